Background: an optimization exercise with open tools, aiming at small area and few clock cycles per item. Do not read the settings as production practice.
RTL that was checked went through simulation tests only; none was proved equivalent to the original.
The runs stand in the order in which they began. Some may have run side by side, so a run need not build on the results above it, and the first need not be the original design.
Not every run is shown, and edits may drop behaviour that the tests do not exercise.
The RTL of runs 1 to 12 was laid out without a check of its function.
Power is estimated from default activity; no workload was simulated.

File: flow/constraint.sdc
create_clock -name core_clock -period 6.0 [get_ports {clk}]
set_input_delay 1.2000 -clock core_clock [delete_from_list [all_inputs] [get_ports {clk}]]
set_output_delay 1.2000 -clock core_clock [all_outputs]
set_load 0.01 [all_outputs]
File: flow/run.sh
#!/bin/bash
# synth_recipe.tcl (not shown) runs the flow's synth.tcl, then flattens the netlist and writes it again
# the make line also repeats each setting of config.mk as NAME=value (left out here)
make -C /OpenROAD-flow-scripts/flow DESIGN_CONFIG=/design/flow/config.mk WORK_HOME=/design/flow/orfs CLKGATE_MAP_FILE= SYNTH_SCRIPT=/design/flow/synth_recipe.tcl finish
File: flow/config.mk
export PLATFORM = sky130hd
export DESIGN_NAME = cell_hist_accum
export DESIGN_NICKNAME = cell_hist_accum
export VERILOG_FILES = /design/flow/design.v
export SDC_FILE = /design/flow/constraint.sdc
export NUM_CORES = 4
export LEC_CHECK = 0
export CAP_MARGIN = 20
export CORE_MARGIN = 2
export CORE_UTILIZATION = 40
export SLEW_MARGIN = 20
File: flow/design.v
module cell_hist_accum #(
  parameter int IMAGE_WIDTH        = 64,
  parameter int IMAGE_HEIGHT       = 480,
  parameter int CELL_ROW_PIXELS    = 8,
  parameter int CELL_COLUMN_PIXELS = 8,
  parameter int BIN_WIDTH          = 14,
  parameter int BINS               = 9,
  parameter int MAG_WIDTH          = 8,
  parameter int HISTOGRAM_WIDTH    = BIN_WIDTH*(BINS+1)
) (
  input  logic                       clk,
  input  logic                       rst,
  input  logic                       in_valid,
  output logic                       in_ready,
  input  logic [3:0]                 bin_index,
  input  logic [MAG_WIDTH-1:0]       magnitude,
  output logic                       out_valid,
  input  logic                       out_ready,
  output logic [HISTOGRAM_WIDTH-1:0] cell_histogram,
  output logic                       out_last
);
  logic [5:0]  ph;         
  logic [2:0]  cx, px;     
  logic [2:0]  yl;         
  logic [5:0]  yr;         
  logic [7:0]  pending;    
  logic [2:0]  cap_col;    
  logic accept, acc_last;
  logic first_row, last_row, frame_end;
  assign first_row = (yl == 3'd0);
  assign last_row  = (yl == 3'd7);
  assign frame_end = last_row && (yr == 6'd59) && (cx == 3'd7);
  assign in_ready = (ph[5:3] == cx) && ((px != 3'd7) || (ph[2:0] == 3'd7)) &&
                    !((px == 3'd0) && first_row && pending[cx]);
  assign accept   = in_valid && in_ready && !rst;
  assign acc_last = accept && (px == 3'd7);
  always_ff @(posedge clk) begin
    if (rst) begin
      ph <= 6'd57;
      cx <= '0; px <= '0; yl <= '0; yr <= '0;
    end else begin
      ph <= ph + 6'd1;
      if (accept) begin
        px <= px + 3'd1;
        if (px == 3'd7) begin
          cx <= cx + 3'd1;
          if (cx == 3'd7) begin
            yl <= yl + 3'd1;
            if (yl == 3'd7) yr <= (yr == 6'd59) ? 6'd0 : yr + 6'd1;
          end
        end
      end
    end
  end
  logic [13:0] ra [64];
  logic        pv;         
  logic [3:0]  pq;         
  logic [7:0]  pm;         
  always_ff @(posedge clk) begin
    pv <= accept && !bin_index[3];
    pq <= {1'b0, bin_index[2:0]} + {1'b0, ph[2:0]};
    pm <= magnitude;
  end
  logic [5:0] gph;
  logic [2:0] gc;
  logic       clr;
  assign gph = ph + 6'd7;
  assign gc  = gph[5:3];
  assign clr = !pending[gc] && !((gc == cx) && (px != 3'd0)) &&
               ((gc < cx) ? last_row : first_row);
  always_ff @(posedge clk) begin
    ra[0] <= clr ? 14'd0 : ra[63];
    for (int q = 0; q < 15; q++)
      ra[q+1] <= ra[q] + ((pv && pq == 4'(q)) ? {6'd0, pm} : 14'd0);
    for (int s = 16; s < 64; s++)
      ra[s] <= ra[s-1];
  end
  logic [10:0] r8, r8_next;
  logic [1:0]  r8s [8];    
  logic        r8_mask;    
  logic        bcy;        
  logic [1:0]  rb [64];
  logic [2:0]  bsum;
  assign r8_next = ((px == 3'd0) ? 11'd0 : r8) + ((bin_index == 4'd8) ? {3'd0, magnitude} : 11'd0);
  always_ff @(posedge clk) begin
    if (accept) r8 <= r8_next;
    if (acc_last) begin
      for (int k = 0; k < 5; k++) r8s[k] <= r8_next[2*k +: 2];
      r8s[5] <= {1'b0, r8_next[10]};
      r8s[6] <= 2'b00;
      r8s[7] <= {1'b0, frame_end};
    end else begin
      for (int k = 0; k < 7; k++) r8s[k] <= r8s[k+1];
      r8s[7] <= 2'b00;
    end
    if (ph[2:0] == 3'd7) r8_mask <= acc_last && first_row;
  end
  assign bsum = (r8_mask ? 3'd0 : {1'b0, rb[63]}) + {1'b0, r8s[0]} +
                {2'b00, bcy && (ph[2:0] != 3'd0)};
  always_ff @(posedge clk) begin
    bcy   <= bsum[2];
    rb[0] <= bsum[1:0];
    for (int s = 1; s < 64; s++) rb[s] <= rb[s-1];
  end
  logic [13:0] oa [8];
  logic [1:0]  ob [8];
  logic [13:0] tot;
  logic        o_fill;
  logic        start, shift;
  logic [2:0]  k;
  logic [13:0] bterm;
  assign k     = ph[2:0];
  assign start = (k == 3'd0) && pending[cap_col] && (ph[5:3] == cap_col + 3'd2) &&
                 (!out_valid || out_ready);
  assign shift = start || o_fill;
  assign bterm = 14'(rb[7]) << (2*k);
  always_ff @(posedge clk) begin
    if (rst) begin
      pending   <= '0;
      cap_col   <= '0;
      o_fill    <= 1'b0;
      out_valid <= 1'b0;
    end else begin
      if (acc_last && last_row) pending[cx] <= 1'b1;
      if (start) begin
        pending[cap_col] <= 1'b0;
        cap_col <= cap_col + 3'd1;
      end
      o_fill <= start || (o_fill && (k != 3'd7));
      if (o_fill && (k == 3'd7)) out_valid <= 1'b1;
      else if (out_ready)        out_valid <= 1'b0;
    end
  end
  always_ff @(posedge clk) begin
    if (shift) begin
      oa[0] <= ra[22];
      for (int i = 1; i < 8; i++) oa[i] <= oa[i-1];
      ob[7] <= rb[7];
      for (int i = 0; i < 7; i++) ob[i] <= ob[i+1];
      tot <= (start ? 14'd0 : tot) + ra[22] + bterm;
    end
  end
  always_comb begin
    for (int b = 0; b < 8; b++) cell_histogram[14*b +: 14] = oa[b];
    for (int i = 0; i < 7; i++) cell_histogram[112 + 2*i +: 2] = ob[i];
    cell_histogram[126 +: 14] = tot;
  end
  assign out_last = ob[7][0];
endmodule
==> results of run 1 <==
[worst max-delay path: stages, from the launching register on]
cell       delay [ns]
dfxtp_1          0.50
inv_1            0.14
ha_1             0.33
xnor2_1          0.15
nand4b_1         0.19
nor3_2           0.59
buf_12           0.22
nor2b_1          0.06
fa_1             0.49
ha_1             0.16
inv_1            0.05
fa_1             0.41
nor2b_1          0.19
o2111ai_1        0.15
nand3_1          0.20
a41oi_1          0.18
xnor2_1          0.16
[final cells by class]
| type | count | area, um^2 |
|---|---|---|
| Clock buffer | 159 | 3310 |
| Clock inverter | 51 | 681 |
| Fill cell | 8051 | 48500 |
| Inverter | 120 | 450 |
| Multi-Input combinational cell | 1428 | 10700 |
| Sequential cell | 1239 | 26300 |
| Tap cell | 1254 | 1570 |
| Timing Repair Buffer | 165 | 1660 |
[path summary, 6_finish.rpt]
kind / to / depth (start not counted) / from
worst max register to register: tot[13]$_DFFE_PP_ / 16 / cap_col[1]$_SDFFE_PP0P_
worst min-delay path: rb[7][1]$_DFF_P_ / 0 / rb[6][1]$_DFF_P_
worst min register to register: rb[7][1]$_DFF_P_ / 0 / rb[6][1]$_DFF_P_
worst max-delay path: tot[13]$_DFFE_PP_ / 16 / cap_col[1]$_SDFFE_PP0P_
[cells in the final DEF (no fill, tap or decap), types with 11 or more instances in the layout]
cell type and n:
and2_1 139, clkbuf_16 119, xor2_1 29, inv_1 121, a21o_1 18, clkbuf_1 22
nand2_1 111, and3_1 30, a211oi_1 14, a31oi_1 27, dfxtp_1 1085, clkinv_2 19
nor3_1 44, nor2b_1 55, o21ai_0 73, nand2b_1 45, o211ai_1 11, nand3_1 30
nor2_1 137, or3_1 17, a21oi_1 74, clkdlybuf4s50_1 158, xnor2_1 176, a41oi_1 33
fa_1 33, ha_1 168, o2111ai_1 24, edfxtp_1 154, clkbuf_8 18, o21a_1 33
[power groups by stage]
stage          Combinational [mW]  Sequential, mW  Clock, mW
2_1_floorplan                1.10            10.5          0
3_5_place_dp                 1.37            10.7          0
6_report                     1.37            10.6       7.36
5_1_grt                      1.56            10.7       7.91
3_3_place_gp                 1.34            10.7          0
4_1_cts                      1.38            10.6       7.57
[metrics by stage]
| step | worst slack, ns | area, um^2 | power (mW) | hold WS [ns] | util [%] |
|---|---|---|---|---|---|
| after detailed placement | 0.885 | 40700 | 12.1 | 0.312 | 43.7 |
| after CTS | 1.58 | 44700 | 19.6 | 0.288 | 47.9 |
| after global placement | 0.941 | 40700 | 12.1 | 0.310 | 43.7 |
| after floorplan | 0.288 | 37600 | 11.6 | 0.310 | - |
| after global routing | 1.32 | 44700 | 20.2 | 0.296 | 47.9 |
| final | 1.59 | 44700 | 19.3 | 0.293 | 47.9 |
[routing by layer]
metal,GRT usage [%],vias up,routed length (um)
met5,0,-,13
met4,4.59,2,1580
met3,3.41,129,3360
met2,22.0,380,29500
met1,17.0,9706,29300
li1,-,10080,-
[cell families after synthesis]
logic type | synth area share (%)
AOI/OAI and AO/OA | 6.52
muxes | 0.656
DFF | 70.1
and+or+nand+nor | 9.01
buffers and inverters | 1.56
adders and majority gates | 7.35
xor gates and xnor gates | 4.78
[sequential cells by signal (all words and copies together), names as in the netlist, 8 cells and up]
register / flops
oa: 112
r8s: 13
r8: 11
ra: 896
ob: 16
pm: 8
pending: 8
rb: 128
tot: 14
==> summary.txt, run 1 <==
status timing/DRC/antenna clean; Logic pwr share approximately 7.1%; first-pass GRT wire length 104000 um; Synth Warn # 6; remaining global-route overflow 0; cell-internal power about 15 mW; initial antenna violation count 2; post-synthesis register bit count ~1200; share of layout cells above drive strength 1 approximately 6.9%; Switching Fraction 22.8%; Worst Skew between 0.05 and 0.06 ns; net load switching power ~4.4 mW; Reg2Reg Setup Slack about 1.6 ns; Sink Count 1239; max-cap violations 0; post-synth top area cell dfxtp_1; time the worst path needs with I/O delays and setup 4.41 ns; dominant cells by area after synthesis dfxtp_1 58%, edfxtp_1 12%, ha_1 5.6%; Final GP Congestion about 0.80; Initial Util between 40% and 50%; Least-Margin Pin Slew 1.02 ns; placed cell count 4206; Hold Vio Cnt, Final 0; top_reg_cell synth dfxtp_1; Synth top area share 57.8%; Post-DRT Antenna Nets 0; max-slew violations 0; Rows between 100 and 150; Peak VDD IR approximately 0.00033 V; vias in the first global route approximately 21000; CP max FO 15; pin count of the biggest net entering global routing between 90 and 100; Worst EP arrival about 4.9 ns; first-iteration detailed-routing DRC count approximately 1000; Chip Height 310 um; IO Count around 160; slew margin rel. 32.0%; core area ~93000 um^2; hold crit path type flip-flop to flip-flop; synthesized instance count roughly 2800; critical path required time between 6 and 7 ns; Syn Area/Cell approximately 13 um^2; Worst setup EP type flip-flop; achievable clock frequency between 200 and 250 MHz; clk latency of the worst-skew pair about 0.68 ns; Synth async-reset ratio 0%; GRT Overall Usage a little over an eighth; CTS buffer count about 110; die extent in x between 300 and 400 um; clock share of power 38.1%; synth cell count leaders 1085 x dfxtp_1, 176 x xnor2_1, 168 x ha_1, 154 x edfxtp_1, 139 x and2_1; Worst-path clk slew ~0.07 ns; # hold bufs at CTS 0; Finished Layout Cells 4416; setup repair bufs after CTS 0; HPWL Detailed between 40000 and 50000 um; Mapped Area 37600 um^2; pwr dens 432 nW/um^2; htree depth 3; RSZ-0062 raised after global routing false; unique cell type count in the Yosys netlist between 60 and 70; detailed-route via count ~20000; CTS resizes 0; Layout Nets 3283; Post-route DRC 0; area grow syn2layout 18.9%; clk buf depth 3; Post-synth EDFFs ~150; final WL approximately 64000 um; Startpoint Class flip-flop; antenna diode count 0; Avg WL per Cell 14.4 um; Leak ~18 nW; final setup violation count 0; Via density approximately 4.6; root buf cell clkbuf_16; Synth Net Count just over 3000; most frequent cell after synthesis dfxtp_1; Worst Setup Path Type flip-flop to flip-flop; CTS tree built; fin crit share between 70% and 80%; TNS Setup 0 ns; post-synthesis sequential area ratio roughly 70%; die area ~96000 um^2; sequential share of power between 50% and 60%; TritonRoute pass-1 iters 5; PortBufs about 160
==> run 2, diff against run 1 <==
--- a/flow/config.mk
+++ b/flow/config.mk
@@ -7,5 +7,6 @@
 export LEC_CHECK = 0
 export CAP_MARGIN = 20
 export CORE_MARGIN = 2
-export CORE_UTILIZATION = 40
+export CORE_UTILIZATION = 65
+export CTS_BUF_LIST = sky130_fd_sc_hd__clkbuf_8
 export SLEW_MARGIN = 20
==> summary.txt, run 2 <==
status timing/DRC/antenna clean (unchanged); commonest cells after routing, fill and taps aside 1085 x dfxtp_1, 211 x clkbuf_8, 177 x inv_1, 176 x xnor2_1, 168 x ha_1 (was 1085 x dfxtp_1, 176 x xnor2_1, 168 x ha_1, 158 x clkdlybuf4s50_1, 154 x edfxtp_1); TritonRoute pass-1 iters 5 (unchanged); PortBufs 158 (unchanged); Chip Height 244 um (was 310 um); Mapped Area 37600 um^2 (unchanged); final WL 68700 um (was 63800 um); initial antenna violation count 3 (was 2); clk latency of the worst-skew pair 0.82 ns (was 0.68 ns); HPWL Detailed 43400 um (was 43300 um); Avg WL per Cell 17.1 um (was 14.4 um); CTS tree built (unchanged); hold crit path type flip-flop to flip-flop (unchanged); hold slack 0.310 ns (was 0.293 ns); pwr dens 425 nW/um^2 (was 432 nW/um^2); core area 57400 um^2 (was 93200 um^2); dominant cells by area after synthesis dfxtp_1 58%, edfxtp_1 12%, ha_1 5.6% (unchanged); slowest CP cell nor3_2 (unchanged); Post-DRT Antenna Nets 0 (unchanged); Post-synth EDFFs 154 (unchanged); pin count of the biggest net entering global routing 61 (was 95); post-synthesis sequential area ratio 70.1% (unchanged); R2R depth 16 (unchanged); Synth top area share 57.8% (unchanged); most frequent cell after synthesis dfxtp_1 (unchanged); Post-route DRC 0 (unchanged); Final GP Congestion 0.849 (was 0.804); first-pass GRT wire length 113000 um (was 104000 um); Least-Margin Pin Slew 1.01 ns (was 1.02 ns); Via density 5.22 (was 4.60); die area 59700 um^2 (was 96400 um^2); detailed-route via count 20984 (was 20297); GRT Overall Usage 23.7% (was 13.3%); Reg2Reg Setup Slack 1.52 ns (was 1.59 ns); Layout Nets 3350 (was 3283); synth cell count leaders 1085 x dfxtp_1, 176 x xnor2_1, 168 x ha_1, 154 x edfxtp_1, 139 x and2_1 (unchanged); vias in the first global route 22175 (was 20839); RSZ-0062 raised after global routing false (unchanged); Hold Vio Cnt, Final 0 (unchanged); unique cell type count in the Yosys netlist 65 (unchanged); Rows 88 (was 112); time the worst path needs with I/O delays and setup 4.48 ns (was 4.41 ns); Crit path largest cell delay 0.53 ns (was 0.59 ns); Worst Setup Path Type flip-flop to flip-flop (unchanged); Stages on worst setup path 16 (unchanged); Leak 18.1 nW (was 18.0 nW); post-synthesis register bit count 1239 (unchanged); most common cell after layout, fill and taps aside dfxtp_1 (unchanged); fin crit share 74.6% (was 73.5%); CP startpoint cap_col[1]$_SDFFE_PP0P_ (unchanged); Startpoint Class flip-flop (unchanged); worst reg2reg startpoint cap_col[1]$_SDFFE_PP0P_ (unchanged); root buf cell clkbuf_8 (was clkbuf_16); Worst setup EP type flip-flop (unchanged); worst setup path endpoint tot[13]$_DFFE_PP_ (unchanged); Synth Net Count 3033 (unchanged); share of layout cells above drive strength 1 8.57% (was 6.93%); area grow syn2layout 16.1% (was 18.9%); post-synth top area cell dfxtp_1 (unchanged); synthesized instance count 2816 (unchanged); setup repair bufs after CTS 0 (unchanged); Synth async-reset ratio 0% (unchanged); max FFs per register 896 (unchanged); Worst-path clk slew 0.07 ns (about the same); Peak VDD IR 0.000249 V (was 0.000333 V); die extent in x 244 um (was 310 um); # hold bufs at CTS 0 (unchanged); CP delay by family, top adder cells (unchanged); max-cap violations 0 (unchanged); Worst Skew 0.0444 ns (was 0.0517 ns); first-iteration detailed-routing DRC count 1274 (was 1033); final setup violation count 0 (unchanged); Syn Area/Cell 13.3 um^2 (unchanged); Worst EP arrival 5.00 ns (was 4.85 ns); critical path required time 6.52 ns (was 6.44 ns); htree depth 4 (was 3); Reg-to-Reg End tot[13]$_DFFE_PP_ (unchanged); Worst Path Buf+Inv 3 (unchanged); IO Count 159 (unchanged); clk buf depth 3 (unchanged); top_reg_cell synth dfxtp_1 (unchanged); TNS Setup 0 ns (unchanged); Regs by FF count ra (896), rb (128), oa (112) (unchanged); crit-path cells inv_1 -> ha_1 -> xnor2_1 -> nand4b_1 -> nor3_2 -> buf_4 -> nor2b_1 -> fa_1 -> ha_1 -> inv_1 -> fa_1 -> nor2b_1 -> o2111ai_1 -> nand3_1 -> a41oi_1 -> xnor2_1 (was inv_1 -> ha_1 -> xnor2_1 -> nand4b_1 -> nor3_2 -> buf_12 -> nor2b_1 -> fa_1 -> ha_1 -> inv_1 -> fa_1 -> nor2b_1 -> o2111ai_1 -> nand3_1 -> a41oi_1 -> xnor2_1); CP max FO 8 (was 15); Final Util 76.0% (was 47.9%); achievable clock frequency 223 MHz (was 227 MHz); CTS resizes 0 (unchanged); slew margin rel. 32.5% (was 32.0%); remaining global-route overflow 0 (unchanged); Synth Warn # 6 (unchanged); max-slew violations 0 (unchanged); Initial Util 65.5% (was 40.3%); CTS buffer count 176 (was 112); Sink Count 1239 (unchanged); Biggest register ra (unchanged)
-- run 2: how the worst min path moves through the flow --
stage	startpoint	to	slack [ns]	depth (start not counted)
floorplan	ra[15][0]$_DFF_P_	ra[16][0]$_DFF_P_	0.31	0
global placement	ra[30][7]$_DFF_P_	ra[31][7]$_DFF_P_	0.31	0
finish	ra[36][6]$_DFF_P_	ra[37][6]$_DFF_P_	0.31	0
global route	rb[13][0]$_DFF_P_	rb[14][0]$_DFF_P_	0.31	0
detailed placement	ra[17][11]$_DFF_P_	ra[18][11]$_DFF_P_	0.31	0
CTS	ra[36][6]$_DFF_P_	ra[37][6]$_DFF_P_	0.30	0
-- run 2: worst reg2reg max path: stages (launching register included) --
cell	delay (ns)
dfxtp_1	0.50
inv_1	0.14
ha_1	0.34
xnor2_1	0.16
nand4b_1	0.19
nor3_2	0.53
buf_4	0.28
nor2b_1	0.07
fa_1	0.49
ha_1	0.18
inv_1	0.06
fa_1	0.39
nor2b_1	0.20
o2111ai_1	0.17
nand3_1	0.19
a41oi_1	0.16
xnor2_1	0.16
-- run 2: report_power, final --
group	switching (mW)	leakage (nW)	internal, mW
Clock	3.13	2.03	3.37
Sequential	0.683	10.4	9.93
Combinational	0.749	5.61	0.658
-- run 2: final cells by class --
class                           count  area, um^2
Multi-Input combinational cell   1428       10600
Antenna cell                        1        2.50
Timing Repair Buffer              168        1670
Sequential cell                  1239       26300
Tap cell                          765         957
Inverter                          120         450
Clock buffer                      211        2900
Fill cell                        3492       13800
Clock inverter                     90         634
-- run 2: cell families (layout without fill, tap and decap cells) --
kind of cell | count (synthesis) | in the layout | synth area share [%]
AO/OA/AOI/OAI | 356 | 356 | 6.52
XOR/XNOR | 205 | 205 | 4.78
adder cells (fa/ha/maj) | 201 | 201 | 7.35
buffers and inverters | 149 | 589 | 1.56
flip-flops | 1239 | 1239 | 70.1
multiplexers | 17 | 17 | 0.656
other | 0 | 1 | 0
AND/OR/NAND/NOR | 649 | 649 | 9.01
-- run 2: through the flow --
stage	instances	cell area, um^2	total power [mW]	worst slack, ns
4_1_cts	4021	43600	18.7	1.55
6_report	4022	43600	18.5	1.52
3_5_place_dp	3720	40100	12.1	0.879
2_1_floorplan	2816	37600	11.6	0.288
5_1_grt	4022	43600	19.4	1.17
3_3_place_gp	3720	40100	12.0	0.958
-- run 2: routing by layer --
metal	GRT usage, %	part of all wire [%]
met5	0	0
met1	29.8	43
met3	5.13	4.6
met2	40.7	50
met4	8.43	2.2
==> run 3, diff against run 2 <==
--- a/flow/config.mk
+++ b/flow/config.mk
@@ -9,4 +9,6 @@
 export CORE_MARGIN = 2
 export CORE_UTILIZATION = 65
 export CTS_BUF_LIST = sky130_fd_sc_hd__clkbuf_8
+export CTS_CLUSTER_DIAMETER = 60
+export CTS_CLUSTER_SIZE = 20
 export SLEW_MARGIN = 20
==> summary.txt, run 3 <==
status timing/DRC/antenna clean (unchanged); CP delay by family, top adder cells (unchanged); IO Count 159 (unchanged); Avg WL per Cell 16.7 um (was 17.1 um); synth cell count leaders 1085 x dfxtp_1, 176 x xnor2_1, 168 x ha_1, 154 x edfxtp_1, 139 x and2_1 (unchanged); Least-Margin Pin Slew 0.980 ns (was 1.01 ns); Synth Warn # 6 (unchanged); Worst EP arrival 4.91 ns (was 5.00 ns); crit-path cells inv_1 -> ha_1 -> xnor2_1 -> nand4b_1 -> nor3_2 -> buf_4 -> nor2b_1 -> fa_1 -> ha_1 -> inv_1 -> fa_1 -> nor2b_1 -> o2111ai_1 -> nand3_1 -> a41oi_1 -> xnor2_1 (unchanged); Hold Vio Cnt, Final 0 (unchanged); Sink Count 1239 (unchanged); Regs by FF count ra (896), rb (128), oa (112) (unchanged); Reg-to-Reg End tot[13]$_DFFE_PP_ (unchanged); Worst-path clk slew 0.12 ns (was 0.07 ns); die area 59700 um^2 (unchanged); fin crit share 74.5% (was 74.6%); max FFs per register 896 (unchanged); most frequent cell after synthesis dfxtp_1 (unchanged); slew margin rel. 34.4% (was 32.5%); top_reg_cell synth dfxtp_1 (unchanged); final WL 64200 um (was 68700 um); post-synthesis sequential area ratio 70.1% (unchanged); post-synth top area cell dfxtp_1 (unchanged); Reg2Reg Setup Slack 1.53 ns (was 1.52 ns); dominant cells by area after synthesis dfxtp_1 58%, edfxtp_1 12%, ha_1 5.6% (unchanged); Chip Height 244 um (unchanged); critical path required time 6.43 ns (was 6.52 ns); post-synthesis adder-cell area fraction 7.35% (unchanged); unique cell type count in the Yosys netlist 65 (unchanged); max-cap violations 0 (unchanged); pin count of the biggest net entering global routing 61 (unchanged); hold crit path type flip-flop to flip-flop (unchanged); post-synthesis xor/xnor area fraction 4.78% (unchanged); Crit path largest cell delay 0.52 ns (was 0.53 ns); Stages on worst setup path 16 (unchanged); final setup violation count 0 (unchanged); GR Util met2 37.2% (was 40.7%); Leak 16.8 nW (was 18.1 nW); TNS Setup 0 ns (unchanged); area grow syn2layout 10.4% (was 16.1%); worst reg2reg startpoint cap_col[1]$_SDFFE_PP0P_ (unchanged); GR Layer Usage met1 29.0% (was 29.8%); Synth Net Count 3033 (unchanged); CTS buffer count 78 (was 176); largest family of logic cells by synthesized area simple AND/OR/NAND/NOR gates (unchanged); initial antenna violation count 3 (unchanged); Post-DRT Antenna Nets 0 (unchanged); CTS tree built (unchanged); CTS resizes 0 (unchanged); GR peak layer met2 (unchanged); Rows 88 (unchanged); GRT Overall Usage 21.8% (was 23.7%); post-synthesis mux area share 0.656% (unchanged); max-slew violations 0 (unchanged); Simple-Gate Fraction of Synth Area 9.01% (unchanged); R2R depth 16 (unchanged); Initial Util 65.5% (unchanged); Biggest register ra (unchanged); GRT met3 Usage 3.73% (was 5.13%); Final GP Congestion 0.849 (unchanged); PortBufs 158 (unchanged); most common cell after layout, fill and taps aside dfxtp_1 (unchanged); time the worst path needs with I/O delays and setup 4.47 ns (was 4.48 ns); htree depth 3 (was 4); Worst Path Buf+Inv 3 (unchanged); first-pass GRT wire length 105000 um (was 113000 um); pwr dens 381 nW/um^2 (was 425 nW/um^2); placed cell count 3720 (unchanged); TritonRoute pass-1 iters 5 (unchanged); vias in the first global route 20612 (was 22175); RSZ-0062 raised after global routing false (unchanged); Hold Crit Endpoint ra[62][1]$_DFF_P_ (was ra[37][6]$_DFF_P_); area fraction in compound gates after synthesis 6.52% (unchanged); share of layout cells above drive strength 1 4.53% (was 8.57%); # hold bufs at CTS 0 (unchanged); remaining global-route overflow 0 (unchanged); Finished Layout Cells 3836 (was 4022); setup repair bufs after CTS 0 (unchanged); Syn Area/Cell 13.3 um^2 (unchanged); root buf cell clkbuf_8 (unchanged); Peak VDD IR 0.000263 V (was 0.000249 V); hold slack 0.318 ns (was 0.310 ns); Synth async-reset ratio 0% (unchanged); Startpoint Class flip-flop (unchanged); Worst setup EP type flip-flop (unchanged); Mapped Area 37600 um^2 (unchanged); commonest cells after routing, fill and taps aside 1085 x dfxtp_1, 176 x xnor2_1, 168 x ha_1, 158 x clkdlybuf4s50_1, 154 x edfxtp_1 (was 1085 x dfxtp_1, 211 x clkbuf_8, 177 x inv_1, 176 x xnor2_1, 168 x ha_1); slowest CP cell dfxtp_1 (was nor3_2); first-iteration detailed-routing DRC count 1275 (was 1274); Post-route DRC 0 (unchanged); synthesized instance count 2816 (unchanged); hold path cells 0 (unchanged); Worst Setup Path Type flip-flop to flip-flop (unchanged); detailed-route via count 20152 (was 20984); clk buf depth 3 (unchanged); Synth top area share 57.8% (unchanged); Layout Nets 3252 (was 3350); HPWL Detailed 43400 um (unchanged); Final Util 72.3% (was 76.0%); achievable clock frequency 224 MHz (was 223 MHz); die extent in x 244 um (unchanged); Via density 5.25 (was 5.22); hold path start ra[61][1]$_DFF_P_ (was ra[36][6]$_DFF_P_); core area 57400 um^2 (unchanged); Post-synth EDFFs 154 (unchanged); post-synthesis register bit count 1239 (unchanged); CP max FO 8 (unchanged); Worst Skew 0.0419 ns (was 0.0444 ns); clk latency of the worst-skew pair 0.70 ns (was 0.82 ns)
run 3: cell counts after synthesis:
No cell type changed its count.
run 3: worst reg2reg max path: cells and delay by family, from the launching register on:
family	cells	cell delay (ns)
adder cells (fa/ha/maj)	4	1.39
AND/OR/NAND/NOR	5	1.17
flip-flops	1	0.52
buffers and inverters	3	0.47
AO/OA/AOI/OAI	2	0.33
XOR/XNOR	2	0.32
run 3: stage by stage:
stage / total power, mW / cell area (um^2) / worst slack [ns]
3_5_place_dp: 12.1 / 40100 / 0.879
3_3_place_gp: 12.0 / 40100 / 0.958
6_report: 15.8 / 41500 / 1.53
5_1_grt: 16.5 / 41500 / 1.17
2_1_floorplan: 11.6 / 37600 / 0.288
4_1_cts: 16.0 / 41500 / 1.55
run 3: worst max-delay path by stage:
| stage | startpoint | to |
|---|---|---|
| after global routing | cap_col[1]$_SDFFE_PP0P_ | tot[13]$_DFFE_PP_ |
| after detailed placement | out_ready | tot[13]$_DFFE_PP_ |
| after CTS | cap_col[1]$_SDFFE_PP0P_ | tot[13]$_DFFE_PP_ |
| after floorplan | out_ready | oa[0][0]$_DFFE_PP_ |
| final | cap_col[1]$_SDFFE_PP0P_ | tot[13]$_DFFE_PP_ |
| after global placement | out_ready | tot[13]$_DFFE_PP_ |
run 3: final cells by class:
cell class / count / area, um^2
tap: 765 / 957
clock inverter: 36 / 324
fill: 3809 / 15900
inverter: 120 / 450
timing repair buffer: 168 / 1670
sequential: 1239 / 26300
antenna: 1 / 2.50
multi-input combinational: 1428 / 10600
clock buffer: 79 / 1090
run 3: routing by layer:
| layer | share of wire, % | up-vias | wire [um] |
|---|---|---|---|
| li1 | - | 9969 | - |
| met5 | 0 | - | 0 |
| met1 | 46 | 9686 | 29300 |
| met2 | 49 | 391 | 31200 |
| met3 | 3.8 | 106 | 2450 |
| met4 | 1.9 | 0 | 1250 |
run 3: kinds of logic (layout without fill, tap and decap cells):
logic type | count (synthesis) | after routing
adders and majority gates | 201 | 201
xor gates and xnor gates | 205 | 205
buffers and inverters | 149 | 403
muxes | 17 | 17
and+or+nand+nor | 649 | 649
AOI/OAI and AO/OA | 356 | 356
other | 0 | 1
DFF | 1239 | 1239
run 3: power breakdown:
part / total (mW) / internal (mW) / switching (mW)
combinational: 1.40 / 0.657 / 0.742
clock: 3.85 / 1.34 / 2.51
sequential: 10.6 / 9.91 / 0.656
==> run 4, diff against run 3 <==
--- a/flow/config.mk
+++ b/flow/config.mk
@@ -8,7 +8,7 @@
 export CAP_MARGIN = 20
 export CORE_MARGIN = 2
 export CORE_UTILIZATION = 65
-export CTS_BUF_LIST = sky130_fd_sc_hd__clkbuf_8
-export CTS_CLUSTER_DIAMETER = 60
-export CTS_CLUSTER_SIZE = 20
+export CTS_BUF_LIST = sky130_fd_sc_hd__clkbuf_4 sky130_fd_sc_hd__clkbuf_8
+export CTS_CLUSTER_DIAMETER = 40
+export CTS_CLUSTER_SIZE = 16
 export SLEW_MARGIN = 20
==> summary.txt, run 4 <==
CP max FO 8 (unchanged); Crit path largest cell delay 0.51 ns (was 0.52 ns); htree depth 3 (unchanged); DR WL met2 31700 um (was 31200 um); hold crit path type flip-flop to flip-flop (unchanged); Least-Margin Pin Slew 1.04 ns (was 0.980 ns); time the worst path needs with I/O delays and setup 4.42 ns (was 4.47 ns); IO Count 159 (unchanged); post-synthesis adder-cell area fraction 7.35% (unchanged); Worst Skew 0.0305 ns (was 0.0419 ns); Simple-Gate Fraction of Synth Area 9.01% (unchanged); pin count of the biggest net entering global routing 61 (unchanged); CTS resizes 0 (unchanged); Synth Net Count 3033 (unchanged); met3 WL 2700 um (was 2450 um); Synth async-reset ratio 0% (unchanged); Regs by FF count ra (896), rb (128), oa (112) (unchanged); initial antenna violation count 2 (was 3); post-synthesis xor/xnor area fraction 4.78% (unchanged); Syn Area/Cell 13.3 um^2 (unchanged); CP delay by family, top adder cells (unchanged); clk buf depth 3 (unchanged); most common cell after layout, fill and taps aside dfxtp_1 (unchanged); clk latency of the worst-skew pair 0.74 ns (was 0.70 ns); Sink Count 1239 (unchanged); status timing/DRC/antenna clean (unchanged); largest family of logic cells by synthesized area simple AND/OR/NAND/NOR gates (unchanged); first-iteration detailed-routing DRC count 1123 (was 1275); post-synthesis mux area share 0.656% (unchanged); CTS tree built (unchanged); RSZ-0062 raised after global routing false (unchanged); slew margin rel. 30.7% (was 34.4%); max-cap violations 0 (unchanged); Hold Vio Cnt, Final 0 (unchanged); Post-route DRC 0 (unchanged); Post-DRT Antenna Nets 0 (unchanged); most frequent cell after synthesis dfxtp_1 (unchanged); Rows 88 (unchanged); Layout Nets 3292 (was 3252); slowest CP cell dfxtp_1 (unchanged); area grow syn2layout 13.2% (was 10.4%); synth cell count leaders 1085 x dfxtp_1, 176 x xnor2_1, 168 x ha_1, 154 x edfxtp_1, 139 x and2_1 (unchanged); overall power 17.1 mW (was 15.8 mW); TritonRoute pass-1 iters 5 (unchanged); post-synthesis register bit count 1239 (unchanged); Chip Height 244 um (unchanged); Startpoint Class flip-flop (unchanged); commonest cells after routing, fill and taps aside 1085 x dfxtp_1, 176 x xnor2_1, 168 x ha_1, 158 x clkdlybuf4s50_1, 154 x edfxtp_1 (unchanged); Worst EP arrival 4.90 ns (was 4.91 ns); Avg WL per Cell 16.6 um (was 16.7 um); first-pass GRT wire length 107000 um (was 105000 um); Worst Path Buf+Inv 3 (unchanged); Synth Warn # 6 (unchanged); Initial Util 65.5% (unchanged); Mapped Area 37600 um^2 (unchanged); TNS Setup 0 ns (unchanged); Worst Setup Path Type flip-flop to flip-flop (unchanged); WL met1 29100 um (was 29300 um); dominant cells by area after synthesis dfxtp_1 58%, edfxtp_1 12%, ha_1 5.6% (unchanged); Final GP Congestion 0.849 (unchanged); crit-path cells inv_1 -> ha_1 -> xnor2_1 -> nand4b_1 -> nor3_2 -> buf_4 -> nor2b_1 -> fa_1 -> ha_1 -> inv_1 -> fa_1 -> nor2b_1 -> o2111ai_1 -> nand3_1 -> a41oi_1 -> xnor2_1 (unchanged); fin crit share 73.7% (was 74.5%); critical path required time 6.48 ns (was 6.43 ns); achievable clock frequency 226 MHz (was 224 MHz); Leak 17.3 nW (was 16.8 nW); HPWL Detailed 43400 um (unchanged); post-synthesis sequential area ratio 70.1% (unchanged); Peak VDD IR 0.000281 V (was 0.000263 V); max-slew violations 0 (unchanged); top_reg_cell synth dfxtp_1 (unchanged); setup repair bufs after CTS 0 (unchanged); remaining global-route overflow 0 (unchanged); # hold bufs at CTS 0 (unchanged); root buf cell clkbuf_8 (unchanged); vias in the first global route 21205 (was 20612); GRT Overall Usage 22.2% (was 21.8%); core area 57400 um^2 (unchanged); detailed-route via count 20484 (was 20152); final WL 65100 um (was 64200 um); Worst-path clk slew 0.10 ns (was 0.12 ns); Synth top area share 57.8% (unchanged); Worst setup EP type flip-flop (unchanged); PortBufs 158 (unchanged); Via density 5.23 (was 5.25); pwr dens 403 nW/um^2 (was 381 nW/um^2); top layer in use met4 (unchanged); post-synth top area cell dfxtp_1 (unchanged); die area 59700 um^2 (unchanged); Cell Area, Placed 40100 um^2 (unchanged); area fraction in compound gates after synthesis 6.52% (unchanged); die extent in x 244 um (unchanged); unique cell type count in the Yosys netlist 65 (unchanged); synthesized instance count 2816 (unchanged); Biggest register ra (unchanged); Post-synth EDFFs 154 (unchanged); share of layout cells above drive strength 1 7.27% (was 4.53%); max FFs per register 896 (unchanged); Final Cell Area 42500 um^2 (was 41500 um^2); CTS buffer count 118 (was 78); final setup violation count 0 (unchanged)
[run 4: cell counts after synthesis]
No cell type changed its count.
[run 4: final cells by class]
class,count,area [um^2]
tap,765,957
clock inverter,62,676
inverter,120,450
timing repair buffer,168,1670
fill,3685,14900
multi-input combinational,1428,10600
sequential,1239,26300
antenna,2,5.00
clock buffer,132,1760
[run 4: worst paths after layout]
path	startpoint	to	slack, ns	cells past startpoint
max	cap_col[1]$_SDFFE_PP0P_	tot[13]$_DFFE_PP_	1.58	16
min	ra[21][7]$_DFF_P_	ra[22][7]$_DFF_P_	0.32	0
max reg2reg	cap_col[1]$_SDFFE_PP0P_	tot[13]$_DFFE_PP_	1.58	16
min reg2reg	ra[21][7]$_DFF_P_	ra[22][7]$_DFF_P_	0.32	0
[run 4: logic make-up after synthesis]
group           after synthesis
fa+ha+maj                   201
mux                          17
simple gates                649
compound gates              356
buf+inv                     149
flops                      1239
xor+xnor                    205
[run 4: power breakdown]
group	leakage (nW)	internal, mW	switching, mW
Sequential	10.4	9.92	0.670
Combinational	5.61	0.657	0.743
Clock	1.25	2.26	2.90
[run 4: metrics by stage]
step	worst slack [ns]	utilization, %	cells	hold slack [ns]
final	1.58	74.1	3916	0.319
after global routing	1.19	74.1	3915	0.316
after CTS	1.57	74.1	3914	0.321
after detailed placement	0.879	69.9	3720	0.312
after global placement	0.958	69.9	3720	0.310
after floorplan	0.288	-	2816	0.310
[run 4: layer usage]
| layer | vias to the layer above | track usage, % |
|---|---|---|
| li1 | 10089 | - |
| met1 | 9797 | 29.1 |
| met2 | 453 | 37.8 |
| met3 | 145 | 4.15 |
| met4 | 0 | 6.62 |
| met5 | - | 0 |
==> run 5, diff against run 4 <==
--- a/flow/config.mk
+++ b/flow/config.mk
@@ -8,7 +8,6 @@
 export CAP_MARGIN = 20
 export CORE_MARGIN = 2
 export CORE_UTILIZATION = 65
-export CTS_BUF_LIST = sky130_fd_sc_hd__clkbuf_4 sky130_fd_sc_hd__clkbuf_8
-export CTS_CLUSTER_DIAMETER = 40
-export CTS_CLUSTER_SIZE = 16
+export CTS_BUF_LIST = sky130_fd_sc_hd__clkbuf_8 sky130_fd_sc_hd__clkbuf_16
+export CTS_CLUSTER_SIZE = 24
 export SLEW_MARGIN = 20
==> summary.txt, run 5 <==
status timing/DRC/antenna clean (unchanged); die extent in x 244 um (unchanged); slew margin rel. 34.0% (was 30.7%); root buf cell clkbuf_16 (was clkbuf_8); post-synth top area cell dfxtp_1 (unchanged); Worst Setup Path Type input port to flip-flop (was flip-flop to flip-flop); remaining global-route overflow 0 (unchanged); Syn Area/Cell 13.3 um^2 (unchanged); CTS buffer count 109 (was 118); hold crit path type flip-flop to flip-flop (unchanged); DR WL met2 37000 um (was 31700 um); vias in the first global route 22256 (was 21205); CTS tree built (unchanged); TritonRoute pass-1 iters 7 (was 5); antenna diode count 0 (was 2); post-synthesis sequential area ratio 70.1% (unchanged); Avg WL per Cell 18.6 um (was 16.6 um); top layer in use met4 (unchanged); die area 59700 um^2 (unchanged); Post-synth EDFFs 154 (unchanged); final WL 72900 um (was 65100 um); time the worst path needs with I/O delays and setup 4.49 ns (was 4.42 ns); Sink Count 1239 (unchanged); htree depth 3 (unchanged); achievable clock frequency 223 MHz (was 226 MHz); share of layout cells above drive strength 1 6.68% (was 7.27%); Reg area 26300 um^2 (unchanged); most frequent cell after synthesis dfxtp_1 (unchanged); GRT Overall Usage 24.8% (was 22.2%); Worst setup EP type flip-flop (unchanged); fin crit share 74.8% (was 73.7%); critical path required time 6.39 ns (was 6.48 ns); CTS resizes 0 (unchanged); Synth Warn # 6 (unchanged); Finished Layout Cells 3923 (was 3916); IO Count 159 (unchanged); Post-DRT Antenna Nets 0 (unchanged); Synth top area share 57.8% (unchanged); detailed-route via count 20908 (was 20484); post-synthesis register bit count 1239 (unchanged); Final Cell Area 43800 um^2 (was 42500 um^2); Final Util 76.4% (was 74.1%); pin count of the biggest net entering global routing 61 (unchanged); CP delay by family, top simple AND/OR/NAND/NOR gates (was adder cells); Post-route DRC 0 (unchanged); top_reg_cell synth dfxtp_1 (unchanged); PortBufs 158 (unchanged); Biggest register ra (unchanged); Worst EP arrival 4.87 ns (was 4.90 ns); met3 WL 3210 um (was 2700 um); # hold bufs at CTS 0 (unchanged); initial antenna violation count 1 (was 2); slowest CP cell nor3_2 (was dfxtp_1); overall power 19.2 mW (was 17.1 mW); Mapped Area 37600 um^2 (unchanged); max-cap violations 0 (unchanged); final setup violation count 0 (unchanged); hold slack 0.298 ns (was 0.319 ns); TNS Setup 0 ns (unchanged); RSZ-0062 raised after global routing false (unchanged); core area 57400 um^2 (unchanged); HPWL Detailed 43400 um (unchanged); most common cell after layout, fill and taps aside dfxtp_1 (unchanged); Startpoint Class input port (was flip-flop); setup repair bufs after CTS 0 (unchanged); synthesized instance count 2816 (unchanged); Initial Util 65.5% (unchanged); post-route setup slack 1.51 ns (was 1.58 ns); Cell Area, Placed 40100 um^2 (unchanged); WL met1 30700 um (was 29100 um); dominant cells by area after synthesis dfxtp_1 58%, edfxtp_1 12%, ha_1 5.6% (unchanged); Via density 5.33 (was 5.23); area grow syn2layout 16.6% (was 13.2%); Leak 18.0 nW (was 17.3 nW); clk latency of the worst-skew pair 0.67 ns (was 0.74 ns); Rows 88 (unchanged); Chip Height 244 um (unchanged); clk buf depth 3 (unchanged); first-pass GRT wire length 118000 um (was 107000 um); Least-Margin Pin Slew 0.990 ns (was 1.04 ns); Peak VDD IR 0.000326 V (was 0.000281 V); Layout Nets 3283 (was 3292); Worst-path clk slew 0.06 ns (was 0.10 ns); Worst Skew 0.0328 ns (was 0.0305 ns); Worst Path Buf+Inv 3 (unchanged); max-slew violations 0 (unchanged); Synth Net Count 3033 (unchanged); CP max FO 8 (unchanged); first-iteration detailed-routing DRC count 1263 (was 1123); Crit path largest cell delay 0.52 ns (was 0.51 ns); max FFs per register 896 (unchanged); Synth async-reset ratio 0% (unchanged); Hold Vio Cnt, Final 0 (unchanged); pwr dens 437 nW/um^2 (was 403 nW/um^2); synth cell count leaders 1085 x dfxtp_1, 176 x xnor2_1, 168 x ha_1, 154 x edfxtp_1, 139 x and2_1 (unchanged); Fill cells 3444 (was 3685); dpl ws 0.879 ns (unchanged); multi-input combinational cell area 10600 um^2 (unchanged); crit-path cells clkdlybuf4s50_1 -> nand2b_1 -> nand4b_1 -> nor3_2 -> buf_4 -> nor2b_1 -> fa_1 -> ha_1 -> inv_1 -> fa_1 -> nor2b_1 -> o2111ai_1 -> nand3_1 -> a41oi_1 -> xnor2_1 (was inv_1 -> ha_1 -> xnor2_1 -> nand4b_1 -> nor3_2 -> buf_4 -> nor2b_1 -> fa_1 -> ha_1 -> inv_1 -> fa_1 -> nor2b_1 -> o2111ai_1 -> nand3_1 -> a41oi_1 -> xnor2_1); unique cell type count in the Yosys netlist 65 (unchanged); Final GP Congestion 0.849 (unchanged); placed cell count 3720 (unchanged); Regs by FF count ra (896), rb (128), oa (112) (unchanged); commonest cells after routing, fill and taps aside 1085 x dfxtp_1, 176 x xnor2_1, 168 x ha_1, 158 x clkdlybuf4s50_1, 154 x edfxtp_1 (unchanged)
-- run 5: cell counts after synthesis --
No cell type changed its count.
-- run 5: worst paths after layout --
path	startpoint	slack, ns	depth (start not counted)	to
setup / recovery	out_ready	1.51	15	tot[13]$_DFFE_PP_
hold / removal	ra[20][13]$_DFF_P_	0.30	0	ra[21][13]$_DFF_P_
setup reg to reg	cap_col[1]$_SDFFE_PP0P_	1.55	16	tot[13]$_DFFE_PP_
hold reg to reg	ra[20][13]$_DFF_P_	0.30	0	ra[21][13]$_DFF_P_
-- run 5: logic make-up (layout without fill, tap and decap cells) --
| kind of cell | count (synthesis) | in the layout | share of synthesized area [%] |
|---|---|---|---|
| compound gates | 356 | 356 | 6.52 |
| buf+inv | 149 | 491 | 1.56 |
| xor+xnor | 205 | 205 | 4.78 |
| simple gates | 649 | 649 | 9.01 |
| mux | 17 | 17 | 0.656 |
| flops | 1239 | 1239 | 70.1 |
| fa+ha+maj | 201 | 201 | 7.35 |
-- run 5: area by class of cell --
type,instances,area share (%)
clock buffer,137,7.26
multi-input combinational,1428,24.3
timing repair buffer,168,3.81
inverter,120,1.03
clock inverter,66,1.29
tap,765,2.18
sequential,1239,60.1
-- run 5: layer usage --
metal | GRT usage (%) | vias up
li1 | - | 10091
met1 | 30.7 | 10087
met2 | 44.3 | 550
met3 | 4.55 | 180
met4 | 7.48 | 0
met5 | 0 | -
-- run 5: power breakdown --
part	switching, mW	internal [mW]	leakage (nW)
clock	3.09	3.99	1.93
combinational	0.764	0.660	5.61
sequential	0.734	9.93	10.4
total	4.59	14.6	18.0
==> run 6, diff against run 5 <==
--- a/flow/design.v
+++ b/flow/design.v
@@ -19,6 +19,14 @@
   output logic [HISTOGRAM_WIDTH-1:0] cell_histogram,
   output logic                       out_last
 );
+  function automatic logic [13:0] radd(input logic [13:0] a, input logic [13:0] b);
+    logic c;
+    c = 1'b0;
+    for (int i = 0; i < 14; i++) begin
+      radd[i] = a[i] ^ b[i] ^ c;
+      c = (a[i] & b[i]) | (c & (a[i] ^ b[i]));
+    end
+  endfunction
   logic [5:0]  ph;         
   logic [2:0]  cx, px;     
   logic [2:0]  yl;         
@@ -53,13 +61,28 @@
     end
   end
   logic [13:0] ra [64];
-  logic        pv;         
-  logic [3:0]  pq;         
-  logic [7:0]  pm;         
+  logic        pv, dv;     
+  logic [3:0]  pq, dq;     
+  logic [7:0]  pm, dm;     
+  logic [7:0]  hc, hd;
+  logic [8:0]  m2;
+  logic [8:0]  addend [8];
   always_ff @(posedge clk) begin
     pv <= accept && !bin_index[3];
     pq <= {1'b0, bin_index[2:0]} + {1'b0, ph[2:0]};
     pm <= magnitude;
+    dv <= pv && pq[0];
+    dq <= pq;
+    dm <= pm;
+  end
+  assign m2 = 9'(radd({6'd0, pm}, {6'd0, dm}));
+  always_comb begin
+    for (int i = 0; i < 8; i++) begin
+      hc[i] = pv && !pq[0] && (pq[3:1] == 3'(i));
+      hd[i] = dv && (dq[3:1] + 3'd1 == 3'(i));
+      addend[i] = (hc[i] && hd[i]) ? m2 :
+                  {1'b0, (hc[i] ? pm : 8'd0) | (hd[i] ? dm : 8'd0)};
+    end
   end
   logic [5:0] gph;
   logic [2:0] gc;
@@ -70,8 +93,10 @@
                ((gc < cx) ? last_row : first_row);
   always_ff @(posedge clk) begin
     ra[0] <= clr ? 14'd0 : ra[63];
-    for (int q = 0; q < 15; q++)
-      ra[q+1] <= ra[q] + ((pv && pq == 4'(q)) ? {6'd0, pm} : 14'd0);
+    for (int i = 0; i < 8; i++) begin
+      ra[2*i+1] <= radd(ra[2*i], {5'd0, addend[i]});
+      if (i < 7) ra[2*i+2] <= ra[2*i+1];
+    end
     for (int s = 16; s < 64; s++)
       ra[s] <= ra[s-1];
   end
@@ -81,7 +106,7 @@
   logic        bcy;        
   logic [1:0]  rb [64];
   logic [2:0]  bsum;
-  assign r8_next = ((px == 3'd0) ? 11'd0 : r8) + ((bin_index == 4'd8) ? {3'd0, magnitude} : 11'd0);
+  assign r8_next = 11'(radd({3'd0, (px == 3'd0) ? 11'd0 : r8}, (bin_index == 4'd8) ? {6'd0, magnitude} : 14'd0));
   always_ff @(posedge clk) begin
     if (accept) r8 <= r8_next;
     if (acc_last) begin
@@ -137,7 +162,7 @@
       for (int i = 1; i < 8; i++) oa[i] <= oa[i-1];
       ob[7] <= rb[7];
       for (int i = 0; i < 7; i++) ob[i] <= ob[i+1];
-      tot <= (start ? 14'd0 : tot) + ra[22] + bterm;
+      tot <= radd(radd(start ? 14'd0 : tot, ra[22]), bterm);
     end
   end
   always_comb begin
--- a/flow/config.mk
+++ b/flow/config.mk
@@ -8,6 +8,7 @@
 export CAP_MARGIN = 20
 export CORE_MARGIN = 2
 export CORE_UTILIZATION = 65
-export CTS_BUF_LIST = sky130_fd_sc_hd__clkbuf_8 sky130_fd_sc_hd__clkbuf_16
-export CTS_CLUSTER_SIZE = 24
+export CTS_BUF_LIST = sky130_fd_sc_hd__clkbuf_8
+export CTS_CLUSTER_DIAMETER = 60
+export CTS_CLUSTER_SIZE = 20
 export SLEW_MARGIN = 20
==> summary.txt, run 6 <==
Syn Area/Cell 15.6 um^2 (was 13.3 um^2); Fill cells 3215 (was 3444); top_reg_cell synth dfxtp_1 (unchanged); Synth Net Count 2350 (was 3033); hold slack 0.314 ns (was 0.298 ns); Worst setup EP type flip-flop (unchanged); post-synth top area cell dfxtp_1 (unchanged); R2R depth 26 (was 16); PortBufs 158 (unchanged); time the worst path needs with I/O delays and setup 7.15 ns (was 4.49 ns); Worst Skew 0.0299 ns (was 0.0328 ns); max-slew violations 0 (unchanged); die extent in x 231 um (was 244 um); vias in the first global route 15930 (was 22256); area grow syn2layout 12.5% (was 16.6%); Via density 4.85 (was 5.33); post-synthesis register bit count 1251 (was 1239); detailed-route via count 15208 (was 20908); multi-input combinational cell area 6220 um^2 (was 10600 um^2); remaining global-route overflow 0 (unchanged); most common cell type on the critical path fa_2; status complete, but fails checks (was timing/DRC/antenna clean); Biggest register ra (unchanged); overall power 12.4 mW (was 19.2 mW); most common cell after layout, fill and taps aside dfxtp_1 (unchanged); first-pass GRT wire length 85700 um (was 118000 um); worst reg2reg startpoint cap_col[1]$_SDFFE_PP0P_ (unchanged); root buf cell clkbuf_8 (was clkbuf_16); Startpoint Class flip-flop (was input port); pin count of the biggest net entering global routing 86 (was 61); hold path cells 0 (unchanged); core area 51200 um^2 (was 57400 um^2); placed cell count 3009 (was 3720); clk latency of the worst-skew pair 0.69 ns (was 0.67 ns); initial antenna violation count 1 (unchanged); unique cell type count in the Yosys netlist 50 (was 65); Peak VDD IR 0.000252 V (was 0.000326 V); Worst Path Buf+Inv 2 (was 3); Sink Count 1251 (was 1239); RSZ-0062 raised after global routing true (was false); Regs by FF count ra (896), rb (128), oa (112) (unchanged); IO Count 159 (unchanged); Post-DRT Antenna Nets 0 (unchanged); Avg WL per Cell 17.1 um (was 18.6 um); Chip Height 231 um (was 244 um); dpl ws -2.33 ns (was 0.879 ns); pwr dens 327 nW/um^2 (was 437 nW/um^2); TritonRoute pass-1 iters 7 (unchanged); Layout Nets 2605 (was 3283); Fail Reasons negative setup slack; CP max FO 4 (was 8); most frequent cell after synthesis dfxtp_1 (unchanged); max-cap violations 0 (unchanged); TNS Setup -2.37 ns (was 0 ns); CTS buffer count 75 (was 109); Leak 15.3 nW (was 18.0 nW); hold crit path type flip-flop to flip-flop (unchanged); synth cell count leaders 1097 x dfxtp_1, 184 x inv_1, 154 x edfxtp_1, 105 x fa_1, 101 x nand2_1 (was 1085 x dfxtp_1, 176 x xnor2_1, 168 x ha_1, 154 x edfxtp_1, 139 x and2_1); share of layout cells above drive strength 1 9.17% (was 6.68%); Reg area 26600 um^2 (was 26300 um^2); Mapped Area 33600 um^2 (was 37600 um^2); Final GP Congestion 0.857 (was 0.849); Post-route DRC 0 (unchanged); Worst-path clk slew 0.12 ns (was 0.06 ns); max FFs per register 896 (unchanged); clk buf depth 3 (unchanged); fin crit share 119% (was 74.8%); Rows 83 (was 88); commonest cells after routing, fill and taps aside 1096 x dfxtp_1, 207 x inv_1, 157 x clkdlybuf4s50_1, 154 x edfxtp_1, 101 x nand2_1 (was 1085 x dfxtp_1, 176 x xnor2_1, 168 x ha_1, 158 x clkdlybuf4s50_1, 154 x edfxtp_1); achievable clock frequency 140 MHz (was 223 MHz); Synth async-reset ratio 0% (unchanged); CP delay by family, top adder cells (was simple AND/OR/NAND/NOR gates); Initial Util 65.6% (was 65.5%); Cell Area, Placed 36400 um^2 (was 40100 um^2); HPWL Detailed 35700 um (was 43400 um); Final Util 73.8% (was 76.4%); critical path required time 6.45 ns (was 6.39 ns); htree depth 3 (unchanged); post-route setup slack -1.15 ns (was 1.51 ns); die area 53500 um^2 (was 59700 um^2); final setup violation count 4 (was 0); Post-synth EDFFs 154 (unchanged); final WL 53500 um (was 72900 um); first-iteration detailed-routing DRC count 922 (was 1263); Least-Margin Pin Slew 1.04 ns (was 0.990 ns); Finished Layout Cells 3135 (was 3923); Final Cell Area 37800 um^2 (was 43800 um^2); Synth top area share 65.4% (was 57.8%); hold path start ra[20][12]$_DFF_P_ (was ra[20][13]$_DFF_P_); Worst Setup Path Type flip-flop to flip-flop (was input port to flip-flop); Reg-to-Reg End tot[13]$_DFFE_PP_ (unchanged); Hold Vio Cnt, Final 0 (unchanged); slew margin rel. 30.4% (was 34.0%); synthesized instance count 2155 (was 2816); Crit path largest cell delay 0.43 ns (was 0.52 ns); Synth Warn # 7 (was 6); GRT Overall Usage 20.8% (was 24.8%); Worst EP arrival 7.60 ns (was 4.87 ns); dominant cells by area after synthesis dfxtp_1 65%, edfxtp_1 14%, fa_1 6.3% (was dfxtp_1 58%, edfxtp_1 12%, ha_1 5.6%); slowest CP cell fa_1 (was nor3_2); post-synthesis sequential area ratio 79.2% (was 70.1%); Hold Crit Endpoint ra[21][12]$_DFF_P_ (was ra[21][13]$_DFF_P_); Reg2Reg Setup Slack -1.15 ns (was 1.55 ns); CTS tree built (unchanged)
[run 6: cell count changes after synthesis, sizes merged, moves of 37 or more]
cell	previous run	this run
xnor2	176	19
and2	139	17
nor2	137	37
ha	168	74
fa	33	105
inv	120	184
a21oi	75	14
a22oi	0	48
nor3	45	8
[run 6: worst reg2reg max path, stage by stage (launching register included)]
cell	delay [ns]
dfxtp_4	0.40
inv_4	0.04
ha_4	0.23
xor2_1	0.13
nor4_1	0.14
o21ai_1	0.10
or2_4	0.29
and2_4	0.18
ha_4	0.15
inv_2	0.05
fa_1	0.43
fa_2	0.36
fa_2	0.35
fa_2	0.34
fa_2	0.36
fa_2	0.36
fa_2	0.36
fa_2	0.35
fa_2	0.34
fa_2	0.34
fa_2	0.34
fa_2	0.36
fa_2	0.36
xnor2_2	0.17
xnor2_1	0.15
xnor2_1	0.15
xnor2_1	0.10
[run 6: kinds of logic after synthesis]
logic type | Yosys count | share of synthesized area [%]
compound gates | 166 | 3.24
xor+xnor | 32 | 0.835
buf+inv | 229 | 2.61
simple gates | 258 | 3.73
mux | 40 | 1.38
fa+ha+maj | 179 | 9.02
flops | 1251 | 79.2
[run 6: cell type report]
class / instances / share of cell area, %
clock buffer: 77 / 2.81
clock inverter: 44 / 0.676
timing repair buffer: 223 / 5.53
sequential: 1251 / 70.4
antenna: 1 / 0.00663
tap: 680 / 2.25
multi-input combinational: 675 / 16.5
inverter: 184 / 1.84
[run 6: where the power goes]
part	internal [mW]	total [mW]	switching (mW)
registers	8.46	8.49	0.0319
logic	0.0800	0.220	0.140
clock network	1.24	3.65	2.41
[run 6: timing repair]
| action | CTS | global route |
|---|---|---|
| setup buffers | 3 | 1 |
| hold buffers | 0 | 0 |
| pin swaps | 3 | 1 |
| gates resized for setup | 13 | 2 |
| endpoints found under the setup margin | 5 | 4 |
[run 6: layer usage]
metal | global-route usage [%] | vias to the layer above | part of all wire [%]
met5 | 0 | - | 0
met4 | 5.34 | 0 | 2.0
met3 | 4.69 | 83 | 5.0
met2 | 34.1 | 318 | 48
met1 | 28.4 | 7381 | 45
li1 | - | 7426 | -
[run 6: how the worst max path moves through the flow]
stage / slack (ns) / endpoint / start / depth (start not counted)
2_1_floorplan: -1.71 / tot[13]$_DFFE_PP_ / out_ready / 26
3_3_place_gp: -2.19 / tot[13]$_DFFE_PP_ / out_ready / 25
3_5_place_dp: -2.33 / tot[13]$_DFFE_PP_ / out_ready / 25
4_1_cts: -1.17 / tot[13]$_DFFE_PP_ / cap_col[1]$_SDFFE_PP0P_ / 26
5_1_grt: -1.48 / tot[13]$_DFFE_PP_ / cap_col[1]$_SDFFE_PP0P_ / 26
6_report: -1.15 / tot[13]$_DFFE_PP_ / cap_col[1]$_SDFFE_PP0P_ / 26
==> run 7, diff against run 6 <==
--- a/flow/config.mk
+++ b/flow/config.mk
@@ -8,7 +8,7 @@
 export CAP_MARGIN = 20
 export CORE_MARGIN = 2
 export CORE_UTILIZATION = 65
-export CTS_BUF_LIST = sky130_fd_sc_hd__clkbuf_8
-export CTS_CLUSTER_DIAMETER = 60
-export CTS_CLUSTER_SIZE = 20
+export CTS_BUF_LIST = sky130_fd_sc_hd__clkbuf_4 sky130_fd_sc_hd__clkbuf_8
+export CTS_CLUSTER_DIAMETER = 40
+export CTS_CLUSTER_SIZE = 16
 export SLEW_MARGIN = 20
==> summary.txt, run 7 <==
clk buf depth 3 (unchanged); Worst-path clk slew 0.10 ns (was 0.12 ns); post-synthesis sequential area ratio 79.2% (unchanged); CP max FO 2 (was 4); Peak VDD IR 0.000366 V (was 0.000252 V); core area 51200 um^2 (unchanged); Final Cell Area 39100 um^2 (was 37800 um^2); Worst EP arrival 7.68 ns (was 7.60 ns); IO Count 159 (unchanged); Syn Area/Cell 15.6 um^2 (unchanged); cell-internal power 11.2 mW (was 9.78 mW); post-synthesis register bit count 1251 (unchanged); GRT Overall Usage 21.7% (was 20.8%); net load switching power 3.06 mW (was 2.58 mW); top_reg_cell synth dfxtp_1 (unchanged); htree depth 3 (unchanged); # hold bufs at CTS 0 (unchanged); remaining global-route overflow 0 (unchanged); first-pass GRT wire length 89000 um (was 85700 um); Worst Skew 0.0300 ns (was 0.0299 ns); commonest cells after routing, fill and taps aside 1096 x dfxtp_1, 179 x inv_1, 157 x clkdlybuf4s50_1, 154 x edfxtp_1, 127 x clkbuf_8 (was 1096 x dfxtp_1, 207 x inv_1, 157 x clkdlybuf4s50_1, 154 x edfxtp_1, 101 x nand2_1); Logic pwr share 1.6% (was 1.8%); area grow syn2layout 16.5% (was 12.5%); final setup violation count 4 (unchanged); Sink Count 1251 (unchanged); Synth Warn # 7 (unchanged); RSZ-0062 raised after global routing true (unchanged); Avg WL per Cell 17.3 um (was 17.1 um); synthesized instance count 2155 (unchanged); post-route setup slack -1.22 ns (was -1.15 ns); Post-route DRC 0 (unchanged); Chip Height 231 um (unchanged); time the worst path needs with I/O delays and setup 7.22 ns (was 7.15 ns); post-synth top area cell dfxtp_1 (unchanged); TNS Setup -2.63 ns (was -2.37 ns); Worst setup EP type flip-flop (unchanged); final WL 55700 um (was 53500 um); vias in the first global route 16480 (was 15930); synth cell count leaders 1097 x dfxtp_1, 184 x inv_1, 154 x edfxtp_1, 105 x fa_1, 101 x nand2_1 (unchanged); Biggest register ra (unchanged); slew margin rel. 31.1% (was 30.4%); Synth top area share 65.4% (unchanged); Synth Net Count 2350 (unchanged); pwr dens 364 nW/um^2 (was 327 nW/um^2); sequential share of power 59.7% (was 68.7%); die area 53500 um^2 (unchanged); Layout Nets 2643 (was 2605); CTS tree built (unchanged); Synth async-reset ratio 0% (unchanged); Crit path largest cell delay 0.43 ns (about the same); max-slew violations 0 (unchanged); die extent in x 231 um (unchanged); TritonRoute pass-1 iters 7 (unchanged); Rows 83 (unchanged); max FFs per register 896 (unchanged); Via density 4.83 (was 4.85); Hold Vio Cnt, Final 0 (unchanged); antenna diode count 0 (was 1); Mapped Area 33600 um^2 (unchanged); pin count of the biggest net entering global routing 86 (unchanged); most common cell after layout, fill and taps aside dfxtp_1 (unchanged); achievable clock frequency 139 MHz (was 140 MHz); Leak 15.9 nW (was 15.3 nW); Post-synth EDFFs 154 (unchanged); share of layout cells above drive strength 1 13.4% (was 9.17%); HPWL Detailed 35700 um (unchanged); overall power 14.2 mW (was 12.4 mW); most frequent cell after synthesis dfxtp_1 (unchanged); CTS buffer count 113 (was 75); clk latency of the worst-skew pair 0.72 ns (was 0.69 ns); initial antenna violation count 0 (was 1); slowest CP cell fa_1 (unchanged); clock share of power 38.8% (was 29.5%); Fail Reasons negative setup slack (unchanged); fin crit share 120% (was 119%); hold crit path type flip-flop to flip-flop (unchanged); dominant cells by area after synthesis dfxtp_1 65%, edfxtp_1 14%, fa_1 6.3% (unchanged); critical path required time 6.47 ns (was 6.45 ns); detailed-route via count 15551 (was 15208); max-cap violations 0 (unchanged); unique cell type count in the Yosys netlist 50 (unchanged); root buf cell clkbuf_8 (unchanged); status complete, but fails checks (unchanged); most common cell type on the critical path fa_2 (unchanged); Cell Area, Placed 36400 um^2 (unchanged); PortBufs 158 (unchanged); Regs by FF count ra (896), rb (128), oa (112) (unchanged); Worst Setup Path Type input port to flip-flop (was flip-flop to flip-flop); Final GP Congestion 0.857 (unchanged); Least-Margin Pin Slew 1.03 ns (was 1.04 ns); Initial Util 65.6% (unchanged); first-iteration detailed-routing DRC count 888 (was 922); Startpoint Class input port (was flip-flop); Post-DRT Antenna Nets 0 (unchanged); Switching Fraction 21.5% (was 20.9%)
==> run 7: changes by cell type in the layout (fill, tap and decap cells not counted), moves of 4 or more <==
cell,change
bufinv_16,+10
clkbuf_4,+19
clkinv_2,+11
inv_1,-28
clkbuf_8,+50
inv_8,+8
inv_4,+4
clkinv_4,+5
==> run 7: cells by family after synthesis <==
| group | count (synthesis) | synth area share [%] |
|---|---|---|
| fa+ha+maj | 179 | 9.02 |
| flops | 1251 | 79.2 |
| xor+xnor | 32 | 0.835 |
| mux | 40 | 1.38 |
| compound gates | 166 | 3.24 |
| simple gates | 258 | 3.73 |
| buf+inv | 229 | 2.61 |
==> run 7: area by class of cell <==
cell class,instances,area [um^2]
clock buffer,146,1890
clock inverter,63,778
fill,3010,12100
inverter,184,693
multi-input combinational,675,6220
sequential,1251,26600
tap,680,851
timing repair buffer,223,2090
==> run 7: worst paths after layout <==
path | startpoint | to | slack (ns) | cells past startpoint
min | ra[42][6]$_DFF_P_ | ra[43][6]$_DFF_P_ | 0.31 | 0
min reg2reg | ra[42][6]$_DFF_P_ | ra[43][6]$_DFF_P_ | 0.31 | 0
max reg2reg | cap_col[1]$_SDFFE_PP0P_ | tot[13]$_DFFE_PP_ | -1.16 | 26
max | out_ready | tot[13]$_DFFE_PP_ | -1.22 | 25
==> run 7: repair_timing <==
action / 4_1_cts / 5_1_grt
gates resized for setup: 11 / 2
pin swaps: 3 / 1
setup buffers: 3 / 1
setup endpoints to repair: 5 / 4
gates cloned: 0 / 0
==> run 7: through the flow <==
step / util, % / setup slack [ns] / hold slack, ns / cells
2_1_floorplan: - / -1.71 / 0.310 / 2155
3_3_place_gp: 71.1 / -2.19 / 0.310 / 3009
3_5_place_dp: 71.1 / -2.33 / 0.312 / 3009
4_1_cts: 76.4 / -1.17 / 0.314 / 3221
5_1_grt: 76.4 / -1.47 / 0.314 / 3222
6_report: 76.4 / -1.22 / 0.315 / 3222
==> run 7: critical path, delay by kind of cell <==
| kind | cells | cell delay [ns] |
|---|---|---|
| and+or+nand+nor | 4 | 0.75 |
| AOI/OAI and AO/OA | 1 | 0.10 |
| buffers and inverters | 2 | 0.26 |
| xor gates and xnor gates | 4 | 0.58 |
| adders and majority gates | 14 | 4.76 |
==> run 7: power groups by stage <==
| stage | registers (mW) | logic, mW | clock network [mW] |
|---|---|---|---|
| floorplan | 8.67 | 0.134 | 0 |
| global placement | 8.69 | 0.214 | 0 |
| detailed placement | 8.69 | 0.220 | 0 |
| CTS | 8.49 | 0.222 | 5.66 |
| global route | 8.50 | 0.242 | 5.97 |
| finish | 8.49 | 0.222 | 5.52 |
==> run 7: per-layer routing <==
metal,part of all wire [%],track usage (%),up-vias
li1,-,-,7566
met1,45,28.8,7553
met2,48,35.7,333
met3,5.0,5.12,99
met4,2.0,6.57,0
met5,0,0,-
==> run 8, diff against run 7 <==
--- a/flow/design.v
+++ b/flow/design.v
@@ -162,7 +162,7 @@
       for (int i = 1; i < 8; i++) oa[i] <= oa[i-1];
       ob[7] <= rb[7];
       for (int i = 0; i < 7; i++) ob[i] <= ob[i+1];
-      tot <= radd(radd(start ? 14'd0 : tot, ra[22]), bterm);
+      tot <= ((k == 3'd0) ? 14'd0 : tot) + ra[22] + bterm;
     end
   end
   always_comb begin
--- a/flow/config.mk
+++ b/flow/config.mk
@@ -8,7 +8,7 @@
 export CAP_MARGIN = 20
 export CORE_MARGIN = 2
 export CORE_UTILIZATION = 65
-export CTS_BUF_LIST = sky130_fd_sc_hd__clkbuf_4 sky130_fd_sc_hd__clkbuf_8
-export CTS_CLUSTER_DIAMETER = 40
-export CTS_CLUSTER_SIZE = 16
+export CTS_BUF_LIST = sky130_fd_sc_hd__clkbuf_8
+export CTS_CLUSTER_DIAMETER = 60
+export CTS_CLUSTER_SIZE = 20
 export SLEW_MARGIN = 20
==> summary.txt, run 8 <==
Rows 83 (unchanged); Layout Nets 2605 (was 2643); achievable clock frequency 175 MHz (was 139 MHz); dominant cells by area after synthesis dfxtp_1 65%, edfxtp_1 14%, fa_1 5.6% (was dfxtp_1 65%, edfxtp_1 14%, fa_1 6.3%); slowest CP cell fa_1 (unchanged); sequential share of power 68.7% (was 59.7%); clk buf depth 3 (unchanged); Crit path largest cell delay 0.70 ns (was 0.43 ns); die area 53700 um^2 (was 53500 um^2); commonest cells after routing, fill and taps aside 1097 x dfxtp_1, 207 x inv_1, 158 x clkdlybuf4s50_1, 154 x edfxtp_1, 95 x fa_1 (was 1096 x dfxtp_1, 179 x inv_1, 157 x clkdlybuf4s50_1, 154 x edfxtp_1, 127 x clkbuf_8); CTS buffer count 76 (was 113); Regs by FF count ra (896), rb (128), oa (112) (unchanged); Startpoint Class flip-flop (was input port); post-synthesis xor/xnor area fraction 1.07% (was 0.835%); status timing/DRC/antenna clean (was complete, but fails checks); htree depth 3 (unchanged); detailed-route via count 15300 (was 15551); post-synth top area cell dfxtp_1 (unchanged); pwr dens 330 nW/um^2 (was 364 nW/um^2); most frequent cell after synthesis dfxtp_1 (unchanged); synthesized instance count 2187 (was 2155); max-cap violations 0 (unchanged); fin crit share 95.1% (was 120%); vias in the first global route 16209 (was 16480); largest family of logic cells by synthesized area adder cells (unchanged); setup repair bufs after CTS 0 (was 3); Worst Setup Path Type flip-flop to flip-flop (was input port to flip-flop); Syn Area/Cell 15.4 um^2 (was 15.6 um^2); Reg2Reg Setup Slack 0.29 ns (was -1.16 ns); Simple-Gate Fraction of Synth Area 3.92% (was 3.73%); post-route setup slack 0.293 ns (was -1.22 ns); max-slew violations 0 (unchanged); R2R depth 18 (was 26); Reg-to-Reg End ra[1][13]$_DFF_P_ (was tot[13]$_DFFE_PP_); clock share of power 29.6% (was 38.8%); RSZ-0062 raised after global routing false (was true); Post-DRT Antenna Nets 0 (unchanged); CP startpoint pm[1]$_DFF_P_ (was out_ready); final setup violation count 0 (was 4); Biggest register ra (unchanged); unique cell type count in the Yosys netlist 53 (was 50); HPWL Detailed 35500 um (was 35700 um); Hold Vio Cnt, Final 0 (unchanged); remaining global-route overflow 0 (unchanged); area grow syn2layout 11.3% (was 16.5%); hold path start ra[37][12]$_DFF_P_ (was ra[42][6]$_DFF_P_); hold path cells 0 (unchanged); most common cell after layout, fill and taps aside dfxtp_1 (unchanged); Synth Net Count 2383 (was 2350); core area 51300 um^2 (was 51200 um^2); initial antenna violation count 2 (was 0); Avg WL per Cell 17.3 um (about the same); critical path required time 6.61 ns (was 6.47 ns); post-synthesis register bit count 1251 (unchanged); CTS tree built (unchanged); post-synthesis sequential area ratio 78.9% (was 79.2%); first-pass GRT wire length 86700 um (was 89000 um); die extent in x 232 um (was 231 um); Peak VDD IR 0.000244 V (was 0.000366 V); time the worst path needs with I/O delays and setup 5.71 ns (was 7.22 ns); IO Count 159 (unchanged); root buf cell clkbuf_8 (unchanged); hold crit path type flip-flop to flip-flop (unchanged); # hold bufs at CTS 0 (unchanged); net load switching power 2.59 mW (was 3.06 mW); Synth async-reset ratio 0% (unchanged); GRT Overall Usage 20.9% (was 21.7%); Post-synth EDFFs 154 (unchanged); Via density 4.89 (was 4.83); synth cell count leaders 1097 x dfxtp_1, 185 x inv_1, 154 x edfxtp_1, 95 x fa_1, 89 x nand2_1 (was 1097 x dfxtp_1, 184 x inv_1, 154 x edfxtp_1, 105 x fa_1, 101 x nand2_1); crit-path cells inv_1 -> fa_1 -> fa_1 -> fa_1 -> fa_1 -> fa_1 -> fa_1 -> fa_1 -> o21ai_0 -> a22oi_1 -> fa_1 -> inv_1 -> fa_1 -> ha_1 -> ha_1 -> ha_1 -> ha_1 -> xor2_1; post-synthesis mux area share 1.06% (was 1.38%); Logic pwr share 1.7% (was 1.6%); Least-Margin Pin Slew 0.968 ns (was 1.03 ns); Worst EP arrival 6.31 ns (was 7.68 ns); PortBufs 158 (unchanged); CTS resizes 0 (was 11); Final GP Congestion 0.828 (was 0.857); share of layout cells above drive strength 1 6.17% (was 13.4%); Initial Util 65.7% (was 65.6%); Worst-path clk slew 0.12 ns (was 0.10 ns); Worst Skew 0.0373 ns (was 0.0300 ns); Mapped Area 33700 um^2 (was 33600 um^2); dpl ws 0.346 ns (was -2.33 ns); post-synthesis adder-cell area fraction 8.80% (was 9.02%); clk latency of the worst-skew pair 0.70 ns (was 0.72 ns); Hold Crit Endpoint ra[38][12]$_DFF_P_ (was ra[43][6]$_DFF_P_); area fraction in compound gates after synthesis 3.69% (was 3.24%); final WL 54100 um (was 55700 um); pin count of the biggest net entering global routing 85 (was 86); Chip Height 232 um (was 231 um); cell-internal power 9.79 mW (was 11.2 mW); first-iteration detailed-routing DRC count 790 (was 888); max FFs per register 896 (unchanged); Post-route DRC 0 (unchanged); Leak 15.1 nW (was 15.9 nW); Switching Fraction 20.9% (was 21.5%); Worst setup EP type flip-flop (unchanged); top_reg_cell synth dfxtp_1 (unchanged); Synth Warn # 7 (unchanged); most common cell type on the critical path fa_1 (was fa_2); Synth top area share 65.2% (was 65.4%); worst reg2reg startpoint pm[1]$_DFF_P_ (was cap_col[1]$_SDFFE_PP0P_); CP max FO 8 (was 2); TritonRoute pass-1 iters 5 (was 7); TNS Setup 0 ns (was -2.63 ns); Sink Count 1251 (unchanged); slew margin rel. 35.3% (was 31.1%)
==> run 8: cell types whose count changed after synthesis, sizes merged, moves of 8 or more <==
cell / previous run / this run
nor2b: 27 / 8
ha: 74 / 85
nor3: 8 / 19
and2: 17 / 43
fa: 105 / 95
nand2: 101 / 89
a22oi: 48 / 56
nor2: 37 / 52
nand3: 25 / 12
a21oi: 14 / 32
mux2i: 17 / 6
==> run 8: worst max-delay path by stage <==
stage	to	slack, ns	cells after the start
finish	ra[1][13]$_DFF_P_	0.29	18
global route	ra[9][13]$_DFF_P_	0.04	19
CTS	ra[1][13]$_DFF_P_	0.29	18
detailed placement	ra[1][13]$_DFF_P_	0.35	18
global placement	ra[13][13]$_DFF_P_	0.42	18
floorplan	ra[3][13]$_DFF_P_	0.62	19
==> run 8: power groups by stage <==
stage / logic (mW) / registers (mW) / clock network [mW]
after floorplan: 0.144 / 8.67 / 0
after global placement: 0.203 / 8.69 / 0
after detailed placement: 0.208 / 8.69 / 0
after CTS: 0.210 / 8.50 / 3.79
after global routing: 0.232 / 8.51 / 4.09
final: 0.211 / 8.50 / 3.67
==> run 8: logic make-up after synthesis <==
logic type | after synthesis
AO/OA/AOI/OAI | 192
XOR/XNOR | 41
adder cells (fa/ha/maj) | 180
buffers and inverters | 228
flip-flops | 1251
multiplexers | 27
AND/OR/NAND/NOR | 268
==> run 8: cell type report <==
cell class	count	area [um^2]
flip-flops and latches	1251	26600
fillers	3198	13800
multi-input cells	708	6250
repair buffers	187	1810
clock buffers	77	1060
well taps	680	851
inverters	185	694
clock inverters	40	262
diodes	1	2.50
==> run 8: critical path, delay by kind of cell, from the launching register on <==
family / cells / cell delay [ns]
adders and majority gates: 13 / 4.58
AOI/OAI and AO/OA: 2 / 0.36
DFF: 1 / 0.41
xor gates and xnor gates: 1 / 0.17
buffers and inverters: 2 / 0.13
==> run 8: stage by stage <==
stage                     power (mW)  hold slack, ns  std cells  util (%)  area, um^2
after CTS                       12.5           0.308       3128      73.1       37500
after global routing            12.8           0.303       3129      73.1       37500
after floorplan                 8.81           0.310       2187         -       33700
final                           12.4           0.306       3129      73.1       37500
after detailed placement        8.90           0.312       3011      70.5       36200
after global placement          8.89           0.310       3011      70.5       36200
==> run 8: per-layer routing <==
metal,track usage (%),vias to the layer above,wire length (um)
met5,0,-,0
met3,4.70,100,2590
met2,33.3,329,25000
met4,6.47,0,1260
li1,-,7493,-
met1,28.9,7378,25300
==> run 9, diff against run 8 <==
--- a/flow/design.v
+++ b/flow/design.v
@@ -19,7 +19,7 @@
   output logic [HISTOGRAM_WIDTH-1:0] cell_histogram,
   output logic                       out_last
 );
-  function automatic logic [13:0] radd(input logic [13:0] a, input logic [13:0] b);
+  function automatic logic [13:0] radd(input logic [13:0] a, input logic [14:0] b);
     logic c;
     c = 1'b0;
     for (int i = 0; i < 14; i++) begin
@@ -139,6 +139,8 @@
                  (!out_valid || out_ready);
   assign shift = start || o_fill;
   assign bterm = 14'(rb[7]) << (2*k);
+  logic [13:0] tsv;
+  assign tsv = (k == 3'd0) ? 14'd0 : tot;
   always_ff @(posedge clk) begin
     if (rst) begin
       pending   <= '0;
@@ -162,7 +164,7 @@
       for (int i = 1; i < 8; i++) oa[i] <= oa[i-1];
       ob[7] <= rb[7];
       for (int i = 0; i < 7; i++) ob[i] <= ob[i+1];
-      tot <= ((k == 3'd0) ? 14'd0 : tot) + ra[22] + bterm;
+      tot <= radd(tsv ^ ra[22] ^ bterm, {(tsv & ra[22]) | (tsv & bterm) | (ra[22] & bterm), 1'b0});
     end
   end
   always_comb begin
==> summary.txt, run 9 <==
slew margin rel. 52.2% (was 35.3%); CP delay by family, top adder cells (unchanged); most common cell type on the critical path fa_2 (was fa_1); crit-path cells inv_1 -> ha_1 -> nand2b_1 -> buf_4 -> and2_1 -> fa_1 -> ha_2 -> fa_2 -> fa_2 -> fa_2 -> fa_2 -> fa_2 -> fa_2 -> fa_2 -> fa_2 -> fa_2 -> fa_2 -> fa_2 -> xnor2_1 -> xnor2_1 -> xnor2_1 (was inv_1 -> fa_1 -> fa_1 -> fa_1 -> fa_1 -> fa_1 -> fa_1 -> fa_1 -> o21ai_0 -> a22oi_1 -> fa_1 -> inv_1 -> fa_1 -> ha_1 -> ha_1 -> ha_1 -> ha_1 -> xor2_1); remaining global-route overflow 0 (unchanged); vias in the first global route 15693 (was 16209); CTS buffer count 77 (was 76); synth cell count leaders 1097 x dfxtp_1, 185 x inv_1, 154 x edfxtp_1, 105 x fa_1, 94 x nand2_1 (was 1097 x dfxtp_1, 185 x inv_1, 154 x edfxtp_1, 95 x fa_1, 89 x nand2_1); pin count of the biggest net entering global routing 72 (was 85); HPWL Detailed 34400 um (was 35500 um); detailed-route via count 15055 (was 15300); Avg WL per Cell 16.8 um (was 17.3 um); Sink Count 1251 (unchanged); CTS tree built (unchanged); post-route setup slack -0.0173 ns (was 0.293 ns); Worst Skew 0.0261 ns (was 0.0373 ns); max-slew violations 0 (unchanged); Leak 15.3 nW (was 15.1 nW); Crit path largest cell delay 0.37 ns (was 0.70 ns); max-cap violations 0 (unchanged); RSZ-0062 raised after global routing true (was false); hold slack 0.304 ns (was 0.306 ns); Fail Reasons negative setup slack; most common cell after layout, fill and taps aside dfxtp_1 (unchanged); Post-route DRC 0 (unchanged); Initial Util 65.6% (was 65.7%); top_reg_cell synth dfxtp_1 (unchanged); Worst Setup Path Type flip-flop to flip-flop (unchanged); worst reg2reg startpoint ph[1]$_SDFF_PP0_ (was pm[1]$_DFF_P_); initial antenna violation count 1 (was 2); CP startpoint ph[1]$_SDFF_PP0_ (was pm[1]$_DFF_P_); Hold Vio Cnt, Final 0 (unchanged); Peak VDD IR 0.000288 V (was 0.000244 V); die area 53500 um^2 (was 53700 um^2); post-synthesis sequential area ratio 79.2% (was 78.9%); Synth Net Count 2354 (was 2383); Worst Path Buf+Inv 2 (unchanged); synthesized instance count 2161 (was 2187); Regs by FF count ra (896), rb (128), oa (112) (unchanged); Reg-to-Reg End tot[13]$_DFFE_PP_ (was ra[1][13]$_DFF_P_); Via density 4.85 (was 4.89); final setup violation count 1 (was 0); Final Util 73.3% (was 73.1%); post-synthesis register bit count 1251 (unchanged); dominant cells by area after synthesis dfxtp_1 65%, edfxtp_1 14%, fa_1 6.3% (was dfxtp_1 65%, edfxtp_1 14%, fa_1 5.6%); Synth async-reset ratio 0% (unchanged); final WL 52100 um (was 54100 um); Least-Margin Pin Slew 0.716 ns (was 0.968 ns); worst setup path endpoint tot[13]$_DFFE_PP_ (was ra[1][13]$_DFF_P_); clk buf depth 3 (unchanged); Rows 83 (unchanged); core area 51200 um^2 (was 51300 um^2); GRT Overall Usage 20.2% (was 20.9%); hold crit path type flip-flop to flip-flop (unchanged); Reg2Reg Setup Slack -0.02 ns (was 0.29 ns); pwr dens 333 nW/um^2 (was 330 nW/um^2); Layout Nets 2582 (was 2605); first-pass GRT wire length 83800 um (was 86700 um); CP max FO 5 (was 8); setup repair bufs after CTS 0 (unchanged); fin crit share 100% (was 95.1%); TNS Setup -0.0173 ns (was 0 ns); Synth top area share 65.4% (was 65.2%); share of layout cells above drive strength 1 7.46% (was 6.17%); Post-DRT Antenna Nets 0 (unchanged); PortBufs 158 (unchanged); Mapped Area 33600 um^2 (was 33700 um^2); IO Count 159 (unchanged); achievable clock frequency 166 MHz (was 175 MHz); Post-synth EDFFs 154 (unchanged); Synth Warn # 7 (unchanged); Worst setup EP type flip-flop (unchanged); Biggest register ra (unchanged); TritonRoute pass-1 iters 5 (unchanged); status complete, but fails checks (was timing/DRC/antenna clean); post-synth top area cell dfxtp_1 (unchanged); Chip Height 231 um (was 232 um); first-iteration detailed-routing DRC count 1011 (was 790); area grow syn2layout 11.8% (was 11.3%); unique cell type count in the Yosys netlist 54 (was 53); clk latency of the worst-skew pair 0.69 ns (was 0.70 ns); Startpoint Class flip-flop (unchanged); critical path required time 6.44 ns (was 6.61 ns); Syn Area/Cell 15.5 um^2 (was 15.4 um^2); max FFs per register 896 (unchanged); htree depth 3 (unchanged); Worst EP arrival 6.46 ns (was 6.31 ns); commonest cells after routing, fill and taps aside 1095 x dfxtp_1, 205 x inv_1, 158 x clkdlybuf4s50_1, 154 x edfxtp_1 (was 1097 x dfxtp_1, 207 x inv_1, 158 x clkdlybuf4s50_1, 154 x edfxtp_1, 95 x fa_1); root buf cell clkbuf_8 (unchanged); most frequent cell after synthesis dfxtp_1 (unchanged); slowest CP cell fa_1 (unchanged); time the worst path needs with I/O delays and setup 6.02 ns (was 5.71 ns); Worst-path clk slew 0.12 ns (about the same); R2R depth 21 (was 18); Stages on worst setup path 21 (was 18); Final GP Congestion 0.886 (was 0.828); die extent in x 231 um (was 232 um)
[run 9: cell families (layout without fill, tap and decap cells)]
group           after synthesis  in the layout  share of synthesized area (%)
xor+xnor                     32             32                          0.835
flops                      1251           1251                           79.2
mux                          37             37                           1.33
compound gates              170            170                           3.30
simple gates                260            260                           3.79
other cells                   0              1                              0
buf+inv                     234            499                           2.63
fa+ha+maj                   177            177                           8.94
[run 9: worst min path at each step]
stage                             startpoint            endpoint  slack, ns  cells past startpoint
after floorplan             ra[9][0]$_DFF_P_   ra[10][0]$_DFF_P_       0.31                      0
after global placement    ra[49][13]$_DFF_P_  ra[50][13]$_DFF_P_       0.31                      0
after detailed placement  ra[13][11]$_DFF_P_  ra[14][11]$_DFF_P_       0.31                      0
after CTS                  rb[31][1]$_DFF_P_   rb[32][1]$_DFF_P_       0.30                      0
after global routing       rb[36][1]$_DFF_P_   rb[37][1]$_DFF_P_       0.30                      0
final                      rb[31][1]$_DFF_P_   rb[32][1]$_DFF_P_       0.30                      0
[run 9: through the flow]
stage                     cell area (um^2)  instances  worst slack [ns]  total power [mW]
after floorplan                      33600       2161            -0.185              8.84
after global placement               36200       2990            0.0964              8.94
after detailed placement             36200       2990           -0.0523              8.95
after CTS                            37500       3106           -0.0196              12.6
after global routing                 37500       3107            -0.181              13.0
final                                37500       3107           -0.0173              12.5
[run 9: area by class of cell]
type / instances / area, um^2
inverters: 185 / 694
diodes: 1 / 2.50
well taps: 680 / 851
multi-input cells: 676 / 6160
flip-flops and latches: 1251 / 26600
clock buffers: 80 / 1100
repair buffers: 198 / 1890
fillers: 3208 / 13600
clock inverters: 36 / 259
[run 9: layer usage]
metal | part of all wire (%) | track usage (%) | up-vias
met5 | 0 | 0 | -
met4 | 2.3 | 5.95 | 0
met3 | 4.2 | 4.06 | 97
met2 | 47 | 32.4 | 301
met1 | 46 | 28.1 | 7276
li1 | - | - | 7381
[run 9: worst register-to-register path: cells and delay by family, from the launching register on]
| family | cells | cell delay (ns) |
|---|---|---|
| adder cells (fa/ha/maj) | 14 | 4.55 |
| flip-flops | 1 | 0.34 |
| buffers and inverters | 2 | 0.22 |
| AND/OR/NAND/NOR | 2 | 0.24 |
| XOR/XNOR | 3 | 0.40 |
[run 9: repair_timing]
item / CTS / global route
setup endpoints to repair: 1 / 3
cloned: 0 / 0
resized for setup: 1 / 1
hold buffers: 0 / 0
[run 9: power breakdown]
group	total (mW)	leakage (nW)	switching, mW	internal [mW]
clock	3.75	0.768	2.45	1.29
combinational	0.250	4.12	0.157	0.0924
sequential	8.52	10.4	0.0365	8.48
==> run 10, diff against run 9 <==
==> flow/flow/run.sh (new file) <==
#!/bin/bash
# The standard layout (standard.sh, unchanged synthesis, floorplan, power grid and
# routing), with two changes: the port buffers are the smallest buffer cell, and
# clock tree synthesis inserts no dummy loads.
set -euo pipefail
export BUFFER_PORTS_ARGS="-buffer_cell sky130_fd_sc_hd__buf_1"
export CTS_ARGS="-sink_clustering_enable -repair_clock_nets -dont_use_dummy_load -buf_list sky130_fd_sc_hd__clkbuf_8 -sink_clustering_size 20 -sink_clustering_max_diameter 60"
bash standard.sh > standard.log 2>&1
==> flow/standard.sh (new file) <==
#!/bin/bash
# synth_recipe.tcl (not shown) runs the flow's synth.tcl, then flattens the netlist and writes it again
# the make line also repeats each setting of config.mk as NAME=value (left out here)
make -C /OpenROAD-flow-scripts/flow DESIGN_CONFIG=/design/flow/config.mk WORK_HOME=/design/flow/orfs CLKGATE_MAP_FILE= SYNTH_SCRIPT=/design/flow/synth_recipe.tcl "${@:-finish}"
removed: flow/run.sh
==> summary.txt, run 10 <==
CTS tree built (unchanged); Via density 4.82 (was 4.85); most frequent cell after synthesis dfxtp_1 (unchanged); first-pass GRT wire length 81100 um (was 83800 um); clk buf depth 3 (unchanged); Finished Layout Cells 3071 (was 3107); final setup violation count 0 (was 1); IO Count 159 (unchanged); Startpoint Class flip-flop (unchanged); die extent in x 231 um (unchanged); die area 53500 um^2 (unchanged); Mapped Area 33600 um^2 (unchanged); critical path required time 6.38 ns (was 6.44 ns); RSZ-0062 raised after global routing true (unchanged); GRT Overall Usage 19.6% (was 20.2%); Rows 83 (unchanged); Peak VDD IR 0.000306 V (was 0.000288 V); Worst EP arrival 6.28 ns (was 6.46 ns); share of layout cells above drive strength 1 7.32% (was 7.46%); synthesized instance count 2161 (unchanged); Synth top area share 65.4% (unchanged); Final GP Congestion 0.917 (was 0.886); TritonRoute pass-1 iters 6 (was 5); clk latency of the worst-skew pair 0.68 ns (was 0.69 ns); crit-path cells inv_2 -> ha_4 -> nand2b_4 -> buf_4 -> and2_4 -> fa_2 -> ha_4 -> fa_2 -> fa_2 -> fa_2 -> fa_2 -> fa_2 -> fa_2 -> fa_2 -> fa_2 -> fa_2 -> fa_2 -> fa_2 -> xnor2_2 -> xnor2_1 -> xnor2_1 (was inv_1 -> ha_1 -> nand2b_1 -> buf_4 -> and2_1 -> fa_1 -> ha_2 -> fa_2 -> fa_2 -> fa_2 -> fa_2 -> fa_2 -> fa_2 -> fa_2 -> fa_2 -> fa_2 -> fa_2 -> fa_2 -> xnor2_1 -> xnor2_1 -> xnor2_1); Fill cells 3405 (was 3208); initial antenna violation count 2 (was 1); Worst-path clk slew 0.11 ns (was 0.12 ns); Sink Count 1251 (unchanged); TNS Setup 0 ns (was -0.0173 ns); Worst Skew 0.0875 ns (was 0.0261 ns); Crit path largest cell delay 0.36 ns (was 0.37 ns); Layout Nets 2585 (was 2582); Least-Margin Pin Slew 0.822 ns (was 0.716 ns); Chip Height 231 um (unchanged); first-iteration detailed-routing DRC count 875 (was 1011); Regs by FF count ra (896), rb (128), oa (112) (unchanged); Syn Area/Cell 15.5 um^2 (unchanged); core area 51200 um^2 (unchanged); achievable clock frequency 170 MHz (was 166 MHz); pin count of the biggest net entering global routing 79 (was 72); CP max FO 4 (was 5); Worst setup EP type flip-flop (unchanged); commonest cells after routing, fill and taps aside 1095 x dfxtp_1, 183 x inv_1, 158 x buf_1, 154 x edfxtp_1, 93 x fa_1 (was 1095 x dfxtp_1, 205 x inv_1, 158 x clkdlybuf4s50_1, 154 x edfxtp_1); CTS buffer count 76 (was 77); time the worst path needs with I/O delays and setup 5.90 ns (was 6.02 ns); HPWL Detailed 34200 um (was 34400 um); Synth Warn # 7 (unchanged); most common cell type on the critical path fa_2 (unchanged); Biggest register ra (unchanged); post-synthesis sequential area ratio 79.2% (unchanged); max-cap violations 0 (unchanged); most common cell after layout, fill and taps aside dfxtp_1 (unchanged); status timing/DRC/antenna clean (was complete, but fails checks); remaining global-route overflow 0 (unchanged); post-synth top area cell dfxtp_1 (unchanged); fin crit share 98.3% (was 100%); root buf cell clkbuf_8 (unchanged); PortBufs 158 (unchanged); post-synthesis register bit count 1251 (unchanged); htree depth 3 (unchanged); Worst Setup Path Type flip-flop to flip-flop (unchanged); Hold Vio Cnt, Final 0 (unchanged); vias in the first global route 15375 (was 15693); Synth Net Count 2354 (unchanged); slew margin rel. 44.8% (was 52.2%); top_reg_cell synth dfxtp_1 (unchanged); hold crit path type flip-flop to flip-flop (unchanged); Initial Util 65.6% (unchanged); final WL 50500 um (was 52100 um); Post-DRT Antenna Nets 0 (unchanged); max FFs per register 896 (unchanged); Synth async-reset ratio 0% (unchanged); pwr dens 334 nW/um^2 (was 333 nW/um^2); synth cell count leaders 1097 x dfxtp_1, 185 x inv_1, 154 x edfxtp_1, 105 x fa_1, 94 x nand2_1 (unchanged); unique cell type count in the Yosys netlist 54 (unchanged); dominant cells by area after synthesis dfxtp_1 65%, edfxtp_1 14%, fa_1 6.3% (unchanged); Leak 14.7 nW (was 15.3 nW); slowest CP cell fa_2 (was fa_1); setup repair bufs after CTS 0 (unchanged); overall power 12.1 mW (was 12.5 mW); max-slew violations 0 (unchanged); Post-route DRC 0 (unchanged); detailed-route via count 14813 (was 15055); Avg WL per Cell 16.4 um (was 16.8 um); Post-synth EDFFs 154 (unchanged); area grow syn2layout 8.20% (was 11.8%); placed cell count 2994 (was 2990)
-- run 10: changes by cell type in the layout (fill, tap and decap cells not counted), moves of 3 or more --
cell             before  now
clkinv_8              3    0
inv_6                 4    0
inv_8                 3    0
clkdlybuf4s50_1     158    0
clkbuf_8             80   76
buf_1                 0  158
inv_1               205  183
buf_4                39   43
-- run 10: logic make-up after synthesis --
logic type,count (synthesis),synth area share (%)
AND/OR/NAND/NOR,260,3.79
buffers and inverters,234,2.63
AO/OA/AOI/OAI,170,3.30
flip-flops,1251,79.2
XOR/XNOR,32,0.835
adder cells (fa/ha/maj),177,8.94
multiplexers,37,1.33
-- run 10: metrics by stage --
stage               instance area [um^2]  hold slack, ns  utilization (%)  setup slack [ns]
floorplan                          33600           0.310                -            -0.185
global placement                   35200           0.310             68.8            0.0871
detailed placement                 35200           0.312             68.8           -0.0236
CTS                                36300           0.237             70.8            0.0443
global route                       36300           0.237             71.0           -0.0400
finish                             36300           0.240             71.0             0.103
-- run 10: routing by layer --
metal	vias up	track usage, %	routed length (um)
li1	7345	-	-
met3	90	4.00	2270
met4	0	6.43	1380
met2	302	30.4	23200
met5	-	0	0
met1	7076	28.0	23600
-- run 10: final timing paths --
path                                       start                end  slack [ns]  depth (start not counted)
worst max-delay path            ph[0]$_SDFF_PP1_  tot[13]$_DFFE_PP_        0.10                         21
worst min-delay path            ra[5][6]$_DFF_P_   ra[6][6]$_DFF_P_        0.24                          0
worst max register to register  ph[0]$_SDFF_PP1_  tot[13]$_DFFE_PP_        0.10                         21
worst min register to register  ra[5][6]$_DFF_P_   ra[6][6]$_DFF_P_        0.24                          0
-- run 10: what timing repair did --
item	in CTS	in global routing
resized for setup	4	12
pin swaps	0	0
hold buffers	0	0
setup endpoints to repair	1	1
-- run 10: worst max-delay path, delay by kind of cell, from the launching register on --
family | cells | cell delay (ns)
xor gates and xnor gates | 3 | 0.40
adders and majority gates | 14 | 4.49
buffers and inverters | 2 | 0.22
and+or+nand+nor | 2 | 0.21
DFF | 1 | 0.33
-- run 10: power breakdown --
group	internal, mW	switching, mW	total [mW]	leakage [nW]
clock	1.15	2.22	3.36	0.546
sequential	8.48	0.0383	8.52	10.4
combinational	0.0894	0.159	0.249	3.74
total	9.71	2.41	12.1	14.7
-- run 10: cell type report --
type,instances,area [um^2],area share [%]
flip-flops and latches,1251,26600,73.2
multi-input cells,676,6220,17.1
clock buffers,76,1050,2.88
repair buffers,202,936,2.58
well taps,680,851,2.34
inverters,185,694,1.91
diodes,1,2.50,0.00689
==> run 11, diff against run 10 <==
--- a/flow/design.v
+++ b/flow/design.v
@@ -19,12 +19,12 @@
   output logic [HISTOGRAM_WIDTH-1:0] cell_histogram,
   output logic                       out_last
 );
-  function automatic logic [13:0] radd(input logic [13:0] a, input logic [14:0] b);
+  function automatic logic [13:0] radd(input logic [13:0] a, input logic [13:0] b);
     logic c;
     c = 1'b0;
     for (int i = 0; i < 14; i++) begin
       radd[i] = a[i] ^ b[i] ^ c;
-      c = (a[i] & b[i]) | (c & (a[i] ^ b[i]));
+      c = (a[i] & b[i]) | (a[i] & c) | (b[i] & c);
     end
   endfunction
   logic [5:0]  ph;         
@@ -65,7 +65,8 @@
   logic [3:0]  pq, dq;     
   logic [7:0]  pm, dm;     
   logic [7:0]  hc, hd;
-  logic [8:0]  m2;
+  logic [8:0]  m2, curm;
+  logic        same;
   logic [8:0]  addend [8];
   always_ff @(posedge clk) begin
     pv <= accept && !bin_index[3];
@@ -75,13 +76,14 @@
     dq <= pq;
     dm <= pm;
   end
-  assign m2 = 9'(radd({6'd0, pm}, {6'd0, dm}));
+  assign m2   = 9'(radd({6'd0, pm}, {6'd0, dm}));
+  assign same = pv && !pq[0] && dv && (pq == dq + 4'd1);
+  assign curm = same ? m2 : {1'b0, pm};
   always_comb begin
     for (int i = 0; i < 8; i++) begin
       hc[i] = pv && !pq[0] && (pq[3:1] == 3'(i));
       hd[i] = dv && (dq[3:1] + 3'd1 == 3'(i));
-      addend[i] = (hc[i] && hd[i]) ? m2 :
-                  {1'b0, (hc[i] ? pm : 8'd0) | (hd[i] ? dm : 8'd0)};
+      addend[i] = hc[i] ? curm : (hd[i] ? {1'b0, dm} : 9'd0);
     end
   end
   logic [5:0] gph;
@@ -91,10 +93,14 @@
   assign gc  = gph[5:3];
   assign clr = !pending[gc] && !((gc == cx) && (px != 3'd0)) &&
                ((gc < cx) ? last_row : first_row);
+  logic [13:0] wsum [8];
+  for (genvar i = 0; i < 8; i++) begin : g_add
+    cell_hist_add u_add (.a(ra[2*i]), .b(addend[i]), .s(wsum[i]));
+  end
   always_ff @(posedge clk) begin
     ra[0] <= clr ? 14'd0 : ra[63];
     for (int i = 0; i < 8; i++) begin
-      ra[2*i+1] <= radd(ra[2*i], {5'd0, addend[i]});
+      ra[2*i+1] <= wsum[i];
       if (i < 7) ra[2*i+2] <= ra[2*i+1];
     end
     for (int s = 16; s < 64; s++)
@@ -106,9 +112,10 @@
   logic        bcy;        
   logic [1:0]  rb [64];
   logic [2:0]  bsum;
-  assign r8_next = 11'(radd({3'd0, (px == 3'd0) ? 11'd0 : r8}, (bin_index == 4'd8) ? {6'd0, magnitude} : 14'd0));
+  assign r8_next = 11'(radd({3'd0, (accept && px == 3'd0) ? 11'd0 : r8},
+                            (accept && bin_index == 4'd8) ? {6'd0, magnitude} : 14'd0));
   always_ff @(posedge clk) begin
-    if (accept) r8 <= r8_next;
+    r8 <= r8_next;
     if (acc_last) begin
       for (int k = 0; k < 5; k++) r8s[k] <= r8_next[2*k +: 2];
       r8s[5] <= {1'b0, r8_next[10]};
@@ -139,8 +146,6 @@
                  (!out_valid || out_ready);
   assign shift = start || o_fill;
   assign bterm = 14'(rb[7]) << (2*k);
-  logic [13:0] tsv;
-  assign tsv = (k == 3'd0) ? 14'd0 : tot;
   always_ff @(posedge clk) begin
     if (rst) begin
       pending   <= '0;
@@ -164,7 +169,7 @@
       for (int i = 1; i < 8; i++) oa[i] <= oa[i-1];
       ob[7] <= rb[7];
       for (int i = 0; i < 7; i++) ob[i] <= ob[i+1];
-      tot <= radd(tsv ^ ra[22] ^ bterm, {(tsv & ra[22]) | (tsv & bterm) | (ra[22] & bterm), 1'b0});
+      tot <= ((k == 3'd0) ? 14'd0 : tot) + ra[22] + bterm;
     end
   end
   always_comb begin
@@ -174,3 +179,17 @@
   end
   assign out_last = ob[7][0];
 endmodule
+module cell_hist_add (
+  input  logic [13:0] a,
+  input  logic [8:0]  b,
+  output logic [13:0] s
+);
+  logic [14:0] c;
+  always_comb begin
+    c[0] = 1'b0;
+    for (int i = 0; i < 14; i++) begin
+      s[i]   = a[i] ^ (i < 9 ? b[i] : 1'b0) ^ c[i];
+      c[i+1] = (a[i] & (i < 9 ? b[i] : 1'b0)) | (a[i] & c[i]) | ((i < 9 ? b[i] : 1'b0) & c[i]);
+    end
+  end
+endmodule
==> flow/run.sh (new file) <==
#!/bin/bash
# synth_recipe.tcl (not shown) runs the flow's synth.tcl, then flattens the netlist and writes it again
# the make line also repeats each setting of config.mk as NAME=value (left out here)
make -C /OpenROAD-flow-scripts/flow DESIGN_CONFIG=/design/flow/config.mk WORK_HOME=/design/flow/orfs CLKGATE_MAP_FILE= SYNTH_SCRIPT=/design/flow/synth_recipe.tcl finish
--- a/flow/config.mk
+++ b/flow/config.mk
@@ -9,6 +9,7 @@
 export CORE_MARGIN = 2
 export CORE_UTILIZATION = 65
 export CTS_BUF_LIST = sky130_fd_sc_hd__clkbuf_8
-export CTS_CLUSTER_DIAMETER = 60
-export CTS_CLUSTER_SIZE = 20
+export CTS_CLUSTER_DIAMETER = 50
+export CTS_CLUSTER_SIZE = 18
 export SLEW_MARGIN = 20
+export SYNTH_HIERARCHICAL = 1
removed: flow/flow/run.sh
removed: flow/standard.sh
==> summary.txt, run 11 <==
Worst Path Buf+Inv 1 (was 2); achievable clock frequency 172 MHz (was 170 MHz); synthesized instance count 1994 (was 2161); Avg WL per Cell 16.6 um (was 16.4 um); clk buf depth 3 (unchanged); core area 49900 um^2 (was 51200 um^2); Regs by FF count ra (896), rb (128), oa (112) (unchanged); crit-path cells ha_2 -> xnor2_2 -> xnor2_1 -> or4_4 -> mux2i_4 -> buf_12 -> o21ai_1 -> ha_2 -> fa_2 -> fa_2 -> fa_2 -> fa_2 -> fa_2 -> fa_2 -> fa_2 -> fa_2 -> ha_1 -> ha_1 -> ha_1 -> ha_1 -> xor2_1 (was inv_2 -> ha_4 -> nand2b_4 -> buf_4 -> and2_4 -> fa_2 -> ha_4 -> fa_2 -> fa_2 -> fa_2 -> fa_2 -> fa_2 -> fa_2 -> fa_2 -> fa_2 -> fa_2 -> fa_2 -> fa_2 -> xnor2_2 -> xnor2_1 -> xnor2_1); area grow syn2layout 14.0% (was 8.20%); htree depth 3 (unchanged); Startpoint Class flip-flop (unchanged); Worst-path clk slew 0.10 ns (was 0.11 ns); unique cell type count in the Yosys netlist 54 (unchanged); Fill cells 3110 (was 3405); Worst EP arrival 6.41 ns (was 6.28 ns); share of layout cells above drive strength 1 10.8% (was 7.32%); slowest CP cell or4_4 (was fa_2); critical path required time 6.58 ns (was 6.38 ns); post-synthesis register bit count 1252 (was 1251); Stages on worst setup path 21 (unchanged); max-slew violations 0 (unchanged); top_reg_cell synth dfxtp_1 (unchanged); clk latency of the worst-skew pair 0.70 ns (was 0.68 ns); Mapped Area 32700 um^2 (was 33600 um^2); Post-route DRC 0 (unchanged); Syn Area/Cell 16.4 um^2 (was 15.5 um^2); first-iteration detailed-routing DRC count 743 (was 875); # hold bufs at CTS 0 (unchanged); RSZ-0062 raised after global routing true (unchanged); dominant cells by area after synthesis dfxtp_1 68%, edfxtp_1 13%, fa_1 5.8% (was dfxtp_1 65%, edfxtp_1 14%, fa_1 6.3%); first-pass GRT wire length 80000 um (was 81100 um); root buf cell clkbuf_8 (unchanged); Worst Skew 0.0261 ns (was 0.0875 ns); max FFs per register 896 (unchanged); pin count of the biggest net entering global routing 85 (was 79); Worst Setup Path Type flip-flop to flip-flop (unchanged); Final GP Congestion 0.853 (was 0.917); hold slack 0.312 ns (was 0.240 ns); HPWL Detailed 32600 um (was 34200 um); Post-DRT Antenna Nets 0 (unchanged); most common cell after layout, fill and taps aside dfxtp_1 (unchanged); Synth top area share 67.9% (was 65.4%); TritonRoute pass-1 iters 5 (was 6); fin crit share 97.2% (was 98.3%); Final Util 74.7% (was 71.0%); detailed-route via count 14249 (was 14813); vias in the first global route 14993 (was 15375); final WL 49200 um (was 50500 um); Cell Area, Placed 35300 um^2 (was 35200 um^2); Synth Net Count 2189 (was 2354); Rows 82 (was 83); die extent in x 228 um (was 231 um); Layout Nets 2440 (was 2585); Sink Count 1252 (was 1251); max-cap violations 0 (unchanged); dpl ws -0.420 ns (was -0.0236 ns); Worst setup EP type flip-flop (unchanged); GRT Overall Usage 19.7% (was 19.6%); commonest cells after routing, fill and taps aside 1108 x dfxtp_1, 158 x clkdlybuf4s50_1, 143 x edfxtp_1, 93 x nand2_1, 91 x clkbuf_8 (was 1095 x dfxtp_1, 183 x inv_1, 158 x buf_1, 154 x edfxtp_1, 93 x fa_1); die area 52100 um^2 (was 53500 um^2); hold path cells 0 (unchanged); Least-Margin Pin Slew 0.987 ns (was 0.822 ns); CTS buffer count 88 (was 76); Chip Height 228 um (was 231 um); Synth async-reset ratio 0% (unchanged); slew margin rel. 33.3% (was 44.8%); final setup violation count 0 (unchanged); remaining global-route overflow 0 (unchanged); status timing/DRC/antenna clean (unchanged); pwr dens 348 nW/um^2 (was 334 nW/um^2); Hold Vio Cnt, Final 0 (unchanged); most frequent cell after synthesis dfxtp_1 (unchanged); Initial Util 65.5% (was 65.6%); R2R depth 21 (unchanged); CP delay by family, top adder cells (unchanged); Crit path largest cell delay 0.59 ns (was 0.36 ns); CTS tree built (unchanged); PortBufs 158 (unchanged); post-route setup slack 0.170 ns (was 0.103 ns); post-synth top area cell dfxtp_1 (unchanged); antenna diode count 0 (was 1); Post-synth EDFFs 143 (was 154); CP max FO 8 (was 4); Via density 4.80 (was 4.82); hold crit path type flip-flop to flip-flop (unchanged); Synth Warn # 21 (was 7); Final Cell Area 37200 um^2 (was 36300 um^2); post-synthesis sequential area ratio 81.1% (was 79.2%); synth cell count leaders 1109 x dfxtp_1, 143 x edfxtp_1, 95 x fa_1, 93 x nand2_1, 84 x ha_1 (was 1097 x dfxtp_1, 185 x inv_1, 154 x edfxtp_1, 105 x fa_1, 94 x nand2_1); Leak 15.0 nW (was 14.7 nW); IO Count 159 (unchanged); overall power 12.9 mW (was 12.1 mW); most common cell type on the critical path fa_2 (unchanged); time the worst path needs with I/O delays and setup 5.83 ns (was 5.90 ns); Peak VDD IR 0.000273 V (was 0.000306 V); Biggest register ra (unchanged); initial antenna violation count 3 (was 2)
-- run 11: repair_timing --
| action | CTS | global route |
|---|---|---|
| setup buffers | 1 | 0 |
| setup endpoints to repair | 25 | 16 |
| resized for setup | 39 | 30 |
| pin swaps | 3 | 4 |
-- run 11: path summary, 6_finish.rpt --
path / end / start / slack, ns
worst max-delay path: ra[11][13]$_DFF_P_ / dq[0]$_DFF_P_ / 0.17
worst min-delay path: ra[6][8]$_DFF_P_ / ra[5][8]$_DFF_P_ / 0.31
worst max register to register: ra[11][13]$_DFF_P_ / dq[0]$_DFF_P_ / 0.17
worst min register to register: ra[6][8]$_DFF_P_ / ra[5][8]$_DFF_P_ / 0.31
-- run 11: cells by family (layout without fill, tap and decap cells) --
group           Yosys count  after routing  share of synthesized area [%]
compound gates          131            131                           2.27
xor+xnor                 48             48                           1.29
flops                  1252           1252                           81.1
simple gates            275            275                           4.22
buf+inv                  79            379                          0.961
mux                      30             30                           1.14
fa+ha+maj               179            179                           9.04
-- run 11: power by group --
part	internal (mW)	switching, mW	total, mW
Sequential	8.46	0.0258	8.49
Combinational	0.0909	0.115	0.206
Clock	1.75	2.51	4.25
Total	10.3	2.65	12.9
-- run 11: per-module statistics from Yosys, one instance, submodules excluded --
| module | copies in the design | cells | flops+latches | area, um^2 |
|---|---|---|---|---|
| cell_hist_accum | 1 | 1882 | 1252 | 30800 |
| cell_hist_add | 8 | 14 | 0 | 231 |
-- run 11: through the flow --
stage | std cells | setup TNS (ns)
floorplan | 1994 | 0
global placement | 2826 | -3.90
detailed placement | 2826 | -6.66
CTS | 2966 | 0
global route | 2966 | -0.0504
finish | 2966 | 0
-- run 11: metal layers --
metal	up-vias	routed length, um	track usage, %
met1	6913	23100	27.7
li1	7003	-	-
met2	251	22400	30.6
met5	-	0	0
met3	82	2610	5.24
met4	0	1150	5.94
-- run 11: final cells by class --
type | count | area (um^2) | share of cell area (%)
flip-flops and latches | 1252 | 26500 | 71.2
clock inverters | 48 | 490 | 1.32
multi-input cells | 663 | 6090 | 16.4
repair buffers | 199 | 1910 | 5.14
clock buffers | 91 | 1250 | 3.36
well taps | 672 | 841 | 2.26
inverters | 41 | 154 | 0.413
==> run 12, diff against run 11 <==
==> flow/flow/run.sh (new file) <==
#!/bin/bash
# The standard layout (standard.sh, unchanged synthesis, floorplan, power grid and
# routing), with two changes: the port buffers are the smallest buffer cell, and
# clock tree synthesis inserts no dummy loads.
set -euo pipefail
export BUFFER_PORTS_ARGS="-buffer_cell sky130_fd_sc_hd__buf_1"
export CTS_ARGS="-sink_clustering_enable -repair_clock_nets -dont_use_dummy_load -buf_list sky130_fd_sc_hd__clkbuf_8 -sink_clustering_size 18 -sink_clustering_max_diameter 50"
bash standard.sh > standard.log 2>&1
==> flow/standard.sh (new file) <==
#!/bin/bash
# synth_recipe.tcl (not shown) runs the flow's synth.tcl, then flattens the netlist and writes it again
# the make line also repeats each setting of config.mk as NAME=value (left out here)
make -C /OpenROAD-flow-scripts/flow DESIGN_CONFIG=/design/flow/config.mk WORK_HOME=/design/flow/orfs CLKGATE_MAP_FILE= SYNTH_SCRIPT=/design/flow/synth_recipe.tcl "${@:-finish}"
--- a/flow/config.mk
+++ b/flow/config.mk
@@ -8,8 +8,5 @@
 export CAP_MARGIN = 20
 export CORE_MARGIN = 2
 export CORE_UTILIZATION = 65
-export CTS_BUF_LIST = sky130_fd_sc_hd__clkbuf_8
-export CTS_CLUSTER_DIAMETER = 50
-export CTS_CLUSTER_SIZE = 18
 export SLEW_MARGIN = 20
 export SYNTH_HIERARCHICAL = 1
removed: flow/run.sh
==> summary.txt, run 12 <==
first-iteration detailed-routing DRC count 623 (was 743); max FFs per register 896 (unchanged); post-synthesis mux area share 1.14% (unchanged); pwr dens 341 nW/um^2 (was 348 nW/um^2); CP max FO 4 (was 8); root buf cell clkbuf_8 (unchanged); Worst Skew 0.0644 ns (was 0.0261 ns); post-synthesis sequential area ratio 81.1% (unchanged); Synth Net Count 2189 (unchanged); net load switching power 2.37 mW (was 2.65 mW); Layout Nets 2443 (was 2440); core area 49900 um^2 (unchanged); max-slew violations 0 (unchanged); post-synth top area cell dfxtp_1 (unchanged); time the worst path needs with I/O delays and setup 5.90 ns (was 5.83 ns); achievable clock frequency 170 MHz (was 172 MHz); GRT Overall Usage 19.0% (was 19.7%); status timing/DRC/antenna clean (unchanged); TritonRoute pass-1 iters 5 (unchanged); cell-internal power 9.84 mW (was 10.3 mW); post-synthesis adder-cell area fraction 9.04% (unchanged); Avg WL per Cell 16.3 um (was 16.6 um); Worst Setup Path Type flip-flop to flip-flop (unchanged); vias in the first global route 14378 (was 14993); Syn Area/Cell 16.4 um^2 (unchanged); clock share of power 28.8% (was 32.9%); final setup violation count 0 (unchanged); overall power 12.2 mW (was 12.9 mW); GR Layer Usage met1 28.2% (was 27.7%); antenna diode count 0 (unchanged); hold slack 0.291 ns (was 0.312 ns); initial antenna violation count 4 (was 3); area grow syn2layout 9.43% (was 14.0%); post-synthesis xor/xnor area fraction 1.29% (unchanged); synth cell count leaders 1109 x dfxtp_1, 143 x edfxtp_1, 95 x fa_1, 93 x nand2_1, 84 x ha_1 (unchanged); CTS tree built (unchanged); share of layout cells above drive strength 1 10.1% (was 10.8%); IO Count 159 (unchanged); GR Util met2 28.2% (was 30.6%); sequential share of power 69.5% (was 65.6%); pin count of the biggest net entering global routing 64 (was 85); GRT met3 Usage 4.50% (was 5.24%); HPWL Detailed 31800 um (was 32600 um); Leak 14.3 nW (was 15.0 nW); Initial Util 65.5% (unchanged); Post-route DRC 0 (unchanged); Peak VDD IR 0.000229 V (was 0.000273 V); most common cell after layout, fill and taps aside dfxtp_1 (unchanged); Synth Warn # 21 (unchanged); unique cell type count in the Yosys netlist 54 (unchanged); Biggest register ra (unchanged); area fraction in compound gates after synthesis 2.27% (unchanged); Rows 82 (unchanged); Worst setup EP type flip-flop (unchanged); Post-DRT Antenna Nets 0 (unchanged); Mapped Area 32700 um^2 (unchanged); fin crit share 98.3% (was 97.2%); htree depth 3 (unchanged); Synth top area share 67.9% (unchanged); Startpoint Class flip-flop (unchanged); Sink Count 1252 (unchanged); most frequent cell after synthesis dfxtp_1 (unchanged); PortBufs 158 (unchanged); Worst EP arrival 6.45 ns (was 6.41 ns); commonest cells after routing, fill and taps aside 1108 x dfxtp_1, 158 x buf_1, 143 x edfxtp_1, 93 x nand2_1, 86 x clkbuf_8 (was 1108 x dfxtp_1, 158 x clkdlybuf4s50_1, 143 x edfxtp_1, 93 x nand2_1, 91 x clkbuf_8); synthesized instance count 1994 (unchanged); Least-Margin Pin Slew 1.03 ns (was 0.987 ns); Worst-path clk slew 0.10 ns (about the same); slew margin rel. 31.5% (was 33.3%); clk buf depth 3 (unchanged); critical path required time 6.55 ns (was 6.58 ns); TNS Setup 0 ns (unchanged); post-synthesis register bit count 1252 (unchanged); RSZ-0062 raised after global routing true (unchanged); Post-synth EDFFs 143 (unchanged); largest family of logic cells by synthesized area adder cells (unchanged); Chip Height 228 um (unchanged); Logic pwr share 1.7% (was 1.6%); detailed-route via count 14162 (was 14249); hold crit path type flip-flop to flip-flop (unchanged); clk latency of the worst-skew pair 0.68 ns (was 0.70 ns); die area 52100 um^2 (unchanged); Simple-Gate Fraction of Synth Area 4.22% (unchanged); max-cap violations 0 (unchanged); top_reg_cell synth dfxtp_1 (unchanged); final WL 47600 um (was 49200 um); remaining global-route overflow 0 (unchanged); Switching Fraction 19.4% (was 20.4%); first-pass GRT wire length 77100 um (was 80000 um); CTS buffer count 86 (was 88); Hold Vio Cnt, Final 0 (unchanged); Via density 4.85 (was 4.80); Regs by FF count ra (896), rb (128), oa (112) (unchanged); dominant cells by area after synthesis dfxtp_1 68%, edfxtp_1 13%, fa_1 5.8% (unchanged); Fill cells 3286 (was 3110); Final GP Congestion 0.865 (was 0.853); die extent in x 228 um (unchanged); GR peak layer met2 (unchanged); Synth async-reset ratio 0% (unchanged)
run 12: cell counts after synthesis:
Identical to the previous run, type by type.
run 12: cell families after synthesis:
logic type | Yosys count
buffers and inverters | 79
AOI/OAI and AO/OA | 131
muxes | 30
xor gates and xnor gates | 48
DFF | 1252
and+or+nand+nor | 275
adders and majority gates | 179
run 12: Yosys stat by module (local to each module, per instance):
module,flops+latches,times used,cells inside,cell area (um^2)
cell_hist_accum,1252,1,1882,30800
cell_hist_add,0,8,14,231
run 12: final timing paths:
check,startpoint,depth (start not counted),end,slack (ns)
worst max-delay path,dq[0]$_DFF_P_,22,ra[1][13]$_DFF_P_,0.10
worst min-delay path,ra[9][2]$_DFF_P_,0,ra[10][2]$_DFF_P_,0.29
worst max register to register,dq[0]$_DFF_P_,22,ra[1][13]$_DFF_P_,0.10
worst min register to register,ra[9][2]$_DFF_P_,0,ra[10][2]$_DFF_P_,0.29
run 12: through the flow:
| stage | cell area [um^2] | cells | setup WS (ns) | utilization (%) |
|---|---|---|---|---|
| floorplan | 32700 | 1994 | 0.0268 | - |
| global placement | 34300 | 2830 | -0.335 | 68.9 |
| detailed placement | 34300 | 2830 | -0.438 | 68.9 |
| CTS | 35700 | 2917 | 0.00135 | 71.6 |
| global route | 35800 | 2918 | -0.0325 | 71.7 |
| finish | 35800 | 2918 | 0.103 | 71.7 |
run 12: what timing repair did:
item,4_1_cts,5_1_grt
setup buffers,1,2
hold buffers,0,0
setup endpoints to repair,25,16
gates resized for setup,65,23
pin swaps,5,3
run 12: worst max-delay path, cell delays in order, from the launching register on:
cell     delay, ns
dfxtp_2       0.34
ha_2          0.20
xnor2_2       0.14
xnor2_1       0.12
or4_4         0.59
mux2i_4       0.23
buf_6         0.14
buf_6         0.10
o21ai_1       0.07
ha_2          0.18
fa_2          0.34
fa_2          0.34
fa_2          0.36
fa_2          0.35
fa_2          0.36
fa_2          0.34
fa_2          0.35
fa_2          0.34
ha_1          0.19
ha_1          0.19
ha_1          0.18
ha_1          0.19
xor2_1        0.15
run 12: power groups by stage:
stage | clock [mW] | sequential (mW) | combinational (mW)
after global routing | 3.97 | 8.49 | 0.226
after detailed placement | 0 | 8.68 | 0.198
after global placement | 0 | 8.68 | 0.190
after floorplan | 0 | 8.67 | 0.132
final | 3.52 | 8.49 | 0.205
after CTS | 3.66 | 8.49 | 0.203
run 12: area by class of cell:
class                   count  area [um^2]  share of cell area (%)
flip-flops and latches   1252        26500                    74.1
multi-input cells         663         6120                    17.1
clock buffers              86         1180                    3.31
repair buffers            204          962                    2.69
well taps                 672          841                    2.35
inverters                  41          154                   0.430
run 12: routing by layer:
layer,share of wire (%),routed length (um)
met1,49,23300
met2,44,20900
met3,4.9,2350
met4,2.2,1040
met5,0.080,38
==> run 13, diff against run 12 <==
--- a/flow/design.v
+++ b/flow/design.v
@@ -63,27 +63,28 @@
   logic [13:0] ra [64];
   logic        pv, dv;     
   logic [3:0]  pq, dq;     
-  logic [7:0]  pm, dm;     
+  logic [8:0]  pm;         
+  logic [7:0]  dm;
+  logic [3:0]  nq;
+  logic        nv, same;
   logic [7:0]  hc, hd;
-  logic [8:0]  m2, curm;
-  logic        same;
   logic [8:0]  addend [8];
+  assign nv   = accept && !bin_index[3];
+  assign nq   = {1'b0, bin_index[2:0]} + {1'b0, ph[2:0]};
+  assign same = nv && !nq[0] && pv && pq[0] && (nq == pq + 4'd1);
   always_ff @(posedge clk) begin
-    pv <= accept && !bin_index[3];
-    pq <= {1'b0, bin_index[2:0]} + {1'b0, ph[2:0]};
-    pm <= magnitude;
+    pv <= nv;
+    pq <= nq;
+    pm <= same ? 9'(radd({6'd0, magnitude}, {6'd0, pm[7:0]})) : {1'b0, magnitude};
     dv <= pv && pq[0];
     dq <= pq;
-    dm <= pm;
+    dm <= pm[7:0];
   end
-  assign m2   = 9'(radd({6'd0, pm}, {6'd0, dm}));
-  assign same = pv && !pq[0] && dv && (pq == dq + 4'd1);
-  assign curm = same ? m2 : {1'b0, pm};
   always_comb begin
     for (int i = 0; i < 8; i++) begin
       hc[i] = pv && !pq[0] && (pq[3:1] == 3'(i));
       hd[i] = dv && (dq[3:1] + 3'd1 == 3'(i));
-      addend[i] = hc[i] ? curm : (hd[i] ? {1'b0, dm} : 9'd0);
+      addend[i] = hc[i] ? pm : (hd[i] ? {1'b0, dm} : 9'd0);
     end
   end
   logic [5:0] gph;
==> summary.txt, run 13 <==
post-synthesis adder-cell area fraction 9.02% (was 9.04%); Sink Count 1252 (unchanged); TNS Setup 0 ns (unchanged); area fraction in compound gates after synthesis 2.91% (was 2.27%); Synth Net Count 2123 (was 2189); Worst-path clk slew 0.10 ns (about the same); Via density 4.90 (was 4.85); CTS tree built (unchanged); remaining global-route overflow 0 (unchanged); Cell Area, Placed 34100 um^2 (was 34300 um^2); pwr dens 347 nW/um^2 (was 341 nW/um^2); critical path required time 6.57 ns (was 6.55 ns); Post-route DRC 0 (unchanged); Post-synth EDFFs 143 (unchanged); CP max FO 8 (was 4); Crit path largest cell delay 0.53 ns (was 0.59 ns); CP delay by family, top adder cells (unchanged); slew margin rel. 27.6% (was 31.5%); Synth top area share 67.8% (was 67.9%); final WL 47400 um (was 47600 um); overall power 12.3 mW (was 12.2 mW); GRT Overall Usage 18.9% (was 19.0%); TritonRoute pass-1 iters 5 (unchanged); Leak 14.4 nW (was 14.3 nW); htree depth 3 (unchanged); detailed-route via count 13836 (was 14162); vias in the first global route 14342 (was 14378); synthesized instance count 1928 (was 1994); Final GP Congestion 0.846 (was 0.865); core area 50000 um^2 (was 49900 um^2); clk buf depth 3 (unchanged); initial antenna violation count 0 (was 4); die extent in x 228 um (about the same); Synth async-reset ratio 0% (unchanged); RSZ-0062 raised after global routing false (was true); Chip Height 228 um (about the same); HPWL Detailed 30900 um (was 31800 um); most frequent cell after synthesis dfxtp_1 (unchanged); Synth Warn # 21 (unchanged); Peak VDD IR 0.000283 V (was 0.000229 V); dominant cells by area after synthesis dfxtp_1 68%, edfxtp_1 13%, fa_1 5.8% (unchanged); Mapped Area 32700 um^2 (about the same); share of layout cells above drive strength 1 6.50% (was 10.1%); hold slack 0.268 ns (was 0.291 ns); most common cell after layout, fill and taps aside dfxtp_1 (unchanged); Regs by FF count ra (896), rb (128), oa (112) (unchanged); commonest cells after routing, fill and taps aside 1109 x dfxtp_1, 158 x buf_1, 143 x edfxtp_1, 95 x fa_1, 89 x clkbuf_8 (was 1108 x dfxtp_1, 158 x buf_1, 143 x edfxtp_1, 93 x nand2_1, 86 x clkbuf_8); post-synthesis register bit count 1252 (unchanged); setup repair bufs after CTS 0 (was 1); Worst Path Buf+Inv 0 (was 2); die area 52200 um^2 (was 52100 um^2); fin crit share 95.2% (was 98.3%); IO Count 159 (unchanged); clk latency of the worst-skew pair 0.68 ns (about the same); max-slew violations 0 (unchanged); Layout Nets 2350 (was 2443); Worst setup EP type flip-flop (unchanged); post-synthesis xor/xnor area fraction 1.31% (was 1.29%); Syn Area/Cell 17.0 um^2 (was 16.4 um^2); Post-DRT Antenna Nets 0 (unchanged); final setup violation count 0 (unchanged); CTS buffer count 89 (was 86); post-synth top area cell dfxtp_1 (unchanged); area grow syn2layout 8.04% (was 9.43%); time the worst path needs with I/O delays and setup 5.71 ns (was 5.90 ns); slowest CP cell or3b_2 (was or4_4); PortBufs 158 (unchanged); Fill cells 3286 (unchanged); max FFs per register 896 (unchanged); largest family of logic cells by synthesized area adder cells (unchanged); hold crit path type flip-flop to flip-flop (unchanged); Reg2Reg Setup Slack 0.29 ns (was 0.10 ns); Least-Margin Pin Slew 1.08 ns (was 1.03 ns); top_reg_cell synth dfxtp_1 (unchanged); Simple-Gate Fraction of Synth Area 3.52% (was 4.22%); Worst EP arrival 6.28 ns (was 6.45 ns); Biggest register ra (unchanged); pin count of the biggest net entering global routing 73 (was 64); max-cap violations 0 (unchanged); Startpoint Class flip-flop (unchanged); Rows 82 (unchanged); unique cell type count in the Yosys netlist 56 (was 54); post-synthesis mux area share 1.27% (was 1.14%); Final Cell Area 35400 um^2 (was 35800 um^2); Worst Skew 0.0695 ns (was 0.0644 ns); Hold Vio Cnt, Final 0 (unchanged); status timing/DRC/antenna clean (unchanged); crit-path cells or3b_2 -> nor3_2 -> nor3_1 -> a22o_1 -> ha_1 -> fa_1 -> fa_1 -> fa_1 -> fa_1 -> fa_1 -> fa_1 -> fa_1 -> fa_1 -> ha_1 -> ha_1 -> ha_1 -> ha_1 -> xor2_1 (was ha_2 -> xnor2_2 -> xnor2_1 -> or4_4 -> mux2i_4 -> buf_6 -> buf_6 -> o21ai_1 -> ha_2 -> fa_2 -> fa_2 -> fa_2 -> fa_2 -> fa_2 -> fa_2 -> fa_2 -> fa_2 -> ha_1 -> ha_1 -> ha_1 -> ha_1 -> xor2_1); post-synthesis sequential area ratio 81.0% (was 81.1%); Avg WL per Cell 16.8 um (was 16.3 um); synth cell count leaders 1109 x dfxtp_1, 143 x edfxtp_1, 95 x fa_1, 84 x ha_1, 64 x a22o_1 (was 1109 x dfxtp_1, 143 x edfxtp_1, 95 x fa_1, 93 x nand2_1, 84 x ha_1); Worst Setup Path Type flip-flop to flip-flop (unchanged); antenna diode count 0 (unchanged); most common cell type on the critical path fa_1 (was fa_2); achievable clock frequency 175 MHz (was 170 MHz); first-iteration detailed-routing DRC count 649 (was 623); Initial Util 65.5% (about the same); root buf cell clkbuf_8 (unchanged); first-pass GRT wire length 76800 um (was 77100 um); Final Util 70.8% (was 71.7%)
## run 13: changes by cell type in the layout (fill, tap and decap cells not counted), sizes merged, moves of 11 or more
cell,change
a22o,+64
buf,-29
nand2,-62
nand3,-19
nor3,+11
o21ai,-63
## run 13: path summary, 6_finish.rpt
path                            cells past startpoint               start                  to
worst min-delay path                                0  ra[16][11]$_DFF_P_  ra[17][11]$_DFF_P_
worst max-delay path                               18       pq[0]$_DFF_P_   ra[1][13]$_DFF_P_
worst max register to register                     18       pq[0]$_DFF_P_   ra[1][13]$_DFF_P_
worst min register to register                      0  ra[16][11]$_DFF_P_  ra[17][11]$_DFF_P_
## run 13: per-layer routing
metal  up-vias  track usage, %  share of wire, %
li1       6753               -                 -
met1      6747            27.3                48
met2       259            28.8                45
met3        77            4.60               5.2
met4         0            5.74               2.1
met5         -               0                 0
## run 13: timing repair
action                                 CTS  global route
setup endpoints to repair                0             2
resized for setup                        0             1
hold buffers                             0             0
endpoints found under the hold margin    0             0
## run 13: Yosys stat by module, one instance, submodules excluded
module	cells	copies in the design	flops+latches	cell area (um^2)
cell_hist_accum	1816	1	1252	30900
cell_hist_add	14	8	0	231
## run 13: final cells by class
cell class | count | area [um^2] | area share, %
inverters | 40 | 150 | 0.425
flip-flops and latches | 1252 | 26500 | 74.9
well taps | 672 | 841 | 2.38
repair buffers | 175 | 733 | 2.07
multi-input cells | 597 | 5910 | 16.7
clock buffers | 89 | 1220 | 3.46
## run 13: stage by stage
step	instances	setup slack [ns]
floorplan	1928	0.174
global placement	2736	0.331
detailed placement	2736	0.138
CTS	2825	0.109
global route	2825	0.00912
finish	2825	0.290
## run 13: where the power goes
| part | leakage [nW] | internal, mW | switching (mW) | total, mW |
|---|---|---|---|---|
| sequential | 10.3 | 8.46 | 0.0433 | 8.50 |
| combinational | 3.42 | 0.0672 | 0.0980 | 0.165 |
| clock | 0.640 | 1.33 | 2.27 | 3.60 |
## run 13: cells by family (layout without fill, tap and decap cells)
kind of cell / count (synthesis) / after routing
fa+ha+maj: 179 / 179
compound gates: 126 / 126
flops: 1252 / 1252
mux: 33 / 33
xor+xnor: 48 / 48
buf+inv: 79 / 304
simple gates: 211 / 211
Testbench counts for the RTL of run 13, summed over its fixed seeds: cycles 491,712, pixels 491,520.
==> run 14, diff against run 13 <==
==> flow/flow/run.sh (replaced) <==
#!/bin/bash
# The standard layout (standard.sh, unchanged synthesis, floorplan, power grid and
# routing), with two changes: the port buffers are the smallest buffer cell, and
# clock tree synthesis inserts no dummy loads.
set -euo pipefail
export BUFFER_PORTS_ARGS="-buffer_cell sky130_fd_sc_hd__buf_1"
export CTS_ARGS="-sink_clustering_enable -repair_clock_nets -dont_use_dummy_load -buf_list sky130_fd_sc_hd__clkbuf_16 -sink_clustering_size 30 -sink_clustering_max_diameter 60"
bash standard.sh > standard.log 2>&1
==> summary.txt, run 14 <==
post-synthesis adder-cell area fraction 9.02% (unchanged); Mapped Area 32700 um^2 (unchanged); Startpoint Class flip-flop (unchanged); Worst Setup Path Type flip-flop to flip-flop (unchanged); Worst setup EP type flip-flop (unchanged); Switching Fraction 19.2% (was 19.6%); Post-route DRC 0 (unchanged); GRT met3 Usage 4.00% (was 4.60%); final setup violation count 0 (unchanged); Layout Nets 2316 (was 2350); GR Util met2 29.2% (was 28.8%); PortBufs 158 (unchanged); Logic pwr share 1.3% (about the same); post-synthesis register bit count 1252 (unchanged); clock share of power 31.1% (was 29.3%); Chip Height 228 um (unchanged); final WL 47500 um (was 47400 um); core area 50000 um^2 (unchanged); remaining global-route overflow 0 (unchanged); most common cell after layout, fill and taps aside dfxtp_1 (unchanged); CP startpoint pq[0]$_DFF_P_ (unchanged); post-synthesis xor/xnor area fraction 1.31% (unchanged); RSZ-0062 raised after global routing false (unchanged); TritonRoute pass-1 iters 5 (unchanged); Final GP Congestion 0.846 (unchanged); net load switching power 2.41 mW (about the same); status timing/DRC/antenna clean (unchanged); achievable clock frequency 174 MHz (was 175 MHz); Avg WL per Cell 17.0 um (was 16.8 um); post-synthesis mux area share 1.27% (unchanged); first-iteration detailed-routing DRC count 683 (was 649); Synth async-reset ratio 0% (unchanged); share of layout cells above drive strength 1 5.00% (was 6.50%); Regs by FF count ra (896), rb (128), oa (112) (unchanged); Via density 4.90 (about the same); Sink Count 1252 (unchanged); Crit path largest cell delay 0.40 ns (was 0.53 ns); first-pass GRT wire length 76500 um (was 76800 um); critical path required time 6.48 ns (was 6.57 ns); Synth Warn # 21 (unchanged); hold crit path type flip-flop to flip-flop (unchanged); synth cell count leaders 1109 x dfxtp_1, 143 x edfxtp_1, 95 x fa_1, 84 x ha_1, 64 x a22o_1 (unchanged); die area 52200 um^2 (unchanged); initial antenna violation count 0 (unchanged); vias in the first global route 14105 (was 14342); slew margin rel. 26.3% (was 27.6%); largest family of logic cells by synthesized area adder cells (unchanged); CTS buffer count 55 (was 89); unique cell type count in the Yosys netlist 56 (unchanged); most common cell type on the critical path fa_1 (unchanged); GRT Overall Usage 18.8% (was 18.9%); post-synth top area cell dfxtp_1 (unchanged); post-synthesis sequential area ratio 81.0% (unchanged); die extent in x 228 um (unchanged); pin count of the biggest net entering global routing 73 (unchanged); Leak 14.4 nW (about the same); synthesized instance count 1928 (unchanged); max-cap violations 0 (unchanged); GR Layer Usage met1 27.3% (about the same); Simple-Gate Fraction of Synth Area 3.52% (unchanged); worst reg2reg startpoint pq[0]$_DFF_P_ (unchanged); hold path start rb[62][1]$_DFF_P_ (was ra[16][11]$_DFF_P_); slowest CP cell fa_1 (was or3b_2); GR peak layer met2 (unchanged); most frequent cell after synthesis dfxtp_1 (unchanged); CP max FO 10 (was 8); setup repair bufs after CTS 0 (unchanged); Worst-path clk slew 0.10 ns (about the same); Synth Net Count 2123 (unchanged); htree depth 2 (was 3); Post-synth EDFFs 143 (unchanged); Biggest register ra (unchanged); TNS Setup 0 ns (unchanged); Initial Util 65.5% (unchanged); time the worst path needs with I/O delays and setup 5.73 ns (was 5.71 ns); hold slack 0.270 ns (was 0.268 ns); Hold Vio Cnt, Final 0 (unchanged); crit-path cells nand3b_1 -> nor2_2 -> nor3_1 -> a22o_1 -> ha_1 -> fa_1 -> fa_1 -> fa_1 -> fa_1 -> fa_1 -> fa_1 -> fa_1 -> fa_1 -> ha_1 -> ha_1 -> ha_1 -> ha_1 -> xor2_1 (was or3b_2 -> nor3_2 -> nor3_1 -> a22o_1 -> ha_1 -> fa_1 -> fa_1 -> fa_1 -> fa_1 -> fa_1 -> fa_1 -> fa_1 -> fa_1 -> ha_1 -> ha_1 -> ha_1 -> ha_1 -> xor2_1); area grow syn2layout 8.52% (was 8.04%); sequential share of power 67.6% (was 69.3%); Post-DRT Antenna Nets 0 (unchanged); Syn Area/Cell 17.0 um^2 (unchanged); fin crit share 95.5% (was 95.2%); Peak VDD IR 0.000232 V (was 0.000283 V); cell-internal power 10.2 mW (was 9.86 mW); detailed-route via count 13685 (was 13836); dominant cells by area after synthesis dfxtp_1 68%, edfxtp_1 13%, fa_1 5.8% (unchanged); pwr dens 354 nW/um^2 (was 347 nW/um^2); Rows 82 (unchanged); max FFs per register 896 (unchanged); area fraction in compound gates after synthesis 2.91% (unchanged); CTS tree built (unchanged); top_reg_cell synth dfxtp_1 (unchanged); Worst Skew 0.0861 ns (was 0.0695 ns); CP delay by family, top adder cells (unchanged); Least-Margin Pin Slew 1.10 ns (was 1.08 ns); IO Count 159 (unchanged); clk latency of the worst-skew pair 0.64 ns (was 0.68 ns); Synth top area share 67.8% (unchanged); HPWL Detailed 30900 um (unchanged); commonest cells after routing, fill and taps aside 1109 x dfxtp_1, 158 x buf_1, 143 x edfxtp_1, 95 x fa_1, 84 x ha_1 (was 1109 x dfxtp_1, 158 x buf_1, 143 x edfxtp_1, 95 x fa_1, 89 x clkbuf_8); root buf cell clkbuf_16 (was clkbuf_8); Worst EP arrival 6.21 ns (was 6.28 ns); Worst Path Buf+Inv 0 (unchanged); max-slew violations 0 (unchanged); clk buf depth 3 (unchanged); Reg2Reg Setup Slack 0.27 ns (was 0.29 ns)
run 14: Yosys stat by module, one instance, submodules excluded:
module | flip-flops and latches | copies in the design
cell_hist_add | 0 | 8
cell_hist_accum | 1252 | 1
run 14: cell families after synthesis:
group                      Yosys count
AOI/OAI and AO/OA                  126
xor gates and xnor gates            48
adders and majority gates          179
buffers and inverters               79
DFF                               1252
muxes                               33
and+or+nand+nor                    211
run 14: metrics by stage:
stage,setup WS (ns),cells,util [%],instance area (um^2),total power [mW]
2_1_floorplan,0.174,1928,-,32700,8.80
3_3_place_gp,0.331,2736,68.3,34100,8.85
3_5_place_dp,0.138,2736,68.3,34100,8.86
4_1_cts,0.0825,2791,71.1,35500,12.7
5_1_grt,0.00634,2791,71.1,35500,13.0
6_report,0.269,2793,71.1,35500,12.6
run 14: worst paths after layout:
path                                            to  depth (start not counted)
worst max register to register  ra[11][13]$_DFF_P_                         18
worst max-delay path            ra[11][13]$_DFF_P_                         18
worst min-delay path             rb[63][1]$_DFF_P_                          0
worst min register to register   rb[63][1]$_DFF_P_                          0
run 14: power by group through the flow:
stage	combinational [mW]	sequential (mW)	clock, mW
5_1_grt	0.185	8.51	4.31
2_1_floorplan	0.130	8.67	0
3_5_place_dp	0.165	8.69	0
3_3_place_gp	0.161	8.69	0
4_1_cts	0.168	8.50	4.03
6_report	0.167	8.50	3.90
run 14: timing repair:
action / CTS / global route
hold buffers: 0 / 0
setup endpoints to repair: 0 / 2
gates resized for setup: 0 / 1
run 14: layout make-up:
cell class                 instances  area, um^2
multi-input combinational        597        5910
antenna                            2        5.00
fill                            3266       14500
clock buffer                      55        1380
tap                              672         841
inverter                          40         150
timing repair buffer             175         733
sequential                      1252       26500
run 14: per-layer routing:
layer	part of all wire (%)	vias to the layer above
met5	0	-
met4	2.0	0
met3	4.9	74
met2	45	236
met1	48	6674
li1	-	6701
run 14: worst register-to-register path, delay by kind of cell (launching register included):
kind                     cells  cell delay [ns]
AO/OA/AOI/OAI                1             0.23
adder cells (fa/ha/maj)     13             4.04
flip-flops                   1             0.35
AND/OR/NAND/NOR              3             0.88
XOR/XNOR                     1             0.16
==> run 15, diff against run 14 <==
==> flow/flow/run.sh (replaced) <==
#!/bin/bash
# The standard layout (standard.sh, unchanged synthesis, floorplan, power grid and
# routing), with two changes: the port buffers are the smallest buffer cell, and
# clock tree synthesis inserts no dummy loads.
set -euo pipefail
export BUFFER_PORTS_ARGS="-buffer_cell sky130_fd_sc_hd__buf_1"
export CTS_ARGS="-sink_clustering_enable -repair_clock_nets -dont_use_dummy_load -buf_list sky130_fd_sc_hd__clkbuf_4 -sink_clustering_size 10 -sink_clustering_max_diameter 35"
bash standard.sh > standard.log 2>&1
==> summary.txt, run 15 <==
post-synth top area cell dfxtp_1 (unchanged); Chip Height 228 um (unchanged); Worst EP arrival 6.51 ns (was 6.21 ns); CP startpoint pq[0]$_DFF_P_ (unchanged); clock share of power 29.0% (was 31.1%); area grow syn2layout 8.02% (was 8.52%); pwr dens 345 nW/um^2 (was 354 nW/um^2); status timing/DRC/antenna clean (unchanged); # hold bufs at CTS 0 (unchanged); worst reg2reg startpoint pq[0]$_DFF_P_ (unchanged); fin crit share 94.7% (was 95.5%); hold crit path type flip-flop to flip-flop (unchanged); Synth Warn # 21 (unchanged); R2R depth 18 (unchanged); Synth async-reset ratio 0% (unchanged); slowest CP cell fa_1 (unchanged); net load switching power 2.45 mW (was 2.41 mW); time the worst path needs with I/O delays and setup 5.68 ns (was 5.73 ns); max-cap violations 0 (unchanged); Reg2Reg Setup Slack 0.32 ns (was 0.27 ns); die area 52200 um^2 (unchanged); Hold Vio Cnt, Final 0 (unchanged); TritonRoute pass-1 iters 4 (was 5); most common cell type on the critical path fa_1 (unchanged); Via density 4.90 (about the same); Avg WL per Cell 16.5 um (was 17.0 um); Peak VDD IR 0.000221 V (was 0.000232 V); first-pass GRT wire length 78200 um (was 76500 um); IO Count 159 (unchanged); setup repair bufs after CTS 0 (unchanged); Synth Net Count 2123 (unchanged); Fill cells 3360 (was 3266); max-slew violations 0 (unchanged); post-synthesis sequential area ratio 81.0% (unchanged); remaining global-route overflow 0 (unchanged); initial antenna violation count 2 (was 0); synth cell count leaders 1109 x dfxtp_1, 143 x edfxtp_1, 95 x fa_1, 84 x ha_1, 64 x a22o_1 (unchanged); pin count of the biggest net entering global routing 73 (unchanged); Final GP Congestion 0.846 (unchanged); root buf cell clkbuf_4 (was clkbuf_16); Worst setup EP type flip-flop (unchanged); Reg area 26500 um^2 (unchanged); top_reg_cell synth dfxtp_1 (unchanged); Initial Util 65.5% (unchanged); Regs by FF count ra (896), rb (128), oa (112) (unchanged); final WL 47700 um (was 47500 um); crit-path cells nand3b_1 -> nor2_2 -> nor3_1 -> a22o_1 -> ha_1 -> fa_1 -> fa_1 -> fa_1 -> fa_1 -> fa_1 -> fa_1 -> fa_1 -> fa_1 -> ha_1 -> ha_1 -> ha_1 -> ha_1 -> xor2_1 (unchanged); core area 50000 um^2 (unchanged); Crit path largest cell delay 0.39 ns (was 0.40 ns); Post-synth EDFFs 143 (unchanged); HPWL Detailed 30900 um (unchanged); Rows 82 (unchanged); Worst Setup Path Type flip-flop to flip-flop (unchanged); achievable clock frequency 176 MHz (was 174 MHz); vias in the first global route 14982 (was 14105); Worst-path clk slew 0.09 ns (was 0.10 ns); CTS buffer count 161 (was 55); Mapped Area 32700 um^2 (unchanged); Reg-to-Reg End ra[11][13]$_DFF_P_ (unchanged); most frequent cell after synthesis dfxtp_1 (unchanged); multi-input combinational cell area 5910 um^2 (unchanged); Syn Area/Cell 17.0 um^2 (unchanged); clk buf depth 3 (unchanged); Logic pwr share 1.4% (was 1.3%); Post-DRT Antenna Nets 0 (unchanged); hold slack 0.281 ns (was 0.270 ns); unique cell type count in the Yosys netlist 56 (unchanged); Switching Fraction 20.1% (was 19.2%); synthesized instance count 1928 (unchanged); critical path required time 6.83 ns (was 6.48 ns); Startpoint Class flip-flop (unchanged); GRT Overall Usage 19.5% (was 18.8%); CP max FO 10 (unchanged); max FFs per register 896 (unchanged); sequential share of power 69.6% (was 67.6%); Synth top area share 67.8% (unchanged); Layout Nets 2422 (was 2316); worst setup path endpoint ra[11][13]$_DFF_P_ (unchanged); share of layout cells above drive strength 1 9.53% (was 5.00%); final setup violation count 0 (unchanged); PortBufs 158 (unchanged); clk latency of the worst-skew pair 0.97 ns (was 0.64 ns); Sink Count 1252 (unchanged); CTS tree built (unchanged); commonest cells after routing, fill and taps aside 1109 x dfxtp_1, 161 x clkbuf_4, 158 x buf_1, 143 x edfxtp_1, 95 x fa_1 (was 1109 x dfxtp_1, 158 x buf_1, 143 x edfxtp_1, 95 x fa_1, 84 x ha_1); cell-internal power 9.76 mW (was 10.2 mW); CTS resizes 0 (unchanged); post-synthesis register bit count 1252 (unchanged); Worst Skew 0.0734 ns (was 0.0861 ns); dominant cells by area after synthesis dfxtp_1 68%, edfxtp_1 13%, fa_1 5.8% (unchanged); most common cell after layout, fill and taps aside dfxtp_1 (unchanged); die extent in x 228 um (unchanged); htree depth 4 (was 2); detailed-route via count 14222 (was 13685); Leak 14.5 nW (was 14.4 nW); Post-route DRC 0 (unchanged); Least-Margin Pin Slew 1.13 ns (was 1.10 ns); slew margin rel. 24.1% (was 26.3%); Biggest register ra (unchanged); RSZ-0062 raised after global routing false (unchanged); first-iteration detailed-routing DRC count 603 (was 683); TNS Setup 0 ns (unchanged)
## run 15: cell counts after synthesis
Identical to the previous run, type by type.
## run 15: cell type report
class | count | area share, %
Clock buffer | 161 | 3.42
Timing Repair Buffer | 175 | 2.07
Multi-Input combinational cell | 597 | 16.7
Tap cell | 672 | 2.38
Sequential cell | 1252 | 74.9
Antenna cell | 4 | 0.0283
Inverter | 40 | 0.425
## run 15: power by group through the flow
| stage | Combinational, mW | Sequential [mW] | Clock, mW |
|---|---|---|---|
| 5_1_grt | 0.185 | 8.51 | 4.07 |
| 3_5_place_dp | 0.165 | 8.69 | 0 |
| 6_report | 0.165 | 8.50 | 3.55 |
| 2_1_floorplan | 0.130 | 8.67 | 0 |
| 3_3_place_gp | 0.161 | 8.69 | 0 |
| 4_1_cts | 0.166 | 8.50 | 3.73 |
## run 15: through the flow
step / cells / utilization (%) / power [mW] / setup WS (ns) / cell area (um^2)
5_1_grt: 2899 / 70.7 / 12.8 / 0.0563 / 35300
3_5_place_dp: 2736 / 68.3 / 8.86 / 0.138 / 34100
4_1_cts: 2897 / 70.7 / 12.4 / 0.146 / 35300
3_3_place_gp: 2736 / 68.3 / 8.85 / 0.331 / 34100
2_1_floorplan: 1928 / - / 8.80 / 0.174 / 32700
6_report: 2901 / 70.8 / 12.2 / 0.316 / 35400
## run 15: logic make-up (layout without fill, tap and decap cells)
family / Yosys count / count (layout) / share of synthesized area, %
flip-flops: 1252 / 1252 / 81.0
AND/OR/NAND/NOR: 211 / 211 / 3.52
adder cells (fa/ha/maj): 179 / 179 / 9.02
AO/OA/AOI/OAI: 126 / 126 / 2.91
buffers and inverters: 79 / 376 / 1.01
XOR/XNOR: 48 / 48 / 1.31
multiplexers: 33 / 33 / 1.27
other: 0 / 4 / 0
## run 15: how the worst min path moves through the flow
stage,from,end,slack [ns],cells after the start
after floorplan,ra[9][0]$_DFF_P_,ra[10][0]$_DFF_P_,0.31,0
after CTS,rb[62][1]$_DFF_P_,rb[63][1]$_DFF_P_,0.27,0
final,ra[9][11]$_DFF_P_,ra[10][11]$_DFF_P_,0.28,0
after global routing,rb[62][0]$_DFF_P_,rb[63][0]$_DFF_P_,0.28,0
after global placement,ra[23][8]$_DFF_P_,ra[24][8]$_DFF_P_,0.31,0
after detailed placement,ra[37][2]$_DFF_P_,ra[38][2]$_DFF_P_,0.31,0
## run 15: critical path: cells and delay by family (launching register included)
family	cells	cell delay, ns
flops	1	0.34
simple gates	3	0.86
xor+xnor	1	0.16
compound gates	1	0.23
fa+ha+maj	13	3.99
## run 15: metal layers
layer | track usage, % | wire length (um)
met5 | 0 | 0
met4 | 8.42 | 1040
met3 | 5.66 | 2690
met2 | 28.9 | 21600
met1 | 27.1 | 22400
## run 15: per-module statistics from Yosys, one instance, submodules excluded
module	times used	cell area [um^2]	cells
cell_hist_add	8	231	14
cell_hist_accum	1	30900	1816
==> run 16, diff against run 15 <==
--- a/flow/config.mk
+++ b/flow/config.mk
@@ -7,6 +7,7 @@
 export LEC_CHECK = 0
 export CAP_MARGIN = 20
 export CORE_MARGIN = 2
-export CORE_UTILIZATION = 65
+export CORE_UTILIZATION = 55
+export GPL_TIMING_DRIVEN = 0
 export SLEW_MARGIN = 20
 export SYNTH_HIERARCHICAL = 1
==> summary.txt, run 16 <==
initial antenna violation count 2 (unchanged); GRT Overall Usage 16.5% (was 19.5%); Synth Net Count 2123 (unchanged); first-pass GRT wire length 77700 um (was 78200 um); Finished Layout Cells 3033 (was 2901); most frequent cell after synthesis dfxtp_1 (unchanged); status timing/DRC/antenna clean (unchanged); dpl ws -0.562 ns (was 0.138 ns); crit-path cells nand3b_1 -> nor2_4 -> nor3_4 -> a22o_1 -> ha_1 -> fa_1 -> fa_1 -> fa_1 -> fa_1 -> fa_1 -> fa_1 -> fa_1 -> fa_1 -> ha_1 -> ha_1 -> ha_1 -> ha_1 -> xor2_1 (was nand3b_1 -> nor2_2 -> nor3_1 -> a22o_1 -> ha_1 -> fa_1 -> fa_1 -> fa_1 -> fa_1 -> fa_1 -> fa_1 -> fa_1 -> fa_1 -> ha_1 -> ha_1 -> ha_1 -> ha_1 -> xor2_1); Synth async-reset ratio 0% (unchanged); post-synthesis register bit count 1252 (unchanged); htree depth 4 (unchanged); GR Util met2 24.3% (was 28.9%); remaining global-route overflow 0 (unchanged); Worst-path clk slew 0.09 ns (about the same); share of layout cells above drive strength 1 10.3% (was 9.53%); Switching Fraction 20.2% (was 20.1%); CTS buffer count 164 (was 161); core area 58900 um^2 (was 50000 um^2); pin count of the biggest net entering global routing 52 (was 73); critical path required time 6.82 ns (was 6.83 ns); Chip Height 248 um (was 228 um); cell-internal power 9.78 mW (was 9.76 mW); detailed-route via count 14253 (was 14222); overall power 12.3 mW (was 12.2 mW); max-cap violations 0 (unchanged); area grow syn2layout 9.16% (was 8.02%); pwr dens 343 nW/um^2 (was 345 nW/um^2); IO Count 159 (unchanged); dominant cells by area after synthesis dfxtp_1 68%, edfxtp_1 13%, fa_1 5.8% (unchanged); post-synth top area cell dfxtp_1 (unchanged); die extent in x 248 um (was 228 um); CTS tree built (unchanged); Worst Setup Path Type flip-flop to flip-flop (unchanged); Synth Warn # 21 (unchanged); CP max FO 10 (unchanged); Worst Skew 0.112 ns (was 0.0734 ns); vias in the first global route 14944 (was 14982); Cell Area, Placed 34300 um^2 (was 34100 um^2); Fill cells 4518 (was 3360); max FFs per register 896 (unchanged); slew margin rel. 24.2% (was 24.1%); placed cell count 2860 (was 2736); Leak 14.6 nW (was 14.5 nW); GR Layer Usage met1 22.6% (was 27.1%); Post-synth EDFFs 143 (unchanged); time the worst path needs with I/O delays and setup 5.85 ns (was 5.68 ns); most common cell type on the critical path fa_1 (unchanged); unique cell type count in the Yosys netlist 56 (unchanged); Startpoint Class flip-flop (unchanged); TritonRoute pass-1 iters 5 (was 4); fin crit share 97.6% (was 94.7%); final setup violation count 0 (unchanged); clk latency of the worst-skew pair 0.97 ns (about the same); Biggest register ra (unchanged); Via density 4.70 (was 4.90); Crit path largest cell delay 0.46 ns (was 0.39 ns); Initial Util 55.6% (was 65.5%); clk buf depth 3 (unchanged); Worst setup EP type flip-flop (unchanged); commonest cells after routing, fill and taps aside 1106 x dfxtp_1, 172 x buf_1, 164 x clkbuf_4, 143 x edfxtp_1, 95 x fa_1 (was 1109 x dfxtp_1, 161 x clkbuf_4, 158 x buf_1, 143 x edfxtp_1, 95 x fa_1); Logic pwr share 1.5% (was 1.4%); max-slew violations 0 (unchanged); GR peak layer met2 (unchanged); synthesized instance count 1928 (unchanged); Final GP Congestion 0.780 (was 0.846); GRT met3 Usage 4.78% (was 5.66%); Avg WL per Cell 15.8 um (was 16.5 um); synth cell count leaders 1109 x dfxtp_1, 143 x edfxtp_1, 95 x fa_1, 84 x ha_1, 64 x a22o_1 (unchanged); hold slack 0.273 ns (was 0.281 ns); Rows 89 (was 82); clock share of power 29.3% (was 29.0%); Hold Vio Cnt, Final 0 (unchanged); Mapped Area 32700 um^2 (unchanged); sequential share of power 69.2% (was 69.6%); top_reg_cell synth dfxtp_1 (unchanged); Worst EP arrival 6.67 ns (was 6.51 ns); root buf cell clkbuf_4 (unchanged); hold crit path type flip-flop to flip-flop (unchanged); Sink Count 1252 (unchanged); slowest CP cell nand3b_1 (was fa_1); final WL 47900 um (was 47700 um); HPWL Detailed 31200 um (was 30900 um); TNS Setup 0 ns (unchanged); Peak VDD IR 0.000258 V (was 0.000221 V); net load switching power 2.48 mW (was 2.45 mW); Synth top area share 67.8% (unchanged); PortBufs 157 (was 158); Least-Margin Pin Slew 1.13 ns (about the same); post-route setup slack 0.146 ns (was 0.316 ns); RSZ-0062 raised after global routing true (was false); Final Util 60.6% (was 70.8%); achievable clock frequency 171 MHz (was 176 MHz); Regs by FF count ra (896), rb (128), oa (112) (unchanged); Post-DRT Antenna Nets 0 (unchanged); most common cell after layout, fill and taps aside dfxtp_1 (unchanged); first-iteration detailed-routing DRC count 585 (was 603); Post-route DRC 0 (unchanged); post-synthesis sequential area ratio 81.0% (unchanged); die area 61500 um^2 (was 52200 um^2); Syn Area/Cell 17.0 um^2 (unchanged); Layout Nets 2453 (was 2422); Final Cell Area 35700 um^2 (was 35400 um^2)
==> run 16: cell count changes in the layout (fill, tap and decap cells not counted), sizes merged <==
| cell | previous run | this run |
|---|---|---|
| buf | 175 | 192 |
| clkbuf | 161 | 175 |
==> run 16: kinds of logic (layout without fill, tap and decap cells) <==
| group | after synthesis | count (layout) | synth area share, % |
|---|---|---|---|
| AOI/OAI and AO/OA | 126 | 126 | 2.91 |
| and+or+nand+nor | 211 | 211 | 3.52 |
| adders and majority gates | 179 | 179 | 9.02 |
| other | 0 | 4 | 0 |
| muxes | 33 | 33 | 1.27 |
| buffers and inverters | 79 | 407 | 1.01 |
| DFF | 1252 | 1252 | 81.0 |
| xor gates and xnor gates | 48 | 48 | 1.31 |
==> run 16: what timing repair did <==
action	4_1_cts	5_1_grt
gates resized for setup	15	12
endpoints found under the setup margin	28	21
setup buffers	3	4
pin swaps	3	3
hold buffers	0	0
==> run 16: worst max-delay path, delay by kind of cell, from the launching register on <==
family,cells,cell delay [ns]
XOR/XNOR,1,0.15
AO/OA/AOI/OAI,1,0.20
flip-flops,1,0.35
AND/OR/NAND/NOR,3,0.98
adder cells (fa/ha/maj),13,4.09
==> run 16: power groups by stage <==
stage	combinational (mW)	sequential, mW	clock [mW]
after floorplan	0.130	8.67	0
after global placement	0.179	8.67	0
after detailed placement	0.184	8.67	0
after CTS	0.185	8.49	3.80
after global routing	0.212	8.50	4.14
final	0.185	8.49	3.59
==> run 16: path summary, 6_finish.rpt <==
kind                    startpoint                 end  slack [ns]  depth (start not counted)
setup reg to reg     pq[0]$_DFF_P_  ra[11][13]$_DFF_P_        0.15                         18
hold / removal    ra[1][6]$_DFF_P_    ra[2][6]$_DFF_P_        0.27                          0
setup / recovery     pq[0]$_DFF_P_  ra[11][13]$_DFF_P_        0.15                         18
hold reg to reg   ra[1][6]$_DFF_P_    ra[2][6]$_DFF_P_        0.27                          0
==> run 16: Yosys stat by module, one instance, submodules excluded <==
module,area (um^2),flip-flops and latches
cell_hist_add,231,0
cell_hist_accum,30900,1252
==> run 16: area by class of cell <==
type / count / area, um^2 / area share [%]
sequential: 1252 / 26500 / 74.2
multi-input combinational: 597 / 6010 / 16.8
clock buffer: 164 / 1230 / 3.45
tap: 773 / 967 / 2.71
timing repair buffer: 166 / 689 / 1.93
buffer: 37 / 173 / 0.483
inverter: 40 / 150 / 0.420
antenna: 4 / 10.0 / 0.0280
==> run 16: routing by layer <==
metal | part of all wire (%) | routed length (um)
met1 | 48 | 23200
met3 | 4.3 | 2070
met2 | 44 | 21200
met4 | 2.9 | 1390
met5 | 0 | 0
==> run 17, diff against run 16 <==
--- a/flow/config.mk
+++ b/flow/config.mk
@@ -7,7 +7,6 @@
 export LEC_CHECK = 0
 export CAP_MARGIN = 20
 export CORE_MARGIN = 2
-export CORE_UTILIZATION = 55
-export GPL_TIMING_DRIVEN = 0
+export CORE_UTILIZATION = 70
 export SLEW_MARGIN = 20
 export SYNTH_HIERARCHICAL = 1
==> summary.txt, run 17 <==
Leak 14.5 nW (was 14.6 nW); clock share of power 28.8% (was 29.3%); post-synth top area cell dfxtp_1 (unchanged); unique cell type count in the Yosys netlist 56 (unchanged); Avg WL per Cell 16.9 um (was 15.8 um); post-route setup slack 0.267 ns (was 0.146 ns); max-cap violations 0 (unchanged); final WL 47900 um (about the same); slew margin rel. 27.5% (was 24.2%); Post-route DRC 0 (unchanged); synth cell count leaders 1109 x dfxtp_1, 143 x edfxtp_1, 95 x fa_1, 84 x ha_1, 64 x a22o_1 (unchanged); Worst-path clk slew 0.09 ns (about the same); initial antenna violation count 1 (was 2); Hold Vio Cnt, Final 0 (unchanged); Synth top area share 67.8% (unchanged); Post-DRT Antenna Nets 0 (unchanged); TNS Setup 0 ns (unchanged); Fill cells 2794 (was 4518); Synth Warn # 21 (unchanged); area grow syn2layout 7.62% (was 9.16%); crit-path cells nand3b_1 -> nor2_2 -> nor3_1 -> a22o_1 -> ha_1 -> fa_1 -> fa_1 -> fa_1 -> fa_1 -> fa_1 -> fa_1 -> fa_1 -> fa_1 -> ha_1 -> ha_1 -> ha_1 -> ha_1 -> xor2_1 (was nand3b_1 -> nor2_4 -> nor3_4 -> a22o_1 -> ha_1 -> fa_1 -> fa_1 -> fa_1 -> fa_1 -> fa_1 -> fa_1 -> fa_1 -> fa_1 -> ha_1 -> ha_1 -> ha_1 -> ha_1 -> xor2_1); max-slew violations 0 (unchanged); Least-Margin Pin Slew 1.08 ns (was 1.13 ns); Regs by FF count ra (896), rb (128), oa (112) (unchanged); top_reg_cell synth dfxtp_1 (unchanged); core area 46400 um^2 (was 58900 um^2); Worst EP arrival 6.59 ns (was 6.67 ns); Post-synth EDFFs 143 (unchanged); pin count of the biggest net entering global routing 64 (was 52); Rows 79 (was 89); Biggest register ra (unchanged); TritonRoute pass-1 iters 6 (was 5); critical path required time 6.85 ns (was 6.82 ns); Synth Net Count 2123 (unchanged); achievable clock frequency 174 MHz (was 171 MHz); die area 48500 um^2 (was 61500 um^2); post-synthesis sequential area ratio 81.0% (unchanged); CTS tree built (unchanged); Syn Area/Cell 17.0 um^2 (unchanged); most frequent cell after synthesis dfxtp_1 (unchanged); overall power 12.2 mW (was 12.3 mW); max FFs per register 896 (unchanged); commonest cells after routing, fill and taps aside 1109 x dfxtp_1, 158 x buf_1, 155 x clkbuf_4, 143 x edfxtp_1, 95 x fa_1 (was 1106 x dfxtp_1, 172 x buf_1, 164 x clkbuf_4, 143 x edfxtp_1, 95 x fa_1); Layout Nets 2415 (was 2453); htree depth 4 (unchanged); # hold bufs at CTS 0 (unchanged); Synth async-reset ratio 0% (unchanged); dominant cells by area after synthesis dfxtp_1 68%, edfxtp_1 13%, fa_1 5.8% (unchanged); detailed-route via count 14207 (was 14253); most common cell after layout, fill and taps aside dfxtp_1 (unchanged); Worst Skew 0.119 ns (was 0.112 ns); CTS buffer count 155 (was 164); first-pass GRT wire length 76700 um (was 77700 um); Reg area 26500 um^2 (about the same); dpl ws 0.119 ns (was -0.562 ns); Switching Fraction 20.1% (was 20.2%); Worst setup EP type flip-flop (unchanged); Sink Count 1252 (unchanged); pwr dens 345 nW/um^2 (was 343 nW/um^2); synthesized instance count 1928 (unchanged); slowest CP cell dfxtp_1 (was nand3b_1); Final Util 76.0% (was 60.6%); sequential share of power 69.9% (was 69.2%); first-iteration detailed-routing DRC count 646 (was 585); die extent in x 220 um (was 248 um); Chip Height 220 um (was 248 um); final setup violation count 0 (unchanged); root buf cell clkbuf_4 (unchanged); clk buf depth 3 (unchanged); Reg2Reg Setup Slack 0.27 ns (was 0.15 ns); hold crit path type flip-flop to flip-flop (unchanged); Mapped Area 32700 um^2 (unchanged); Logic pwr share 1.4% (was 1.5%); Worst Setup Path Type flip-flop to flip-flop (unchanged); PortBufs 158 (was 157); cell-internal power 9.72 mW (was 9.78 mW); remaining global-route overflow 0 (unchanged); fin crit share 95.5% (was 97.6%); Startpoint Class flip-flop (unchanged); GRT Overall Usage 21.0% (was 16.5%); RSZ-0062 raised after global routing false (was true); multi-input combinational cell area 5910 um^2 (was 6010 um^2); most common cell type on the critical path fa_1 (unchanged); vias in the first global route 14975 (was 14944); Peak VDD IR 0.000273 V (was 0.000258 V); HPWL Detailed 31300 um (was 31200 um); share of layout cells above drive strength 1 9.24% (was 10.3%); CP max FO 10 (unchanged); Initial Util 70.6% (was 55.6%); IO Count 159 (unchanged); Final GP Congestion 0.871 (was 0.780); Crit path largest cell delay 0.41 ns (was 0.46 ns); status timing/DRC/antenna clean (unchanged); clk latency of the worst-skew pair 1.00 ns (was 0.97 ns); Via density 5.02 (was 4.70); time the worst path needs with I/O delays and setup 5.73 ns (was 5.85 ns); post-synthesis register bit count 1252 (unchanged); net load switching power 2.45 mW (was 2.48 mW)
[run 17: cell counts after synthesis]
Identical to the previous run, type by type.
[run 17: kinds of logic (layout without fill, tap and decap cells)]
family | Yosys count | in the layout | synth area share [%]
AO/OA/AOI/OAI | 126 | 126 | 2.91
AND/OR/NAND/NOR | 211 | 211 | 3.52
adder cells (fa/ha/maj) | 179 | 179 | 9.02
other | 0 | 5 | 0
multiplexers | 33 | 33 | 1.27
XOR/XNOR | 48 | 48 | 1.31
flip-flops | 1252 | 1252 | 81.0
buffers and inverters | 79 | 369 | 1.01
[run 17: layout make-up]
class,count,share of cell area (%)
Tap cell,607,2.16
Multi-Input combinational cell,597,16.8
Clock buffer,155,3.30
Sequential cell,1252,75.2
Inverter,40,0.426
Timing Repair Buffer,174,2.06
Antenna cell,5,0.0355
[run 17: what timing repair did]
| action | CTS | global route |
|---|---|---|
| setup buffers | 0 | 0 |
| setup endpoints to repair | 0 | 2 |
| gates resized for setup | 0 | 1 |
[run 17: final timing paths]
| kind | cells after the start | end | startpoint |
|---|---|---|---|
| max reg2reg | 18 | ra[11][13]$_DFF_P_ | pq[3]$_DFF_P_ |
| max | 18 | ra[11][13]$_DFF_P_ | pq[3]$_DFF_P_ |
| min reg2reg | 0 | ra[6][1]$_DFF_P_ | ra[5][1]$_DFF_P_ |
| min | 0 | ra[6][1]$_DFF_P_ | ra[5][1]$_DFF_P_ |
[run 17: power by group through the flow]
stage,combinational (mW),sequential (mW),clock [mW]
6_report,0.165,8.50,3.50
3_5_place_dp,0.164,8.69,0
2_1_floorplan,0.130,8.67,0
4_1_cts,0.166,8.50,3.65
5_1_grt,0.185,8.51,4.00
3_3_place_gp,0.159,8.69,0
[run 17: worst max-delay path: cells and delay by family, from the launching register on]
kind,cells,cell delay [ns]
AOI/OAI and AO/OA,1,0.24
xor gates and xnor gates,1,0.15
adders and majority gates,13,4.02
DFF,1,0.41
and+or+nand+nor,3,0.82
[run 17: layer usage]
layer,track usage (%),vias to the layer above,share of wire [%]
met4,8.93,0,2.7
met1,28.9,6844,47
met3,6.36,98,5.3
met5,0,-,0
met2,31.4,324,45
li1,-,6941,-
[run 17: modules after synthesis, one instance, submodules excluded]
module / area, um^2 / cells / flops+latches
cell_hist_accum: 30900 / 1816 / 1252
cell_hist_add: 231 / 14 / 0
[run 17: stage by stage]
stage	area (um^2)	cells	hold slack [ns]
floorplan	32700	1928	0.310
global placement	34000	2670	0.310
detailed placement	34000	2670	0.312
CTS	35200	2825	0.268
global route	35200	2826	0.280
finish	35200	2830	0.272
==> run 18, diff against run 17 <==
==> flow/flow/run.sh (replaced) <==
#!/bin/bash
# The standard layout (standard.sh, unchanged synthesis, floorplan, power grid and
# routing), with two changes: the port buffers are the smallest buffer cell, and
# clock tree synthesis inserts no dummy loads.
set -euo pipefail
export BUFFER_PORTS_ARGS="-buffer_cell sky130_fd_sc_hd__buf_1"
export CTS_ARGS="-sink_clustering_enable -repair_clock_nets -dont_use_dummy_load -buf_list sky130_fd_sc_hd__clkbuf_4 -sink_clustering_size 12 -sink_clustering_max_diameter 32"
bash standard.sh > standard.log 2>&1
==> summary.txt, run 18 <==
post-synth top area cell dfxtp_1 (unchanged); vias in the first global route 14936 (was 14975); most frequent cell after synthesis dfxtp_1 (unchanged); final setup violation count 0 (unchanged); first-iteration detailed-routing DRC count 654 (was 646); Initial Util 70.6% (unchanged); most common cell after layout, fill and taps aside dfxtp_1 (unchanged); Peak VDD IR 0.000267 V (was 0.000273 V); GRT Overall Usage 20.9% (was 21.0%); # hold bufs at CTS 0 (unchanged); Worst Skew 0.0981 ns (was 0.119 ns); top_reg_cell synth dfxtp_1 (unchanged); clk buf depth 3 (unchanged); die area 48500 um^2 (unchanged); post-synthesis sequential area ratio 81.0% (unchanged); setup repair bufs after CTS 0 (unchanged); Least-Margin Pin Slew 1.10 ns (was 1.08 ns); dominant cells by area after synthesis dfxtp_1 68%, edfxtp_1 13%, fa_1 5.8% (unchanged); fin crit share 95.5% (about the same); TritonRoute pass-1 iters 5 (was 6); Sink Count 1252 (unchanged); final WL 48000 um (was 47900 um); Post-DRT Antenna Nets 0 (unchanged); WL met1 22600 um (was 22500 um); Rows 79 (unchanged); Post-synth EDFFs 143 (unchanged); core area 46400 um^2 (unchanged); Fill cells 2811 (was 2794); first-pass GRT wire length 76500 um (was 76700 um); share of layout cells above drive strength 1 9.12% (was 9.24%); root buf cell clkbuf_4 (unchanged); Synth Net Count 2123 (unchanged); max FFs per register 896 (unchanged); PortBufs 158 (unchanged); synthesized instance count 1928 (unchanged); IO Count 159 (unchanged); Hold Vio Cnt, Final 0 (unchanged); Final Cell Area 35200 um^2 (about the same); detailed-route via count 14243 (was 14207); Layout Nets 2412 (was 2415); die extent in x 220 um (unchanged); RSZ-0062 raised after global routing false (unchanged); met3 WL 2480 um (was 2550 um); Final Util 75.9% (was 76.0%); pin count of the biggest net entering global routing 64 (unchanged); max-slew violations 0 (unchanged); CTS tree built (unchanged); Synth async-reset ratio 0% (unchanged); CTS buffer count 152 (was 155); Post-route DRC 0 (unchanged); Worst EP arrival 6.56 ns (was 6.59 ns); Synth top area share 67.8% (unchanged); post-synthesis register bit count 1252 (unchanged); TNS Setup 0 ns (unchanged); Worst setup EP type flip-flop (unchanged); Synth Warn # 21 (unchanged); unique cell type count in the Yosys netlist 56 (unchanged); synth cell count leaders 1109 x dfxtp_1, 143 x edfxtp_1, 95 x fa_1, 84 x ha_1, 64 x a22o_1 (unchanged); area grow syn2layout 7.54% (was 7.62%); Chip Height 220 um (unchanged); Final GP Congestion 0.871 (unchanged); CP max FO 8 (was 10); Cell Area, Placed 34000 um^2 (unchanged); time the worst path needs with I/O delays and setup 5.73 ns (about the same); Leak 14.4 nW (was 14.5 nW); commonest cells after routing, fill and taps aside 1109 x dfxtp_1, 158 x buf_1, 152 x clkbuf_4, 143 x edfxtp_1, 95 x fa_1 (was 1109 x dfxtp_1, 158 x buf_1, 155 x clkbuf_4, 143 x edfxtp_1, 95 x fa_1); dpl ws 0.119 ns (unchanged); pwr dens 345 nW/um^2 (about the same); hold crit path type flip-flop to flip-flop (unchanged); DR WL met2 21600 um (about the same); Worst-path clk slew 0.10 ns (was 0.09 ns); Avg WL per Cell 17.0 um (was 16.9 um); htree depth 4 (unchanged); top layer in use met4 (unchanged); remaining global-route overflow 0 (unchanged); Startpoint Class flip-flop (unchanged); hold slack 0.270 ns (was 0.272 ns); achievable clock frequency 174 MHz (about the same); Biggest register ra (unchanged); critical path required time 6.83 ns (was 6.85 ns); clk latency of the worst-skew pair 1.01 ns (was 1.00 ns); post-route setup slack 0.268 ns (was 0.267 ns); status timing/DRC/antenna clean (unchanged); Regs by FF count ra (896), rb (128), oa (112) (unchanged); initial antenna violation count 1 (unchanged); HPWL Detailed 31300 um (unchanged); Mapped Area 32700 um^2 (unchanged); max-cap violations 0 (unchanged); Syn Area/Cell 17.0 um^2 (unchanged); Worst Setup Path Type flip-flop to flip-flop (unchanged); slew margin rel. 26.1% (was 27.5%); Via density 5.04 (was 5.02)
==> run 18: final timing paths <==
kind | to | startpoint | depth (start not counted) | slack (ns)
worst max-delay path | ra[7][13]$_DFF_P_ | pv$_DFF_P_ | 18 | 0.27
worst min-delay path | ra[4][1]$_DFF_P_ | ra[3][1]$_DFF_P_ | 0 | 0.27
worst min register to register | ra[4][1]$_DFF_P_ | ra[3][1]$_DFF_P_ | 0 | 0.27
worst max register to register | ra[7][13]$_DFF_P_ | pv$_DFF_P_ | 18 | 0.27
==> run 18: critical path, cell delays in order, from the launching register on <==
cell	delay [ns]
dfxtp_1	0.37
or3b_2	0.51
nor2_1	0.18
nor3_1	0.17
a22o_1	0.22
ha_1	0.19
fa_1	0.38
fa_1	0.38
fa_1	0.39
fa_1	0.40
fa_1	0.39
fa_1	0.39
fa_1	0.39
fa_1	0.37
ha_1	0.19
ha_1	0.18
ha_1	0.18
ha_1	0.18
xor2_1	0.15
==> run 18: cells by family after synthesis <==
| family | share of synthesized area (%) |
|---|---|
| AO/OA/AOI/OAI | 2.91 |
| XOR/XNOR | 1.31 |
| adder cells (fa/ha/maj) | 9.02 |
| buffers and inverters | 1.01 |
| flip-flops | 81.0 |
| multiplexers | 1.27 |
| AND/OR/NAND/NOR | 3.52 |
==> run 18: layout make-up <==
cell class	instances	area [um^2]	area share [%]
Sequential cell	1252	26500	75.3
Multi-Input combinational cell	597	5910	16.8
Clock buffer	152	1140	3.24
Tap cell	607	759	2.16
Timing Repair Buffer	174	726	2.06
Inverter	40	150	0.427
Antenna cell	4	10.0	0.0284
==> run 18: metrics by stage <==
step | cells | power [mW]
after floorplan | 1928 | 8.80
after global placement | 2670 | 8.85
after detailed placement | 2670 | 8.86
after CTS | 2822 | 12.3
after global routing | 2823 | 12.6
final | 2826 | 12.1
==> run 18: what timing repair did <==
item | 4_1_cts | 5_1_grt
gates resized for setup | 0 | 1
hold endpoints to repair | 0 | 0
setup endpoints to repair | 0 | 2
==> run 18: per-layer routing <==
metal  vias to the layer above  track usage (%)
li1                       6927                -
met2                       325             31.3
met4                         0             9.28
met5                         -                0
met1                      6889             28.8
met3                       102             6.19
==> run 18: per-module statistics from Yosys (local to each module, per instance) <==
module	flip-flops and latches	cells	cell area (um^2)
cell_hist_accum	1252	1816	30900
cell_hist_add	0	14	231
==> run 18: where the power goes <==
| group | internal [mW] | total [mW] | switching (mW) |
|---|---|---|---|
| logic | 0.0675 | 0.166 | 0.0983 |
| clock network | 1.17 | 3.48 | 2.31 |
| registers | 8.46 | 8.50 | 0.0436 |
==> run 19, diff against run 18 <==
==> flow/flow/run.sh (replaced) <==
#!/bin/bash
# The standard layout (standard.sh, unchanged synthesis, floorplan, power grid and
# routing), with two changes: the port buffers are the smallest buffer cell, and
# clock tree synthesis inserts no dummy loads.
set -euo pipefail
export BUFFER_PORTS_ARGS="-buffer_cell sky130_fd_sc_hd__buf_1"
export CTS_ARGS="-sink_clustering_enable -repair_clock_nets -dont_use_dummy_load -buf_list sky130_fd_sc_hd__clkbuf_4 sky130_fd_sc_hd__clkbuf_8 -sink_clustering_size 12 -sink_clustering_max_diameter 40"
bash standard.sh > standard.log 2>&1
==> summary.txt, run 19 <==
synthesized instance count 1928 (unchanged); HPWL Detailed 31300 um (unchanged); Synth top area share 67.8% (unchanged); top_reg_cell synth dfxtp_1 (unchanged); IO Count 159 (unchanged); post-synthesis xor/xnor area fraction 1.31% (unchanged); Synth Warn # 21 (unchanged); Mapped Area 32700 um^2 (unchanged); Final GP Congestion 0.871 (unchanged); Syn Area/Cell 17.0 um^2 (unchanged); Synth async-reset ratio 0% (unchanged); PortBufs 158 (unchanged); post-synthesis register bit count 1252 (unchanged); dominant cells by area after synthesis dfxtp_1 68%, edfxtp_1 13%, fa_1 5.8% (unchanged); unique cell type count in the Yosys netlist 56 (unchanged); stage reached 4_1_cts; post-synthesis mux area share 1.27% (unchanged); Initial Util 70.6% (unchanged); Simple-Gate Fraction of Synth Area 3.52% (unchanged); Post-synth EDFFs 143 (unchanged); post-synthesis sequential area ratio 81.0% (unchanged); status stopped before the end (was timing/DRC/antenna clean); area fraction in compound gates after synthesis 2.91% (unchanged); post-synth top area cell dfxtp_1 (unchanged); most frequent cell after synthesis dfxtp_1 (unchanged); Rows 79 (unchanged); die extent in x 220 um (unchanged); Synth Net Count 2123 (unchanged); Chip Height 220 um (unchanged); post-synthesis adder-cell area fraction 9.02% (unchanged); largest family of logic cells by synthesized area adder cells (unchanged); First Err [ERROR STA-0564] clock_tree_synthesis positional arguments not supported.; synth cell count leaders 1109 x dfxtp_1, 143 x edfxtp_1, 95 x fa_1, 84 x ha_1, 64 x a22o_1 (unchanged)
[run 19: cell counts after synthesis]
No cell type changed its count.
[run 19: how the worst max path moves through the flow]
stage                                     to  cells past startpoint
after floorplan            ra[3][13]$_DFF_P_                     19
after global placement    ra[11][13]$_DFF_P_                     18
after detailed placement  ra[11][13]$_DFF_P_                     18
[run 19: Yosys stat by module, one instance, submodules excluded]
module	times used	area, um^2	flip-flops and latches	cells
cell_hist_accum	1	30900	1252	1816
cell_hist_add	8	231	0	14
[run 19: power groups by stage]
stage,registers [mW],logic (mW),clock network [mW]
after global placement,8.69,0.159,0
after detailed placement,8.69,0.164,0
after floorplan,8.67,0.130,0
[run 19: per-stage QoR]
stage / worst slack [ns] / instance area (um^2) / power, mW / hold WS (ns) / cells
after detailed placement: 0.119 / 34000 / 8.86 / 0.312 / 2670
after global placement: 0.333 / 34000 / 8.85 / 0.310 / 2670
after floorplan: 0.174 / 32700 / 8.80 / 0.310 / 1928
[run 19: cells by family after synthesis]
kind of cell	Yosys count
and+or+nand+nor	211
adders and majority gates	179
DFF	1252
buffers and inverters	79
xor gates and xnor gates	48
AOI/OAI and AO/OA	126
muxes	33
==> run 20, diff against run 19 <==
==> flow/flow/run.sh (replaced) <==
#!/bin/bash
# The standard layout (standard.sh, unchanged synthesis, floorplan, power grid and
# routing), with two changes: the port buffers are the smallest buffer cell, and
# clock tree synthesis inserts no dummy loads.
set -euo pipefail
export BUFFER_PORTS_ARGS="-buffer_cell sky130_fd_sc_hd__buf_1"
export CTS_ARGS="-sink_clustering_enable -repair_clock_nets -dont_use_dummy_load -buf_list sky130_fd_sc_hd__clkbuf_4 -sink_clustering_size 13 -sink_clustering_max_diameter 30"
bash standard.sh > standard.log 2>&1
==> summary.txt, run 20 <==
fin crit share between 90% and 100%; area grow syn2layout 7.57%; Final Cell Area 35200 um^2; CTS tree built; pin count of the biggest net entering global routing between 60 and 70; worst reg2reg startpoint pq[3]$_DFF_P_; top_reg_cell synth dfxtp_1 (unchanged); achievable clock frequency 174 MHz; overall power approximately 12 mW; synthesized instance count 1928 (unchanged); die extent in x 220 um (unchanged); share of layout cells above drive strength 1 under 10%; status timing/DRC/antenna clean (was stopped before the end); placed cell count 2670 (unchanged); dominant cells by area after synthesis dfxtp_1 68%, edfxtp_1 13%, fa_1 5.8% (unchanged); CP max FO 10; CTS buffer count 154; final WL 48000 um; max-cap violations 0; GRT Overall Usage a little over a fifth; RSZ-0062 raised after global routing false; die area approximately 48000 um^2; Post-DRT Antenna Nets 0; time the worst path needs with I/O delays and setup roughly 5.8 ns; clk buf depth 3; Least-Margin Pin Slew 1.10 ns; clk latency of the worst-skew pair 0.98 ns; Worst-path clk slew ~0.12 ns; R2R depth 18; Regs by FF count ra (896), rb (128), oa (112); Finished Layout Cells ~2800; most common cell after layout, fill and taps aside dfxtp_1; Peak VDD IR 0.000268 V; Synth Warn # 21 (unchanged); Startpoint Class flip-flop; synth cell count leaders 1109 x dfxtp_1, 143 x edfxtp_1, 95 x fa_1, 84 x ha_1, 64 x a22o_1 (unchanged); unique cell type count in the Yosys netlist 56 (unchanged); most frequent cell after synthesis dfxtp_1 (unchanged); Layout Nets approximately 2400; Fill cells 2801; Cell Area, Placed 34000 um^2 (unchanged); final setup violation count 0; post-route setup slack 0.242 ns; core area approximately 46000 um^2; Sink Count roughly 1300; Final GP Congestion 0.871 (unchanged); Rows 79 (unchanged); critical path required time slightly below 7 ns; Worst setup EP type flip-flop; Worst Setup Path Type flip-flop to flip-flop; Leak about 14 nW; root buf cell clkbuf_4; hold slack about 0.25 ns; first-pass GRT wire length between 70000 and 80000 um; hold path start ra[18][10]$_DFF_P_; first-iteration detailed-routing DRC count 644; hold crit path type flip-flop to flip-flop; Synth top area share 67.8% (unchanged); Chip Height 220 um (unchanged); post-synthesis register bit count 1252 (unchanged); Biggest register ra; HPWL Detailed 31300 um (unchanged); remaining global-route overflow 0; detailed-route via count between 10000 and 15000; Mapped Area 32700 um^2 (unchanged); Final Util approximately 76%; Initial Util 70.6% (unchanged); post-synth top area cell dfxtp_1 (unchanged); max-slew violations 0; pwr dens around 350 nW/um^2; Hold Vio Cnt, Final 0; max FFs per register about 900; commonest cells after routing, fill and taps aside 1109 x dfxtp_1, 158 x buf_1, 154 x clkbuf_4, 143 x edfxtp_1, 95 x fa_1; TritonRoute pass-1 iters 5; slew margin rel. between 20% and 30%; htree depth 4; IO Count 159 (unchanged); vias in the first global route about 15000; Reg-to-Reg End ra[11][13]$_DFF_P_; initial antenna violation count 1; PortBufs 158 (unchanged); Synth async-reset ratio 0% (unchanged); TNS Setup 0 ns; post-synthesis sequential area ratio 81.0% (unchanged); Avg WL per Cell roughly 17 um; Post-synth EDFFs 143 (unchanged); Hold Crit Endpoint ra[19][10]$_DFF_P_; Reg2Reg Setup Slack roughly 0.24 ns; Post-route DRC 0; hold path cells 0; Synth Net Count 2123 (unchanged); Syn Area/Cell 17.0 um^2 (unchanged); Worst EP arrival ~6.6 ns; Worst Skew around 0.095 ns; Via density about 5; dpl ws 0.119 ns (unchanged)
[run 20: cell counts after synthesis]
No cell type changed its count.
[run 20: kinds of logic (layout without fill, tap and decap cells)]
kind of cell	count (synthesis)	in the layout	share of synthesized area (%)
AO/OA/AOI/OAI	126	126	2.91
XOR/XNOR	48	48	1.31
adder cells (fa/ha/maj)	179	179	9.02
buffers and inverters	79	368	1.01
flip-flops	1252	1252	81.0
multiplexers	33	33	1.27
other	0	1	0
AND/OR/NAND/NOR	211	211	3.52
[run 20: repair_timing]
item | 4_1_cts | 5_1_grt
setup buffers | 0 | 0
hold buffers | 0 | 0
gates resized for setup | 0 | 1
setup endpoints to repair | 0 | 2
[run 20: cell type report]
| class | count | area [um^2] | area share (%) |
|---|---|---|---|
| Inverter | 40 | 150 | 0.426 |
| Antenna cell | 1 | 2.50 | 0.00711 |
| Timing Repair Buffer | 174 | 726 | 2.06 |
| Clock buffer | 154 | 1160 | 3.28 |
| Tap cell | 607 | 759 | 2.16 |
| Sequential cell | 1252 | 26500 | 75.3 |
| Multi-Input combinational cell | 597 | 5910 | 16.8 |
[run 20: critical path, cell delays in order, from the launching register on]
cell and delay, ns:
dfxtp_1 0.41, nand3b_1 0.20, nor2_2 0.39, nor3_1 0.24
a22o_1 0.24, ha_1 0.19, fa_1 0.38, fa_1 0.39
fa_1 0.38, fa_1 0.38, fa_1 0.39, fa_1 0.40
fa_1 0.39, fa_1 0.38, ha_1 0.19, ha_1 0.18
ha_1 0.18, ha_1 0.18, xor2_1 0.16
[run 20: worst max-delay path by stage]
stage / startpoint / endpoint / cells past startpoint
after global placement: pq[0]$_DFF_P_ / ra[11][13]$_DFF_P_ / 18
final: pq[3]$_DFF_P_ / ra[11][13]$_DFF_P_ / 18
after CTS: pq[3]$_DFF_P_ / ra[11][13]$_DFF_P_ / 18
after global routing: pv$_DFF_P_ / ra[7][13]$_DFF_P_ / 18
after detailed placement: pq[3]$_DFF_P_ / ra[11][13]$_DFF_P_ / 18
after floorplan: pq[0]$_DFF_P_ / ra[3][13]$_DFF_P_ / 19
[run 20: where the power goes]
group	internal, mW	total [mW]	switching, mW
logic	0.0675	0.166	0.0981
clock network	1.18	3.49	2.31
registers	8.46	8.50	0.0439
total	9.71	12.2	2.45
[run 20: routing by layer]
| layer | wire length [um] | vias to the layer above | track usage [%] |
|---|---|---|---|
| li1 | - | 6926 | - |
| met1 | 22600 | 6850 | 28.6 |
| met2 | 21600 | 325 | 31.3 |
| met3 | 2510 | 92 | 5.21 |
| met4 | 1350 | 0 | 10.7 |
| met5 | 0 | - | 0 |
[run 20: per-module statistics from Yosys, one instance, submodules excluded]
module	flops+latches	times used	cell area, um^2
cell_hist_accum	1252	1	30900
cell_hist_add	0	8	231
==> run 21, diff against run 20 <==
==> flow/flow/run.sh (replaced) <==
#!/bin/bash
# The standard layout (standard.sh, unchanged synthesis, floorplan, power grid and
# routing), with two changes: the port buffers are the smallest buffer cell, and
# clock tree synthesis inserts no dummy loads.
set -euo pipefail
export BUFFER_PORTS_ARGS="-buffer_cell sky130_fd_sc_hd__buf_1"
export CTS_ARGS="-sink_clustering_enable -repair_clock_nets -dont_use_dummy_load -buf_list sky130_fd_sc_hd__clkbuf_4 -sink_clustering_size 12 -sink_clustering_max_diameter 40"
bash standard.sh > standard.log 2>&1
==> summary.txt, run 21 <==
status timing/DRC/antenna clean (unchanged); die area 48500 um^2 (unchanged); Chip Height 220 um (unchanged); Stages on worst setup path 18 (unchanged); vias in the first global route 14788 (was 14956); htree depth 4 (unchanged); max FFs per register 896 (unchanged); Syn Area/Cell 17.0 um^2 (unchanged); Synth Net Count 2123 (unchanged); root buf cell clkbuf_4 (unchanged); achievable clock frequency 174 MHz (about the same); GRT Overall Usage 20.9% (about the same); unique cell type count in the Yosys netlist 56 (unchanged); Worst Path Buf+Inv 0 (unchanged); top_reg_cell synth dfxtp_1 (unchanged); Via density 5.04 (was 5.02); Regs by FF count ra (896), rb (128), oa (112) (unchanged); first-pass GRT wire length 76300 um (was 76200 um); hold slack 0.289 ns (was 0.252 ns); max-cap violations 0 (unchanged); Layout Nets 2394 (was 2414); hold path cells 0 (unchanged); dpl ws 0.119 ns (unchanged); Post-route DRC 0 (unchanged); Final Cell Area 35100 um^2 (was 35200 um^2); Worst EP arrival 6.59 ns (was 6.61 ns); clk latency of the worst-skew pair 0.96 ns (was 0.98 ns); Least-Margin Pin Slew 1.07 ns (was 1.10 ns); initial antenna violation count 2 (was 1); time the worst path needs with I/O delays and setup 5.75 ns (was 5.76 ns); Synth async-reset ratio 0% (unchanged); Cell Area, Placed 34000 um^2 (unchanged); Worst-path clk slew 0.11 ns (was 0.12 ns); CTS buffer count 134 (was 154); Post-synth EDFFs 143 (unchanged); CP delay by family, top adder cells (unchanged); TritonRoute pass-1 iters 5 (unchanged); detailed-route via count 14149 (was 14193); max-slew violations 0 (unchanged); RSZ-0062 raised after global routing false (unchanged); Hold Vio Cnt, Final 0 (unchanged); final WL 47900 um (was 48000 um); PortBufs 158 (unchanged); post-synth top area cell dfxtp_1 (unchanged); post-route setup slack 0.248 ns (was 0.242 ns); remaining global-route overflow 0 (unchanged); Final GP Congestion 0.871 (unchanged); Worst Skew 0.0899 ns (was 0.0949 ns); die extent in x 220 um (unchanged); core area 46400 um^2 (unchanged); area grow syn2layout 7.15% (was 7.57%); Synth top area share 67.8% (unchanged); Rows 79 (unchanged); Sink Count 1252 (unchanged); Synth Warn # 21 (unchanged); fin crit share 95.9% (was 96.0%); Mapped Area 32700 um^2 (unchanged); setup repair bufs after CTS 0 (unchanged); Peak VDD IR 0.000277 V (was 0.000268 V); Post-DRT Antenna Nets 0 (unchanged); HPWL Detailed 31300 um (unchanged); most common cell after layout, fill and taps aside dfxtp_1 (unchanged); IO Count 159 (unchanged); commonest cells after routing, fill and taps aside 1109 x dfxtp_1, 158 x buf_1, 143 x edfxtp_1, 134 x clkbuf_4, 95 x fa_1 (was 1109 x dfxtp_1, 158 x buf_1, 154 x clkbuf_4, 143 x edfxtp_1, 95 x fa_1); Biggest register ra (unchanged); Worst Setup Path Type flip-flop to flip-flop (unchanged); Initial Util 70.6% (unchanged); # hold bufs at CTS 0 (unchanged); synthesized instance count 1928 (unchanged); placed cell count 2670 (unchanged); first-iteration detailed-routing DRC count 715 (was 644); Worst setup EP type flip-flop (unchanged); Avg WL per Cell 17.1 um (was 17.0 um); final setup violation count 0 (unchanged); CP max FO 10 (unchanged); CTS resizes 0 (unchanged); CTS tree built (unchanged); TNS Setup 0 ns (unchanged); Finished Layout Cells 2809 (was 2825); synth cell count leaders 1109 x dfxtp_1, 143 x edfxtp_1, 95 x fa_1, 84 x ha_1, 64 x a22o_1 (unchanged); clk buf depth 3 (unchanged); dominant cells by area after synthesis dfxtp_1 68%, edfxtp_1 13%, fa_1 5.8% (unchanged); slowest CP cell dfxtp_1 (unchanged); Startpoint Class flip-flop (unchanged); slew margin rel. 28.3% (was 26.0%); post-synthesis sequential area ratio 81.0% (unchanged); most common cell type on the critical path fa_1 (unchanged); most frequent cell after synthesis dfxtp_1 (unchanged); hold crit path type flip-flop to flip-flop (unchanged); post-synthesis register bit count 1252 (unchanged); R2R depth 18 (unchanged); Leak 14.4 nW (was 14.5 nW); pin count of the biggest net entering global routing 64 (unchanged); share of layout cells above drive strength 1 8.42% (was 9.20%); critical path required time 6.84 ns (was 6.86 ns); pwr dens 342 nW/um^2 (was 345 nW/um^2); Crit path largest cell delay 0.41 ns (about the same); crit-path cells nand3b_1 -> nor2_2 -> nor3_1 -> a22o_1 -> ha_1 -> fa_1 -> fa_1 -> fa_1 -> fa_1 -> fa_1 -> fa_1 -> fa_1 -> fa_1 -> ha_1 -> ha_1 -> ha_1 -> ha_1 -> xor2_1 (unchanged)
-- run 21: cell types whose count changed in the layout (fill, tap and decap cells not counted), sizes merged --
| cell | previous run | this run |
|---|---|---|
| clkbuf | 154 | 134 |
| diode | 1 | 5 |
-- run 21: metal layers --
metal | global-route usage [%] | wire length (um)
met3 | 5.20 | 2170
met4 | 9.93 | 1540
met5 | 0 | 0
met2 | 31.3 | 21600
met1 | 28.9 | 22600
-- run 21: area by class of cell --
class,count,area [um^2]
Antenna cell,5,12.5
Sequential cell,1252,26500
Inverter,40,150
Timing Repair Buffer,174,726
Fill cell,2815,11300
Multi-Input combinational cell,597,5920
Clock buffer,134,1010
Tap cell,607,759
-- run 21: worst reg2reg max path, cell delays in order, from the launching register on --
cell	delay (ns)
dfxtp_1	0.41
nand3b_1	0.20
nor2_2	0.40
nor3_1	0.25
a22o_1	0.24
ha_1	0.19
fa_1	0.38
fa_1	0.39
fa_1	0.38
fa_1	0.39
fa_1	0.40
fa_1	0.40
fa_1	0.39
fa_1	0.38
ha_1	0.19
ha_1	0.18
ha_1	0.18
ha_1	0.18
xor2_1	0.16
-- run 21: kinds of logic (layout without fill, tap and decap cells) --
kind of cell / Yosys count / in the layout / synth area share (%)
AO/OA/AOI/OAI: 126 / 126 / 2.91
XOR/XNOR: 48 / 48 / 1.31
adder cells (fa/ha/maj): 179 / 179 / 9.02
buffers and inverters: 79 / 348 / 1.01
flip-flops: 1252 / 1252 / 81.0
multiplexers: 33 / 33 / 1.27
other: 0 / 5 / 0
AND/OR/NAND/NOR: 211 / 211 / 3.52
-- run 21: stage by stage --
stage / power (mW) / util (%)
3_5_place_dp: 8.86 / 73.4
2_1_floorplan: 8.80 / -
3_3_place_gp: 8.85 / 73.4
4_1_cts: 12.1 / 75.6
5_1_grt: 12.5 / 75.6
6_report: 12.0 / 75.6
-- run 21: Yosys stat by module (local to each module, per instance) --
module / flops+latches / copies in the design / cells / area (um^2)
cell_hist_accum: 1252 / 1 / 1816 / 30900
cell_hist_add: 0 / 8 / 14 / 231
-- run 21: final timing paths --
kind                      from                 end  slack [ns]
min          ra[60][0]$_DFF_P_   ra[61][0]$_DFF_P_        0.29
min reg2reg  ra[60][0]$_DFF_P_   ra[61][0]$_DFF_P_        0.29
max              pq[3]$_DFF_P_  ra[11][13]$_DFF_P_        0.25
max reg2reg      pq[3]$_DFF_P_  ra[11][13]$_DFF_P_        0.25
-- run 21: power by group --
part,switching (mW),internal (mW)
sequential,0.0434,8.46
combinational,0.0987,0.0675
clock,2.28,1.03
total,2.42,9.56
==> run 22, diff against run 21 <==
==> flow/run.sh (new file) <==
#!/bin/bash
# synth_recipe.tcl (not shown) runs the flow's synth.tcl, then flattens the netlist and writes it again
# the make line also repeats each setting of config.mk as NAME=value (left out here)
make -C /OpenROAD-flow-scripts/flow DESIGN_CONFIG=/design/flow/config.mk WORK_HOME=/design/flow/orfs CLKGATE_MAP_FILE= SYNTH_SCRIPT=/design/flow/synth_recipe.tcl finish
--- a/flow/config.mk
+++ b/flow/config.mk
@@ -7,6 +7,9 @@
 export LEC_CHECK = 0
 export CAP_MARGIN = 20
 export CORE_MARGIN = 2
-export CORE_UTILIZATION = 70
+export CORE_UTILIZATION = 65
+export CTS_BUF_LIST = sky130_fd_sc_hd__clkbuf_8
+export CTS_CLUSTER_DIAMETER = 50
+export CTS_CLUSTER_SIZE = 18
 export SLEW_MARGIN = 20
 export SYNTH_HIERARCHICAL = 1
removed: flow/flow/run.sh
removed: flow/standard.sh
==> summary.txt, run 22 <==
RSZ-0062 raised after global routing false (unchanged); Chip Height 228 um (was 220 um); synth cell count leaders 1109 x dfxtp_1, 143 x edfxtp_1, 95 x fa_1, 84 x ha_1, 64 x a22o_1 (unchanged); pin count of the biggest net entering global routing 52 (was 64); hold slack 0.313 ns (was 0.289 ns); achievable clock frequency 175 MHz (was 174 MHz); Worst EP arrival 6.31 ns (was 6.59 ns); PortBufs 158 (unchanged); Peak VDD IR 0.000313 V (was 0.000277 V); dominant cells by area after synthesis dfxtp_1 68%, edfxtp_1 13%, fa_1 5.8% (unchanged); TritonRoute pass-1 iters 4 (was 5); Biggest register ra (unchanged); pwr dens 351 nW/um^2 (was 342 nW/um^2); first-iteration detailed-routing DRC count 699 (was 715); final setup violation count 0 (unchanged); multi-input combinational cell area 5920 um^2 (unchanged); post-synthesis sequential area ratio 81.0% (unchanged); TNS Setup 0 ns (unchanged); critical path required time 6.58 ns (was 6.84 ns); fin crit share 95.5% (was 95.9%); post-synth top area cell dfxtp_1 (unchanged); first-pass GRT wire length 78800 um (was 76300 um); unique cell type count in the Yosys netlist 56 (unchanged); die area 52200 um^2 (was 48500 um^2); status timing/DRC/antenna clean (unchanged); remaining global-route overflow 0 (unchanged); root buf cell clkbuf_8 (was clkbuf_4); max-slew violations 0 (unchanged); Mapped Area 32700 um^2 (unchanged); die extent in x 228 um (was 220 um); clk buf depth 3 (unchanged); IO Count 159 (unchanged); time the worst path needs with I/O delays and setup 5.73 ns (was 5.75 ns); Syn Area/Cell 17.0 um^2 (unchanged); CTS buffer count 90 (was 134); top_reg_cell synth dfxtp_1 (unchanged); Hold Vio Cnt, Final 0 (unchanged); HPWL Detailed 31600 um (was 31300 um); htree depth 3 (was 4); Initial Util 65.5% (was 70.6%); most frequent cell after synthesis dfxtp_1 (unchanged); GRT Overall Usage 19.3% (was 20.9%); Sink Count 1252 (unchanged); most common cell after layout, fill and taps aside dfxtp_1 (unchanged); hold crit path type flip-flop to flip-flop (unchanged); final WL 48600 um (was 47900 um); Post-DRT Antenna Nets 0 (unchanged); Worst setup EP type flip-flop (unchanged); CTS tree built (unchanged); Synth Net Count 2123 (unchanged); Leak 15.1 nW (was 14.4 nW); Post-route DRC 0 (unchanged); area grow syn2layout 12.8% (was 7.15%); Via density 4.87 (was 5.04); Rows 82 (was 79); Regs by FF count ra (896), rb (128), oa (112) (unchanged); Worst Setup Path Type flip-flop to flip-flop (unchanged); clk latency of the worst-skew pair 0.70 ns (was 0.96 ns); core area 50000 um^2 (was 46400 um^2); hold path cells 0 (unchanged); slew margin rel. 29.7% (was 28.3%); detailed-route via count 14003 (was 14149); commonest cells after routing, fill and taps aside 1109 x dfxtp_1, 158 x clkdlybuf4s50_1, 143 x edfxtp_1, 100 x clkbuf_8, 95 x fa_1 (was 1109 x dfxtp_1, 158 x buf_1, 143 x edfxtp_1, 134 x clkbuf_4, 95 x fa_1); Avg WL per Cell 16.9 um (was 17.1 um); max FFs per register 896 (unchanged); antenna diode count 0 (was 5); Layout Nets 2353 (was 2394); Final GP Congestion 0.853 (was 0.871); initial antenna violation count 1 (was 2); Synth async-reset ratio 0% (unchanged); Worst Skew 0.0320 ns (was 0.0899 ns); Fill cells 3116 (was 2815); Worst-path clk slew 0.10 ns (was 0.11 ns); Startpoint Class flip-flop (unchanged); synthesized instance count 1928 (unchanged); Least-Margin Pin Slew 1.05 ns (was 1.07 ns); vias in the first global route 14801 (was 14788); share of layout cells above drive strength 1 8.21% (was 8.42%); CP max FO 8 (was 10); max-cap violations 0 (unchanged); Post-synth EDFFs 143 (unchanged); Synth top area share 67.8% (unchanged); R2R depth 18 (unchanged); post-synthesis register bit count 1252 (unchanged); Synth Warn # 21 (unchanged); setup repair bufs after CTS 0 (unchanged); Reg area 26500 um^2 (unchanged)
[run 22: cell counts after synthesis]
No cell type changed its count.
[run 22: layout make-up]
type / count / share of cell area (%)
clock buffer: 100 / 3.73
clock inverter: 38 / 1.08
inverter: 40 / 0.407
multi-input combinational: 597 / 16.0
sequential: 1252 / 71.8
tap: 672 / 2.28
timing repair buffer: 177 / 4.70
[run 22: logic make-up after synthesis]
group	synth area share [%]
flops	81.0
simple gates	3.52
compound gates	2.91
xor+xnor	1.31
mux	1.27
buf+inv	1.01
fa+ha+maj	9.02
[run 22: worst paths after layout]
check / end / slack, ns / startpoint
worst min-delay path: ra[8][12]$_DFF_P_ / 0.31 / ra[7][12]$_DFF_P_
worst max register to register: ra[1][13]$_DFF_P_ / 0.27 / pq[0]$_DFF_P_
worst max-delay path: ra[1][13]$_DFF_P_ / 0.27 / pq[0]$_DFF_P_
worst min register to register: ra[8][12]$_DFF_P_ / 0.31 / ra[7][12]$_DFF_P_
[run 22: layer usage]
metal / share of wire, % / global-route usage [%] / wire, um
met5: 0 / 0 / 0
met2: 45 / 29.7 / 21900
met3: 5.3 / 4.70 / 2560
met4: 1.9 / 5.86 / 928
met1: 48 / 27.6 / 23200
[run 22: power breakdown]
| group | switching, mW | internal, mW | total, mW |
|---|---|---|---|
| clock | 2.54 | 1.75 | 4.29 |
| combinational | 0.104 | 0.0739 | 0.178 |
| sequential | 0.0431 | 8.46 | 8.50 |
[run 22: worst max-delay path, cell delays in order (launching register included)]
cell and delay (ns):
dfxtp_1 0.36, or3b_2 0.53, nor3_2 0.20, nor3_2 0.12, a22o_1 0.19, ha_1 0.18, fa_1 0.39, fa_1 0.42
fa_1 0.40, fa_1 0.39, fa_1 0.38, fa_1 0.39, fa_1 0.39, fa_1 0.38, ha_1 0.19, ha_1 0.17
ha_1 0.18, ha_1 0.19, xor2_1 0.16
[run 22: per-stage QoR]
stage	utilization [%]	worst slack (ns)	area, um^2	power [mW]	instances
5_1_grt	73.9	0.00471	36900	13.4	2876
3_3_place_gp	70.3	0.347	35100	8.86	2738
2_1_floorplan	-	0.174	32700	8.80	1928
4_1_cts	73.9	0.114	36900	13.1	2876
3_5_place_dp	70.3	0.120	35100	8.87	2738
6_report	73.9	0.273	36900	13.0	2876
[run 22: repair_timing]
item                       4_1_cts  5_1_grt
gates resized for setup          0        2
hold buffers                     0        0
setup endpoints to repair        0        3
hold endpoints to repair         0        0
[run 22: per-module statistics from Yosys (local to each module, per instance)]
module           copies in the design  cell area (um^2)  flip-flops and latches  cells
cell_hist_accum                     1             30900                    1252   1816
cell_hist_add                       8               231                       0     14
==> run 23, diff against run 22 <==
==> flow/flow/run.sh (new file) <==
#!/bin/bash
# The standard layout (standard.sh, unchanged synthesis, floorplan, power grid and
# routing), with two changes: the port buffers are the smallest buffer cell, and
# clock tree synthesis inserts no dummy loads.
set -euo pipefail
export BUFFER_PORTS_ARGS="-buffer_cell sky130_fd_sc_hd__buf_1"
export CTS_ARGS="-sink_clustering_enable -repair_clock_nets -dont_use_dummy_load -buf_list sky130_fd_sc_hd__clkbuf_4 -root_buf sky130_fd_sc_hd__clkbuf_16 -tree_buf sky130_fd_sc_hd__clkbuf_16 -sink_clustering_size 12 -sink_clustering_max_diameter 40"
bash standard.sh > standard.log 2>&1
==> flow/standard.sh (new file) <==
#!/bin/bash
# synth_recipe.tcl (not shown) runs the flow's synth.tcl, then flattens the netlist and writes it again
# the make line also repeats each setting of config.mk as NAME=value (left out here)
make -C /OpenROAD-flow-scripts/flow DESIGN_CONFIG=/design/flow/config.mk WORK_HOME=/design/flow/orfs CLKGATE_MAP_FILE= SYNTH_SCRIPT=/design/flow/synth_recipe.tcl "${@:-finish}"
--- a/flow/config.mk
+++ b/flow/config.mk
@@ -7,9 +7,6 @@
 export LEC_CHECK = 0
 export CAP_MARGIN = 20
 export CORE_MARGIN = 2
-export CORE_UTILIZATION = 65
-export CTS_BUF_LIST = sky130_fd_sc_hd__clkbuf_8
-export CTS_CLUSTER_DIAMETER = 50
-export CTS_CLUSTER_SIZE = 18
+export CORE_UTILIZATION = 70
 export SLEW_MARGIN = 20
 export SYNTH_HIERARCHICAL = 1
removed: flow/run.sh
==> summary.txt, run 23 <==
status timing/DRC/antenna clean (unchanged); Logic pwr share 1.3% (was 1.4%); post-synthesis xor/xnor area fraction 1.31% (unchanged); slowest CP cell dfxtp_1 (was or3b_2); sequential share of power 68.5% (was 65.5%); root buf cell clkbuf_16 (was clkbuf_8); RSZ-0062 raised after global routing false (unchanged); max-cap violations 0 (unchanged); Synth Warn # 21 (unchanged); most frequent cell after synthesis dfxtp_1 (unchanged); dominant cells by area after synthesis dfxtp_1 68%, edfxtp_1 13%, fa_1 5.8% (unchanged); Via density 5.07 (was 4.87); Cell Area, Placed 34000 um^2 (was 35100 um^2); fin crit share 96.0% (was 95.5%); Worst-path clk slew 0.11 ns (was 0.10 ns); Mapped Area 32700 um^2 (unchanged); Worst Path Buf+Inv 0 (unchanged); core area 46400 um^2 (was 50000 um^2); Layout Nets 2394 (was 2353); Syn Area/Cell 17.0 um^2 (unchanged); Startpoint Class flip-flop (unchanged); Rows 79 (was 82); antenna diode count 0 (unchanged); Synth top area share 67.8% (unchanged); Biggest register ra (unchanged); net load switching power 2.48 mW (was 2.69 mW); Final GP Congestion 0.871 (was 0.853); placed cell count 2670 (was 2738); most common cell after layout, fill and taps aside dfxtp_1 (unchanged); TritonRoute pass-1 iters 5 (was 4); clk latency of the worst-skew pair 0.68 ns (was 0.70 ns); Post-route DRC 0 (unchanged); synth cell count leaders 1109 x dfxtp_1, 143 x edfxtp_1, 95 x fa_1, 84 x ha_1, 64 x a22o_1 (unchanged); Finished Layout Cells 2804 (was 2876); Worst setup EP type flip-flop (unchanged); clock share of power 30.2% (was 33.1%); clk buf depth 3 (unchanged); Peak VDD IR 0.000277 V (was 0.000313 V); area fraction in compound gates after synthesis 2.91% (unchanged); initial antenna violation count 0 (was 1); Crit path largest cell delay 0.41 ns (was 0.53 ns); cell-internal power 9.93 mW (was 10.3 mW); Chip Height 220 um (was 228 um); die extent in x 220 um (was 228 um); pin count of the biggest net entering global routing 64 (was 52); HPWL Detailed 31300 um (was 31600 um); area grow syn2layout 8.02% (was 12.8%); Leak 14.5 nW (was 15.1 nW); post-synthesis sequential area ratio 81.0% (unchanged); PortBufs 158 (unchanged); post-synth top area cell dfxtp_1 (unchanged); unique cell type count in the Yosys netlist 56 (unchanged); slew margin rel. 25.2% (was 29.7%); final WL 48600 um (about the same); Hold Vio Cnt, Final 0 (unchanged); dpl ws 0.119 ns (was 0.120 ns); remaining global-route overflow 0 (unchanged); Initial Util 70.6% (was 65.5%); achievable clock frequency 174 MHz (was 175 MHz); Simple-Gate Fraction of Synth Area 3.52% (unchanged); Worst EP arrival 6.33 ns (was 6.31 ns); Post-synth EDFFs 143 (unchanged); top_reg_cell synth dfxtp_1 (unchanged); CP max FO 10 (was 8); GRT Overall Usage 21.2% (was 19.3%); Synth async-reset ratio 0% (unchanged); largest family of logic cells by synthesized area adder cells (unchanged); post-synthesis adder-cell area fraction 9.02% (unchanged); IO Count 159 (unchanged); Worst Skew 0.0780 ns (was 0.0320 ns); Switching Fraction 20.0% (was 20.7%); TNS Setup 0 ns (unchanged); CTS tree built (unchanged); detailed-route via count 14215 (was 14003); max FFs per register 896 (unchanged); Post-DRT Antenna Nets 0 (unchanged); vias in the first global route 14750 (was 14801); time the worst path needs with I/O delays and setup 5.76 ns (was 5.73 ns); Synth Net Count 2123 (unchanged); first-pass GRT wire length 77200 um (was 78800 um); setup repair bufs after CTS 0 (unchanged); pwr dens 351 nW/um^2 (about the same); Final Cell Area 35400 um^2 (was 36900 um^2); final setup violation count 0 (unchanged); crit-path cells nand3b_1 -> nor2_2 -> nor3_1 -> a22o_1 -> ha_1 -> fa_1 -> fa_1 -> fa_1 -> fa_1 -> fa_1 -> fa_1 -> fa_1 -> fa_1 -> ha_1 -> ha_1 -> ha_1 -> ha_1 -> xor2_1 (was or3b_2 -> nor3_2 -> nor3_2 -> a22o_1 -> ha_1 -> fa_1 -> fa_1 -> fa_1 -> fa_1 -> fa_1 -> fa_1 -> fa_1 -> fa_1 -> ha_1 -> ha_1 -> ha_1 -> ha_1 -> xor2_1); max-slew violations 0 (unchanged); CTS buffer count 134 (was 90); die area 48500 um^2 (was 52200 um^2); htree depth 4 (was 3); Worst Setup Path Type flip-flop to flip-flop (unchanged); post-route setup slack 0.243 ns (was 0.273 ns); post-synthesis mux area share 1.27% (unchanged); hold crit path type flip-flop to flip-flop (unchanged); first-iteration detailed-routing DRC count 717 (was 699); Least-Margin Pin Slew 1.11 ns (was 1.05 ns); commonest cells after routing, fill and taps aside 1109 x dfxtp_1, 158 x buf_1, 143 x edfxtp_1, 117 x clkbuf_4, 95 x fa_1 (was 1109 x dfxtp_1, 158 x clkdlybuf4s50_1, 143 x edfxtp_1, 100 x clkbuf_8, 95 x fa_1); post-synthesis register bit count 1252 (unchanged); CP delay by family, top adder cells (unchanged); most common cell type on the critical path fa_1 (unchanged); synthesized instance count 1928 (unchanged); share of layout cells above drive strength 1 8.42% (was 8.21%); Regs by FF count ra (896), rb (128), oa (112) (unchanged); critical path required time 6.57 ns (was 6.58 ns); Sink Count 1252 (unchanged); Avg WL per Cell 17.3 um (was 16.9 um)
-- run 23: repair_timing --
item	in CTS	in global routing
hold buffers	0	0
endpoints found under the hold margin	0	0
endpoints found under the setup margin	0	3
gates resized for setup	0	2
-- run 23: routing by layer --
metal	global-route usage (%)	vias to the layer above	routed length [um]
li1	-	6890	-
met1	29.3	6892	22700
met2	31.9	319	22000
met3	5.95	114	2510
met4	9.11	0	1400
met5	0	-	0
-- run 23: cell type report --
type	instances	area, um^2
well taps	607	759
repair buffers	174	726
clock buffers	134	1300
fillers	2761	11000
inverters	40	150
flip-flops and latches	1252	26500
multi-input cells	597	5920
-- run 23: power by group through the flow --
| stage | clock network, mW | registers (mW) | logic (mW) |
|---|---|---|---|
| 4_1_cts | 3.88 | 8.50 | 0.166 |
| 5_1_grt | 4.21 | 8.51 | 0.186 |
| 3_5_place_dp | 0 | 8.69 | 0.164 |
| 3_3_place_gp | 0 | 8.69 | 0.159 |
| 6_report | 3.75 | 8.50 | 0.166 |
| 2_1_floorplan | 0 | 8.67 | 0.130 |
-- run 23: cell families after synthesis --
logic type	after synthesis
simple gates	211
fa+ha+maj	179
compound gates	126
mux	33
xor+xnor	48
buf+inv	79
flops	1252
-- run 23: final timing paths --
path,to,slack [ns],startpoint,cells after the start
worst max-delay path,ra[11][13]$_DFF_P_,0.24,pq[3]$_DFF_P_,18
worst min-delay path,rb[21][0]$_DFF_P_,0.28,rb[20][0]$_DFF_P_,0
worst min register to register,rb[21][0]$_DFF_P_,0.28,rb[20][0]$_DFF_P_,0
worst max register to register,ra[11][13]$_DFF_P_,0.24,pq[3]$_DFF_P_,18
-- run 23: modules after synthesis, one instance, submodules excluded --
module	times used	flip-flops and latches	area, um^2
cell_hist_add	8	0	231
cell_hist_accum	1	1252	30900
-- run 23: through the flow --
step,utilization (%),total power [mW],hold slack (ns)
3_5_place_dp,73.4,8.86,0.312
5_1_grt,76.3,12.9,0.290
3_3_place_gp,73.4,8.85,0.310
6_report,76.3,12.4,0.281
4_1_cts,76.2,12.5,0.284
2_1_floorplan,-,8.80,0.310
-- run 23: worst register-to-register path, cell delays in order (launching register included) --
cell,delay (ns)
dfxtp_1,0.41
nand3b_1,0.20
nor2_2,0.39
nor3_1,0.24
a22o_1,0.24
ha_1,0.19
fa_1,0.38
fa_1,0.39
fa_1,0.38
fa_1,0.38
fa_1,0.41
fa_1,0.41
fa_1,0.39
fa_1,0.38
ha_1,0.19
ha_1,0.18
ha_1,0.18
ha_1,0.18
xor2_1,0.16
==> run 24, diff against run 23 <==
==> flow/flow/run.sh (replaced) <==
#!/bin/bash
# The standard layout (standard.sh, unchanged synthesis, floorplan, power grid and
# routing), with two changes: the port buffers are the smallest buffer cell, and
# clock tree synthesis inserts no dummy loads.
set -euo pipefail
export BUFFER_PORTS_ARGS="-buffer_cell sky130_fd_sc_hd__buf_1"
export CTS_ARGS="-sink_clustering_enable -repair_clock_nets -dont_use_dummy_load -buf_list sky130_fd_sc_hd__clkbuf_4 -sink_clustering_size 12 -sink_clustering_max_diameter 40"
bash standard.sh > standard.log 2>&1
--- a/flow/config.mk
+++ b/flow/config.mk
@@ -7,6 +7,6 @@
 export LEC_CHECK = 0
 export CAP_MARGIN = 20
 export CORE_MARGIN = 2
-export CORE_UTILIZATION = 70
+export CORE_UTILIZATION = 75
 export SLEW_MARGIN = 20
 export SYNTH_HIERARCHICAL = 1
==> summary.txt, run 24 <==
hold path start rb[8][1]$_DFF_P_ (was rb[20][0]$_DFF_P_); unique cell type count in the Yosys netlist 56 (unchanged); Logic pwr share 1.4% (was 1.3%); cell-internal power 9.54 mW (was 9.93 mW); Startpoint Class flip-flop (unchanged); status timing/DRC/antenna clean (unchanged); achievable clock frequency 174 MHz (about the same); Mapped Area 32700 um^2 (unchanged); detailed-route via count 14305 (was 14215); initial antenna violation count 3 (was 0); most common cell after layout, fill and taps aside dfxtp_1 (unchanged); synth cell count leaders 1109 x dfxtp_1, 143 x edfxtp_1, 95 x fa_1, 84 x ha_1, 64 x a22o_1 (unchanged); Via density 5.15 (was 5.07); CP max FO 8 (was 10); first-pass GRT wire length 78600 um (was 77200 um); Worst Skew 0.119 ns (was 0.0780 ns); Post-synth EDFFs 143 (unchanged); Synth Warn # 21 (unchanged); max-slew violations 0 (unchanged); most frequent cell after synthesis dfxtp_1 (unchanged); Peak VDD IR 0.000253 V (was 0.000277 V); remaining global-route overflow 0 (unchanged); Synth async-reset ratio 0% (unchanged); fin crit share 96.0% (about the same); PortBufs 158 (unchanged); CTS resizes 0 (unchanged); Post-DRT Antenna Nets 0 (unchanged); final WL 50000 um (was 48600 um); Post-route DRC 0 (unchanged); slew margin rel. 27.8% (was 25.2%); R2R depth 18 (unchanged); Worst-path clk slew 0.10 ns (was 0.11 ns); clk latency of the worst-skew pair 0.97 ns (was 0.68 ns); Biggest register ra (unchanged); Chip Height 213 um (was 220 um); core area 43100 um^2 (was 46400 um^2); CTS buffer count 131 (was 134); TNS Setup 0 ns (unchanged); root buf cell clkbuf_4 (was clkbuf_16); time the worst path needs with I/O delays and setup 5.76 ns (about the same); dominant cells by area after synthesis dfxtp_1 68%, edfxtp_1 13%, fa_1 5.8% (unchanged); CTS tree built (unchanged); share of layout cells above drive strength 1 8.21% (was 8.42%); setup repair bufs after CTS 0 (unchanged); post-synthesis register bit count 1252 (unchanged); post-synth top area cell dfxtp_1 (unchanged); die extent in x 213 um (was 220 um); Switching Fraction 20.1% (was 20.0%); top_reg_cell synth dfxtp_1 (unchanged); hold path cells 0 (unchanged); Reg-to-Reg End ra[7][13]$_DFF_P_ (was ra[11][13]$_DFF_P_); CP startpoint pq[0]$_DFF_P_ (was pq[3]$_DFF_P_); hold crit path type flip-flop to flip-flop (unchanged); synthesized instance count 1928 (unchanged); net load switching power 2.40 mW (was 2.48 mW); Hold Vio Cnt, Final 0 (unchanged); commonest cells after routing, fill and taps aside 1109 x dfxtp_1, 158 x buf_1, 143 x edfxtp_1, 131 x clkbuf_4, 95 x fa_1 (was 1109 x dfxtp_1, 158 x buf_1, 143 x edfxtp_1, 117 x clkbuf_4, 95 x fa_1); Leak 14.3 nW (was 14.5 nW); max FFs per register 896 (unchanged); post-synthesis sequential area ratio 81.0% (unchanged); sequential share of power 71.2% (was 68.5%); Synth Net Count 2123 (unchanged); Initial Util 76.0% (was 70.6%); Synth top area share 67.8% (unchanged); Final GP Congestion 0.830 (was 0.871); max-cap violations 0 (unchanged); final setup violation count 0 (unchanged); GRT Overall Usage 23.4% (was 21.2%); # hold bufs at CTS 0 (unchanged); Regs by FF count ra (896), rb (128), oa (112) (unchanged); Worst Setup Path Type flip-flop to flip-flop (unchanged); Avg WL per Cell 18.0 um (was 17.3 um); first-iteration detailed-routing DRC count 887 (was 717); Worst EP arrival 6.54 ns (was 6.33 ns); Cell Area, Placed 34000 um^2 (about the same); TritonRoute pass-1 iters 7 (was 5); die area 45300 um^2 (was 48500 um^2); HPWL Detailed 32900 um (was 31300 um); Hold Crit Endpoint rb[9][1]$_DFF_P_ (was rb[21][0]$_DFF_P_); Reg2Reg Setup Slack 0.24 ns (about the same); htree depth 4 (unchanged); worst reg2reg startpoint pq[0]$_DFF_P_ (was pq[3]$_DFF_P_); Least-Margin Pin Slew 1.07 ns (was 1.11 ns); Worst setup EP type flip-flop (unchanged); pin count of the biggest net entering global routing 116 (was 64); vias in the first global route 15007 (was 14750); Sink Count 1252 (unchanged); clock share of power 27.4% (was 30.2%); Layout Nets 2390 (was 2394); Rows 76 (was 79); hold slack 0.280 ns (was 0.281 ns); area grow syn2layout 6.95% (was 8.02%); Final Cell Area 35000 um^2 (was 35400 um^2); pwr dens 341 nW/um^2 (was 351 nW/um^2); Syn Area/Cell 17.0 um^2 (unchanged); critical path required time 6.78 ns (was 6.57 ns); IO Count 159 (unchanged); clk buf depth 3 (unchanged); RSZ-0062 raised after global routing false (unchanged)
[run 24: cell counts after synthesis]
No cell type changed its count.
[run 24: Yosys stat by module (local to each module, per instance)]
module / copies in the design / cells inside / flops+latches
cell_hist_add: 8 / 14 / 0
cell_hist_accum: 1 / 1816 / 1252
[run 24: final cells by class]
cell class,count,area (um^2)
tap,585,732
timing repair buffer,173,718
multi-input combinational,597,5920
sequential,1252,26500
inverter,40,150
fill,2254,8070
clock buffer,131,983
antenna,2,5.00
[run 24: power by group through the flow]
stage | combinational (mW) | clock [mW] | sequential, mW
floorplan | 0.130 | 0 | 8.67
global placement | 0.159 | 0 | 8.69
detailed placement | 0.164 | 0 | 8.69
CTS | 0.166 | 3.39 | 8.50
global route | 0.188 | 3.69 | 8.51
finish | 0.167 | 3.27 | 8.50
[run 24: kinds of logic after synthesis]
logic type | Yosys count | synth area share [%]
DFF | 1252 | 81.0
and+or+nand+nor | 211 | 3.52
adders and majority gates | 179 | 9.02
AOI/OAI and AO/OA | 126 | 2.91
buffers and inverters | 79 | 1.01
xor gates and xnor gates | 48 | 1.31
muxes | 33 | 1.27
[run 24: worst max path at each step]
stage                         to  cells after the start
2_1_floorplan  ra[3][13]$_DFF_P_                     19
3_3_place_gp      r8s[5]$_DFF_P_                     18
3_5_place_dp   ra[1][13]$_DFF_P_                     18
4_1_cts        ra[7][13]$_DFF_P_                     18
5_1_grt        ra[7][13]$_DFF_P_                     18
6_report       ra[7][13]$_DFF_P_                     18
[run 24: layer usage]
metal / track usage (%) / vias to the layer above / wire length, um / share of wire (%)
met5: 0 / - / 0 / 0
li1: - / 6879 / - / -
met4: 9.96 / 0 / 1260 / 2.5
met2: 36.3 / 378 / 23500 / 47
met1: 31.8 / 6955 / 22400 / 45
met3: 5.84 / 93 / 2790 / 5.6
[run 24: stage by stage]
stage | util (%) | setup WS (ns) | total power [mW] | instances
after CTS | 81.2 | 0.241 | 12.1 | 2778
final | 81.3 | 0.238 | 11.9 | 2780
after global routing | 81.3 | 0.0326 | 12.4 | 2780
after detailed placement | 78.9 | 0.199 | 8.86 | 2647
after floorplan | - | 0.174 | 8.80 | 1928
after global placement | 78.9 | 0.377 | 8.85 | 2647
[run 24: worst max-delay path: stages, from the launching register on]
cell and delay, ns:
dfxtp_1 0.35, or3b_2 0.53, nor2_1 0.15, nor3_1 0.16, a22o_1 0.22, ha_1 0.19, fa_1 0.38, fa_1 0.40
fa_1 0.40, fa_1 0.39, fa_1 0.40, fa_1 0.39, fa_1 0.39, fa_1 0.38, ha_1 0.19, ha_1 0.18
ha_1 0.18, ha_1 0.18, xor2_1 0.16

## what the ideal ports hide
The flow's constraints put no driver on any port. The routed layouts listed below were extracted and timed again, unchanged, in two steps.
Step 1: set_driving_cell puts a clkbuf_16 on clk and a buf_2 on each other input, an assumption about the parent block.
Step 2 times the ports against the registers' clock, not the clock port: input delays grow and output delays shrink by t, the midpoint of the rising clock arrivals with the driver on.
a / b / c = ideal ports / drivers / drivers and shift; a / b = the first two.
| run | shift t [ns] | setup WS [ns] | hold slack, ns | pins driven straight from the clock port |
|---|---|---|---|---|
| run 1 | 0.722 | 1.587 / 1.587 / 0.891 | 0.293 / 0.293 / 0.293 | 1 |
| run 2 | 0.852 | 1.522 / 1.522 / 0.801 | 0.310 / 0.310 / 0.310 | 1 |
| run 3 | 0.738 | 1.527 / 1.527 / 0.844 | 0.318 / 0.318 / 0.318 | 1 |
| run 4 | 0.787 | 1.578 / 1.578 / 0.875 | 0.319 / 0.319 / 0.319 | 1 |
| run 5 | 0.720 | 1.515 / 1.549 / 0.834 | 0.298 / 0.298 / 0.298 | 1 |
| run 6 | 0.732 | -1.148 / -1.148 / -1.817 | 0.314 / 0.314 / 0.314 | 1 |
| run 7 | 0.765 | -1.216 / -1.187 / -1.952 | 0.315 / 0.315 / 0.315 | 1 |
| run 8 | 0.738 | 0.293 / 0.293 / 0.293 | 0.306 / 0.306 / 0.306 | 1 |
| run 9 | 0.735 | -0.017 / -0.017 / -0.017 | 0.304 / 0.304 / 0.304 | 1 |
| run 10 | 0.693 | 0.103 / 0.103 / 0.103 | 0.240 / 0.240 / 0.240 | 1 |
| run 11 | 0.737 | 0.170 / 0.170 / 0.170 | 0.312 / 0.312 / 0.312 | 1 |
| run 12 | 0.705 | 0.103 / 0.103 / 0.103 | 0.291 / 0.291 / 0.291 | 1 |
| run 13 | 0.709 | 0.290 / 0.290 / 0.290 | 0.268 / 0.268 / 0.268 | 1 |
| run 14 | 0.659 | 0.269 / 0.269 / 0.269 | 0.270 / 0.270 / 0.270 | 1 |
| run 15 | 0.994 | 0.316 / 0.316 / 0.316 | 0.281 / 0.281 / 0.281 | 1 |
| run 16 | 0.973 | 0.146 / 0.146 / 0.143 | 0.273 / 0.273 / 0.273 | 1 |
| run 17 | 0.993 | 0.267 / 0.267 / 0.267 | 0.272 / 0.272 / 0.272 | 1 |
| run 18 | 1.010 | 0.268 / 0.268 / 0.268 | 0.270 / 0.270 / 0.270 | 1 |
| run 20 | 0.994 | 0.242 / 0.242 / 0.242 | 0.252 / 0.252 / 0.252 | 1 |
| run 21 | 0.970 | 0.248 / 0.248 / 0.248 | 0.289 / 0.289 / 0.289 | 1 |
| run 22 | 0.734 | 0.273 / 0.273 / 0.216 | 0.313 / 0.313 / 0.313 | 1 |
| run 23 | 0.701 | 0.243 / 0.243 / 0.243 | 0.281 / 0.281 / 0.281 | 1 |
| run 24 | 0.967 | 0.238 / 0.238 / 0.238 | 0.280 / 0.280 / 0.280 | 1 |
For run 7, which loses most, drivers alone change the setup slack by +0.029 ns; drivers and shift together by -0.736 ns.
